Background: an optimization exercise with open tools, aiming at small area. Do not read the settings as production practice. RTL that was checked went through simulation tests only; none was proved equivalent to the original. Runs are listed by start time; runs that overlapped did not see each other's results, and the first one shown may already differ from the original design. Not every run is shown, and edits may drop behaviour that the tests do not exercise. Function not checked in runs 10 and 16: the RTL went through the layout flow alone. Power figures rest on the tool's default switching activity, not on a simulated workload.

**flow/config.mk**
```make
export PLATFORM = sky130hd
export DESIGN_NAME = active_list
export DESIGN_NICKNAME = active_list
export VERILOG_FILES = /design/flow/design.v
export SDC_FILE = /design/flow/constraint.sdc
export NUM_CORES = 4
export LEC_CHECK = 0
export CAP_MARGIN = 20
export CORE_MARGIN = 2
export CORE_UTILIZATION = 40
export SLEW_MARGIN = 20
```
**flow/constraint.sdc**
```tcl
create_clock -name core_clock -period 7.5 [get_ports {clk}]
set_input_delay 1.5000 -clock core_clock [delete_from_list [all_inputs] [get_ports {clk}]]
set_output_delay 1.5000 -clock core_clock [all_outputs]
set_load 0.01 [all_outputs]
```
**flow/design.v**
```verilog
`timescale 1ns/10ps
package active_list_pkg;
  typedef logic [$clog2(32)-1:0] al_index_t;
  typedef logic [$clog2(8)-1:0] dq_index_t;  
  typedef logic [6-1:0] reg_addr_t;  
  typedef logic [32-1:0] data_t;  
  typedef struct packed {
    reg_addr_t logical;   
    reg_addr_t physical;  
  } map_pair_t;
  typedef struct packed {
    al_index_t tag;   
    data_t     data;
  } wb_result_t;
  typedef struct packed {
    reg_addr_t physical;  
    data_t     data;      
  } commit_t;
endpackage
`timescale 1ns/10ps
module slot_encoder #(
  parameter int NUM_SLOTS = 8
) (
  input  logic [NUM_SLOTS-1:0]                                 slot_busy,
  output logic [((NUM_SLOTS > 1) ? $clog2(NUM_SLOTS) : 1)-1:0] free_slot,
  output logic                                                 all_busy
);
  localparam int IDX_W = (NUM_SLOTS > 1) ? $clog2(NUM_SLOTS) : 1;
  always_comb begin
    free_slot = '0;  
    for (int i = NUM_SLOTS - 1; i >= 0; i--) begin
      if (!slot_busy[i]) begin
        free_slot = IDX_W'(i);
      end
    end
  end
  assign all_busy = &slot_busy;
endmodule
`timescale 1ns/10ps
module result_queue (
  input  logic                       clk,
  input  logic                       rst_n,
  input  logic                       wb_write,     
  input  active_list_pkg::data_t     wb_data,      
  input  active_list_pkg::dq_index_t commit_slot,  
  input  logic                       retire,       
  input  logic                       queue_clear,  
  output active_list_pkg::dq_index_t write_slot,   
  output active_list_pkg::data_t     commit_data,  
  output logic                       queue_full
);
  logic [32-1:0] slot_data [8];  
  logic [8-1:0] slot_busy;              
  logic [8-1:0] busy_next;
  active_list_pkg::dq_index_t            free_slot;
  logic                 all_busy;
  slot_encoder #(
    .NUM_SLOTS (8)
  ) u_slot_encoder (
    .slot_busy (slot_busy),
    .free_slot (free_slot),
    .all_busy  (all_busy)
  );
  assign write_slot = free_slot;
  assign queue_full = all_busy;  
  always_comb begin
    busy_next = slot_busy;
    if (retire) begin
      busy_next[commit_slot] = 1'b0;
    end
    if (wb_write) begin
      busy_next[free_slot] = 1'b1;
    end
    if (queue_clear) begin
      busy_next = '0;  
    end
  end
  always_ff @(posedge clk or negedge rst_n) begin
    if (!rst_n) begin
      slot_busy <= '0;
    end else begin
      slot_busy <= busy_next;
    end
  end
  always_ff @(posedge clk) begin
    if (wb_write) begin
      slot_data[free_slot] <= wb_data;
    end
  end
  assign commit_data = slot_data[commit_slot];
endmodule
`timescale 1ns/10ps
module mapping_table (
  input  logic                        clk,
  input  logic                        rst_n,
  input  logic                        add_mapping,   
  input  active_list_pkg::map_pair_t  alloc_pair,
  input  logic                        wb_valid,      
  input  active_list_pkg::wb_result_t wb_result,
  input  active_list_pkg::dq_index_t  write_slot,    
  input  active_list_pkg::data_t      commit_data,   
  input  logic                        commit_ack,    
  input  logic                        flush,
  input  logic                        queue_full,
  output active_list_pkg::al_index_t  alloc_tag,
  output logic                        wb_write,
  output active_list_pkg::dq_index_t  commit_slot,
  output logic                        retire,
  output logic                        queue_clear,
  output logic                        commit_valid,
  output active_list_pkg::commit_t    commit,
  output logic                        restore_valid,
  output active_list_pkg::map_pair_t  restore_pair,
  output logic                        flush_busy
);
  localparam int CNT_W = $clog2(32) + 1;
  typedef enum logic {
    FLUSH_IDLE,  
    FLUSH_WALK   
  } flush_state_t;
  logic [2*6-1:0]             pair_mem [32];  
  logic [$clog2(8)-1:0]        qtag_mem [32];  
  logic [32-1:0] done;                  
  active_list_pkg::al_index_t            head;                  
  active_list_pkg::al_index_t            tail;                  
  active_list_pkg::al_index_t            tail_prev;             
  logic [CNT_W-1:0]     entry_count;           
  logic [CNT_W-1:0]     count_next;
  flush_state_t         flush_state;
  logic                 alloc_accept;
  logic                 walk_step;
  logic                 list_empty;
  logic [2*6-1:0] head_pair;  
  assign flush_busy = (flush_state == FLUSH_WALK);
  assign list_empty = (entry_count == '0);
  assign tail_prev  = tail - 1'b1;  
  assign alloc_accept = add_mapping && !flush_busy;
  assign wb_write     = wb_valid && !flush_busy && !queue_full;  
  assign queue_clear  = flush && !flush_busy;  
  assign alloc_tag = tail;
  assign commit_valid    = !list_empty && !flush_busy && done[head];
  assign commit_slot     = qtag_mem[head];
  assign head_pair       = pair_mem[head];  
  assign commit          = {head_pair[6-1:0], commit_data};  
  assign retire          = commit_ack && commit_valid;  
  assign walk_step     = flush_busy && !list_empty;
  assign restore_valid = walk_step;
  assign restore_pair  = pair_mem[tail_prev];
  always_comb begin
    count_next = entry_count;
    if (alloc_accept) begin
      count_next = count_next + 1'b1;
    end
    if (retire || walk_step) begin
      count_next = count_next - 1'b1;
    end
  end
  always_ff @(posedge clk or negedge rst_n) begin
    if (!rst_n) begin
      head        <= '0;
      tail        <= '0;
      entry_count <= '0;
      done        <= '0;
      flush_state <= FLUSH_IDLE;
    end else begin
      entry_count <= count_next;
      if (retire) begin
        head <= head + 1'b1;  
      end
      if (walk_step) begin
        tail <= tail_prev;
      end else if (alloc_accept) begin
        tail <= tail + 1'b1;
      end
      if (alloc_accept) begin
        done[tail] <= 1'b0;  
      end
      if (wb_write) begin
        done[wb_result.tag] <= 1'b1;
      end
      case (flush_state)
        FLUSH_IDLE: begin
          if (flush) begin
            flush_state <= FLUSH_WALK;
          end
        end
        FLUSH_WALK: begin
          if (list_empty) begin
            flush_state <= FLUSH_IDLE;
          end
        end
        default: flush_state <= FLUSH_IDLE;
      endcase
    end
  end
  always_ff @(posedge clk) begin
    if (alloc_accept) begin
      pair_mem[tail] <= alloc_pair;
    end
    if (wb_write) begin
      qtag_mem[wb_result.tag] <= write_slot;  
    end
  end
endmodule
`timescale 1ns/10ps
module active_list (
  input  logic        clk,
  input  logic        rst_n,
  input  logic        add_mapping,    
  input  logic [11:0] alloc_pair,     
  output logic [4:0]  alloc_tag,      
  input  logic        wb_valid,
  input  logic [36:0] wb_result,      
  input  logic        commit_ack,     
  input  logic        flush,
  output logic        commit_valid,
  output logic [37:0] commit,         
  output logic        restore_valid,  
  output logic [11:0] restore_pair,   
  output logic        flush_busy,
  output logic        dq_full         
);
  logic                        wb_write;
  logic                        retire;
  logic                        queue_clear;
  active_list_pkg::dq_index_t  write_slot;
  active_list_pkg::dq_index_t  commit_slot;
  active_list_pkg::data_t      commit_data;
  active_list_pkg::wb_result_t wb_res;
  assign wb_res = active_list_pkg::wb_result_t'(wb_result);
  mapping_table u_mapping_table (
    .clk           (clk),
    .rst_n         (rst_n),
    .add_mapping   (add_mapping),
    .alloc_pair    (active_list_pkg::map_pair_t'(alloc_pair)),
    .wb_valid      (wb_valid),
    .wb_result     (wb_res),
    .write_slot    (write_slot),
    .commit_data   (commit_data),
    .commit_ack    (commit_ack),
    .flush         (flush),
    .queue_full    (dq_full),
    .alloc_tag     (alloc_tag),
    .wb_write      (wb_write),
    .commit_slot   (commit_slot),
    .retire        (retire),
    .queue_clear   (queue_clear),
    .commit_valid  (commit_valid),
    .commit        (commit),
    .restore_valid (restore_valid),
    .restore_pair  (restore_pair),
    .flush_busy    (flush_busy)
  );
  result_queue u_result_queue (
    .clk         (clk),
    .rst_n       (rst_n),
    .wb_write    (wb_write),
    .wb_data     (wb_res.data),
    .commit_slot (commit_slot),
    .retire      (retire),
    .queue_clear (queue_clear),
    .write_slot  (write_slot),
    .commit_data (commit_data),
    .queue_full  (dq_full)
  );
endmodule
```
**flow/run.sh**
```bash
#!/bin/bash
# synth_recipe.tcl (not shown) runs the flow's synth.tcl, then flattens the netlist and writes it again
# the make line also repeats each setting of config.mk as NAME=value (left out here)
make -C /OpenROAD-flow-scripts/flow DESIGN_CONFIG=/design/flow/config.mk WORK_HOME=/design/flow/orfs CLKGATE_MAP_FILE= SYNTH_SCRIPT=/design/flow/synth_recipe.tcl finish
```
==> results.txt, run 1 <==
Global routing
Entering global routing, the biggest net connects 70 pins. The wire length of the first global-routing pass is 117000 um. The global router's overall resource usage is 0.180. The number of antenna violations at the first check in global routing is 6. The via count of the first global-routing pass was 18398. After global routing the overflow that remains totals 0.

Worst setup path
STA puts the critical path data arrival time at 4.67 ns. In this run the worst path has a maximum fanout of 37. The number of stages on the worst setup path is 10. The kind of end point of the critical path is an output port. The category of the critical setup timing path is register to output port. The worst stage delay on the critical path is 0.71 ns. The launching point of the worst reg2reg path is u_mapping_table.head[2]$_DFFE_PN0N_. The worst-path cell with the longest stage delay is sky130_fd_sc_hd__dfrtp_4. The cell count of the worst reg-to-reg path is 12. STA classifies the critical path startpoint as a register. The critical path starts at u_mapping_table.head[0]$_DFFE_PN0N_. STA puts the critical path data required time at 6.00 ns. Grouping stages by cell kind, the critical path spends the most delay in multiplexers.

The critical path goes through mux4_1, o21a_1, a22o_1, a311oi_4, buf_6, buf_12, mux2i_1, mux2i_1, mux2_2, clkdlybuf4s50_1. The cell type with the highest occurrence count on the critical path is sky130_fd_sc_hd__mux2i_1. The combined buffer and inverter count along the critical path is 3.

Min path
The path class of the lowest-slack min-delay path is register to register. The source of the worst hold timing path is u_mapping_table.done[23]$_DFF_PN0_. The number of instances on the worst hold path is 2.

Place
The final weighted congestion in routability-driven placement is 0.769. The sum of net half-perimeters after detailed placement is 45500 um. The number of placed instances, taps included, is 2996. Buffers placed on the I/O ports in this run total 113.

Drt
The wire length on met2 is 38400 um. The length of routed wiring on met1 is 32900 um. The number of antenna-violating nets in the routed design is 0. The average via count per standard cell is 5.54. The number of detailed-route iterations in the first pass is 5. The detailed router placed 17464 vias in this run.

Signal routing reaches up to met5. The overall routed net length is 77800 um. The DRC marker count from the first detailed-route iteration is 1552. After detailed routing, the average wire length per cell comes to 24.7 um. The routed design uses 5200 um of met3 wire. In the routed design, unresolved DRC markers number 0.

Cells and area
The post-layout instance count excluding filler cells is 3152. The fraction of final layout cells sized beyond drive strength 1 is 0.230. The count of inserted antenna diode cells is 0. Relative to the synthesized area, the layout overhead comes to 15.3%. At the end of the flow, the number of nets in the layout was 2024.

Die
From left edge to right edge, the die measures 295 um. The core region is 83800 um^2. For this configuration, the core starts out at a cell density of 0.405. The die covers 87300 um^2.

In this run the count of I/O pins placed on the die edge is 114. The number of standard-cell rows in the floorplan is 106. In this run the vertical extent of the chip is 295 um.

Synthesis
The library cell occupying the most area in the post-synthesis netlist is sky130_fd_sc_hd__edfxtp_1. Yosys mapped a number of flops with a built-in enable equal to 736. The number of distinct library cells after synthesis is 67. The synthesis warning total is 3.

By area the synthesized netlist is led by sky130_fd_sc_hd__edfxtp_1 65%, sky130_fd_sc_hd__mux4_2 13%, sky130_fd_sc_hd__mux2i_1 6.2%. The fraction of post-synthesis cell area in the top cell type by area is 0.650. The netlist area before placement is 34000 um^2. After synthesis, the share of flip-flops with an asynchronous set or reset is 0.0719. The register bit count reported by yosys is 793. The average cell area after synthesis is 18.8 um^2. The register area share after synthesis is 0.692. The dominant synthesized flop cell is sky130_fd_sc_hd__edfxtp_1. The number of nets in the synthesized netlist is 1878. In the synthesized netlist, the number of instances is 1803.

Clock tree
The clock latency on the worst-skew pair is 0.64 ns. After clock tree synthesis, the clock-pin slew on the worst setup and hold paths is 0.06 ns. The count of cells resized by post-cts repair is 0. In this run the number of H-tree levels came out at 3. The clock net in this run drives a total of 793 sinks. The clock root buffer is sky130_fd_sc_hd__clkbuf_16. The number of buffers added to fix hold violations after cts is 0. TritonCTS built the clock tree.

The number of buffers on the longest clock path is 3. TritonCTS created 84 clock buffers. The number of post-CTS setup repair buffers is 0.

Pwr
The fraction of power spent switching nets is 0.286. IR analysis of the VDD net gives a maximum drop of 0.290 mV. The power dissipated by switching net loads is 3.62 mW. The share of total power in combinational logic is 0.269. The analysis attributes to cell leakage a power of 12.1 nW. The total power divided by cell area is 323 nW/um^2. Of the total power, the clock network draws 0.321. The internal power contribution is 9.03 mW.

Of the total power, registers draw 0.411.

Timing
Setup repair after global routing left no endpoint under its margin. The total negative slack is 0 ns. Based on the critical path, the design can be clocked at up to 162 MHz. The remaining max-slew budget at the tightest pin is 0.271. Dividing the final minimum period by the clock period gives 0.823.

Clock skew on the completed layout was measured at 0.0381 ns. The actual slew at the worst max-slew pin is 1.09 ns. Setup violations remaining at the end of the flow were counted as 0. The number of endpoints with negative hold slack in the final report is 0. The number of slew-limit violations in the final report is 0. The clock period minus final worst setup slack is 6.17 ns.

Run
The max-capacitance violation count is 0.

Run status
The run finished with no timing, DRC or antenna violations.
-- cells by family after synthesis --
family          share of synthesized area
xor+xnor                          0.00696
compound gates                     0.0212
simple gates                       0.0372
buf+inv                            0.0203
fa+ha+maj                         0.00736
flops                               0.692
mux                                 0.215
-- registers in the layout, summed over array words and instances (netlist names) --
| register | cells |
|---|---|
| u_result_queue.slot_data | 256 |
| u_mapping_table.qtag_mem | 96 |
| u_mapping_table.tail | 5 |
| u_mapping_table.pair_mem | 384 |
| u_mapping_table.head | 5 |
| u_mapping_table.entry_count | 6 |
| u_result_queue.slot_busy | 8 |
| u_mapping_table.done | 32 |
| u_mapping_table.flush_state | 1 |
-- synthesized netlist by cell type, drive strengths merged, types with 7 or more instances --
master and count:
xor2 11, o31ai 8, dfrtp 57, clkbuf 57
nand2b 10, mux4 206, inv 18, nand3 22
a22o 10, buf 41, nand3b 8, mux2 45
ha 20, edfxtp 736, nand2 86, xnor2 16
or3 7, nor3 12, nor2 101, o21ai 41
mux2i 212
-- power groups by stage --
stage          registers, mW  clock network [mW]  logic [mW]
2_1_floorplan           5.19                   0        2.22
3_3_place_gp            5.28                   0        3.42
3_5_place_dp            5.29                   0        3.43
4_1_cts                 5.19                4.15        3.45
5_1_grt                 5.22                4.33        3.62
6_report                5.19                4.06        3.40
-- worst paths after layout --
kind / to / slack, ns
setup / recovery: commit[12] / 1.33
hold / removal: u_mapping_table.done[23]$_DFF_PN0_ / 0.49
setup reg to reg: u_result_queue.slot_busy[2]$_DFF_PN0_ / 3.79
hold reg to reg: u_mapping_table.done[23]$_DFF_PN0_ / 0.49
max in group asynchronous: u_mapping_table.tail[0]$_DFFE_PN0P_ / 5.86
min in group asynchronous: u_mapping_table.head[2]$_DFFE_PN0N_ / 1.04
-- worst min-delay path: cells and delay by family, from the launching register on --
family	cells	cell delay, ns
AOI/OAI and AO/OA	1	0.06
and+or+nand+nor	1	0.05
DFF	1	0.35
-- placed cells by master (no fill, tap or decap), types with 15 or more instances in the layout --
master	synthesis	layout
sky130_fd_sc_hd__edfxtp_1	736	736
sky130_fd_sc_hd__dfrtp_1	57	54
sky130_fd_sc_hd__nor2_1	101	74
sky130_fd_sc_hd__mux4_2	199	199
sky130_fd_sc_hd__buf_4	4	39
sky130_fd_sc_hd__ha_1	20	19
sky130_fd_sc_hd__nand3_1	22	22
sky130_fd_sc_hd__clkbuf_16	0	84
sky130_fd_sc_hd__nand2_1	86	86
sky130_fd_sc_hd__nor2_2	0	21
sky130_fd_sc_hd__mux2_2	38	38
sky130_fd_sc_hd__mux2i_1	212	212
sky130_fd_sc_hd__clkdlybuf4s50_1	0	100
sky130_fd_sc_hd__clkinv_1	1	20
sky130_fd_sc_hd__clkbuf_1	52	15
sky130_fd_sc_hd__o21ai_0	35	35
sky130_fd_sc_hd__clkinv_2	0	17
sky130_fd_sc_hd__inv_1	17	17
-- area by class of cell --
| cell class | count | area (um^2) |
|---|---|---|
| inverters | 19 | 71.3 |
| clock buffers | 101 | 2190 |
| clock inverters | 54 | 520 |
| repair buffers | 159 | 1480 |
| multi-input cells | 892 | 9950 |
| flip-flops and latches | 793 | 23500 |
| fillers | 7077 | 44700 |
| well taps | 1134 | 1420 |
-- routing by layer --
layer,vias to the layer above,global-route usage
li1,7603,-
met1,9187,0.241
met2,557,0.297
met3,107,0.0423
met4,10,0.0444
met5,-,0
-- metrics by stage --
| step | power [mW] | util | hold WS, ns | instance area (um^2) | setup WS [ns] |
|---|---|---|---|---|---|
| 2_1_floorplan | 7.40 | - | 0.443 | 34000 | 1.98 |
| 3_3_place_gp | 8.70 | 0.435 | 0.471 | 36500 | 1.80 |
| 3_5_place_dp | 8.72 | 0.435 | 0.474 | 36500 | 1.75 |
| 4_1_cts | 12.8 | 0.468 | 0.489 | 39200 | 1.08 |
| 5_1_grt | 13.2 | 0.467 | 0.518 | 39200 | 1.09 |
| 6_report | 12.7 | 0.467 | 0.490 | 39200 | 1.33 |
==> inputs of run 2 (changes only) <==
==> flow/design.v (replaced) <==
`timescale 1ns/10ps
package active_list_pkg;
  typedef logic [$clog2(32)-1:0] al_index_t;
  typedef logic [$clog2(8)-1:0] dq_index_t;  
  typedef logic [6-1:0] reg_addr_t;  
  typedef logic [32-1:0] data_t;  
  typedef struct packed {
    reg_addr_t logical;   
    reg_addr_t physical;  
  } map_pair_t;
  typedef struct packed {
    al_index_t tag;   
    data_t     data;
  } wb_result_t;
  typedef struct packed {
    reg_addr_t physical;  
    data_t     data;      
  } commit_t;
endpackage
`timescale 1ns/10ps
module slot_encoder #(
  parameter int NUM_SLOTS = 8
) (
  input  logic [NUM_SLOTS-1:0] slot_busy,
  output logic [NUM_SLOTS-1:0] free_onehot,
  output logic                 all_busy
);
  logic [NUM_SLOTS:0] below_busy;  
  always_comb begin
    below_busy[0] = 1'b1;
    for (int i = 0; i < NUM_SLOTS; i++) begin
      free_onehot[i]  = below_busy[i] && !slot_busy[i];
      below_busy[i+1] = below_busy[i] && slot_busy[i];
    end
  end
  assign all_busy = &slot_busy;
endmodule
`timescale 1ns/10ps
module result_queue (
  input  logic                       clk,
  input  logic                       rst_n,
  input  logic                       wb_write,     
  input  active_list_pkg::wb_result_t wb_result,   
  input  active_list_pkg::al_index_t head,         
  input  logic                       retire,       
  input  logic                       queue_clear,  
  output logic                       head_done,    
  output active_list_pkg::data_t     commit_data,  
  output logic                       queue_full
);
  localparam int TW = $clog2(32);
  logic [32-1:0] slot_data [8];  
  logic [TW-1:0]          slot_tag  [8];  
  logic [8-1:0]   slot_busy;              
  logic [8-1:0]   free_onehot;
  logic [8-1:0]   hit;                    
  slot_encoder #(
    .NUM_SLOTS (8)
  ) u_slot_encoder (
    .slot_busy   (slot_busy),
    .free_onehot (free_onehot),
    .all_busy    (queue_full)
  );
  always_comb begin
    for (int i = 0; i < 8; i++) begin
      hit[i] = slot_busy[i] && (slot_tag[i] == head);
    end
  end
  assign head_done = |hit;
  always_comb begin
    commit_data = '0;
    for (int i = 0; i < 8; i++) begin
      commit_data = commit_data | ({32{hit[i]}} & slot_data[i]);
    end
  end
  always_ff @(posedge clk or negedge rst_n) begin
    if (!rst_n) begin
      slot_busy <= '0;
    end else if (queue_clear) begin
      slot_busy <= '0;  
    end else begin
      for (int i = 0; i < 8; i++) begin
        if (wb_write && free_onehot[i]) begin
          slot_busy[i] <= 1'b1;
        end else if (retire && hit[i]) begin
          slot_busy[i] <= 1'b0;
        end
      end
    end
  end
  always_ff @(posedge clk) begin
    for (int i = 0; i < 8; i++) begin
      if (wb_write && free_onehot[i]) begin
        slot_data[i] <= wb_result.data;
        slot_tag[i]  <= wb_result.tag;
      end
    end
  end
endmodule
`timescale 1ns/10ps
module mapping_table (
  input  logic                        clk,
  input  logic                        rst_n,
  input  logic                        add_mapping,   
  input  active_list_pkg::map_pair_t  alloc_pair,
  input  logic                        wb_valid,      
  input  logic                        head_done,     
  input  active_list_pkg::data_t      commit_data,   
  input  logic                        commit_ack,    
  input  logic                        flush,
  input  logic                        queue_full,
  output active_list_pkg::al_index_t  alloc_tag,
  output active_list_pkg::al_index_t  head_tag,
  output logic                        wb_write,
  output logic                        retire,
  output logic                        queue_clear,
  output logic                        commit_valid,
  output active_list_pkg::commit_t    commit,
  output logic                        restore_valid,
  output active_list_pkg::map_pair_t  restore_pair,
  output logic                        flush_busy
);
  localparam int AW = $clog2(32);
  localparam int PW = 2 * 6;
  logic [PW-1:0] pair_mem [32];  
  logic [PW-1:0] pair_rot [32];  
  logic [AW:0]   head;                  
  logic [AW:0]   tail;                  
  logic          walking;
  logic          alloc_accept;
  logic          walk_step;
  logic          list_empty;
  logic [PW-1:0] head_pair;
  assign flush_busy = walking;
  assign list_empty = (head == tail);
  assign alloc_accept = add_mapping && !walking;
  assign wb_write     = wb_valid && !walking && !queue_full;
  assign queue_clear  = flush && !walking;
  assign alloc_tag = tail[AW-1:0];
  assign head_tag  = head[AW-1:0];
  assign commit_valid = !list_empty && !walking && head_done;
  assign head_pair    = pair_mem[head[AW-1:0]];
  assign commit       = {head_pair[6-1:0], commit_data};
  assign retire       = commit_ack && commit_valid;
  always_comb begin
    for (int i = 0; i < 32; i++) begin
      pair_rot[i] = pair_mem[(i + 32 - 1) % 32];
    end
  end
  assign walk_step     = walking && !list_empty;
  assign restore_valid = walk_step;
  assign restore_pair  = pair_rot[tail[AW-1:0]];
  always_ff @(posedge clk or negedge rst_n) begin
    if (!rst_n) begin
      head    <= '0;
      tail    <= '0;
      walking <= 1'b0;
    end else begin
      if (retire) begin
        head <= head + 1'b1;
      end
      if (walk_step) begin
        tail <= tail - 1'b1;
      end else if (alloc_accept) begin
        tail <= tail + 1'b1;
      end
      if (!walking) begin
        walking <= flush;
      end else if (list_empty) begin
        walking <= 1'b0;
      end
    end
  end
  always_ff @(posedge clk) begin
    if (alloc_accept) begin
      pair_mem[tail[AW-1:0]] <= alloc_pair;
    end
  end
endmodule
`timescale 1ns/10ps
module active_list (
  input  logic        clk,
  input  logic        rst_n,
  input  logic        add_mapping,    
  input  logic [11:0] alloc_pair,     
  output logic [4:0]  alloc_tag,      
  input  logic        wb_valid,
  input  logic [36:0] wb_result,      
  input  logic        commit_ack,     
  input  logic        flush,
  output logic        commit_valid,
  output logic [37:0] commit,         
  output logic        restore_valid,  
  output logic [11:0] restore_pair,   
  output logic        flush_busy,
  output logic        dq_full         
);
  logic                        wb_write;
  logic                        retire;
  logic                        queue_clear;
  logic                        head_done;
  active_list_pkg::al_index_t  head_tag;
  active_list_pkg::data_t      commit_data;
  active_list_pkg::wb_result_t wb_res;
  assign wb_res = active_list_pkg::wb_result_t'(wb_result);
  mapping_table u_mapping_table (
    .clk           (clk),
    .rst_n         (rst_n),
    .add_mapping   (add_mapping),
    .alloc_pair    (active_list_pkg::map_pair_t'(alloc_pair)),
    .wb_valid      (wb_valid),
    .head_done     (head_done),
    .commit_data   (commit_data),
    .commit_ack    (commit_ack),
    .flush         (flush),
    .queue_full    (dq_full),
    .alloc_tag     (alloc_tag),
    .head_tag      (head_tag),
    .wb_write      (wb_write),
    .retire        (retire),
    .queue_clear   (queue_clear),
    .commit_valid  (commit_valid),
    .commit        (commit),
    .restore_valid (restore_valid),
    .restore_pair  (restore_pair),
    .flush_busy    (flush_busy)
  );
  result_queue u_result_queue (
    .clk         (clk),
    .rst_n       (rst_n),
    .wb_write    (wb_write),
    .wb_result   (wb_res),
    .head        (head_tag),
    .retire      (retire),
    .queue_clear (queue_clear),
    .head_done   (head_done),
    .commit_data (commit_data),
    .queue_full  (dq_full)
  );
endmodule
==> results.txt, run 2 <==
Timing
Measured against its own limit, the worst slew margin works out to 0.185. The worst hold slack is 0.496 ns. The clock period minus final worst setup slack is 6.38 ns. The number of slew-limit violations in the final report was 0. The number of endpoints with negative hold slack in the final report is 0. The share of the cycle needed by the critical path after routing is 0.850. The total negative slack is 0 ns. Setup violations remaining at the end of the flow were counted as 0. At the pin with the least slew margin, the transition time is 1.22 ns. The final critical-path setup slack is 1.12 ns.

Derived from the worst setup path, the maximum achievable clock frequency is 157 MHz. The setup skew after layout is 0.0331 ns. Setup repair after global routing left no endpoint under its margin.

Drt
The detailed router finished its first iteration with 3093 violations. The number of antenna-violating nets in the routed design is 0. The average via count per standard cell is 6.30.

Dividing the detail-routed wire length by the instance count gives 31.7 um. For this run, the detailed router's first-pass iteration total came to 6. The via count is 17546.

Wires add up to 88500 um. For this run, design rule violations remaining after detail routing come to 0.

Cells and area
The final cell utilization of the core is 0.479. The register with the most flip-flops in the layout has 384 of them. Leaving out fill and tap cells, the most frequent cells in the layout are 680 x sky130_fd_sc_hd__edfxtp_1, 197 x sky130_fd_sc_hd__a22oi_1, 104 x sky130_fd_sc_hd__clkdlybuf4s50_1.

In the final design database the tool counted 1858 nets. The post-layout instance count excluding filler cells is 2787. Fill cells in the final layout number 5796.

Of the cells placed in the final design, the portion with a size suffix greater than 1 is 0.176. The area overhead of the layout relative to synthesis is 17.9%. The finished layout cell area is 33000 um^2. The leading cell type in the layout, fill and taps excluded is sky130_fd_sc_hd__edfxtp_1.

Worst setup path
The category of the critical setup timing path is register to output port. The kind of end point of the critical path is an output port. The worst setup path is launched from a register. The required time at the worst-slack endpoint is 6.00 ns. The worst endpoint data arrival time is 4.88 ns. Along the worst path, the maximum fanout reaches 21.

Synthesis
A synthesized cell averages 17.1 um^2. The register area share after synthesis is 0.748. In the synthesized netlist, the cells that appear most often are 680 x sky130_fd_sc_hd__edfxtp_1, 197 x sky130_fd_sc_hd__a22oi_1, 73 x sky130_fd_sc_hd__clkbuf_1, 67 x sky130_fd_sc_hd__nor2_1, 61 x sky130_fd_sc_hd__mux4_2. The synthesis warning total is 6.

Synthesis instantiated 61 different standard cells from the library. The number of nets in the synthesized netlist is 1698. The dominant synthesized flop cell is sky130_fd_sc_hd__edfxtp_1. By area the synthesized netlist is led by sky130_fd_sc_hd__edfxtp_1 73%, sky130_fd_sc_hd__a22oi_1 5.3%, sky130_fd_sc_hd__mux4_2 4.9%. The fraction of synthesis flops using an asynchronous set or reset pin is 0.0300. The fraction of post-synthesis cell area in the top cell type by area is 0.729. Summed over all instances, the cell type with the most area after synthesis is sky130_fd_sc_hd__edfxtp_1. The register bit count reported by yosys is 701. Synthesis produced 1637 cells. Counting flops with a built-in enable in the synthesized netlist gives 680. The most common cell in the netlist is sky130_fd_sc_hd__edfxtp_1. The netlist area before placement is 28000 um^2.

Place
Summing all placed instances gives a cell area of 30600 um^2. After legalization and detailed placement, the total HPWL measured 55000 um. The final weighted congestion in routability-driven placement is 1.01.

The count of buffers from port buffering is 113. Timing analysis after detailed placement gives a worst setup slack of 2.02 ns. The total placed cells including tap cells is 2648.

Global routing
The global router's overall resource usage is 0.244. The number of antenna violations at the first check in global routing is 8. The first global-routing pass estimated 124000 um of wire. The total congestion overflow after global routing is 0. The via count of the first global-routing pass came to 17023. The largest net degree at the start of global routing is 58.

Clock tree
The count of clock tree sinks is 701. Hold repair after CTS inserted 0 buffers. TritonCTS built the clock tree.

The number of post-CTS setup repair buffers is 0. TritonCTS created 75 clock buffers. CTS placed an instance of sky130_fd_sc_hd__clkbuf_16 at the clock tree root.

The H-tree was split into 3 levels. The count of cells resized by post-cts repair is 0. The clock passes through at most 3 buffers. The clock latency on the worst-skew pair is 0.64 ns. After clock tree synthesis, the clock-pin slew on the worst setup and hold paths is 0.06 ns.

Pwr
The sequential share of power is 0.437. The worst-case IR drop observed on VDD is 0.226 mV. For this design the static power due to leakage is 10.5 nW. Cell internal power was estimated by the tool at 7.41 mW. The total power draw is 10.6 mW.

The share of total power dissipated in combinational logic is 0.222. The share of total power dissipated in the clock network is 0.341. The power dissipated by switching net loads is 3.17 mW.

Of the total power, the share spent switching nets is 0.300. In this run the power density over the cells is 320 nW/um^2.

Die
The number of standard-cell rows in the floorplan is 96. The die covers 72100 um^2. The starting density of the core is 0.406.

The overall die width is 269 um. The die span in y is 269 um. The core region is 68900 um^2.

114 I/O pins were placed.

Min path
The path class of the lowest-slack min-delay path is register to register.

Run
The max-capacitance violation count is 0.

Run status
The run finished with no timing, DRC or antenna violations.
-- run 2: changes by cell type after synthesis, moves of 25 or more --
cell                       previous run  this run
sky130_fd_sc_hd__nand2_1             86        57
sky130_fd_sc_hd__dfrtp_1             57        21
sky130_fd_sc_hd__nand3_1             22        54
sky130_fd_sc_hd__mux2_2              38        13
sky130_fd_sc_hd__a22oi_1              2       197
sky130_fd_sc_hd__nor2_1             101        67
sky130_fd_sc_hd__mux4_2             199        61
sky130_fd_sc_hd__edfxtp_1           736       680
sky130_fd_sc_hd__a221oi_1             6        34
sky130_fd_sc_hd__a22o_1              10        38
sky130_fd_sc_hd__xor2_1              11        37
sky130_fd_sc_hd__mux2i_1            212         9
sky130_fd_sc_hd__nor3_1              12        46
-- run 2: final cells by class --
class | count | area [um^2] | share of cell area
clock inverter | 41 | 394 | 0.0119
multi-input combinational | 825 | 6820 | 0.207
timing repair buffer | 189 | 1680 | 0.0509
tap | 931 | 1160 | 0.0353
sequential | 701 | 21000 | 0.634
clock buffer | 92 | 1980 | 0.0601
antenna | 3 | 7.51 | 0.000227
inverter | 5 | 18.8 | 0.000568
-- run 2: routing by layer --
metal	GRT usage	vias to the layer above	wire length (um)
met2	0.360	1306	38900
met5	0	-	36
li1	-	7106	-
met3	0.0778	281	11300
met1	0.333	8847	33900
met4	0.105	6	4320
-- run 2: power groups by stage --
stage | clock, mW | sequential (mW) | combinational, mW
after floorplan | 0 | 4.53 | 1.38
after global placement | 0 | 4.69 | 2.26
after detailed placement | 0 | 4.69 | 2.27
after CTS | 3.65 | 4.62 | 2.29
after global routing | 3.80 | 4.64 | 2.46
final | 3.61 | 4.62 | 2.35
-- run 2: final timing paths --
| path | start | to | slack, ns | cells after the start |
|---|---|---|---|---|
| worst min-delay path | u_mapping_table.head[5]$_DFFE_PN0N_ | u_mapping_table.head[5]$_DFFE_PN0N_ | 0.50 | 1 |
| max in group asynchronous | rst_n | u_mapping_table.head[0]$_DFFE_PN0N_ | 6.15 | 1 |
| worst max-delay path | u_mapping_table.tail[2]$_DFFE_PN0P_ | restore_pair[9] | 1.12 | 9 |
| worst min register to register | u_mapping_table.head[5]$_DFFE_PN0N_ | u_mapping_table.head[5]$_DFFE_PN0N_ | 0.50 | 1 |
| worst max register to register | u_mapping_table.tail[2]$_DFFE_PN0P_ | u_mapping_table.pair_mem[0][3]$_DFFE_PP_ | 3.59 | 4 |
| min in group asynchronous | rst_n | u_mapping_table.head[5]$_DFFE_PN0N_ | 0.89 | 1 |
-- run 2: cells by family (layout without fill, tap and decap cells) --
kind of cell / Yosys count / count (layout) / synth area share
AOI/OAI and AO/OA: 362 / 362 / 0.0984
xor gates and xnor gates: 56 / 56 / 0.0175
adders and majority gates: 6 / 6 / 0.00295
buffers and inverters: 111 / 327 / 0.0185
DFF: 701 / 701 / 0.748
muxes: 84 / 84 / 0.0581
other: 0 / 3 / 0
and+or+nand+nor: 317 / 317 / 0.0564
-- run 2: critical path, stage by stage (launching register included) --
cell                              delay (ns)
sky130_fd_sc_hd__dfrtp_1                1.00
sky130_fd_sc_hd__buf_4                  0.43
sky130_fd_sc_hd__or3_1                  0.41
sky130_fd_sc_hd__nor2_1                 0.22
sky130_fd_sc_hd__buf_4                  0.31
sky130_fd_sc_hd__a22oi_1                0.23
sky130_fd_sc_hd__nand4_1                0.11
sky130_fd_sc_hd__a2111oi_0              0.81
sky130_fd_sc_hd__a21oi_1                0.18
sky130_fd_sc_hd__clkdlybuf4s50_1        0.53
==> inputs of run 3 (changes only) <==
--- a/flow/config.mk
+++ b/flow/config.mk
@@ -8,4 +8,6 @@
 export CAP_MARGIN = 20
 export CORE_MARGIN = 2
 export CORE_UTILIZATION = 40
+export CTS_BUF_LIST = sky130_fd_sc_hd__clkbuf_4
+export CTS_CLUSTER_SIZE = 30
 export SLEW_MARGIN = 20
==> results.txt, run 3 <==
Drt
The average via count per standard cell is 6.20. The detailed router finished its first iteration with 3132 violations. The overall routed net length is 89500 um. The number of detailed-route iterations in the first pass is 7. After detailed routing, the number of remaining DRC violations is 0. Dividing the detail-routed wire length by the instance count gives 30.2 um. For this block, the via count after detailed routing is 18353. The number of antenna-violating nets in the routed design is 0.

Min path
The path class of the lowest-slack min-delay path is input pin to asynchronous set/reset pin.

Cells and area
The area of the multi-input gates is 6820 um^2. The flip-flop count of the largest register, all copies and words added is 384. The register cell area after layout is 21000 um^2. The number of nets in the layout is 1957. At the end of the flow the core is filled with cells to 0.478.

The fraction of final layout cells sized beyond drive strength 1 is 0.249. The number of fillers in the final layout is 5918. The finished layout holds 2962 standard cells, fillers aside. From synthesis to final layout, the design area changed by 17.6%. The top cell types in the final layout, fill and taps aside, are 680 x sky130_fd_sc_hd__edfxtp_1, 257 x sky130_fd_sc_hd__clkbuf_4, 197 x sky130_fd_sc_hd__a22oi_1. Leaving out fill and tap cells, the most frequent cell in the layout is sky130_fd_sc_hd__edfxtp_1.

The finished layout cell area is 32900 um^2.

Clock tree
The number of buffers on the longest clock path is 3. TritonCTS built the clock tree. After clock tree synthesis, the flow added hold-fix buffers numbering 0. Clock tree synthesis found a total of 701 sinks. The TritonCTS buffer count is 174.

The clock root buffer is sky130_fd_sc_hd__clkbuf_4. After clock tree synthesis, the setup repair step added 0 buffers. Once the clock tree was built, the resizer swapped 0 gates to a different size. The later pin in the worst-skew pair is clocked with a latency of 1.02 ns. After clock tree synthesis, the clock-pin slew on the worst setup and hold paths is 0.07 ns. The H-tree depth is 4.

Pwr
The analysis attributes to net switching a power of 3.21 mW. The fraction of power spent switching nets is 0.315. The internal portion of the total power is 7.00 mW. The share of total power in combinational logic is 0.231. The cell leakage power is 10.7 nW. The sequential share of power is 0.452. Dividing total power by cell area gives a power density of 310 nW/um^2. The relative contribution of the clock network to total power is 0.317. Overall power consumption after layout is estimated at 10.2 mW.

The worst-case IR drop observed on VDD is 0.211 mV.

Synthesis
The netlist area before placement is 28000 um^2. The number of nets in the synthesized netlist is 1698. The synthesized design contains 680 enable-type register cells. Ranked by total cell area, the synthesized netlist is headed by sky130_fd_sc_hd__edfxtp_1 73%, sky130_fd_sc_hd__a22oi_1 5.3%, sky130_fd_sc_hd__mux4_2 4.9%. Summed over all instances, the cell type with the most area after synthesis is sky130_fd_sc_hd__edfxtp_1.

The synthesis warning total is 6. After synthesis, the share of flip-flops with an asynchronous set or reset is 0.0300. The cell count after synthesis came out at 1637. Dividing the synthesized area by the synthesized cell count gives 17.1 um^2. The most common cell in the netlist is sky130_fd_sc_hd__edfxtp_1.

Counting instances in the post-synthesis netlist gives the leading cell types as 680 x sky130_fd_sc_hd__edfxtp_1, 197 x sky130_fd_sc_hd__a22oi_1, 73 x sky130_fd_sc_hd__clkbuf_1, 67 x sky130_fd_sc_hd__nor2_1, 61 x sky130_fd_sc_hd__mux4_2. The register bit count reported by yosys is 701. The most used flip-flop cell after synthesis is sky130_fd_sc_hd__edfxtp_1. The share of synthesized area in the top cell type comes to 0.729. Of the synthesized area, sequential elements account for 0.748. The number of distinct library cells after synthesis is 61.

Die
The die covers 72100 um^2. After floorplanning, the core was divided into 96 placement rows. In this run the standard cell core region covers 68900 um^2. The starting density of the core is 0.406.

114 I/O pins were placed. The die is 269 um wide. The die span in y is 269 um.

Timing
Setup repair after global routing left no endpoint under its margin. The total negative slack is 0 ns. For the pin with the worst max-slew slack, the measured transition is 1.17 ns. The worst pin sits at a relative slew slack of 0.213. In the finished design, the share of the clock period the worst path needs comes to 0.897.

The setup skew after layout is 0.0556 ns. The number of setup violations in the final report is 0. The maximum achievable frequency is 149 MHz.

Setup slack on the critical path of the routed design comes to 0.774 ns. The worst hold slack is 0.491 ns. The number of endpoints with negative hold slack in the final report is 0. After layout, the minimum clock period comes to 6.73 ns.

The number of slew-limit violations in the final report was 0.

Place
The count of buffers from port buffering is 113. The area of placed instances is 30600 um^2. Prior to clock tree synthesis, the placed netlist has a worst setup slack of 2.02 ns. The sum of net half-perimeters after detailed placement is 55000 um. After detailed placement, the design holds a cell count of 2648. The final weighted congestion in routability-driven placement is 1.01.

Worst setup path
The category of cells accounting for the largest share of critical-path delay is buffers and inverters. The endpoint identified for the worst register-to-register timing path is u_mapping_table.pair_mem[0][1]$_DFFE_PP_. The kind of end point of the critical path is an output port. STA classifies the critical path startpoint as a register. Traced cell by cell, the critical path runs through buf_4, or3_1, nor2_1, buf_4, a22oi_1, nand4_1, a2111oi_0, a21oi_1, clkdlybuf4s50_1.

The worst register-to-register path begins at u_mapping_table.tail[4]$_DFFE_PN0P_. The combined buffer and inverter count along the critical path is 3. The slowest stage of the critical path belongs to the cell sky130_fd_sc_hd__dfrtp_1.

The category of the critical setup timing path is register to output port. In this design, the stage delay of the slowest critical-path cell is 0.97 ns. At the worst endpoint, the arrival time is 5.23 ns. For flop-to-flop paths, the worst setup slack is 3.64 ns.

Counting cells, the worst reg-to-reg path comes to 5. For the worst setup path, the data required time is 6.00 ns. Of all nets on the critical path, the largest fanout is 21. Among the stages of the critical path, the cell type that occurs most often is sky130_fd_sc_hd__buf_4.

Global routing
For this run the aggregate overflow at the end of global routing stands at 0. For this run, the total global-route usage over all layers was measured as 0.247. The first global-routing pass estimated 126000 um of wire.

Entering global routing, the biggest net connects 58 pins. The via count of the first global-routing pass is 17825. The number of antenna violations at the first check in global routing is 8.

Run status
The flow ran to the end and the layout has no timing, DRC or antenna violations.

Run
Max-cap violations in this run came to 0.
==> run 3: worst max-delay path by stage <==
stage | startpoint | endpoint | slack [ns] | cells past startpoint
final | u_mapping_table.tail[2]$_DFFE_PN0P_ | restore_pair[9] | 0.77 | 9
after global routing | u_mapping_table.tail[3]$_DFFE_PN0P_ | restore_pair[9] | 0.63 | 9
after CTS | u_mapping_table.tail[2]$_DFFE_PN0P_ | restore_pair[9] | 0.91 | 9
after detailed placement | u_mapping_table.tail[2]$_DFFE_PN0P_ | restore_pair[9] | 2.02 | 9
after global placement | u_mapping_table.tail[2]$_DFFE_PN0P_ | restore_pair[2] | 2.08 | 9
after floorplan | wb_valid | u_result_queue.slot_data[6][0]$_DFFE_PP_ | 1.86 | 2
==> run 3: area by class of cell <==
class	count	share of cell area
Timing Repair Buffer	189	0.0513
Multi-Input combinational cell	825	0.207
Antenna cell	7	0.000532
Inverter	5	0.000570
Clock inverter	47	0.0101
Tap cell	931	0.0354
Clock buffer	257	0.0586
Sequential cell	701	0.636
==> run 3: logic make-up (layout without fill, tap and decap cells) <==
group                      count (synthesis)  in the layout  share of synthesized area
AOI/OAI and AO/OA                        362            362                     0.0984
xor gates and xnor gates                  56             56                     0.0175
adders and majority gates                  6              6                    0.00295
buffers and inverters                    111            498                     0.0185
DFF                                      701            701                      0.748
muxes                                     84             84                     0.0581
other                                      0              7                          0
and+or+nand+nor                          317            317                     0.0564
==> run 3: routing by layer <==
metal,wire length (um),global-route usage,share of wire
met5,36,0,0.00040
met4,3910,0.113,0.044
met3,11700,0.0837,0.13
met2,39900,0.365,0.45
met1,34000,0.331,0.38
==> run 3: power groups by stage <==
stage               sequential [mW]  clock, mW  combinational (mW)
floorplan                      4.53          0                1.38
global placement               4.69          0                2.26
detailed placement             4.69          0                2.27
CTS                            4.61       3.31                2.29
global route                   4.63       3.51                2.46
finish                         4.62       3.24                2.36
==> inputs of run 4 (changes only) <==
--- a/flow/design.v
+++ b/flow/design.v
@@ -123,14 +123,15 @@
   localparam int AW = $clog2(32);
   localparam int PW = 2 * 6;
   logic [PW-1:0] pair_mem [32];  
-  logic [PW-1:0] pair_rot [32];  
+  logic [AW-1:0] rd_index;              
+  logic [32-1:0] rd_sel;         
+  logic [PW-1:0] rd_pair;
   logic [AW:0]   head;                  
   logic [AW:0]   tail;                  
   logic          walking;
   logic          alloc_accept;
   logic          walk_step;
   logic          list_empty;
-  logic [PW-1:0] head_pair;
   assign flush_busy = walking;
   assign list_empty = (head == tail);
   assign alloc_accept = add_mapping && !walking;
@@ -139,17 +140,19 @@
   assign alloc_tag = tail[AW-1:0];
   assign head_tag  = head[AW-1:0];
   assign commit_valid = !list_empty && !walking && head_done;
-  assign head_pair    = pair_mem[head[AW-1:0]];
-  assign commit       = {head_pair[6-1:0], commit_data};
+  assign rd_index = walking ? (tail[AW-1:0] - 1'b1) : head[AW-1:0];
+  always_comb begin
+    rd_pair = '0;
+    for (int i = 0; i < 32; i++) begin
+      rd_sel[i] = (rd_index == AW'(i));
+      rd_pair   = rd_pair | ({PW{rd_sel[i]}} & pair_mem[i]);
+    end
+  end
+  assign restore_pair = rd_pair;
+  assign commit       = {rd_pair[6-1:0], commit_data};
   assign retire       = commit_ack && commit_valid;
-  always_comb begin
-    for (int i = 0; i < 32; i++) begin
-      pair_rot[i] = pair_mem[(i + 32 - 1) % 32];
-    end
-  end
   assign walk_step     = walking && !list_empty;
   assign restore_valid = walk_step;
-  assign restore_pair  = pair_rot[tail[AW-1:0]];
   always_ff @(posedge clk or negedge rst_n) begin
     if (!rst_n) begin
       head    <= '0;
==> flow/flow/run.sh (new file) <==
#!/bin/bash
# Own flow: the standard layout (standard.sh, unchanged synthesis and
# floorplan), with two knobs of the layout steps changed:
#  - port buffers use the smallest buffer, sky130_fd_sc_hd__buf_1
#  - clock tree synthesis inserts no dummy loads and builds from small
#    clock buffers
# Every tool's output goes to the ORFS step logs under orfs/logs/ and the
# whole make output to standard.log in this folder.
set -euo pipefail
export BUFFER_PORTS_ARGS="-buffer_cell sky130_fd_sc_hd__buf_1"
export CTS_ARGS="-sink_clustering_enable -repair_clock_nets -dont_use_dummy_load -buf_list {sky130_fd_sc_hd__clkbuf_4 sky130_fd_sc_hd__clkbuf_8}"
bash standard.sh > standard.log 2>&1
==> flow/standard.sh (new file) <==
#!/bin/bash
# synth_recipe.tcl (not shown) runs the flow's synth.tcl, then flattens the netlist and writes it again
# the make line also repeats each setting of config.mk as NAME=value (left out here)
make -C /OpenROAD-flow-scripts/flow DESIGN_CONFIG=/design/flow/config.mk WORK_HOME=/design/flow/orfs CLKGATE_MAP_FILE= SYNTH_SCRIPT=/design/flow/synth_recipe.tcl "${@:-finish}"
--- a/flow/config.mk
+++ b/flow/config.mk
@@ -8,6 +8,4 @@
 export CAP_MARGIN = 20
 export CORE_MARGIN = 2
 export CORE_UTILIZATION = 40
-export CTS_BUF_LIST = sky130_fd_sc_hd__clkbuf_4
-export CTS_CLUSTER_SIZE = 30
 export SLEW_MARGIN = 20
removed: flow/run.sh
==> results.txt, run 4 <==
Run status
The flow ran to the end and the layout has no timing, DRC or antenna violations.

Cells and area
Compared with the post-synthesis result, the final layout area differs by 11.2%. The register cell area after layout is 20900 um^2. The post-layout instance count excluding filler cells is 2655. Of the cells placed in the final design, the portion with a size suffix greater than 1 is 0.125. The library cells used most frequently in the layout, excluding fill and tap cells, are 680 x sky130_fd_sc_hd__edfxtp_1, 109 x sky130_fd_sc_hd__clkbuf_8, 105 x sky130_fd_sc_hd__buf_1. Summing all multi-input logic gate instances after layout gives 5760 um^2. The register with the most flip-flops in the layout has 384 of them. In the final design database the tool counted 1845 nets.

Leaving out fill and tap cells, the most frequent cell in the layout is sky130_fd_sc_hd__edfxtp_1. After filler insertion, the fill cell instance count of the layout stands at 5772.

Synthesis
The number of nets in the synthesized netlist is 1693. The average instance in the mapped netlist occupies 16.7 um^2. The number of distinct library cells after synthesis is 57. The library cell occupying the most area in the post-synthesis netlist is sky130_fd_sc_hd__edfxtp_1. In the post-synthesis netlist, the biggest area contributors are sky130_fd_sc_hd__edfxtp_1 75%, sky130_fd_sc_hd__a221oi_1 2.8%, sky130_fd_sc_hd__a22oi_1 2.4%. The synthesis warning total is 5. Yosys mapped a number of flops with a built-in enable equal to 680. Of the synthesized area, sequential elements account for 0.773. Of the post-synthesis cell area, the dominant cell type holds 0.753.

The cell area that synthesis handed to floorplanning was 27100 um^2. Among all flip-flop cells after synthesis, the most frequent one is sky130_fd_sc_hd__edfxtp_1. The most common cell in the netlist is sky130_fd_sc_hd__edfxtp_1. The register bit count reported by yosys is 701. The cell count after synthesis came out at 1627. Counting flops with an async set or reset pin after synthesis yields a share of 0.0300.

The commonest cells after synthesis are 680 x sky130_fd_sc_hd__edfxtp_1, 88 x sky130_fd_sc_hd__a22oi_1, 86 x sky130_fd_sc_hd__a221oi_1, 68 x sky130_fd_sc_hd__nor2_1, 67 x sky130_fd_sc_hd__nand3_1.

Place
At the end of routability-driven placement, the weighted congestion stood at 0.860. The sum of net half-perimeters after detailed placement is 39400 um. The total placed cells including tap cells is 2540.

Port buffering added 113 buffers.

Timing
The share of the cycle needed by the critical path after routing is 0.839. The worst pin sits at a relative slew slack of 0.259. The number of setup violations in the final report is 0. The number of endpoints with negative hold slack in the final report came to 0. Derived from the worst setup path, the maximum achievable clock frequency is 159 MHz. The total negative slack is 0 ns.

Setup repair after global routing left no endpoint under its margin. The number of slew-limit violations in the final report is 0. The clock period minus final worst setup slack is 6.29 ns. The setup skew after layout is 0.0916 ns. The actual slew at the worst max-slew pin is 1.11 ns.

Global routing
The first global-routing pass estimated 100000 um of wire. The met3 layer usage reported by global route is 0.0399. The met1 global-route usage is 0.260. The total congestion overflow after global routing is 0. For met2 alone, demand over resource in global routing was 0.308. The most used routing layer is met2.

The number of antenna violations at the first check in global routing is 5. Entering global routing, the biggest net connects 61 pins. The via count of the first global-routing pass is 15653. The global router's overall resource usage is 0.191.

Clock tree
The clock latency on the worst-skew pair is 0.71 ns. The number of buffers on the longest clock path is 3. The H-tree depth is 3. The count of clock tree sinks is 701. After clock tree synthesis, the repair step resized 0 gates. The root buffer cell chosen for the clock tree is sky130_fd_sc_hd__clkbuf_8. For this design, the CTS-stage hold fixing added 0 buffers. The TritonCTS clock tree is done. The number of clock buffers added by TritonCTS is 109. Once the clock tree was built, the setup fixing pass inserted 0 buffers. The post-CTS clock slew at the launch and capture registers of the worst setup and hold paths is 0.05 ns.

Run
The tool flagged a number of max-cap violations equal to 0.

Min path
The path class of the lowest-slack min-delay path is register to register.

Die
114 I/O pins were placed. The core region is 67200 um^2. The number of standard-cell rows in the floorplan is 95. The floorplan step defined a die boundary enclosing 69900 um^2. The die is 264 um wide.

The die span in y is 264 um. The initial utilization of the core area, before any placement, comes to 0.404.

Pwr
The total power divided by cell area is 349 nW/um^2. The worst supply voltage drop on vdd is 0.186 mV. The analysis attributes to cell leakage a power of 9.46 nW.

Worst setup path
The required time at the worst-slack endpoint is 6.00 ns. At the worst endpoint, the arrival time is 4.79 ns. The highest fanout seen on the critical path is 35. The worst setup path is launched from a register. The kind of end point of the critical path is an output port. The slack of the worst reg-to-reg path is 4.18 ns. The critical path is of the register to output port type.

Drt
The routed layout has 15653 vias. The number of antenna-violating nets in the routed design is 0. The number of DRC violations after detailed routing is 0. In the routed layout, each cell is associated on average with a via count of 5.90. The routed design has 68000 um of wire. The DRC marker count from the first detailed-route iteration is 1715. The routed wirelength normalized by instance count is 25.6 um. The number of detailed-route iterations in the first pass is 6.
-- run 4: worst max-delay path, stage by stage, from the launching register on --
cell	delay [ns]
sky130_fd_sc_hd__dfrtp_1	0.56
sky130_fd_sc_hd__inv_1	0.43
sky130_fd_sc_hd__ha_1	0.29
sky130_fd_sc_hd__nor3b_1	0.36
sky130_fd_sc_hd__xnor2_1	0.23
sky130_fd_sc_hd__a21o_1	0.91
sky130_fd_sc_hd__nor3_1	0.11
sky130_fd_sc_hd__buf_4	0.23
sky130_fd_sc_hd__a22o_1	0.18
sky130_fd_sc_hd__nor4_1	0.39
sky130_fd_sc_hd__nand3_1	0.27
sky130_fd_sc_hd__buf_1	0.19
-- run 4: final timing paths --
| path | startpoint | to | cells past startpoint |
|---|---|---|---|
| max in group asynchronous | rst_n | u_mapping_table.tail[3]$_DFFE_PN0P_ | 2 |
| min in group asynchronous | rst_n | u_mapping_table.tail[1]$_DFFE_PN0P_ | 2 |
| hold / removal | u_mapping_table.tail[5]$_DFFE_PN0P_ | u_mapping_table.tail[5]$_DFFE_PN0P_ | 1 |
| setup / recovery | u_mapping_table.tail[0]$_DFFE_PN0P_ | commit[34] | 11 |
| setup reg to reg | u_mapping_table.head[0]$_DFFE_PN0P_ | u_mapping_table.tail[5]$_DFFE_PN0P_ | 12 |
| hold reg to reg | u_mapping_table.tail[5]$_DFFE_PN0P_ | u_mapping_table.tail[5]$_DFFE_PN0P_ | 1 |
-- run 4: cells by family (layout without fill, tap and decap cells) --
group	after synthesis	after routing	synth area share
muxes	15	15	0.00563
DFF	701	701	0.773
buffers and inverters	130	280	0.0224
AOI/OAI and AO/OA	416	416	0.122
adders and majority gates	11	11	0.00535
xor gates and xnor gates	60	60	0.0194
and+or+nand+nor	294	294	0.0530
other	0	5	0
-- run 4: where the power goes --
group,total [mW],leakage [nW],internal (mW),switching [mW]
clock,2.55,0.784,1.27,1.28
combinational,3.45,2.30,1.07,2.37
sequential,4.54,6.38,4.40,0.139
-- run 4: area by class of cell --
| cell class | instances | share of cell area |
|---|---|---|
| multi-input cells | 796 | 0.191 |
| clock buffers | 109 | 0.0498 |
| diodes | 5 | 0.000415 |
| well taps | 873 | 0.0362 |
| flip-flops and latches | 701 | 0.695 |
| inverters | 12 | 0.00149 |
| repair buffers | 159 | 0.0259 |
-- run 4: per-layer routing --
layer  up-vias  routed length, um  part of all wire
met5         -                 16           0.00024
met4         2               1890             0.028
met3       134               5120             0.075
met2       632              32400              0.48
met1      8023              28600              0.42
li1       6862                  -                 -
-- run 4: per-stage QoR --
step | instance area (um^2) | utilization | power [mW] | setup slack [ns] | hold slack [ns]
2_1_floorplan | 27100 | - | 6.79 | 2.43 | 0.461
3_3_place_gp | 28500 | 0.425 | 7.97 | 1.99 | 0.480
3_5_place_dp | 28600 | 0.426 | 8.00 | 1.86 | 0.483
4_1_cts | 30100 | 0.448 | 10.5 | 1.17 | 0.492
5_1_grt | 30100 | 0.449 | 11.0 | 0.869 | 0.524
6_report | 30100 | 0.449 | 10.5 | 1.21 | 0.491
==> inputs of run 5 (changes only) <==
==> flow/run.sh (new file) <==
#!/bin/bash
# synth_recipe.tcl (not shown) runs the flow's synth.tcl, then flattens the netlist and writes it again
# the make line also repeats each setting of config.mk as NAME=value (left out here)
make -C /OpenROAD-flow-scripts/flow DESIGN_CONFIG=/design/flow/config.mk WORK_HOME=/design/flow/orfs CLKGATE_MAP_FILE= SYNTH_SCRIPT=/design/flow/synth_recipe.tcl finish
removed: flow/flow/run.sh
removed: flow/standard.sh
==> results.txt, run 5 <==
Synthesis
The commonest cells after synthesis are 680 x sky130_fd_sc_hd__edfxtp_1, 88 x sky130_fd_sc_hd__a22oi_1, 86 x sky130_fd_sc_hd__a221oi_1, 68 x sky130_fd_sc_hd__nor2_1, 67 x sky130_fd_sc_hd__nand3_1. For this run, the number of Yosys warnings is 5. Of the synthesized area, sequential elements account for 0.773.

The library cell occupying the most area in the post-synthesis netlist is sky130_fd_sc_hd__edfxtp_1. Of the post-synthesis cell area, the dominant cell type holds 0.753. The synthesized instance count is 1627. The synthesized netlist contains 57 unique library cells. Synthesis inferred 701 register bits. The cell area that synthesis handed to floorplanning was 27100 um^2.

When the netlist entered floorplanning its net count stood at 1693. The most common cell in the netlist is sky130_fd_sc_hd__edfxtp_1. The fraction of synthesis flops using an asynchronous set or reset pin is 0.0300.

Yosys mapped a number of flops with a built-in enable equal to 680. The average cell area after synthesis is 16.7 um^2. Sorting the synthesized cells by area gives the leading types as sky130_fd_sc_hd__edfxtp_1 75%, sky130_fd_sc_hd__a221oi_1 2.8%, sky130_fd_sc_hd__a22oi_1 2.4%.

The most used flip-flop cell after synthesis is sky130_fd_sc_hd__edfxtp_1.

Clock tree
The TritonCTS clock tree is done. The H-tree generated during clock tree synthesis spans 3 levels. The clock root buffer is sky130_fd_sc_hd__clkbuf_16. The clock latency on the worst-skew pair is 0.62 ns. In this run, CTS created clock tree buffers numbering 75.

The number of buffers on the longest clock path is 3. The count of clock tree sinks is 701. The number of buffers added to fix hold violations after cts is 0.

After clock tree synthesis, the setup repair step added 0 buffers. The post-CTS clock slew at the launch and capture registers of the worst setup and hold paths is 0.06 ns. Post-CTS repair changed the size of 0 cells.

Worst setup path
The category of the critical setup timing path is register to output port. STA classifies the critical path endpoint as an output port. The critical path launch point type is a register. The required time at the worst-slack endpoint is 6.00 ns.

The worst endpoint data arrival time is 4.98 ns. In this run the worst path has a maximum fanout of 14.

Cells and area
The flip-flop count of the largest register, all copies and words added is 384. Summing all multi-input logic gate instances after layout gives 5740 um^2. Fill cells in the final layout number 5571. The top cell types in the final layout, fill and taps aside, are 680 x sky130_fd_sc_hd__edfxtp_1, 111 x sky130_fd_sc_hd__clkdlybuf4s50_1, 88 x sky130_fd_sc_hd__a22oi_1.

The register cell area after layout is 20900 um^2. The post-layout instance count excluding filler cells is 2700. The leading cell type in the layout, fill and taps excluded is sky130_fd_sc_hd__edfxtp_1. Of the cells placed in the final design, the portion with a size suffix greater than 1 is 0.131. The number of nets in the layout is 1828. The area overhead of the layout relative to synthesis is 18.0%.

Die
The core region is 67200 um^2. The die span in y is 264 um. The starting density of the core is 0.404. The number of standard-cell rows in the floorplan is 95.

The overall die width is 264 um. The die covers 69900 um^2. 114 I/O pins were placed.

Drt
Summing over every cut layer, the via total after detailed routing is 15577. Once detail routing completed, the nets flagged for antenna violations numbered 0. After detailed routing, the number of remaining DRC violations is 0. After detailed routing, the average wire length per cell comes to 25.4 um. The average via count per standard cell is 5.77. The DRC marker count from the first detailed-route iteration is 1560.

The final layout contains routed wiring with a total length of 68700 um. For this run, the detailed router's first-pass iteration total came to 7.

Global routing
The via count of the first global-routing pass is 15312. Global routing finished with a remaining overflow of 0. Across every metal layer, demand over resource in global routing totals 0.194.

Entering global routing, the biggest net connects 42 pins. The wire length of the first global-routing pass is 101000 um. The number of antenna violations at the first check in global routing is 5.

Timing
The number of slew-limit violations in the final report is 0. Setup repair after global routing left no endpoint under its margin. The clock period minus final worst setup slack is 6.48 ns. Final hold analysis gives a worst-case slack of 0.490 ns.

Headroom to the max-slew limit came out at 0.292. Dividing the final minimum period by the clock period gives 0.864. The maximum achievable frequency is 154 MHz. At the pin with the least slew margin, the transition time is 1.06 ns. The setup skew after layout is 0.0204 ns.

Setup violations remaining at the end of the flow were counted as 0. The number of endpoints with negative hold slack in the final report was 0. The total negative slack is 0 ns.

Pwr
Summing internal, switching and leakage power gives 12.1 mW. The worst-case IR drop observed on VDD is 0.259 mV. The cell leakage power is 10.3 nW.

For this design the ratio of total power to cell area is 377 nW/um^2.

Place
Once placement completed, the tool counted placed cells totaling 2558. Buffers placed on the I/O ports in this run total 113. At the end of routability-driven placement, the weighted congestion stood at 0.835. Detailed placement finished with a half-perimeter wire length of 40200 um.

Min path
The path class of the lowest-slack min-delay path is register to register.

Run
The max-capacitance violation count is 0.

Run status
The flow ran to the end and the layout has no timing, DRC or antenna violations.
## run 5: cell families after synthesis
kind of cell | after synthesis | synth area share
compound gates | 416 | 0.122
xor+xnor | 60 | 0.0194
fa+ha+maj | 11 | 0.00535
buf+inv | 130 | 0.0224
flops | 701 | 0.773
mux | 15 | 0.00563
simple gates | 294 | 0.0530
## run 5: power breakdown
part,switching [mW],leakage (nW),internal (mW)
clock,1.56,1.24,2.23
sequential,0.132,6.38,4.39
combinational,2.35,2.65,1.40
total,4.04,10.3,8.02
## run 5: layer usage
layer | GRT usage | up-vias | wire, um
li1 | - | 6908 | -
met1 | 0.264 | 8001 | 29100
met2 | 0.312 | 548 | 32800
met3 | 0.0423 | 118 | 5150
met4 | 0.0613 | 2 | 1560
met5 | 0 | - | 16
## run 5: layout make-up
class / count / area share
timing repair buffer: 176 / 0.0501
clock buffer: 85 / 0.0605
multi-input combinational: 796 / 0.180
inverter: 12 / 0.00141
sequential: 701 / 0.655
antenna: 2 / 0.000156
tap: 873 / 0.0342
clock inverter: 55 / 0.0193
## run 5: stage by stage
step | util | setup WS [ns] | cell area (um^2)
2_1_floorplan | - | 2.43 | 27100
3_3_place_gp | 0.437 | 1.68 | 29400
3_5_place_dp | 0.438 | 1.56 | 29400
4_1_cts | 0.476 | 0.888 | 32000
5_1_grt | 0.476 | 0.604 | 32000
6_report | 0.476 | 1.02 | 32000
## run 5: path summary, 6_finish.rpt
check                                                    start                                 endpoint  slack (ns)  depth (start not counted)
max in group asynchronous                                rst_n      u_mapping_table.tail[0]$_DFFE_PN0P_        6.25                          1
hold / removal             u_mapping_table.tail[5]$_DFFE_PN0P_      u_mapping_table.tail[5]$_DFFE_PN0P_        0.49                          1
min in group asynchronous                                rst_n  u_result_queue.slot_busy[2]$_DFFE_PN0P_        0.87                          1
setup / recovery           u_mapping_table.tail[0]$_DFFE_PN0P_                          restore_pair[4]        1.02                         11
hold reg to reg            u_mapping_table.tail[5]$_DFFE_PN0P_      u_mapping_table.tail[5]$_DFFE_PN0P_        0.49                          1
setup reg to reg           u_mapping_table.head[2]$_DFFE_PN0P_      u_mapping_table.head[1]$_DFFE_PN0P_        3.87                          6
## run 5: critical path, cell delays in order, from the launching register on
cell                              delay, ns
sky130_fd_sc_hd__dfrtp_1               0.56
sky130_fd_sc_hd__inv_1                 0.43
sky130_fd_sc_hd__ha_1                  0.30
sky130_fd_sc_hd__nor3b_1               0.40
sky130_fd_sc_hd__xnor2_1               0.20
sky130_fd_sc_hd__a21oi_2               0.59
sky130_fd_sc_hd__buf_4                 0.33
sky130_fd_sc_hd__mux2i_1               0.19
sky130_fd_sc_hd__o21ai_0               0.11
sky130_fd_sc_hd__a2111oi_2             0.49
sky130_fd_sc_hd__nand4_1               0.20
sky130_fd_sc_hd__clkdlybuf4s50_1       0.54
==> inputs of run 6 (changes only) <==
==> flow/design.v (replaced) <==
`timescale 1ns/10ps
package active_list_pkg;
  typedef logic [$clog2(32)-1:0] al_index_t;
  typedef logic [$clog2(8)-1:0] dq_index_t;  
  typedef logic [6-1:0] reg_addr_t;  
  typedef logic [32-1:0] data_t;  
  typedef struct packed {
    reg_addr_t logical;   
    reg_addr_t physical;  
  } map_pair_t;
  typedef struct packed {
    al_index_t tag;   
    data_t     data;
  } wb_result_t;
  typedef struct packed {
    reg_addr_t physical;  
    data_t     data;      
  } commit_t;
endpackage
`timescale 1ns/10ps
module active_list (
  input  logic        clk,
  input  logic        rst_n,
  input  logic        add_mapping,    
  input  logic [11:0] alloc_pair,     
  output logic [4:0]  alloc_tag,      
  input  logic        wb_valid,
  input  logic [36:0] wb_result,      
  input  logic        commit_ack,     
  input  logic        flush,
  output logic        commit_valid,
  output logic [37:0] commit,         
  output logic        restore_valid,  
  output logic [11:0] restore_pair,   
  output logic        flush_busy,
  output logic        dq_full         
);
  localparam int AW = $clog2(32);
  localparam int PW = 2 * 6;
  localparam int DW = 32;
  localparam int NS = 8;
  active_list_pkg::wb_result_t wb_res;
  assign wb_res = active_list_pkg::wb_result_t'(wb_result);
  logic [PW-1:0]        pair_mem [32];  
  logic [AW:0]          head;                  
  logic [AW:0]          tail;                  
  logic                 walking;               
  logic                 list_empty;
  logic                 alloc_accept;
  logic                 wb_write;
  logic                 retire;
  logic                 walk_step;
  logic [AW-1:0]        rd_index;              
  logic [PW-1:0]        rd_pair;
  logic [DW-1:0]        slot_data [NS];        
  logic [AW-1:0]        slot_tag  [NS];        
  logic [NS-1:0]        slot_busy;             
  logic [NS-1:0]        slot_free;             
  logic [NS-1:0]        hit;                   
  logic [DW-1:0]        head_data;
  assign list_empty   = (head == tail);
  assign dq_full      = &slot_busy;
  assign flush_busy   = walking;
  assign alloc_accept = add_mapping && !walking;
  assign wb_write     = wb_valid && !walking && !dq_full;
  assign walk_step    = walking && !list_empty;
  assign alloc_tag     = tail[AW-1:0];
  assign restore_valid = walk_step;
  always_comb begin
    head_data = '0;
    for (int i = 0; i < NS; i++) begin
      hit[i]    = slot_busy[i] && (slot_tag[i] == head[AW-1:0]);
      head_data = head_data | ({DW{hit[i]}} & slot_data[i]);
    end
  end
  assign commit_valid = !list_empty && !walking && (|hit);
  assign retire       = commit_ack && commit_valid;
  assign rd_index = walking ? (tail[AW-1:0] - 1'b1) : head[AW-1:0];
  always_comb begin
    rd_pair = '0;
    for (int i = 0; i < 32; i++) begin
      rd_pair = rd_pair | ({PW{rd_index == AW'(i)}} & pair_mem[i]);
    end
  end
  assign restore_pair = rd_pair;
  assign commit       = {rd_pair[6-1:0], head_data};
  always_comb begin
    logic below_busy;
    below_busy = 1'b1;
    for (int i = 0; i < NS; i++) begin
      slot_free[i] = below_busy && !slot_busy[i];
      below_busy   = below_busy && slot_busy[i];
    end
  end
  always_ff @(posedge clk or negedge rst_n) begin
    if (!rst_n) begin
      head      <= '0;
      tail      <= '0;
      walking   <= 1'b0;
      slot_busy <= '0;
    end else begin
      if (retire) begin
        head <= head + 1'b1;
      end
      if (walk_step) begin
        tail <= tail - 1'b1;
      end else if (alloc_accept) begin
        tail <= tail + 1'b1;
      end
      if (!walking) begin
        walking <= flush;
      end else if (list_empty) begin
        walking <= 1'b0;
      end
      if (flush && !walking) begin
        slot_busy <= '0;  
      end else begin
        for (int i = 0; i < NS; i++) begin
          if (wb_write && slot_free[i]) begin
            slot_busy[i] <= 1'b1;
          end else if (retire && hit[i]) begin
            slot_busy[i] <= 1'b0;
          end
        end
      end
    end
  end
  always_ff @(posedge clk) begin
    if (alloc_accept) begin
      pair_mem[tail[AW-1:0]] <= alloc_pair;
    end
    for (int i = 0; i < NS; i++) begin
      if (wb_write && slot_free[i]) begin
        slot_data[i] <= wb_res.data;
        slot_tag[i]  <= wb_res.tag;
      end
    end
  end
endmodule
==> flow/flow/run.sh (new file) <==
#!/bin/bash
# Own flow: the standard layout (standard.sh: unchanged synthesis,
# floorplan, placement and routing), with two knobs of the layout steps set:
#  - port buffers use the smallest buffer, sky130_fd_sc_hd__buf_1
#  - clock tree synthesis clusters up to 16 flip-flops within 60 um under
#    each clkbuf_8 and inserts no dummy loads
# Each ORFS step writes its tool's full output to orfs/logs/; the whole
# make output also goes to standard.log in this folder.
set -euo pipefail
export BUFFER_PORTS_ARGS="-buffer_cell sky130_fd_sc_hd__buf_1"
export CTS_ARGS="-sink_clustering_enable -repair_clock_nets -dont_use_dummy_load -sink_clustering_size 16 -sink_clustering_max_diameter 60 -buf_list {sky130_fd_sc_hd__clkbuf_8}"
bash standard.sh > standard.log 2>&1
==> flow/standard.sh (new file) <==
#!/bin/bash
# synth_recipe.tcl (not shown) runs the flow's synth.tcl, then flattens the netlist and writes it again
# the make line also repeats each setting of config.mk as NAME=value (left out here)
make -C /OpenROAD-flow-scripts/flow DESIGN_CONFIG=/design/flow/config.mk WORK_HOME=/design/flow/orfs CLKGATE_MAP_FILE= SYNTH_SCRIPT=/design/flow/synth_recipe.tcl "${@:-finish}"
--- a/flow/config.mk
+++ b/flow/config.mk
@@ -7,5 +7,5 @@
 export LEC_CHECK = 0
 export CAP_MARGIN = 20
 export CORE_MARGIN = 2
-export CORE_UTILIZATION = 40
+export CORE_UTILIZATION = 65
 export SLEW_MARGIN = 20
removed: flow/run.sh
==> results.txt, run 6 <==
Die
The floorplan step set the die width to 209 um. The die area is 43500 um^2. The initial utilization of the core area, before any placement, comes to 0.662. In this run the count of I/O pins placed on the die edge is 114. The placeable core area is 41100 um^2. From bottom edge to top edge, the die measures 209 um. The number of standard-cell rows in the floorplan is 74.

Synthesis
The dominant synthesized flop cell is sky130_fd_sc_hd__edfxtp_1. In the synthesized netlist, the number of instances is 1609. The largest family of logic cells by synthesized area is compound AO/OA/AOI/OAI gates. By area the synthesized netlist is led by sky130_fd_sc_hd__edfxtp_1 75%, sky130_fd_sc_hd__a22oi_1 3.9%, sky130_fd_sc_hd__dfrtp_1 1.9%. The XOR/XNOR share of the synthesized area is 0.0196.

The compound-gate portion of the synthesized area is 0.112. The synthesized netlist occupies a cell area of 27200 um^2. Of the post-synthesis cell area, the part taken by muxes is 0.0134.

A synthesized cell averages 16.9 um^2. The most common cell in the netlist is sky130_fd_sc_hd__edfxtp_1. In the synthesized netlist the async set-or-reset flop fraction comes to 0.0300.

The library cell occupying the most area in the post-synthesis netlist is sky130_fd_sc_hd__edfxtp_1. Yosys mapped the design onto 74 distinct sky130hd cell types. The number of nets in the synthesized netlist is 1675.

The share of the Yosys chip area taken by registers is 0.770. Of the total synthesized cell area, the portion taken by full adders, half adders and majority gates is 0.00534. Of the post-synthesis cell area, the dominant cell type holds 0.751. Counting flops with a built-in enable in the synthesized netlist gives 680.

Of the total synthesized cell area, the portion taken by AND, OR, NAND and NOR gates is 0.0565. The register bit count reported by yosys is 701. The synthesis warning total is 3. By count the netlist is led by 680 x sky130_fd_sc_hd__edfxtp_1, 142 x sky130_fd_sc_hd__a22oi_1, 78 x sky130_fd_sc_hd__nand2_1, 57 x sky130_fd_sc_hd__nor2_1, 51 x sky130_fd_sc_hd__a21oi_1.

Timing
The total negative slack is 0 ns. In this run the tightest slew margin relative to its limit is 0.237. The number of slew-limit violations in the final report is 0.

For the pin with the worst max-slew slack, the measured transition is 1.14 ns. The number of endpoints with negative hold slack in the final report came to 0. Static timing analysis puts the maximum clock frequency at 154 MHz. The share of the cycle needed by the critical path after routing is 0.868. Setup violations remaining at the end of the flow were counted as 0. The setup skew after layout is 0.0399 ns. The worst path needs 6.51 ns of the cycle, external delays included. Setup repair after global routing left no endpoint under its margin.

Drt
In the routed layout, each cell is associated on average with a via count of 6.75. The overall routed net length is 62600 um. In the routed design, unresolved DRC markers number 0. After the first detailed-routing iteration, the DRC count stood at 1901. The pre-antenna-repair detailed-routing pass consisted of 5 iterations.

The routed wirelength normalized by instance count is 27.8 um. The via count is 15234. The number of antenna-violating nets in the routed design is 0.

Clock tree
Post-CTS timing repair inserted 0 buffers for setup. The tree is rooted in a sky130_fd_sc_hd__clkbuf_8. The count of clock tree sinks is 701. The number of clock buffers added by TritonCTS is 51. The clock passes through at most 3 buffers. The H-tree depth is 2. The post-CTS clock slew at the launch and capture registers of the worst setup and hold paths is 0.06 ns. The clock latency on the worst-skew pair is 0.68 ns. The TritonCTS clock tree is done. The number of buffers added to fix hold violations after cts is 0. Gates resized during post-CTS repair numbered 0.

Cells and area
At the end of the flow the core is filled with cells to 0.705. Fill cells in the final layout number 2726. 0 antenna diodes ended up in the layout.

In the layout the commonest cells are 680 x sky130_fd_sc_hd__edfxtp_1, 142 x sky130_fd_sc_hd__a22oi_1, 113 x sky130_fd_sc_hd__buf_1. The number of nets in the layout is 1793. The register with the most flip-flops in the layout has 384 of them. Summing all multi-input logic gate instances after layout gives 5770 um^2. The register cell area after layout is 20900 um^2. The fraction of final layout cells sized beyond drive strength 1 is 0.100.

Leaving out fill and tap cells, the most frequent cell in the layout is sky130_fd_sc_hd__edfxtp_1. Relative to the synthesized area, the layout overhead comes to 6.60%.

Min path
The path class of the lowest-slack min-delay path is register to register. Counting instances, the worst hold path has a depth of 1. The startpoint identified for the worst hold timing path is head[0]$_DFFE_PN0P_.

The worst-case hold path end point is head[0]$_DFFE_PN0P_.

Pwr
VDD sags by at most 0.239 mV. The internal power contribution is 6.12 mW. The sequential share of power is 0.472. The power dissipated by switching net loads is 3.49 mW.

Of the total power, the share spent switching nets is 0.363. Of the total power, the clock network draws 0.179. The analysis attributes to cell leakage a power of 9.05 nW. The total power divided by cell area is 331 nW/um^2. Of the total power, combinational logic draws 0.349.

Global routing
The total congestion overflow after global routing is 0. The via count of the first global-routing pass is 15274. The global router's overall resource usage is 0.293.

The largest net degree at the start of global routing is 52. The first global-routing pass estimated 94100 um of wire. The number of antenna violations at the first check in global routing is 4.

Worst setup path
The highest fanout seen on the critical path is 30. The worst reg2reg path endpoint is head[5]$_DFFE_PN0P_. The required time at the worst-slack endpoint is 6.00 ns. The kind of end point of the critical path is an output port. Measured in cells, the most critical reg-to-reg path has a length of 9.

The critical path launch point type is a register. The slack of the worst reg-to-reg path is 3.30 ns. The startpoint identified for the worst register-to-register timing path is head[1]$_DFFE_PN0P_. The category of the critical setup timing path is register to output port. Data arrives at the worst endpoint at 5.01 ns.

Run status
The flow ran to the end and the layout has no timing, DRC or antenna violations.

Run
The tool flagged a number of max-cap violations equal to 0.

Place
Routability-driven placement finished with a final weighted congestion of 0.834. The count of buffers from port buffering is 113. Detailed placement ended at an HPWL of 37500 um.
## run 6: cell count changes after synthesis, moves of 17 or more
cell | previous run | this run
sky130_fd_sc_hd__o21ai_0 | 48 | 6
sky130_fd_sc_hd__a22oi_1 | 88 | 142
sky130_fd_sc_hd__nand3_1 | 67 | 48
sky130_fd_sc_hd__o22ai_1 | 4 | 21
sky130_fd_sc_hd__nand2_1 | 60 | 78
sky130_fd_sc_hd__mux2i_1 | 13 | 33
sky130_fd_sc_hd__a221oi_1 | 86 | 46
sky130_fd_sc_hd__clkbuf_1 | 65 | 47
sky130_fd_sc_hd__a21oi_1 | 26 | 51
## run 6: worst max-delay path, cell delays in order (launching register included)
cell	delay (ns)
sky130_fd_sc_hd__dfrtp_1	0.74
sky130_fd_sc_hd__inv_1	0.30
sky130_fd_sc_hd__ha_1	0.87
sky130_fd_sc_hd__and3b_1	0.28
sky130_fd_sc_hd__or2_1	0.23
sky130_fd_sc_hd__buf_4	0.26
sky130_fd_sc_hd__a222oi_1	0.28
sky130_fd_sc_hd__o22ai_1	0.12
sky130_fd_sc_hd__a221o_1	0.29
sky130_fd_sc_hd__nor3_1	0.57
sky130_fd_sc_hd__nand4_1	0.20
sky130_fd_sc_hd__buf_1	0.18
## run 6: cell type report
class,instances,share of cell area
Tap cell,532,0.0230
Sequential cell,701,0.722
Timing Repair Buffer,173,0.0302
Clock buffer,51,0.0242
Inverter,8,0.00104
Multi-Input combinational cell,792,0.199
## run 6: power groups by stage
stage               Clock [mW]  Sequential, mW  Combinational (mW)
floorplan                    0            4.54                2.36
global placement             0            4.62                3.27
detailed placement           0            4.62                3.32
CTS                       1.74            4.53                3.33
global route              1.87            4.55                3.59
finish                    1.72            4.53                3.36
## run 6: worst max-delay path by stage
stage | startpoint | to | slack, ns | cells past startpoint
finish | tail[0]$_DFFE_PN0P_ | commit[36] | 0.99 | 11
global route | tail[0]$_DFFE_PN0P_ | commit[35] | 0.81 | 11
CTS | tail[0]$_DFFE_PN0P_ | restore_pair[1] | 1.0 | 11
detailed placement | tail[0]$_DFFE_PN0P_ | restore_pair[1] | 1.71 | 11
global placement | tail[0]$_DFFE_PN0P_ | restore_pair[1] | 1.84 | 11
floorplan | tail[0]$_DFFE_PN0P_ | restore_pair[0] | 2.87 | 13
## run 6: cell families (layout without fill, tap and decap cells)
group	after synthesis	count (layout)
adders and majority gates	11	11
AOI/OAI and AO/OA	393	393
and+or+nand+nor	292	292
buffers and inverters	116	232
muxes	36	36
xor gates and xnor gates	60	60
DFF	701	701
## run 6: metal layers
layer  track usage  share of wire  vias up
met1         0.399           0.40     7730
met4         0.110          0.034        8
met5             0        0.00097        -
met3        0.0546          0.081      127
li1              -              -     6689
met2         0.477           0.49      680
## run 6: stage by stage
| step | area, um^2 | setup slack (ns) | hold slack [ns] | instances | total power [mW] |
|---|---|---|---|---|---|
| 6_report | 29000 | 0.992 | 0.472 | 2257 | 9.61 |
| 5_1_grt | 29000 | 0.813 | 0.496 | 2257 | 10.0 |
| 4_1_cts | 29000 | 0.999 | 0.472 | 2256 | 9.60 |
| 3_5_place_dp | 28300 | 1.71 | 0.462 | 2205 | 7.94 |
| 3_3_place_gp | 28200 | 1.84 | 0.457 | 2205 | 7.89 |
| 2_1_floorplan | 27200 | 2.87 | 0.461 | 1609 | 6.90 |
==> inputs of run 7 (changes only) <==
--- a/flow/config.mk
+++ b/flow/config.mk
@@ -5,7 +5,8 @@
 export SDC_FILE = /design/flow/constraint.sdc
 export NUM_CORES = 4
 export LEC_CHECK = 0
-export CAP_MARGIN = 20
+export CAP_MARGIN = 0
 export CORE_MARGIN = 2
 export CORE_UTILIZATION = 65
-export SLEW_MARGIN = 20
+export GPL_TIMING_DRIVEN = 0
+export SLEW_MARGIN = 0
==> results.txt, run 7 <==
Cells and area
The post-layout instance count excluding filler cells is 2317. The leading cell type in the layout, fill and taps excluded is sky130_fd_sc_hd__edfxtp_1. Across the whole layout, storage elements account for 20900 um^2. The area overhead of the layout relative to synthesis is 7.64%.

The register with the most flip-flops in the layout has 384 of them. Counting the fill cells in the layout gives 2662. For this run, the post-layout net count is 1852. In the layout the commonest cells are 680 x sky130_fd_sc_hd__edfxtp_1, 142 x sky130_fd_sc_hd__a22oi_1, 104 x sky130_fd_sc_hd__buf_1. The fraction of final layout cells sized beyond drive strength 1 is 0.0975. Summing all multi-input logic gate instances after layout gives 5690 um^2.

Die
The die area is 43500 um^2. The starting density of the core is 0.662. The number of standard-cell rows in the floorplan is 74. The overall die width is 209 um.

The die span in y is 209 um. After floorplanning, the core was sized to cover 41100 um^2. In this run the count of I/O pins placed on the die edge is 114.

Synthesis
By area the synthesized netlist is led by sky130_fd_sc_hd__edfxtp_1 75%, sky130_fd_sc_hd__a22oi_1 3.9%, sky130_fd_sc_hd__dfrtp_1 1.9%. The adder and majority gate portion of the synthesized area is 0.00534. The mapped netlist covers 27200 um^2. The library cell occupying the most area in the post-synthesis netlist is sky130_fd_sc_hd__edfxtp_1. The fraction of synthesis flops using an asynchronous set or reset pin is 0.0300. The register area share after synthesis is 0.770. The compound-gate portion of the synthesized area came to 0.112.

The number of distinct library cells after synthesis is 74. The synthesized instance count is 1609. The number of nets in the synthesized netlist is 1675. Of the total synthesized cell area, the portion taken by AND, OR, NAND and NOR gates is 0.0565. The share of synthesized area in the top cell type comes to 0.751. The largest family of logic cells by synthesized area is compound AO/OA/AOI/OAI gates. The synthesis warning total is 3. The register bit count reported by yosys is 701.

The multiplexer share of the synthesized area is 0.0134. The most common cell in the netlist is sky130_fd_sc_hd__edfxtp_1. Sorting the synthesized cells by how often they occur yields 680 x sky130_fd_sc_hd__edfxtp_1, 142 x sky130_fd_sc_hd__a22oi_1, 78 x sky130_fd_sc_hd__nand2_1, 57 x sky130_fd_sc_hd__nor2_1, 51 x sky130_fd_sc_hd__a21oi_1. The XOR/XNOR share of the synthesized area is 0.0196. Each instance of the synthesized netlist takes up on average 16.9 um^2. The dominant synthesized flop cell is sky130_fd_sc_hd__edfxtp_1. The synthesized design contains 680 enable-type register cells.

Global routing
The number of antenna violations at the first check in global routing was 2. The via count of the first global-routing pass is 15141. The total congestion overflow after global routing is 0. The global router's overall resource usage is 0.296. The first global-routing pass estimated 94800 um of wire. Entering global routing, the biggest net connects 33 pins.

Timing
Between clock sinks in the finished design, the worst skew comes to 0.0619 ns. Setup repair after global routing left no endpoint under its margin. Measured against its own limit, the worst slew margin works out to 0.0523. The clock period minus final worst setup slack is 6.67 ns.

The number of endpoints with negative hold slack in the final report was 0. The number of setup violations in the final report is 0. The number of slew-limit violations in the final report is 0.

The maximum achievable frequency is 150 MHz. After routing, the total negative slack on setup checks comes to 0 ns. At the pin with the least slew margin, the transition time is 1.42 ns. The share of the cycle needed by the critical path after routing is 0.889.

Clock tree
Buffers added to address setup during post-CTS repair amount to 0. Once the clock tree was built, the resizer swapped 0 gates to a different size. The H-tree depth is 2.

The TritonCTS clock tree is done. The tree is rooted in a sky130_fd_sc_hd__clkbuf_8. In this run, CTS created clock tree buffers numbering 50. Clock-pin slew was measured on the worst setup and hold paths at 0.10 ns. The number of hold buffers added after CTS was 0. The number of buffers on the longest clock path is 3. Clock tree synthesis found a total of 701 sinks. At the later pin of the worst-skew pair, clock insertion delay measures 0.68 ns.

Place
The sum of net half-perimeters after detailed placement is 42000 um. Port buffering added 113 buffers. The number of placed instances, taps included, is 2266. At the end of routability-driven placement, the weighted congestion stood at 0.866.

Worst setup path
The worst reg2reg path endpoint is tail[5]$_DFFE_PN0P_. The signal on the critical path passes through buf_2, inv_1, ha_1, buf_2, and3b_1, o21bai_1, clkbuf_1, a222oi_1, o22ai_1, a221o_1, nor3_1, nand4_1, buf_4, buf_1. The category of the critical setup timing path is register to output port. STA puts the critical path data required time at 6.00 ns. Among all stages on the critical path, the largest delay is contributed by sky130_fd_sc_hd__dfrtp_1. The kind of end point of the critical path is an output port. The worst register-to-register path begins at tail[4]$_DFFE_PN0P_. Of all nets on the critical path, the largest fanout is 10. The worst endpoint data arrival time is 5.17 ns. For flop-to-flop paths, the worst setup slack is 4.09 ns. In this design, the stage delay of the slowest critical-path cell is 0.59 ns.

Counting cells, the worst reg-to-reg path comes to 13. The worst setup path is launched from a register. The cell that appears most often on the critical path is sky130_fd_sc_hd__buf_2.

Drt
The first detailed-routing pass ran for 6 iterations. The via count is 15495. After the first detailed-routing iteration, the DRC count stood at 1623. In the routed design, unresolved DRC markers number 0. The average via count per standard cell is 6.69. The routed wirelength normalized by instance count is 27.6 um. The number of antenna-violating nets in the routed design is 0. The overall routed net length is 64000 um.

Pwr
The design draws 9.86 mW. The fraction of power spent switching nets is 0.363. The internal portion of the total power is 6.28 mW.

The power dissipated by switching net loads is 3.58 mW. The sequential share of power is 0.454. The share of total power dissipated in the clock network is 0.173. The cell leakage power is 9.20 nW. The worst supply voltage drop on vdd is 0.231 mV.

The total power divided by cell area is 337 nW/um^2. The share of total power in combinational logic is 0.374.

Min path
The number of instances on the worst hold path is 1. The worst hold path belongs to the class register to register. The source of the worst hold timing path is tail[5]$_DFFE_PN0P_. The worst-case hold path end point is tail[5]$_DFFE_PN0P_.

Run
The max-capacitance violation count is 0.

Run status
The run finished with no timing, DRC or antenna violations.
==> run 7: cell counts after synthesis <==
Identical to the previous run, type by type.
==> run 7: worst max path at each step <==
stage | slack (ns) | endpoint | startpoint | cells after the start
CTS | 0.86 | restore_pair[3] | tail[0]$_DFFE_PN0P_ | 14
global route | 0.69 | restore_pair[3] | tail[0]$_DFFE_PN0P_ | 14
floorplan | 2.87 | restore_pair[0] | tail[0]$_DFFE_PN0P_ | 13
detailed placement | 1.62 | restore_pair[3] | tail[0]$_DFFE_PN0P_ | 14
finish | 0.83 | restore_pair[3] | tail[0]$_DFFE_PN0P_ | 14
global placement | 0.37 | slot_data[4][10]$_DFFE_PP_ | wb_valid | 3
==> run 7: critical path, delay by kind of cell, from the launching register on <==
family / cells / cell delay [ns]
AO/OA/AOI/OAI: 4 / 1.28
adder cells (fa/ha/maj): 1 / 0.31
buffers and inverters: 6 / 1.33
flip-flops: 1 / 0.59
AND/OR/NAND/NOR: 3 / 0.96
==> run 7: logic make-up (layout without fill, tap and decap cells) <==
kind of cell,Yosys count,after routing
adder cells (fa/ha/maj),11,11
buffers and inverters,116,291
AO/OA/AOI/OAI,393,393
XOR/XNOR,60,60
AND/OR/NAND/NOR,292,292
other,0,1
flip-flops,701,701
multiplexers,36,36
==> run 7: layout make-up <==
cell class	instances	share of cell area
Clock buffer	50	0.0235
Timing Repair Buffer	125	0.0227
Tap cell	532	0.0227
Buffer	108	0.0200
Inverter	8	0.00103
Multi-Input combinational cell	792	0.194
Sequential cell	701	0.715
Antenna cell	1	0.0000855
==> run 7: power by group through the flow <==
stage               clock network [mW]  logic [mW]  registers [mW]
global placement                     0        3.58            4.56
CTS                               1.72        3.65            4.47
detailed placement                   0        3.64            4.56
finish                            1.70        3.68            4.47
floorplan                            0        2.36            4.54
global route                      1.84        3.94            4.48
==> run 7: routing by layer <==
metal,vias to the layer above,share of wire,track usage
met3,102,0.080,0.0509
li1,6819,-,-
met4,2,0.025,0.0862
met1,7825,0.39,0.403
met5,-,0.00017,0
met2,747,0.50,0.501
==> run 7: per-stage QoR <==
stage / utilization / setup WS [ns] / instance area [um^2] / hold WS [ns]
floorplan: - / 2.87 / 27200 / 0.461
global placement: 0.688 / 0.370 / 28300 / 0.497
detailed placement: 0.695 / 1.62 / 28600 / 0.495
CTS: 0.712 / 0.863 / 29300 / 0.511
global route: 0.712 / 0.695 / 29300 / 0.528
finish: 0.712 / 0.832 / 29300 / 0.514
==> inputs of run 8 (changes only) <==
--- a/flow/config.mk
+++ b/flow/config.mk
@@ -7,6 +7,5 @@
 export LEC_CHECK = 0
 export CAP_MARGIN = 0
 export CORE_MARGIN = 2
-export CORE_UTILIZATION = 65
-export GPL_TIMING_DRIVEN = 0
+export CORE_UTILIZATION = 75
 export SLEW_MARGIN = 0
==> results.txt, run 8 <==
Run status
The flow ran to the end and the layout has no timing, DRC or antenna violations.

Place
The sum of net half-perimeters after detailed placement is 36000 um. At the end of routability-driven placement, the weighted congestion stood at 0.844. The minimum setup slack after placement is 1.63 ns. During placement, the flow inserted port buffers numbering 113.

Clock tree
In this run, post-CTS repair resized a total of 0 instances. The number of buffers on the longest clock path is 3. The H-tree depth is 2. The TritonCTS clock tree is done.

The post-CTS clock slew at the launch and capture registers of the worst setup and hold paths is 0.10 ns. The number of clock buffers added by TritonCTS is 50. The count of clock tree sinks is 701. Post-CTS timing repair inserted 0 buffers for setup. The number of buffers added to fix hold violations after cts is 0. The later pin in the worst-skew pair is clocked with a latency of 0.68 ns. The clock root buffer is sky130_fd_sc_hd__clkbuf_8.

Worst setup path
The worst-path cell with the longest stage delay is sky130_fd_sc_hd__ha_1. In this run the worst path has a maximum fanout of 21. The required time at the worst-slack endpoint is 6.00 ns.

The worst setup path is launched from a register. The cell family contributing the most delay on the critical path is simple AND/OR/NAND/NOR gates. The combined buffer and inverter count along the critical path is 3. For the worst setup path, the data arrival time is 5.26 ns. Walking the worst path, the cells encountered are inv_1, ha_1, nand3_1, o21ai_2, buf_4, nor3b_2, a22oi_1, and4b_1, nand4_1, buf_1.

The kind of end point of the critical path is an output port. The largest single stage delay on the critical path is 0.85 ns. The worst setup path is of the register to output port kind.

Synthesis
The synthesized netlist occupies a cell area of 27200 um^2. The cell count after synthesis came out at 1609. Of the synthesized area, sequential elements account for 0.770. The average cell area after synthesis is 16.9 um^2.

The register bit count reported by yosys is 701. In the post-synthesis netlist, the cell with the most instances is sky130_fd_sc_hd__edfxtp_1. The dominant synthesized flop cell is sky130_fd_sc_hd__edfxtp_1.

The fraction of post-synthesis cell area in the top cell type by area is 0.751. The number of nets in the synthesized netlist is 1675. Ranked by instance count, the synthesized netlist is headed by 680 x sky130_fd_sc_hd__edfxtp_1, 142 x sky130_fd_sc_hd__a22oi_1, 78 x sky130_fd_sc_hd__nand2_1, 57 x sky130_fd_sc_hd__nor2_1, 51 x sky130_fd_sc_hd__a21oi_1. By area the synthesized netlist is led by sky130_fd_sc_hd__edfxtp_1 75%, sky130_fd_sc_hd__a22oi_1 3.9%, sky130_fd_sc_hd__dfrtp_1 1.9%. The synthesis warning total is 3. The number of distinct library cells after synthesis is 74. The number of synthesized flops with an enable pin is 680.

Of all cell types, the one taking the most synthesized area is sky130_fd_sc_hd__edfxtp_1. The fraction of synthesis flops using an asynchronous set or reset pin is 0.0300.

Global routing
The total congestion overflow after global routing is 0. The first global-routing pass estimated 92000 um of wire. The number of antenna violations at the first check in global routing is 3.

The largest net degree at the start of global routing is 46. The global router's overall resource usage is 0.330. The via count of the first global-routing pass is 15409.

Timing
Dividing the final minimum period by the clock period gives 0.902. In this run the tightest slew margin relative to its limit is 0.142. Setup repair after global routing left no endpoint under its margin.

The number of endpoints with negative hold slack in the final report is 0. The worst hold slack is 0.506 ns. The clock period minus final worst setup slack is 6.76 ns. Setup violations remaining at the end of the flow were counted as 0. The maximum achievable frequency is 148 MHz.

Setup slack closes at 0.738 ns. For the pin with the worst max-slew slack, the measured transition is 1.28 ns. The number of slew-limit violations in the final report is 0. The setup skew after layout is 0.0646 ns. The total negative slack is 0 ns.

Cells and area
For this run, the share of the core covered by cells in the final layout is 0.807. The library cell used most frequently in the layout, excluding fill and tap cells, is sky130_fd_sc_hd__edfxtp_1. The fraction of final layout cells sized beyond drive strength 1 is 0.0861. Compared with the post-synthesis result, the final layout area differs by 5.84%. The register with the most flip-flops in the layout has 384 of them. At the end of the flow, the number of nets in the layout was 1786.

In the layout the commonest cells are 680 x sky130_fd_sc_hd__edfxtp_1, 142 x sky130_fd_sc_hd__a22oi_1, 113 x sky130_fd_sc_hd__buf_1.

Drt
For this run, design rule violations remaining after detail routing come to 0. Before antenna repair, the detailed router went through 20 iterations. The number of antenna-violating nets in the routed design is 0. The routed design has 60600 um of wire. The DRC marker count from the first detailed-route iteration is 1947. Dividing the detail-routed wire length by the instance count gives 27.8 um. The routed layout has 15470 vias. After detailed routing, the number of vias per cell comes to 7.10.

Die
The die span in y is 194 um. The number of standard-cell rows in the floorplan is 69. Measured along the x axis, the die boundary spans 194 um. The count of boundary I/O pins is 114. The placeable core area is 35700 um^2.

The die area is 37800 um^2. The initial utilization of the core area, before any placement, comes to 0.763.

Min path
The worst hold path belongs to the class register to register.

Pwr
Power spread over the standard cell area amounts to 332 nW/um^2. Overall power consumption after layout is estimated at 9.54 mW. In this run the static leakage power is 9.01 nW.

The worst supply voltage drop on vdd is 0.279 mV.

Run
The max-capacitance violation count is 0.
[run 8: cell types whose count changed in the layout (fill, tap and decap cells not counted), moves of 4 or more]
cell,before,now
sky130_fd_sc_hd__clkbuf_1,47,0
sky130_fd_sc_hd__buf_12,4,0
sky130_fd_sc_hd__buf_6,12,0
sky130_fd_sc_hd__buf_4,20,54
sky130_fd_sc_hd__buf_2,38,0
sky130_fd_sc_hd__buf_1,104,113
[run 8: final cells by class]
type	count	area [um^2]
clock buffer	50	688
sequential	701	20900
multi-input combinational	792	5710
timing repair buffer	167	830
tap	461	577
fill	1835	6870
antenna	1	2.50
inverter	8	30.0
[run 8: final timing paths]
check | start | to | slack (ns) | cells past startpoint
max | tail[0]$_DFFE_PN0P_ | restore_pair[9] | 0.74 | 10
min | tail[5]$_DFFE_PN0P_ | tail[5]$_DFFE_PN0P_ | 0.51 | 1
max reg2reg | head[2]$_DFFE_PN0P_ | head[5]$_DFFE_PN0P_ | 3.88 | 8
min reg2reg | tail[5]$_DFFE_PN0P_ | tail[5]$_DFFE_PN0P_ | 0.51 | 1
max in group asynchronous | rst_n | slot_busy[2]$_DFFE_PN0P_ | 6.44 | 2
min in group asynchronous | rst_n | slot_busy[1]$_DFFE_PN0P_ | 0.79 | 2
[run 8: stage by stage]
step,cells,area (um^2)
2_1_floorplan,1609,27200
3_3_place_gp,2129,28100
3_5_place_dp,2129,28100
4_1_cts,2179,28800
5_1_grt,2179,28800
6_report,2180,28800
[run 8: cells by family after synthesis]
group / share of synthesized area
flops: 0.770
compound gates: 0.112
simple gates: 0.0565
buf+inv: 0.0226
xor+xnor: 0.0196
mux: 0.0134
fa+ha+maj: 0.00534
[run 8: routing by layer]
metal | global-route usage | routed length (um) | vias to the layer above
met5 | 0 | 31 | -
met4 | 0.151 | 2240 | 4
met3 | 0.0672 | 6050 | 143
met2 | 0.533 | 30100 | 906
met1 | 0.443 | 22200 | 7744
li1 | - | - | 6673
[run 8: power breakdown]
group	internal, mW	switching [mW]
clock network	0.597	1.08
logic	1.10	2.24
registers	4.40	0.128
total	6.10	3.45
==> inputs of run 9 (changes only) <==
==> flow/flow/run.sh (replaced) <==
#!/bin/bash
# Own flow: the standard layout (standard.sh), with these changes:
#  - synthesis is the standard one except for the ABC script that maps the
#    combinational logic, which is flow/abc_area_map.script (area recovery
#    with &nf -R instead of the delay-driven default); registers, their
#    names and cell types are untouched, since dfflibmap runs before ABC
#  - port buffers use the smallest buffer, sky130_fd_sc_hd__buf_1
#  - clock tree synthesis clusters up to 16 flip-flops within 60 um under
#    each clkbuf_8 and inserts no dummy loads
# Each ORFS step writes its tool's full output to orfs/logs/; the whole
# make output also goes to standard.log in this folder.
set -euo pipefail
here=$(pwd)
rm -rf "$here/scripts_own"
cp -r "$FLOW_HOME/scripts" "$here/scripts_own"
cp "$here/flow/abc_area_map.script" "$here/scripts_own/abc_speed.script"
export SCRIPTS_DIR="$here/scripts_own"
export BUFFER_PORTS_ARGS="-buffer_cell sky130_fd_sc_hd__buf_1"
export CTS_ARGS="-sink_clustering_enable -repair_clock_nets -dont_use_dummy_load -sink_clustering_size 16 -sink_clustering_max_diameter 60 -buf_list {sky130_fd_sc_hd__clkbuf_8}"
bash standard.sh > standard.log 2>&1
==> flow/flow/abc_area_map.script (new file) <==
&get -n
&st
&syn2
&dch -f
&nf -R 1000
&st
&syn2
&dch -f
&nf -R 1000
&st
&synch2
&nf -R 1000
&put
topo
dnsize -c
==> flow/config.mk (replaced) <==
export PLATFORM = sky130hd
export DESIGN_NAME = active_list
export DESIGN_NICKNAME = active_list
export VERILOG_FILES = /design/flow/design.v
export SDC_FILE = /design/flow/constraint.sdc
export NUM_CORES = 4
export LEC_CHECK = 0
export CAP_MARGIN = 20
export CORE_MARGIN = 2
export CORE_UTILIZATION = 65
export SLEW_MARGIN = 20
==> results.txt, run 9 <==
Worst setup path
By startpoint and endpoint, the worst setup path is classified as register to output port. The critical path launch point type is a register. The worst reg2reg path endpoint is tail[5]$_DFFE_PN0P_.

The kind of end point of the critical path is an output port. The cell count of the worst reg-to-reg path is 13. The required time at the worst-slack endpoint is 6.00 ns. The worst register-to-register path begins at head[3]$_DFFE_PN0P_. The slack of the worst reg-to-reg path is 3.50 ns.

At the worst endpoint, the arrival time is 5.12 ns. The highest fanout seen on the critical path is 19.

Synthesis
Of the total synthesized cell area, the portion taken by AND, OR, NAND and NOR gates is 0.0532. The number of synthesized flops with an enable pin is 680. The number of distinct library cells after synthesis is 44.

Of all cell types, the one taking the most synthesized area is sky130_fd_sc_hd__edfxtp_1. In this run, synthesis produced a sequential element count of 701. Of the total synthesized cell area, the portion taken by full adders, half adders and majority gates is 0.00559.

The average cell area after synthesis is 17.5 um^2. The most common cell in the netlist is sky130_fd_sc_hd__edfxtp_1. Measured against the total synthesized area, the mux share comes to 0.000820. The synthesized instance count is 1483.

Counting instances in the post-synthesis netlist gives the leading cell types as 680 x sky130_fd_sc_hd__edfxtp_1, 224 x sky130_fd_sc_hd__a22oi_1, 91 x sky130_fd_sc_hd__nor2_1, 69 x sky130_fd_sc_hd__a21oi_1, 60 x sky130_fd_sc_hd__nand2_1. The number of nets in the synthesized netlist is 1549. Of the total synthesized cell area, the portion taken by XOR and XNOR cells is 0.0111. Yosys printed 3 warnings.

In the synthesized netlist the dominant register cell turns out to be sky130_fd_sc_hd__edfxtp_1. After synthesis, the share of flip-flops with an asynchronous set or reset is 0.0300. The largest family of logic cells by synthesized area is compound AO/OA/AOI/OAI gates. The compound-gate portion of the synthesized area came to 0.116. In this run the cell area of the synthesized design comes to 25900 um^2. The fraction of post-synthesis cell area in the top cell type by area is 0.787. By area the synthesized netlist is led by sky130_fd_sc_hd__edfxtp_1 79%, sky130_fd_sc_hd__a22oi_1 6.5%, sky130_fd_sc_hd__dfrtp_1 2.0%. The register area share after synthesis is 0.807.

Clock tree
The number of gates resized after CTS was 0. The cell sitting at the root of the clock tree is a sky130_fd_sc_hd__clkbuf_8. The TritonCTS clock tree is done.

The number of buffers on the longest clock path is 3. The number of setup buffers added after CTS is 0. Clock latency on the worst-skew pair, taken at its later pin, is 0.69 ns. The count of clock tree sinks is 701. The post-CTS clock slew at the launch and capture registers of the worst setup and hold paths is 0.10 ns. The TritonCTS buffer count is 51.

In this run, post-CTS hold repair placed 0 buffers. The H-tree was split into 2 levels.

Timing
The total negative slack is 0 ns. The number of slew-limit violations in the final report is 0. The remaining max-slew budget at the tightest pin is 0.254. The setup skew after layout is 0.0666 ns. Setup repair after global routing left no endpoint under its margin. The number of endpoints with negative hold slack in the final report is 0. For the pin with the worst max-slew slack, the measured transition is 1.11 ns. The clock period could shrink to 6.62 ns. Of the available clock period, the critical path in the final layout requires 0.882. Setup violations remaining at the end of the flow were counted as 0. The maximum achievable frequency is 151 MHz.

Pwr
The cell leakage power is 8.62 nW. The worst supply voltage drop on vdd is 0.198 mV. For this design the ratio of total power to cell area is 335 nW/um^2.

Die
The die is 204 um wide. Pin placement for this block handled 114 I/O pins. For this configuration, the core starts out at a cell density of 0.656.

The placeable core area is 39500 um^2. The die span in y is 204 um. The floorplan step defined a die boundary enclosing 41500 um^2. The initialized floorplan defines 73 standard-cell rows.

Global routing
Across every metal layer, demand over resource in global routing totals 0.309. The largest net degree at the start of global routing is 39. The wire length of the first global-routing pass is 92700 um.

The total overflow left after global routing is 0. The via count of the first global-routing pass is 14724. The number of antenna violations at the first check in global routing is 1.

Min path
The tightest min-delay check is of the register to register type. The worst-case hold path end point is head[5]$_DFFE_PN0P_. In this run the most critical hold path is launched from head[5]$_DFFE_PN0P_.

The number of instances on the worst hold path is 1.

Place
Detailed placement finished with a half-perimeter wire length of 37000 um. In this run the tool buffered the top-level ports with 113 buffer cells. The final weighted congestion in routability-driven placement is 0.864.

Cells and area
The area overhead of the layout relative to synthesis is 9.05%. The final cell utilization of the core is 0.715. The leading cell type in the layout, fill and taps excluded is sky130_fd_sc_hd__edfxtp_1. The register with the most flip-flops in the layout has 384 of them. The final layout contains 1765 nets. The filler cells instantiated in the layout total 2580. Of the cells placed in the final design, the portion with a size suffix greater than 1 is 0.0854. Leaving out fill and tap cells, the most frequent cells in the layout are 680 x sky130_fd_sc_hd__edfxtp_1, 224 x sky130_fd_sc_hd__a22oi_1, 113 x sky130_fd_sc_hd__buf_1.

Drt
The average via count per standard cell is 6.76. The detailed router finished its first iteration with 1903 violations. The number of antenna-violating nets in the routed design is 0. The detailed router placed 15018 vias in this run. The number of detailed-route iterations in the first pass is 7.

For this block, the routed nets add up to 63100 um of wire. The routed wirelength normalized by instance count is 28.4 um. The number of DRC violations after detailed routing is 0.

Run
The max-capacitance violation count is 0.

Run status
The flow ran to the end and the layout has no timing, DRC or antenna violations.
run 9: cell type report:
class	count	area, um^2	area share
Timing Repair Buffer	174	882	0.0312
Sequential cell	701	20900	0.740
Tap cell	525	657	0.0232
Antenna cell	1	2.50	0.0000884
Clock buffer	51	702	0.0248
Inverter	17	63.8	0.00226
Multi-Input combinational cell	754	5040	0.178
run 9: per-stage QoR:
step	setup slack [ns]	total power, mW	hold slack (ns)	cells	cell area (um^2)
floorplan	0.967	6.55	0.462	1483	25900
global placement	1.69	7.79	0.482	2170	27500
detailed placement	1.59	7.83	0.483	2171	27600
CTS	0.867	9.48	0.500	2222	28300
global route	0.612	9.89	0.507	2222	28300
finish	0.883	9.49	0.494	2223	28300
run 9: logic make-up (layout without fill, tap and decap cells):
group,after synthesis,in the layout
AO/OA/AOI/OAI,421,421
XOR/XNOR,33,33
adder cells (fa/ha/maj),11,11
buffers and inverters,28,242
flip-flops,701,701
multiplexers,2,2
other,0,1
AND/OR/NAND/NOR,287,287
run 9: worst max-delay path, stage by stage (launching register included):
cell,delay (ns)
sky130_fd_sc_hd__dfrtp_1,0.54
sky130_fd_sc_hd__clkinv_1,0.33
sky130_fd_sc_hd__ha_1,0.33
sky130_fd_sc_hd__xnor2_1,0.13
sky130_fd_sc_hd__nand2_1,0.10
sky130_fd_sc_hd__o21a_1,0.62
sky130_fd_sc_hd__nand2_1,0.59
sky130_fd_sc_hd__nor2_1,0.98
sky130_fd_sc_hd__a22oi_1,0.21
sky130_fd_sc_hd__nand4_1,0.25
sky130_fd_sc_hd__nor3_1,0.10
sky130_fd_sc_hd__nand3_1,0.11
sky130_fd_sc_hd__buf_1,0.16
run 9: worst max path at each step:
stage | to | slack (ns) | cells after the start | start
2_1_floorplan | slot_data[7][0]$_DFFE_PP_ | 0.97 | 3 | wb_valid
3_3_place_gp | restore_pair[9] | 1.69 | 12 | tail[0]$_DFFE_PN0P_
3_5_place_dp | commit[34] | 1.59 | 14 | tail[0]$_DFFE_PN0P_
4_1_cts | commit[34] | 0.87 | 14 | tail[0]$_DFFE_PN0P_
5_1_grt | restore_pair[11] | 0.61 | 13 | tail[0]$_DFFE_PN0P_
6_report | restore_pair[9] | 0.88 | 12 | tail[0]$_DFFE_PN0P_
run 9: power by group:
| group | total [mW] | leakage [nW] | internal, mW | switching (mW) |
|---|---|---|---|---|
| logic | 3.24 | 1.88 | 0.999 | 2.24 |
| clock network | 1.71 | 0.367 | 0.608 | 1.10 |
| registers | 4.54 | 6.38 | 4.40 | 0.136 |
run 9: layer usage:
| metal | part of all wire | up-vias | GRT usage |
|---|---|---|---|
| met2 | 0.48 | 760 | 0.502 |
| met4 | 0.040 | 0 | 0.118 |
| li1 | - | 6550 | - |
| met3 | 0.091 | 148 | 0.0646 |
| met1 | 0.39 | 7560 | 0.416 |
| met5 | 0 | - | 0 |
==> inputs of run 10 (changes only) <==
--- a/flow/design.v
+++ b/flow/design.v
@@ -50,7 +50,6 @@
   logic                 wb_write;
   logic                 retire;
   logic                 walk_step;
-  logic [AW-1:0]        rd_index;              
   logic [PW-1:0]        rd_pair;
   logic [DW-1:0]        slot_data [NS];        
   logic [AW-1:0]        slot_tag  [NS];        
@@ -75,11 +74,11 @@
   end
   assign commit_valid = !list_empty && !walking && (|hit);
   assign retire       = commit_ack && commit_valid;
-  assign rd_index = walking ? (tail[AW-1:0] - 1'b1) : head[AW-1:0];
   always_comb begin
     rd_pair = '0;
     for (int i = 0; i < 32; i++) begin
-      rd_pair = rd_pair | ({PW{rd_index == AW'(i)}} & pair_mem[i]);
+      rd_pair = rd_pair | ({PW{walking ? (tail[AW-1:0] == AW'((i + 1) % 32))
+                                       : (head[AW-1:0] == AW'(i))}} & pair_mem[i]);
     end
   end
   assign restore_pair = rd_pair;
==> flow/flow/abc_area_map.script (replaced) <==
&get -n
&st
&syn3
&dch -f
&nf -R 2000 -p
&st
&syn3
&dch -f
&nf -R 2000 -p
&put
topo
dnsize -c
==> flow/config.mk (replaced) <==
export PLATFORM = sky130hd
export DESIGN_NAME = active_list
export DESIGN_NICKNAME = active_list
export VERILOG_FILES = /design/flow/design.v
export SDC_FILE = /design/flow/constraint.sdc
export NUM_CORES = 4
export LEC_CHECK = 0
export CAP_MARGIN = 0
export CORE_MARGIN = 2
export CORE_UTILIZATION = 70
export SLEW_MARGIN = 0
==> results.txt, run 10 <==
Run status
The run finished with no timing, DRC or antenna violations.

Synthesis
The average cell area after synthesis is 18.9 um^2. The dominant synthesized flop cell is sky130_fd_sc_hd__edfxtp_1. After synthesis, the cell types taking the most area are sky130_fd_sc_hd__edfxtp_1 80%, sky130_fd_sc_hd__a222oi_1 4.4%, sky130_fd_sc_hd__a22oi_1 2.3%.

After synthesis the netlist holds a flip-flop and latch count of 701. The Yosys step of the flow raised 3 warnings. The number of nets in the synthesized netlist is 1418. The cell area that synthesis handed to floorplanning was 25500 um^2. Counting instances in the post-synthesis netlist gives the leading cell types as 680 x sky130_fd_sc_hd__edfxtp_1, 113 x sky130_fd_sc_hd__a222oi_1, 77 x sky130_fd_sc_hd__a22oi_1, 67 x sky130_fd_sc_hd__nand2_1. The synthesized instance count is 1352. The most common cell in the netlist is sky130_fd_sc_hd__edfxtp_1.

Of the post-synthesis cell area, the dominant cell type holds 0.801. The register area share after synthesis is 0.822. The library cell occupying the most area in the post-synthesis netlist is sky130_fd_sc_hd__edfxtp_1. The number of distinct library cells after synthesis is 37. The fraction of synthesis flops using an asynchronous set or reset pin is 0.0300.

The number of synthesized flops with an enable pin is 680.

Place
The minimum setup slack after placement is 2.46 ns. The congestion estimate from routability-driven global placement came to 0.944. Once placement finished, the instance area stood at 27100 um^2. The wire-length estimate of the detail-placed layout is 39100 um.

The count of buffers from port buffering is 113.

Global routing
The global router's overall resource usage is 0.357. The largest net degree at the start of global routing is 39. The total congestion overflow after global routing is 0. The first global-routing pass estimated 96300 um of wire. The number of antenna violations at the first check in global routing was 4. The via count of the first global-routing pass was 14856.

Drt
After detailed routing, the average wire length per cell comes to 32.9 um. The via count is 15014. The number of antenna-violating nets in the routed design is 0. The number of detailed-route iterations in the first pass is 8. The number of DRC violations after detailed routing is 0. After detailed routing, the total wire length is 66700 um. The DRC marker count from the first detailed-route iteration is 2658. The average via count per standard cell is 7.41.

Cells and area
The area overhead of the layout relative to synthesis is 9.10%. The finished layout cell area is 27800 um^2. The number of fillers in the final layout is 1986.

The register with the most flip-flops in the layout has 384 of them. In the final layout, the share of cells above drive strength 1 is 0.0999. For this run, the post-layout net count is 1630. The final cell utilization of the core is 0.778. The top cell types in the final layout, fill and taps aside, are 680 x sky130_fd_sc_hd__edfxtp_1, 113 x sky130_fd_sc_hd__a222oi_1, 113 x sky130_fd_sc_hd__buf_1. The leading cell type in the layout, fill and taps excluded is sky130_fd_sc_hd__edfxtp_1.

Worst setup path
Data on the critical path arrives at its endpoint at 4.22 ns. The launching point of the worst reg2reg path is head[4]$_DFFE_PN0P_. The kind of end point of the critical path is an output port. The worst setup path is of the register to output port kind. The required time at the worst-slack endpoint is 6.00 ns.

On the critical path, the stage with the largest delay is an instance of sky130_fd_sc_hd__o22ai_2. The slack of the worst reg-to-reg path is 3.25 ns. The critical path launch point type is a register. The critical path endpoint is restore_pair[4]. Walking the worst path, the cells encountered are clkinv_1, or3_1, o22ai_2, a222oi_1, and4_1, nand4_1, buf_1. The startpoint of the most critical setup path is head[4]$_DFFE_PN0P_. The combined buffer and inverter count along the critical path is 2. The worst stage delay on the critical path is 0.77 ns.

The category of cells accounting for the largest share of critical-path delay is simple AND/OR/NAND/NOR gates. The endpoint identified for the worst register-to-register timing path is head[5]$_DFFE_PN0P_. Along the worst path, the maximum fanout reaches 19. The critical path crosses 7 cells after its start point. Counting cells, the worst reg-to-reg path comes to 9.

Die
The number of standard-cell rows in the floorplan is 69. The starting density of the core is 0.713. The die covers 38000 um^2. From bottom edge to top edge, the die measures 195 um. The overall die width is 195 um.

The count of boundary I/O pins is 114. The placeable core area is 35700 um^2.

Timing
The number of endpoints with negative hold slack in the final report is 0. The worst path needs 5.72 ns of the cycle, external delays included. The number of setup violations in the final report is 0. The worst hold slack is 0.488 ns. At the pin with the least slew margin, the transition time is 1.36 ns. Of the available clock period, the critical path in the final layout requires 0.762. Static timing analysis puts the maximum clock frequency at 175 MHz. For the final database, setup skew stands at 0.0647 ns. The total negative slack is 0 ns.

Setup repair after global routing left no endpoint under its margin. The worst pin sits at a relative slew slack of 0.0927. Across all setup checks in the final design, the least slack found is 1.78 ns. The number of slew-limit violations in the final report is 0.

Clock tree
The clock tree synthesis step divided the H-tree into 2 levels. The count of cells resized by post-cts repair is 0. The TritonCTS clock tree is done. The tree built by TritonCTS fans out to 701 sinks. The number of buffers on the longest clock path is 3.

At the later pin of the worst-skew pair, clock insertion delay measures 0.66 ns. Buffers inserted during clock tree synthesis total 50. The post-CTS clock slew at the launch and capture registers of the worst setup and hold paths is 0.10 ns. The cell sitting at the root of the clock tree is a sky130_fd_sc_hd__clkbuf_8. The number of buffers added to fix hold violations after cts is 0.

The number of post-CTS setup repair buffers is 0.

Pwr
The share of total power dissipated in combinational logic is 0.200. The share of total power dissipated in sequential elements is 0.584. The analysis attributes to net switching a power of 2.25 mW. Summed over all cells, the static leakage comes to 8.46 nW. The fraction of power spent switching nets is 0.289.

VDD sags by at most 0.181 mV. Internal power comes to 5.52 mW. The total power divided by cell area is 279 nW/um^2.

The share of total power dissipated in the clock network is 0.216.

Run
The tool flagged a number of max-cap violations equal to 0.

Min path
Along the worst hold path, the cell count comes to 1. The worst hold path belongs to the class register to register.
run 10: final cells by class:
class / count / area (um^2) / share of cell area
antenna: 2 / 5.00 / 0.000180
clock buffer: 50 / 688 / 0.0247
timing repair buffer: 171 / 860 / 0.0309
inverter: 13 / 48.8 / 0.00175
sequential: 701 / 20900 / 0.753
tap: 461 / 577 / 0.0207
multi-input combinational: 627 / 4690 / 0.169
run 10: cell families (layout without fill, tap and decap cells):
| logic type | Yosys count | after routing | synth area share |
|---|---|---|---|
| compound gates | 309 | 309 | 0.101 |
| fa+ha+maj | 11 | 11 | 0.00569 |
| xor+xnor | 47 | 47 | 0.0161 |
| buf+inv | 24 | 234 | 0.00515 |
| other cells | 0 | 2 | 0 |
| simple gates | 258 | 258 | 0.0497 |
| mux | 2 | 2 | 0.000834 |
| flops | 701 | 701 | 0.822 |
run 10: power groups by stage:
stage | clock [mW] | combinational [mW] | sequential (mW)
2_1_floorplan | 0 | 0.946 | 4.59
3_3_place_gp | 0 | 1.49 | 4.62
3_5_place_dp | 0 | 1.52 | 4.63
4_1_cts | 1.68 | 1.53 | 4.54
5_1_grt | 1.81 | 1.65 | 4.55
6_report | 1.68 | 1.55 | 4.54
run 10: how the worst min path moves through the flow:
stage,endpoint,from
final,head[5]$_DFFE_PN0P_,head[5]$_DFFE_PN0P_
after detailed placement,head[5]$_DFFE_PN0P_,head[5]$_DFFE_PN0P_
after floorplan,head[5]$_DFFE_PN0P_,head[5]$_DFFE_PN0P_
after global routing,tail[5]$_DFFE_PN0P_,tail[5]$_DFFE_PN0P_
after CTS,head[5]$_DFFE_PN0P_,head[5]$_DFFE_PN0P_
after global placement,head[5]$_DFFE_PN0P_,head[5]$_DFFE_PN0P_
run 10: routing by layer:
layer / up-vias / share of wire / GRT usage / routed length, um
met5: - / 0.00041 / 0 / 27
met4: 4 / 0.057 / 0.190 / 3790
met3: 233 / 0.13 / 0.0828 / 8850
met2: 1188 / 0.48 / 0.573 / 31900
met1: 7405 / 0.33 / 0.464 / 22100
li1: 6184 / - / - / -
run 10: per-stage QoR:
stage	total power [mW]	instances
after global routing	8.01	2024
after floorplan	5.53	1352
after detailed placement	6.15	1973
after CTS	7.75	2023
after global placement	6.11	1973
final	7.77	2025
==> inputs of run 11 (changes only) <==
--- a/flow/design.v
+++ b/flow/design.v
@@ -50,6 +50,7 @@
   logic                 wb_write;
   logic                 retire;
   logic                 walk_step;
+  logic [AW-1:0]        rd_index;              
   logic [PW-1:0]        rd_pair;
   logic [DW-1:0]        slot_data [NS];        
   logic [AW-1:0]        slot_tag  [NS];        
@@ -74,11 +75,11 @@
   end
   assign commit_valid = !list_empty && !walking && (|hit);
   assign retire       = commit_ack && commit_valid;
+  assign rd_index = walking ? (tail[AW-1:0] - 1'b1) : head[AW-1:0];
   always_comb begin
     rd_pair = '0;
     for (int i = 0; i < 32; i++) begin
-      rd_pair = rd_pair | ({PW{walking ? (tail[AW-1:0] == AW'((i + 1) % 32))
-                                       : (head[AW-1:0] == AW'(i))}} & pair_mem[i]);
+      rd_pair = rd_pair | ({PW{rd_index == AW'(i)}} & pair_mem[i]);
     end
   end
   assign restore_pair = rd_pair;
==> results.txt, run 11 <==
Run status
The run finished with no timing, DRC or antenna violations.

Cells and area
Leaving out fill and tap cells, the most frequent cells in the layout are 680 x sky130_fd_sc_hd__edfxtp_1, 132 x sky130_fd_sc_hd__a22oi_1, 113 x sky130_fd_sc_hd__buf_1. The leading cell type in the layout, fill and taps excluded is sky130_fd_sc_hd__edfxtp_1. The fraction of final layout cells sized beyond drive strength 1 is 0.0762.

The post-layout instance count excluding filler cells is 2043. In the final layout, the multi-input gates occupy 4670 um^2. Relative to the synthesized area, the layout overhead comes to 8.53%. Across the whole layout, storage elements account for 20900 um^2. The finished layout cell area is 27800 um^2. The layout has 2083 filler cells. The final layout contains 1642 nets. The register with the most flip-flops in the layout has 384 of them.

Die
The count of boundary I/O pins is 114. The die span in y is 195 um. The die area is 38100 um^2. In this run the standard cell core region covers 36300 um^2. The floorplan has 70 rows. The floorplan step set the die width to 195 um. For this configuration, the core starts out at a cell density of 0.705.

Global routing
Entering global routing, the biggest net connects 39 pins. The total congestion overflow after global routing is 0. The number of antenna violations at the first check in global routing is 4. The first global-routing pass estimated 85400 um of wire. For this run, the total global-route usage over all layers was measured as 0.308. The via count of the first global-routing pass is 13764.

Synthesis
The netlist area before placement is 25600 um^2. Sorting the synthesized cells by area gives the leading types as sky130_fd_sc_hd__edfxtp_1 80%, sky130_fd_sc_hd__a22oi_1 3.9%, sky130_fd_sc_hd__dfrtp_1 2.1%. After synthesis the netlist holds a flip-flop and latch count of 701. The number of distinct library cells after synthesis is 33. The synthesized instance count is 1368. Yosys instantiated no cell more often than sky130_fd_sc_hd__edfxtp_1. The number of synthesized flops with an enable pin is 680. The largest total area in the synthesized netlist belongs to sky130_fd_sc_hd__edfxtp_1. Of the synthesized area, sequential elements account for 0.819. The dominant synthesized flop cell is sky130_fd_sc_hd__edfxtp_1.

In the synthesized netlist the async set-or-reset flop fraction comes to 0.0300. The number of nets in the synthesized netlist is 1434. The commonest cells after synthesis are 680 x sky130_fd_sc_hd__edfxtp_1, 132 x sky130_fd_sc_hd__a22oi_1, 88 x sky130_fd_sc_hd__nor2_1, 59 x sky130_fd_sc_hd__nand4_1, 55 x sky130_fd_sc_hd__a221oi_1. The share of synthesized area in the top cell type comes to 0.799. The synthesis warning total is 3. Averaged over all synthesized cells, the footprint is 18.7 um^2.

Worst setup path
Counting stages on the worst path, the most repeated cell is sky130_fd_sc_hd__nor2_1. Of all nets on the critical path, the largest fanout is 12. The slack of the worst reg-to-reg path is 2.96 ns.

The worst reg2reg path endpoint is head[5]$_DFFE_PN0P_. The launching point of the worst reg2reg path is head[4]$_DFFE_PN0P_. Traced cell by cell, the critical path runs through clkinv_1, ha_1, xnor2_1, a21oi_1, nor2_1, nand2_1, nor2_1, a22o_1, a221oi_1, nand4_1, or3_1, buf_1. The required time at the worst-slack endpoint is 6.00 ns. At the worst endpoint, the arrival time is 4.50 ns. The worst-path cell with the longest stage delay is sky130_fd_sc_hd__dfrtp_1. The critical path launch point type is a register. In this run the worst setup path begins at tail[0]$_DFFE_PN0P_.

The category of the critical setup timing path is register to output port. The worst stage delay on the critical path is 0.50 ns. Measured in cells, the most critical reg-to-reg path has a length of 9. STA classifies the critical path endpoint as an output port.

Clock tree
The clock latency on the worst-skew pair is 0.66 ns. The number of gates resized after CTS was 0. Post-CTS timing repair inserted 0 buffers for setup.

Hold repair after CTS inserted 0 buffers. The TritonCTS buffer count is 50. After clock tree synthesis, the clock-pin slew on the worst setup and hold paths is 0.09 ns. The H-tree depth is 2. The clock passes through at most 3 buffers. The count of clock tree sinks is 701. The TritonCTS clock tree is done. The clock root buffer is sky130_fd_sc_hd__clkbuf_8.

Drt
After detailed routing, the total wire length is 57700 um. Dividing the detail-routed wire length by the instance count gives 28.2 um. After the first detailed-routing iteration, the DRC count stood at 1606. The average via count per standard cell is 6.89. The number of DRC violations after detailed routing is 0. The number of antenna-violating nets in the routed design is 0. The via count is 14084. The number of detailed-route iterations in the first pass is 6.

Pwr
VDD sags by at most 0.220 mV. The total power draw is 8.10 mW. For this design the ratio of total power to cell area is 292 nW/um^2.

Summed over all cells, the static leakage comes to 8.48 nW.

Timing
The number of setup violations in the final report is 0. The clock period minus final worst setup slack is 6.00 ns. The number of endpoints with negative hold slack in the final report is 0. The actual slew at the worst max-slew pin is 1.28 ns. Between clock sinks in the finished design, the worst skew comes to 0.0542 ns. The remaining max-slew budget at the tightest pin is 0.146. Setup repair after global routing left no endpoint under its margin. For the final routed database, the setup TNS stands at 0 ns. The number of slew-limit violations in the final report is 0.

The maximum achievable frequency is 167 MHz. The share of the cycle needed by the critical path after routing is 0.801.

Min path
The worst hold path terminates at tail[5]$_DFFE_PN0P_. The worst hold path begins at tail[5]$_DFFE_PN0P_. Along the worst hold path, the cell count comes to 1. The path class of the lowest-slack min-delay path is register to register.

Run
The max-capacitance violation count is 0.

Place
The total placed cells including tap cells is 1991. Once detailed placement completed, the half-perimeter wirelength came to 34700 um. The final weighted congestion in routability-driven placement is 0.888. The count of buffers from port buffering is 113. The area of placed instances is 27100 um^2.
==> run 11: logic make-up (layout without fill, tap and decap cells) <==
group	count (synthesis)	in the layout	synth area share
DFF	701	701	0.819
and+or+nand+nor	253	253	0.0482
other	0	1	0
AOI/OAI and AO/OA	334	334	0.105
adders and majority gates	11	11	0.00568
buffers and inverters	18	224	0.00426
xor gates and xnor gates	50	50	0.0171
muxes	1	1	0.000440
==> run 11: worst max path at each step <==
stage,end
after floorplan,slot_data[5][0]$_DFFE_PP_
after global placement,restore_pair[4]
after detailed placement,restore_pair[4]
after CTS,restore_pair[4]
after global routing,restore_pair[9]
final,restore_pair[9]
==> run 11: report_power, final <==
group / leakage (nW) / internal [mW] / switching (mW)
clock: 0.360 / 0.597 / 1.07
combinational: 1.73 / 0.623 / 1.32
sequential: 6.38 / 4.39 / 0.0997
==> run 11: critical path, delay by kind of cell, from the launching register on <==
family,cells,cell delay [ns]
simple gates,5,1.36
buf+inv,2,0.41
flops,1,0.50
compound gates,3,1.17
xor+xnor,1,0.14
fa+ha+maj,1,0.31
==> run 11: metrics by stage <==
stage / hold slack [ns] / setup slack [ns] / util
6_report: 0.498 / 1.50 / 0.765
5_1_grt: 0.514 / 1.31 / 0.765
4_1_cts: 0.496 / 1.54 / 0.765
3_5_place_dp: 0.479 / 2.22 / 0.746
3_3_place_gp: 0.476 / 2.21 / 0.746
2_1_floorplan: 0.460 / 2.17 / -
==> run 11: metal layers <==
layer / track usage / vias up / wire length [um]
met5: 0 / - / 39
met4: 0.130 / 6 / 2230
met3: 0.0549 / 116 / 5230
met2: 0.507 / 753 / 28700
met1: 0.417 / 7041 / 21500
li1: - / 6168 / -
==> run 11: cell type report <==
cell class / count / share of cell area
multi-input combinational: 649 / 0.168
timing repair buffer: 167 / 0.0300
tap: 468 / 0.0211
inverter: 7 / 0.000947
antenna: 1 / 0.0000902
clock buffer: 50 / 0.0248
sequential: 701 / 0.755
==> inputs of run 12 (changes only) <==
--- a/flow/config.mk
+++ b/flow/config.mk
@@ -8,4 +8,5 @@
 export CAP_MARGIN = 0
 export CORE_MARGIN = 2
 export CORE_UTILIZATION = 70
+export GPL_TIMING_DRIVEN = 0
 export SLEW_MARGIN = 0
==> results.txt, run 12 <==
Clock tree
The number of buffers on the longest clock path is 3. Clock tree synthesis inserted a total of 50 buffers. The number of buffers added to fix hold violations after cts is 0. The cell sitting at the root of the clock tree is a sky130_fd_sc_hd__clkbuf_8.

The count of cells resized by post-cts repair is 0. After clock tree synthesis, the setup repair step added 0 buffers. The post-CTS clock slew at the launch and capture registers of the worst setup and hold paths is 0.09 ns. The H-tree depth is 2. The TritonCTS clock tree is done. CTS saw 701 sinks. The clock latency on the worst-skew pair is 0.64 ns.

Worst setup path
The highest fanout seen on the critical path is 12. The worst-path cell with the longest stage delay is sky130_fd_sc_hd__dfrtp_1. The cell type with the highest occurrence count on the critical path is sky130_fd_sc_hd__nor2_1. At the worst endpoint, the arrival time is 4.70 ns. The cell count of the worst reg-to-reg path is 10.

The critical path launch point type is a register. The worst setup path is of the register to output port kind. The startpoint of the most critical setup path is tail[0]$_DFFE_PN0P_. Traced cell by cell, the critical path runs through clkinv_1, ha_1, xnor2_1, a21oi_1, nor2_1, nand2_1, nor2_1, a22o_1, a221oi_1, nand4_1, or3_1, buf_4, buf_1. In this design, the stage delay of the slowest critical-path cell is 0.58 ns. Counting buffers and inverters, the worst setup path is 13 cells deep.

The required time at the worst-slack endpoint is 6.00 ns. The category of cells accounting for the largest share of critical-path delay is simple AND/OR/NAND/NOR gates. The combined buffer and inverter count along the critical path is 3. STA classifies the critical path endpoint as an output port. The launching point of the worst reg2reg path is head[4]$_DFFE_PN0P_.

Drt
Once detail routing completed, the nets flagged for antenna violations numbered 0. The number of DRC violations after detailed routing is 0. For this block, the via count after detailed routing is 13951. After detailed routing, the number of vias per cell comes to 6.87. The number of detailed-route iterations in the first pass is 6. After detailed routing, the average wire length per cell comes to 27.9 um. For this block, the initial DRC count from the detailed router was 1662.

For this block, the routed nets add up to 56600 um of wire.

Die
The placeable core area is 36300 um^2. The count of boundary I/O pins is 114. The die covers 38100 um^2. The die span in y is 195 um. The number of standard-cell rows in the floorplan is 70. For this configuration, the core starts out at a cell density of 0.705. The overall die width is 195 um.

Cells and area
The final layout contains 1630 nets. The final cell utilization of the core is 0.773. From synthesis to final layout, the design area changed by 9.59%. In the layout the commonest cells are 680 x sky130_fd_sc_hd__edfxtp_1, 132 x sky130_fd_sc_hd__a22oi_1, 102 x sky130_fd_sc_hd__buf_1. Of the cells placed in the final design, the portion with a size suffix greater than 1 is 0.0768.

The register with the most flip-flops in the layout has 384 of them. Leaving out fill and tap cells, the most frequent cell in the layout is sky130_fd_sc_hd__edfxtp_1.

Synthesis
The fraction of synthesis flops using an asynchronous set or reset pin is 0.0300. After synthesis the cells add up to 25600 um^2. Of the post-synthesis cell area, the dominant cell type holds 0.799.

The register area share after synthesis is 0.819. For this run, the number of Yosys warnings is 3. The synthesized instance count is 1368. The synthesized design spends more area on one cell type than any other, namely sky130_fd_sc_hd__edfxtp_1.

The average cell area after synthesis is 18.7 um^2. The number of nets in the synthesized netlist is 1434. In the synthesized netlist the dominant register cell turns out to be sky130_fd_sc_hd__edfxtp_1. The number of synthesized flops with an enable pin is 680. The register bit count reported by yosys is 701. The number of distinct library cells after synthesis is 33.

After synthesis, the most frequently instantiated cells are 680 x sky130_fd_sc_hd__edfxtp_1, 132 x sky130_fd_sc_hd__a22oi_1, 88 x sky130_fd_sc_hd__nor2_1, 59 x sky130_fd_sc_hd__nand4_1, 55 x sky130_fd_sc_hd__a221oi_1. Sorting the synthesized cells by area gives the leading types as sky130_fd_sc_hd__edfxtp_1 80%, sky130_fd_sc_hd__a22oi_1 3.9%, sky130_fd_sc_hd__dfrtp_1 2.1%. The most common cell in the netlist is sky130_fd_sc_hd__edfxtp_1.

Global routing
The via count of the first global-routing pass came to 13973. The wire length of the first global-routing pass is 84000 um. Entering global routing, the biggest net connects 33 pins. Summed over all layers, the global routing overflow is 0. The number of antenna violations at the first check in global routing was 2.

The global router's overall resource usage is 0.301.

Pwr
The cell leakage power is 8.54 nW. The worst supply voltage drop on vdd is 0.197 mV. The total power draw is 8.22 mW. The total power divided by cell area is 293 nW/um^2.

Timing
The share of the cycle needed by the critical path after routing is 0.827. Setup repair after global routing left no endpoint under its margin. The actual slew at the worst max-slew pin is 1.38 ns. The number of endpoints with negative hold slack in the final report is 0. The number of slew-limit violations in the final report came to 0. The maximum achievable frequency is 161 MHz. The remaining max-slew budget at the tightest pin is 0.0770. Setup violations remaining at the end of the flow were counted as 0.

Counting I/O delays and the setup requirement, the final critical path takes 6.20 ns. The setup skew after layout is 0.0310 ns.

Run
Across the run, the number of max-cap violations was 0.

Place
The congestion estimate from routability-driven global placement came to 0.837. The count of buffers from port buffering is 113. The sum of net half-perimeters after detailed placement is 35600 um.

Run status
The run finished with no timing, DRC or antenna violations.

Min path
Along the worst hold path, the cell count comes to 1. The tightest min-delay check is of the register to register type. The source of the worst hold timing path is head[5]$_DFFE_PN0P_.
[run 12: cell count changes in the layout (fill, tap and decap cells not counted), moves of 4 or more]
cell	change
sky130_fd_sc_hd__buf_8	+13
sky130_fd_sc_hd__clkbuf_2	+10
sky130_fd_sc_hd__buf_16	+9
sky130_fd_sc_hd__buf_6	+4
sky130_fd_sc_hd__buf_12	+4
sky130_fd_sc_hd__buf_1	-11
sky130_fd_sc_hd__buf_4	-42
[run 12: worst paths after layout]
check                                 endpoint  slack (ns)
min                        head[5]$_DFFE_PN0P_        0.50
max                            restore_pair[0]        1.30
min in group asynchronous  head[1]$_DFFE_PN0P_        0.84
min reg2reg                head[5]$_DFFE_PN0P_        0.50
max reg2reg                head[5]$_DFFE_PN0P_        3.39
max in group asynchronous  tail[4]$_DFFE_PN0P_        6.27
[run 12: metal layers]
| layer | vias to the layer above | wire [um] | GRT usage |
|---|---|---|---|
| met5 | - | 12 | 0 |
| met4 | 2 | 2050 | 0.126 |
| met3 | 115 | 4610 | 0.0572 |
| met2 | 690 | 27700 | 0.484 |
| met1 | 7003 | 22200 | 0.415 |
| li1 | 6141 | - | - |
[run 12: cell families (layout without fill, tap and decap cells)]
kind of cell	count (synthesis)	after routing	synth area share
AO/OA/AOI/OAI	334	334	0.105
XOR/XNOR	50	50	0.0171
adder cells (fa/ha/maj)	11	11	0.00568
buffers and inverters	18	212	0.00426
flip-flops	701	701	0.819
multiplexers	1	1	0.000440
other	0	2	0
AND/OR/NAND/NOR	253	253	0.0482
[run 12: worst register-to-register path, stage by stage (launching register included)]
cell	delay (ns)
sky130_fd_sc_hd__dfrtp_1	0.55
sky130_fd_sc_hd__clkinv_1	0.69
sky130_fd_sc_hd__a211oi_4	0.68
sky130_fd_sc_hd__buf_8	0.24
sky130_fd_sc_hd__buf_16	0.17
sky130_fd_sc_hd__nor4_1	0.07
sky130_fd_sc_hd__a21oi_1	0.35
sky130_fd_sc_hd__and2_0	0.70
sky130_fd_sc_hd__nand4_1	0.23
sky130_fd_sc_hd__nor2_1	0.19
sky130_fd_sc_hd__xor2_1	0.16
[run 12: per-stage QoR]
step	std cells	setup slack, ns	setup TNS (ns)	hold slack (ns)	instance area [um^2]
after floorplan	1368	2.17	0	0.460	25600
after global placement	1949	-0.723	-61.70	0.477	26600
after detailed placement	1980	2.01	0	0.479	27300
after CTS	2030	1.33	0	0.495	28000
after global routing	2030	1.06	0	0.510	28000
final	2032	1.30	0	0.498	28000
[run 12: cell type report]
class	instances	area [um^2]
Multi-Input combinational cell	649	4680
Clock buffer	50	688
Timing Repair Buffer	144	1020
Buffer	11	82.6
Antenna cell	2	5.00
Fill cell	2023	8230
Tap cell	468	586
Sequential cell	701	20900
Inverter	7	26.3
[run 12: power breakdown]
group	switching, mW	total (mW)	internal [mW]
logic	1.33	2.05	0.723
clock network	1.07	1.67	0.598
registers	0.105	4.50	4.39
==> inputs of run 13 (changes only) <==
--- a/flow/config.mk
+++ b/flow/config.mk
@@ -8,5 +8,5 @@
 export CAP_MARGIN = 0
 export CORE_MARGIN = 2
 export CORE_UTILIZATION = 70
-export GPL_TIMING_DRIVEN = 0
+export PLACE_DENSITY = 0.95
 export SLEW_MARGIN = 0
==> results.txt, run 13 <==
Run status
The run finished with no timing, DRC or antenna violations.

Die
The floorplan step defined a core boundary enclosing 36300 um^2. The floorplan step defined a die boundary enclosing 38100 um^2. Measured along the x axis, the die boundary spans 195 um. The initial utilization of the core area, before any placement, comes to 0.705. The die span in y is 195 um.

The count of boundary I/O pins is 114. The number of standard-cell rows in the floorplan is 70.

Drt
The DRC marker count from the first detailed-route iteration is 3147. Before antenna repair, the detailed router went through 9 iterations. Dividing the detail-routed wire length by the instance count gives 31.6 um.

The number of DRC violations after detailed routing is 0. Detailed routing inserted a total of 15607 vias. The count of nets left with antenna violations once routing finished came out at 0. The average via count per standard cell is 7.66.

Wires add up to 64400 um.

Global routing
The largest net degree at the start of global routing is 39. The global router's overall resource usage is 0.344. The number of antenna violations at the first check in global routing is 4. The via count of the first global-routing pass came to 15283. The total overflow left after global routing is 0. The first global-routing pass estimated 95900 um of wire.

Synthesis
Of the total synthesized cell area, the portion taken by AND, OR, NAND and NOR gates is 0.0482. The netlist area before placement is 25600 um^2. The number of nets in the synthesized netlist is 1434.

The number of synthesized flops with an enable pin is 680. The largest family of logic cells by synthesized area is compound AO/OA/AOI/OAI gates. The synthesized instance count is 1368. The dominant synthesized flop cell is sky130_fd_sc_hd__edfxtp_1.

In the synthesized netlist, the cells that appear most often are 680 x sky130_fd_sc_hd__edfxtp_1, 132 x sky130_fd_sc_hd__a22oi_1, 88 x sky130_fd_sc_hd__nor2_1, 59 x sky130_fd_sc_hd__nand4_1, 55 x sky130_fd_sc_hd__a221oi_1. By instance count, the leading cell after synthesis is sky130_fd_sc_hd__edfxtp_1. Of the total synthesized cell area, the portion taken by XOR and XNOR cells is 0.0171.

The compound-gate portion of the synthesized area came to 0.105. By area the synthesized netlist is led by sky130_fd_sc_hd__edfxtp_1 80%, sky130_fd_sc_hd__a22oi_1 3.9%, sky130_fd_sc_hd__dfrtp_1 2.1%. Averaged over all synthesized cells, the footprint is 18.7 um^2. The fraction of post-synthesis cell area in the top cell type by area is 0.799.

The synthesis warning total is 3. Of the total synthesized cell area, the portion taken by full adders, half adders and majority gates is 0.00568. The fraction of synthesis flops using an asynchronous set or reset pin is 0.0300.

For this run, the register share of the synthesized area comes to 0.819. Summed over all instances, the cell type with the most area after synthesis is sky130_fd_sc_hd__edfxtp_1. The multiplexer share of the synthesized area is 0.000440. The register bit count reported by yosys is 701. Yosys mapped the design onto 33 distinct sky130hd cell types.

Place
The total placed cells including tap cells is 1984. The count of buffers from port buffering is 113. At the end of routability-driven placement, the weighted congestion stood at 0.882. The sum of net half-perimeters after detailed placement is 38300 um. The area of placed instances is 27000 um^2.

Cells and area
The area overhead of the layout relative to synthesis is 8.36%. The final layout contains 1635 nets. In the final layout, the share of cells above drive strength 1 is 0.0728.

The top cell types in the final layout, fill and taps aside, are 680 x sky130_fd_sc_hd__edfxtp_1, 132 x sky130_fd_sc_hd__a22oi_1, 113 x sky130_fd_sc_hd__buf_1. Leaving out fill and tap cells, the most frequent cell in the layout is sky130_fd_sc_hd__edfxtp_1. Fill cells in the final layout number 1724.

The finished layout cell area is 27700 um^2. Once layout is complete, the cells apart from fillers number 2037. The register with the most flip-flops in the layout has 384 of them.

Worst setup path
The worst setup path is launched from a register. The worst stage delay on the critical path is 0.97 ns. The kind of end point of the critical path is an output port. Data arrives at the worst endpoint at 4.80 ns. The critical path in this run is classified as register to output port. The most critical setup path has its startpoint at tail[0]$_DFFE_PN0P_.

Among all stages on the critical path, the largest delay is contributed by sky130_fd_sc_hd__nor2_1. The cell count of the worst reg-to-reg path is 9. The slack of the worst reg-to-reg path is 2.72 ns. Walking the worst path, the cells encountered are clkinv_1, ha_1, xnor2_1, a21oi_1, nand3_1, nor2_1, a22o_1, a221oi_1, nand4_1, or3_1, buf_1. Of all nets on the critical path, the largest fanout is 12.

The launching point of the worst reg2reg path is head[4]$_DFFE_PN0P_. The required time at the worst-slack endpoint is 6.00 ns. The endpoint identified for the worst register-to-register timing path is head[5]$_DFFE_PN0P_.

Pwr
Power spread over the standard cell area amounts to 298 nW/um^2. Summed over all cells, the static leakage comes to 8.44 nW. The worst supply voltage drop on vdd is 0.330 mV.

Timing
The remaining max-slew budget at the tightest pin is 0.0537. The maximum achievable frequency is 159 MHz. The actual slew at the worst max-slew pin is 1.41 ns.

Setup repair after global routing left no endpoint under its margin. The total negative slack is 0 ns. The number of setup violations in the final report is 0.

The number of endpoints with negative hold slack in the final report is 0. The setup skew after layout is 0.0733 ns. The clock period minus final worst setup slack is 6.30 ns. Dividing the final minimum period by the clock period gives 0.840. The number of slew-limit violations in the final report is 0.

Min path
In this run the most critical hold path is launched from head[5]$_DFFE_PN0P_. The path class of the lowest-slack min-delay path is register to register. Counting instances, the worst hold path has a depth of 1.

The path with the worst hold slack has its endpoint at head[5]$_DFFE_PN0P_.

Clock tree
The later pin in the worst-skew pair is clocked with a latency of 0.68 ns. The clock root buffer is sky130_fd_sc_hd__clkbuf_8. In this run the number of H-tree levels came out at 2. The post-CTS clock slew at the launch and capture registers of the worst setup and hold paths is 0.09 ns. The number of buffers added to fix hold violations after cts is 0. TritonCTS built the clock tree. In this run the post-CTS setup repair buffer count came out at 0. Clock tree synthesis found a total of 701 sinks.

The TritonCTS buffer count is 51. The number of buffers on the longest clock path is 3. The count of cells resized by post-cts repair is 0.

Run
Max-cap violations in this run came to 0.
run 13: cell counts after synthesis:
Identical to the previous run, type by type.
run 13: cell type report:
type	count	area (um^2)	area share
Antenna cell	2	5.00	0.000181
Inverter	7	26.3	0.000948
Clock buffer	51	702	0.0253
Multi-Input combinational cell	649	4680	0.169
Tap cell	468	586	0.0211
Sequential cell	701	20900	0.756
Timing Repair Buffer	159	769	0.0278
run 13: cells by family (layout without fill, tap and decap cells):
logic type	count (synthesis)	in the layout
and+or+nand+nor	253	253
adders and majority gates	11	11
other	0	2
muxes	1	1
xor gates and xnor gates	50	50
DFF	701	701
AOI/OAI and AO/OA	334	334
buffers and inverters	18	217
run 13: how the worst max path moves through the flow:
stage	endpoint	slack, ns	depth (start not counted)
after floorplan	slot_data[5][0]$_DFFE_PP_	2.17	5
after global placement	commit[34]	2.57	12
after detailed placement	restore_pair[2]	2.17	12
after CTS	restore_pair[5]	1.43	12
after global routing	restore_pair[5]	1.07	11
final	restore_pair[5]	1.20	11
run 13: metal layers:
layer	wire, um	global-route usage
met1	20500	0.445
met2	31200	0.560
met5	35	0
met4	3860	0.169
met3	8860	0.0807
run 13: critical path, delay by kind of cell (launching register included):
| family | cells | cell delay, ns |
|---|---|---|
| AND/OR/NAND/NOR | 4 | 1.82 |
| AO/OA/AOI/OAI | 3 | 0.81 |
| flip-flops | 1 | 0.52 |
| buffers and inverters | 2 | 0.49 |
| adder cells (fa/ha/maj) | 1 | 0.34 |
| XOR/XNOR | 1 | 0.15 |
run 13: where the power goes:
group	switching [mW]	internal (mW)	leakage, nW	total, mW
clock	1.11	0.609	0.367	1.72
combinational	1.41	0.616	1.69	2.02
sequential	0.110	4.39	6.38	4.50
run 13: per-stage QoR:
stage	setup slack [ns]	hold slack (ns)	utilization	power, mW
after floorplan	2.17	0.460	-	5.77
after global placement	2.57	0.476	0.745	6.34
after detailed placement	2.17	0.490	0.745	6.49
after CTS	1.43	0.506	0.764	8.15
after global routing	1.07	0.537	0.764	8.44
final	1.20	0.505	0.764	8.25
==> inputs of run 14 (changes only) <==
--- a/flow/config.mk
+++ b/flow/config.mk
@@ -8,5 +8,5 @@
 export CAP_MARGIN = 0
 export CORE_MARGIN = 2
 export CORE_UTILIZATION = 70
-export PLACE_DENSITY = 0.95
+export PLACE_DENSITY = 0.85
 export SLEW_MARGIN = 0
==> results.txt, run 14 <==
Run status
The run finished with no timing, DRC or antenna violations.

Synthesis
The number of distinct library cells after synthesis is 33. The share of the Yosys chip area taken by registers is 0.819. In the synthesized netlist, the cells that appear most often are 680 x sky130_fd_sc_hd__edfxtp_1, 132 x sky130_fd_sc_hd__a22oi_1, 88 x sky130_fd_sc_hd__nor2_1, 59 x sky130_fd_sc_hd__nand4_1, 55 x sky130_fd_sc_hd__a221oi_1. In the post-synthesis netlist, the biggest area contributors are sky130_fd_sc_hd__edfxtp_1 80%, sky130_fd_sc_hd__a22oi_1 3.9%, sky130_fd_sc_hd__dfrtp_1 2.1%. A synthesized cell averages 18.7 um^2.

The netlist area before placement is 25600 um^2. The synthesis warning total is 3. Of the post-synthesis cell area, the dominant cell type holds 0.799. Counting flops with an async set or reset pin after synthesis yields a share of 0.0300. Of all cell types, the one taking the most synthesized area is sky130_fd_sc_hd__edfxtp_1. The dominant synthesized flop cell is sky130_fd_sc_hd__edfxtp_1. sky130_fd_sc_hd__edfxtp_1 is the most common cell in the netlist. Synthesis produced a netlist with a net count of 1434. The number of synthesized flops with an enable pin is 680.

Counting flops and latches in the post-synthesis netlist gives 701. The synthesized instance count is 1368.

Timing
Measured against its own limit, the worst slew margin works out to 0.113. The number of slew-limit violations in the final report was 0. Across the routed clock network, the largest skew measured is 0.0405 ns. Setup violations remaining at the end of the flow were counted as 0. In the final timing run, aggregate negative setup slack is 0 ns. The maximum achievable frequency is 163 MHz. The number of endpoints with negative hold slack in the final report is 0. The worst hold slack is 0.497 ns. Setup repair after global routing left no endpoint under its margin.

The clock period minus final worst setup slack is 6.12 ns. For the pin with the worst max-slew slack, the measured transition is 1.33 ns. The share of the cycle needed by the critical path after routing is 0.816.

Clock tree
The number of buffers on the longest clock path is 3. Clock latency on the worst-skew pair, taken at its later pin, is 0.67 ns. After clock tree synthesis, the repair step resized 0 gates. TritonCTS built the clock tree. In this run, post-CTS hold repair placed 0 buffers. In this run the clock root is driven by a sky130_fd_sc_hd__clkbuf_8. The number of post-CTS setup repair buffers is 0. The post-CTS clock slew at the launch and capture registers of the worst setup and hold paths is 0.10 ns. CTS built an H-tree with a depth of 2. The TritonCTS buffer count is 49. CTS saw 701 sinks.

Worst setup path
For the worst setup path, the data required time is 6.00 ns. The critical path launch point type is a register. On the worst path, the slowest cell contributes a delay of 0.53 ns. The setup path with the least slack is of type register to output port. The worst endpoint data arrival time is 4.62 ns.

Measured in cells, the most critical reg-to-reg path has a length of 9. The startpoint identified for the worst register-to-register timing path is head[4]$_DFFE_PN0P_. The kind of end point of the critical path is an output port. The highest fanout seen on the critical path is 12. Traced cell by cell, the critical path runs through clkinv_1, ha_1, xnor2_1, a21oi_1, nor2_1, nand2_1, nor2_1, a22o_1, a221oi_1, nand4_1, or3_1, buf_1. The cell type with the highest occurrence count on the critical path is sky130_fd_sc_hd__nor2_1. The worst-path cell with the longest stage delay is sky130_fd_sc_hd__dfrtp_1. The endpoint identified for the worst register-to-register timing path is head[5]$_DFFE_PN0P_. The setup check on the worst reg-to-reg path leaves a slack of 3.17 ns. The startpoint of the most critical setup path is tail[0]$_DFFE_PN0P_.

Global routing
The largest net degree at the start of global routing is 39. For this run the aggregate overflow at the end of global routing stands at 0. The global router's overall resource usage is 0.302.

The via count of the first global-routing pass is 14021. The number of antenna violations at the first check in global routing came to 3. The first global-routing pass estimated 84600 um of wire.

Cells and area
In the layout the commonest cells are 680 x sky130_fd_sc_hd__edfxtp_1, 132 x sky130_fd_sc_hd__a22oi_1, 113 x sky130_fd_sc_hd__buf_1. The flip-flop count of the largest register, all copies and words added is 384. The final cell utilization of the core is 0.761. The leading cell type in the layout, fill and taps excluded is sky130_fd_sc_hd__edfxtp_1. The number of nets in the layout is 1623.

From synthesis to final layout, the design area changed by 7.95%. The fraction of final layout cells sized beyond drive strength 1 is 0.0650.

Die
During I/O placement, the number of pins put on the boundary was 114. The floorplan step set the die width to 195 um. In this run the vertical extent of the chip is 195 um.

The die covers 38100 um^2. The core region is 36300 um^2. In this run the core area contains 70 standard-cell rows. The initial utilization of the core area, before any placement, comes to 0.705.

Drt
The overall routed net length is 57200 um. The via count is 14414. Before antenna repair, the detailed router went through 7 iterations.

In the routed design, unresolved DRC markers number 0. The average via count per standard cell is 7.12. The routed wirelength normalized by instance count is 28.2 um. The count of nets left with antenna violations once routing finished came out at 0. For this block, the initial DRC count from the detailed router was 1930.

Min path
The path with the worst hold slack has its endpoint at head[5]$_DFFE_PN0P_. Counting instances, the worst hold path has a depth of 1. The worst hold path belongs to the class register to register.

The worst hold path begins at head[5]$_DFFE_PN0P_.

Place
The sum of net half-perimeters after detailed placement is 34600 um. Routability-driven placement finished with a final weighted congestion of 0.901. Buffers placed on the I/O ports in this run total 113.

Pwr
In this run the static leakage power is 8.37 nW. The total power draw is 8.05 mW. The worst supply voltage drop on vdd is 0.205 mV. The total power divided by cell area is 292 nW/um^2.

Run
The max-capacitance violation count is 0.
-- run 14: cell count changes in the layout (fill, tap and decap cells not counted), sizes merged --
cell,delta
clkbuf,-2
buf,-10
-- run 14: final cells by class --
class	instances	area (um^2)
sequential	701	20900
fill	1956	8660
tap	468	586
timing repair buffer	149	694
multi-input combinational	649	4670
antenna	2	5.00
clock buffer	49	674
inverter	7	26.3
-- run 14: kinds of logic (layout without fill, tap and decap cells) --
group,count (synthesis),count (layout),share of synthesized area
muxes,1,1,0.000440
DFF,701,701,0.819
and+or+nand+nor,253,253,0.0482
other,0,2,0
buffers and inverters,18,205,0.00426
xor gates and xnor gates,50,50,0.0171
adders and majority gates,11,11,0.00568
AOI/OAI and AO/OA,334,334,0.105
-- run 14: per-stage QoR --
| step | area, um^2 | std cells | setup WS [ns] |
|---|---|---|---|
| 6_report | 27600 | 2025 | 1.38 |
| 5_1_grt | 27600 | 2023 | 1.24 |
| 3_5_place_dp | 26900 | 1974 | 2.27 |
| 4_1_cts | 27600 | 2023 | 1.54 |
| 3_3_place_gp | 26900 | 1974 | 2.47 |
| 2_1_floorplan | 25600 | 1368 | 2.17 |
-- run 14: report_power, final --
part           switching (mW)  internal [mW]  total (mW)
registers               0.106           4.39        4.50
logic                    1.29          0.613        1.91
clock network            1.06          0.586        1.65
-- run 14: worst max path at each step --
| stage | end | depth (start not counted) |
|---|---|---|
| 6_report | restore_pair[2] | 12 |
| 5_1_grt | restore_pair[2] | 12 |
| 4_1_cts | restore_pair[11] | 12 |
| 3_5_place_dp | restore_pair[11] | 12 |
| 3_3_place_gp | commit[32] | 12 |
| 2_1_floorplan | slot_data[5][0]$_DFFE_PP_ | 5 |
-- run 14: per-layer routing --
layer | share of wire | global-route usage | vias to the layer above
li1 | - | - | 6125
met1 | 0.37 | 0.410 | 7128
met2 | 0.49 | 0.485 | 1002
met3 | 0.11 | 0.0713 | 159
met4 | 0.037 | 0.123 | 0
met5 | 0 | 0 | -
-- run 14: critical path: cells and delay by family (launching register included) --
family	cells	cell delay, ns
buffers and inverters	2	0.43
adders and majority gates	1	0.33
and+or+nand+nor	5	1.34
AOI/OAI and AO/OA	3	1.18
xor gates and xnor gates	1	0.14
DFF	1	0.53
==> inputs of run 15 (changes only) <==
==> flow/flow/run.sh (replaced) <==
#!/bin/bash
# Own flow: the standard layout (standard.sh), with these changes:
#  - synthesis is the standard one except for the ABC script that maps the
#    combinational logic, which is flow/abc_area_map.script (area recovery
#    with &nf -R instead of the delay-driven default); registers, their
#    names and cell types are untouched, since dfflibmap runs before ABC
#  - port buffers use the smallest buffer, sky130_fd_sc_hd__buf_1
#  - clock tree synthesis clusters up to 12 flip-flops within 40 um under
#    each clkbuf_4 and inserts no dummy loads
# Each ORFS step writes its tool's full output to orfs/logs/; the whole
# make output also goes to standard.log in this folder.
set -euo pipefail
here=$(pwd)
rm -rf "$here/scripts_own"
cp -r "$FLOW_HOME/scripts" "$here/scripts_own"
cp "$here/flow/abc_area_map.script" "$here/scripts_own/abc_speed.script"
export SCRIPTS_DIR="$here/scripts_own"
export BUFFER_PORTS_ARGS="-buffer_cell sky130_fd_sc_hd__buf_1"
export CTS_ARGS="-sink_clustering_enable -repair_clock_nets -dont_use_dummy_load -sink_clustering_size 12 -sink_clustering_max_diameter 40 -buf_list {sky130_fd_sc_hd__clkbuf_4}"
bash standard.sh > standard.log 2>&1
==> results.txt, run 15 <==
Drt
After detailed routing, the number of vias per cell comes to 7.08. Wires add up to 57600 um. After detailed routing, the average wire length per cell comes to 28.0 um. The via count is 14536. The first detailed-routing pass took 6 iterations. The DRC marker count from the first detailed-route iteration is 2077. The number of DRC violations after detailed routing is 0. The number of antenna-violating nets in the routed design is 0.

Synthesis
For this run, the number of Yosys warnings is 3. The average instance in the mapped netlist occupies 18.7 um^2. The basic-gate share of the synthesized area counting and, or, nand and nor cells is 0.0482.

The library cell occupying the most area in the post-synthesis netlist is sky130_fd_sc_hd__edfxtp_1. When the netlist entered floorplanning its net count stood at 1434. Yosys attributes the largest share of cell area to sky130_fd_sc_hd__edfxtp_1 80%, sky130_fd_sc_hd__a22oi_1 3.9%, sky130_fd_sc_hd__dfrtp_1 2.1%. After synthesis, the netlist uses 33 different library cells. After synthesis the netlist holds a flip-flop and latch count of 701. The fraction of post-synthesis cell area in the top cell type by area is 0.799. The XOR/XNOR share of the synthesized area is 0.0171. The synthesized design contains 680 enable-type register cells. The adder and majority gate portion of the synthesized area is 0.00568. The multiplexer share of the synthesized area is 0.000440. The most common cell in the netlist is sky130_fd_sc_hd__edfxtp_1. The largest family of logic cells by synthesized area is compound AO/OA/AOI/OAI gates. The compound-gate portion of the synthesized area came to 0.105. Synthesis produced 1368 cells. The fraction of synthesis flops using an asynchronous set or reset pin is 0.0300.

Among all flip-flop cells after synthesis, the most frequent one is sky130_fd_sc_hd__edfxtp_1. The cell area that synthesis handed to floorplanning was 25600 um^2. The commonest cells after synthesis are 680 x sky130_fd_sc_hd__edfxtp_1, 132 x sky130_fd_sc_hd__a22oi_1, 88 x sky130_fd_sc_hd__nor2_1, 59 x sky130_fd_sc_hd__nand4_1, 55 x sky130_fd_sc_hd__a221oi_1.

For this run, the register share of the synthesized area comes to 0.819.

Timing
The share of the cycle needed by the critical path after routing is 0.828. The actual slew at the worst max-slew pin is 1.31 ns. Setup repair after global routing left no endpoint under its margin. The maximum achievable frequency is 161 MHz. The worst hold slack is 0.496 ns.

The remaining max-slew budget at the tightest pin is 0.120. After layout, the worst setup slack is 1.29 ns. Setup total negative slack on the finished layout was measured at 0 ns. Setup violations remaining at the end of the flow were counted as 0. The number of endpoints with negative hold slack in the final report came to 0. Between clock sinks in the finished design, the worst skew comes to 0.0579 ns. The number of slew-limit violations in the final report is 0.

The clock period minus final worst setup slack is 6.21 ns.

Cells and area
Of the cells placed in the final design, the portion with a size suffix greater than 1 is 0.0797. The area growth from synthesis to layout is 7.50%. The number of nets in the layout is 1648. In the final layout, the multi-input gates occupy 4670 um^2. The finished layout cell area is 27500 um^2. In the layout the commonest cells are 680 x sky130_fd_sc_hd__edfxtp_1, 132 x sky130_fd_sc_hd__a22oi_1, 113 x sky130_fd_sc_hd__buf_1.

The register with the most flip-flops in the layout has 384 of them. The library cell used most frequently in the layout, excluding fill and tap cells, is sky130_fd_sc_hd__edfxtp_1. Registers take 20900 um^2. Fill cells in the final layout number 1989.

Worst setup path
The kind of end point of the critical path is an output port. At the worst endpoint, the required time is 6.00 ns. The critical path goes through clkinv_1, ha_1, xnor2_1, a21oi_1, nor2_1, nand2_1, nor2_1, a22o_1, a221oi_1, nand4_1, or3_1, buf_1. STA puts the critical path data arrival time at 4.71 ns. STA classifies the critical path startpoint as a register. The worst-path cell with the longest stage delay is sky130_fd_sc_hd__dfrtp_1.

Of all nets on the critical path, the largest fanout is 12. The most numerous cell type found on the critical path is sky130_fd_sc_hd__nor2_1. The worst setup path is of the register to output port kind. On the worst path, the slowest cell contributes a delay of 0.52 ns. The slack of the worst reg-to-reg path is 3.11 ns.

Pwr
Summed over all cells, the static leakage comes to 8.36 nW. The worst supply voltage drop on vdd is 0.213 mV. The total power divided by cell area is 289 nW/um^2. Power comes to 7.94 mW.

Clock tree
The H-tree generated during clock tree synthesis spans 3 levels. After clock tree synthesis, the clock-pin slew on the worst setup and hold paths is 0.11 ns. The clock latency on the worst-skew pair is 0.80 ns. The clock root buffer is sky130_fd_sc_hd__clkbuf_4.

CTS saw 701 sinks. The number of buffers added to fix hold violations after cts is 0. In this run the deepest clock path goes through 3 buffers. Gates resized during post-CTS repair numbered 0. The number of setup buffers added after CTS is 0.

The TritonCTS buffer count is 74. The TritonCTS clock tree is done.

Min path
The path class of the lowest-slack min-delay path is register to register.

Place
Buffers placed on the I/O ports in this run total 113. OpenSTA, run right after detailed placement, puts the worst setup slack at 2.27 ns. The area of placed instances is 26900 um^2. The congestion estimate from routability-driven global placement came to 0.901.

The sum of net half-perimeters after detailed placement is 34600 um.

Die
The starting density of the core is 0.705. After floorplanning, the core was divided into 70 placement rows. Measured along the y axis, the die boundary spans 195 um.

The die covers 38100 um^2. For this design the top-level I/O count stands at 114. The placeable core area is 36300 um^2. The overall die width is 195 um.

Global routing
The number of antenna violations at the first check in global routing is 4. The via count of the first global-routing pass is 14401. The first global-routing pass estimated 85300 um of wire. After global routing the overflow that remains totals 0.

Entering global routing, the biggest net connects 39 pins. The global router's overall resource usage is 0.304.

Run status
The flow ran to the end and the layout has no timing, DRC or antenna violations.

Run
The max-capacitance violation count is 0.
run 15: cell counts after synthesis:
No cell type changed its count.
run 15: cell families after synthesis:
logic type | Yosys count
compound gates | 334
xor+xnor | 50
fa+ha+maj | 11
buf+inv | 18
flops | 701
mux | 1
simple gates | 253
run 15: path summary, 6_finish.rpt:
check | endpoint | startpoint | cells past startpoint
worst max-delay path | restore_pair[2] | tail[0]$_DFFE_PN0P_ | 12
worst min-delay path | tail[5]$_DFFE_PN0P_ | tail[5]$_DFFE_PN0P_ | 1
worst max register to register | head[5]$_DFFE_PN0P_ | head[4]$_DFFE_PN0P_ | 9
worst min register to register | tail[5]$_DFFE_PN0P_ | tail[5]$_DFFE_PN0P_ | 1
max in group asynchronous | tail[3]$_DFFE_PN0P_ | rst_n | 1
min in group asynchronous | head[2]$_DFFE_PN0P_ | rst_n | 1
run 15: metal layers:
layer	up-vias	wire length (um)	global-route usage
li1	6209	-	-
met1	7147	20600	0.401
met2	1038	28500	0.490
met3	142	6460	0.0756
met4	0	2030	0.140
met5	-	0	0
run 15: area by class of cell:
type | count | share of cell area
inverters | 7 | 0.000956
diodes | 4 | 0.000364
repair buffers | 149 | 0.0253
clock buffers | 74 | 0.0202
well taps | 468 | 0.0213
flip-flops and latches | 701 | 0.762
multi-input cells | 649 | 0.170
run 15: per-stage QoR:
| step | std cells | util |
|---|---|---|
| after floorplan | 1368 | - |
| after global placement | 1974 | 0.743 |
| after detailed placement | 1974 | 0.743 |
| after CTS | 2048 | 0.758 |
| after global routing | 2049 | 0.758 |
| final | 2052 | 0.758 |
run 15: where the power goes:
| group | internal [mW] | switching [mW] | total, mW |
|---|---|---|---|
| clock network | 0.457 | 1.08 | 1.54 |
| logic | 0.613 | 1.29 | 1.90 |
| registers | 4.39 | 0.105 | 4.50 |
run 15: critical path: cells and delay by family, from the launching register on:
family	cells	cell delay, ns
flops	1	0.52
xor+xnor	1	0.14
fa+ha+maj	1	0.33
compound gates	3	1.20
simple gates	5	1.33
buf+inv	2	0.44
==> inputs of run 16 (changes only) <==
--- a/flow/design.v
+++ b/flow/design.v
@@ -50,7 +50,6 @@
   logic                 wb_write;
   logic                 retire;
   logic                 walk_step;
-  logic [AW-1:0]        rd_index;              
   logic [PW-1:0]        rd_pair;
   logic [DW-1:0]        slot_data [NS];        
   logic [AW-1:0]        slot_tag  [NS];        
@@ -75,11 +74,11 @@
   end
   assign commit_valid = !list_empty && !walking && (|hit);
   assign retire       = commit_ack && commit_valid;
-  assign rd_index = walking ? (tail[AW-1:0] - 1'b1) : head[AW-1:0];
   always_comb begin
     rd_pair = '0;
     for (int i = 0; i < 32; i++) begin
-      rd_pair = rd_pair | ({PW{rd_index == AW'(i)}} & pair_mem[i]);
+      rd_pair = rd_pair | ({PW{walking ? (tail[AW-1:0] == AW'((i + 1) % 32))
+                                       : (head[AW-1:0] == AW'(i))}} & pair_mem[i]);
     end
   end
   assign restore_pair = rd_pair;
==> flow/flow/run.sh (replaced) <==
#!/bin/bash
# Own flow: the standard layout (standard.sh), with these changes:
#  - synthesis is the standard one except for the ABC script that maps the
#    combinational logic, which is flow/abc_area_map.script (area recovery
#    with &nf -R instead of the delay-driven default); registers, their
#    names and cell types are untouched, since dfflibmap runs before ABC
#  - port buffers use the smallest buffer, sky130_fd_sc_hd__buf_1
#  - clock tree synthesis clusters up to 16 flip-flops within 60 um under
#    each clkbuf_8 and inserts no dummy loads
# Each ORFS step writes its tool's full output to orfs/logs/; the whole
# make output also goes to standard.log in this folder.
set -euo pipefail
here=$(pwd)
rm -rf "$here/scripts_own"
cp -r "$FLOW_HOME/scripts" "$here/scripts_own"
cp "$here/flow/abc_area_map.script" "$here/scripts_own/abc_speed.script"
export SCRIPTS_DIR="$here/scripts_own"
export BUFFER_PORTS_ARGS="-buffer_cell sky130_fd_sc_hd__buf_1"
export CTS_ARGS="-sink_clustering_enable -repair_clock_nets -dont_use_dummy_load -sink_clustering_size 16 -sink_clustering_max_diameter 60 -buf_list {sky130_fd_sc_hd__clkbuf_8}"
bash standard.sh > standard.log 2>&1
==> results.txt, run 16 <==
Run status
The flow ran to the end and the layout has no timing, DRC or antenna violations.

Clock tree
Post-CTS timing repair inserted 0 buffers for setup. The number of buffers added to fix hold violations after cts is 0. CTS placed an instance of sky130_fd_sc_hd__clkbuf_8 at the clock tree root. Buffers inserted during clock tree synthesis total 51.

The TritonCTS clock tree is done. The tree built by TritonCTS fans out to 701 sinks. The clock tree synthesis step divided the H-tree into 2 levels. The count of cells resized by post-cts repair is 0. The post-CTS clock slew at the launch and capture registers of the worst setup and hold paths is 0.10 ns. The clock latency on the worst-skew pair is 0.67 ns.

The number of buffers on the longest clock path is 3.

Drt
The DRC marker count from the first detailed-route iteration is 3069. Dividing the detail-routed via count by the number of cells gives 7.67. The number of DRC violations after detailed routing is 0.

The number of detailed-route iterations in the first pass is 9. The count of nets left with antenna violations once routing finished came out at 0. The routed wirelength normalized by instance count is 34.2 um.

The via count is 15511. After detailed routing, the total wire length is 69100 um.

Place
The final weighted congestion in routability-driven placement is 0.887. The sum of net half-perimeters after detailed placement is 40200 um. The count of buffers from port buffering is 113.

Synthesis
In this run the mean area of a mapped cell was 18.9 um^2. The synthesized design spends more area on one cell type than any other, namely sky130_fd_sc_hd__edfxtp_1. In the synthesized netlist, the number of instances is 1352. During synthesis, Yosys emitted a total of 3 warnings. The most common cell in the netlist is sky130_fd_sc_hd__edfxtp_1. The cell area that synthesis handed to floorplanning was 25500 um^2.

Sorting the synthesized cells by how often they occur yields 680 x sky130_fd_sc_hd__edfxtp_1, 113 x sky130_fd_sc_hd__a222oi_1, 77 x sky130_fd_sc_hd__a22oi_1, 67 x sky130_fd_sc_hd__nand2_1. The fraction of post-synthesis cell area in the top cell type by area is 0.801. The number of distinct library cells after synthesis is 37. The register area share after synthesis is 0.822.

The most used flip-flop cell after synthesis is sky130_fd_sc_hd__edfxtp_1. The number of nets in the synthesized netlist is 1418. Yosys mapped a number of flops with a built-in enable equal to 680.

Counting flops and latches in the post-synthesis netlist gives 701. Of all flip-flops after synthesis, the portion carrying an async set or reset was 0.0300. Ranked by total cell area, the synthesized netlist is headed by sky130_fd_sc_hd__edfxtp_1 80%, sky130_fd_sc_hd__a222oi_1 4.4%, sky130_fd_sc_hd__a22oi_1 2.3%.

Pwr
The total power draw is 7.80 mW. Summed over all cells, the static leakage comes to 8.45 nW. IR analysis of the VDD net gives a maximum drop of 0.230 mV. In this run the power density over the cells is 280 nW/um^2.

Die
The core region is 35700 um^2. Measured along the y axis, the die boundary spans 195 um. The count of boundary I/O pins is 114.

From left edge to right edge, the die measures 195 um. The die area is 38000 um^2. The floorplan has 69 rows. The starting density of the core is 0.713.

Worst setup path
The critical path launch point type is a register. The category of the critical setup timing path is register to output port. STA puts the critical path data arrival time at 4.66 ns. STA classifies the critical path endpoint as an output port. The startpoint of the most critical setup path is head[4]$_DFFE_PN0P_. The highest fanout seen on the critical path is 19. The cell count of the worst reg-to-reg path is 9. The launching point of the worst reg2reg path is head[4]$_DFFE_PN0P_. The slowest stage of the critical path belongs to the cell sky130_fd_sc_hd__o22ai_1. The worst reg2reg path endpoint is head[5]$_DFFE_PN0P_. The critical path goes through clkinv_1, or3_1, o22ai_1, buf_4, a22o_1, a221oi_1, and4_1, nand4_1, buf_1. Data on the critical path is required at its endpoint by 6.00 ns.

In this design, the stage delay of the slowest critical-path cell is 0.99 ns. The slack of the worst reg-to-reg path is 2.85 ns.

Timing
The clock period minus final worst setup slack is 6.16 ns. The number of endpoints with negative hold slack in the final report is 0. In the finished design, the share of the clock period the worst path needs comes to 0.822. The maximum achievable frequency is 162 MHz. The number of slew-limit violations in the final report was 0. Setup repair after global routing left no endpoint under its margin. The setup skew after layout is 0.0602 ns. Setup violations remaining at the end of the flow were counted as 0. The remaining max-slew budget at the tightest pin is 0.0894.

At the pin with the least slew margin, the transition time is 1.36 ns. The total negative slack is 0 ns.

Min path
The path class of the lowest-slack min-delay path is register to register. The worst-case hold path end point is head[5]$_DFFE_PN0P_. The number of instances on the worst hold path is 1.

The startpoint identified for the worst hold timing path is head[5]$_DFFE_PN0P_.

Run
Across the run, the number of max-cap violations was 0.

Cells and area
The leading cell type in the layout, fill and taps excluded is sky130_fd_sc_hd__edfxtp_1. The area of the multi-input gates is 4690 um^2. The area overhead of the layout relative to synthesis is 9.07%.

The library cells used most frequently in the layout, excluding fill and tap cells, are 680 x sky130_fd_sc_hd__edfxtp_1, 113 x sky130_fd_sc_hd__a222oi_1, 113 x sky130_fd_sc_hd__buf_1. The number of fillers in the final layout is 1917. Summing all flip-flop and latch instances after layout gives 20900 um^2.

The number of nets in the layout is 1628. Of the cells placed in the final design, the portion with a size suffix greater than 1 is 0.100. The register with the most flip-flops in the layout has 384 of them.

Global routing
The first global-routing pass estimated 99400 um of wire. The global router's overall resource usage is 0.369. The number of antenna violations at the first check in global routing is 2.

The largest net degree at the start of global routing is 37. The via count of the first global-routing pass is 15428. Summed over all layers, the global routing overflow is 0.
run 16: changes by cell type after synthesis, moves of 6 or more:
| cell | change |
|---|---|
| sky130_fd_sc_hd__a221oi_1 | -28 |
| sky130_fd_sc_hd__nand2_1 | +25 |
| sky130_fd_sc_hd__clkinv_1 | +6 |
| sky130_fd_sc_hd__nand4_1 | -19 |
| sky130_fd_sc_hd__nand3_1 | +27 |
| sky130_fd_sc_hd__a22o_1 | -29 |
| sky130_fd_sc_hd__a22oi_1 | -55 |
| sky130_fd_sc_hd__or4_1 | +7 |
| sky130_fd_sc_hd__a222oi_1 | +65 |
| sky130_fd_sc_hd__nor2_1 | -34 |
| sky130_fd_sc_hd__o22ai_1 | +32 |
| sky130_fd_sc_hd__or3_1 | -9 |
run 16: logic make-up after synthesis:
| family | Yosys count | synth area share |
|---|---|---|
| compound gates | 309 | 0.101 |
| flops | 701 | 0.822 |
| xor+xnor | 47 | 0.0161 |
| simple gates | 258 | 0.0497 |
| mux | 2 | 0.000834 |
| buf+inv | 24 | 0.00515 |
| fa+ha+maj | 11 | 0.00569 |
run 16: power by group:
group	total (mW)	internal (mW)	switching [mW]
registers	4.55	4.40	0.144
clock network	1.70	0.609	1.09
logic	1.55	0.523	1.03
total	7.80	5.54	2.26
run 16: final cells by class:
| cell class | count | area share |
|---|---|---|
| Tap cell | 461 | 0.0207 |
| Sequential cell | 701 | 0.753 |
| Clock buffer | 51 | 0.0252 |
| Multi-Input combinational cell | 627 | 0.169 |
| Antenna cell | 2 | 0.000180 |
| Inverter | 13 | 0.00175 |
| Timing Repair Buffer | 168 | 0.0301 |
run 16: critical path: cells and delay by family (launching register included):
kind / cells / cell delay, ns
buf+inv: 3 / 1.23
compound gates: 3 / 1.19
simple gates: 3 / 1.04
flops: 1 / 0.53
run 16: worst max path at each step:
stage / endpoint
floorplan: slot_data[5][0]$_DFFE_PP_
global placement: restore_pair[6]
CTS: restore_pair[6]
global route: restore_pair[6]
finish: restore_pair[6]
detailed placement: restore_pair[6]
run 16: per-layer routing:
metal	wire length, um	vias up	global-route usage
met3	10300	287	0.0972
met1	21800	7485	0.467
met5	0	-	0
met2	32500	1547	0.585
li1	-	6192	-
met4	4510	0	0.219
run 16: metrics by stage:
stage | util | instance area [um^2] | std cells | setup WS, ns | hold WS [ns]
final | 0.778 | 27800 | 2023 | 1.34 | 0.487
after global routing | 0.778 | 27800 | 2023 | 1.21 | 0.494
after CTS | 0.778 | 27800 | 2021 | 1.43 | 0.487
after detailed placement | 0.758 | 27100 | 1970 | 2.24 | 0.480
after global placement | 0.758 | 27100 | 1970 | 2.41 | 0.475
after floorplan | - | 25500 | 1352 | 2.25 | 0.460
==> inputs of run 17 (changes only) <==
--- a/flow/design.v
+++ b/flow/design.v
@@ -50,6 +50,7 @@
   logic                 wb_write;
   logic                 retire;
   logic                 walk_step;
+  logic [AW-1:0]        rd_index;              
   logic [PW-1:0]        rd_pair;
   logic [DW-1:0]        slot_data [NS];        
   logic [AW-1:0]        slot_tag  [NS];        
@@ -74,11 +75,11 @@
   end
   assign commit_valid = !list_empty && !walking && (|hit);
   assign retire       = commit_ack && commit_valid;
+  assign rd_index = walking ? (tail[AW-1:0] - 1'b1) : head[AW-1:0];
   always_comb begin
     rd_pair = '0;
     for (int i = 0; i < 32; i++) begin
-      rd_pair = rd_pair | ({PW{walking ? (tail[AW-1:0] == AW'((i + 1) % 32))
-                                       : (head[AW-1:0] == AW'(i))}} & pair_mem[i]);
+      rd_pair = rd_pair | ({PW{rd_index == AW'(i)}} & pair_mem[i]);
     end
   end
   assign restore_pair = rd_pair;
--- a/flow/config.mk
+++ b/flow/config.mk
@@ -7,6 +7,6 @@
 export LEC_CHECK = 0
 export CAP_MARGIN = 0
 export CORE_MARGIN = 2
-export CORE_UTILIZATION = 70
-export PLACE_DENSITY = 0.85
+export CORE_UTILIZATION = 60
+export PLACE_DENSITY = 0.8
 export SLEW_MARGIN = 0
==> results.txt, run 17 <==
Clock tree
The count of cells resized by post-cts repair is 0. The post-CTS clock slew at the launch and capture registers of the worst setup and hold paths is 0.10 ns. The TritonCTS buffer count is 50. TritonCTS built the clock tree. The number of post-CTS setup repair buffers is 0. After clock tree synthesis, the flow added hold-fix buffers numbering 0. The clock root buffer is sky130_fd_sc_hd__clkbuf_8. The clock net in this run drives a total of 701 sinks. The later pin in the worst-skew pair is clocked with a latency of 0.65 ns. The H-tree depth is 2. In this run the deepest clock path goes through 3 buffers.

Place
The sum of net half-perimeters after detailed placement is 33800 um. The final weighted congestion in routability-driven placement is 0.855. The minimum setup slack after placement is 2.30 ns.

Counting tap cells, the placed design contains a total of 2052 instances. Once placement finished, the instance area stood at 27100 um^2. Buffers placed on the I/O ports in this run total 113.

Drt
The average via count per standard cell is 6.83. The detail route stage leaves a number of antenna-violating nets equal to 0. The routed layout has 14350 vias. Wires add up to 57600 um. For this run, design rule violations remaining after detail routing come to 0.

The number of detailed-route iterations in the first pass is 8. The DRC marker count from the first detailed-route iteration is 2057. Dividing the detail-routed wire length by the instance count gives 27.4 um.

Cells and area
Compared with the post-synthesis result, the final layout area differs by 8.53%. The number of antenna diodes in the final layout is 0. Summing all non-filler instances in the final layout gives an area of 27800 um^2. The fraction of final layout cells sized beyond drive strength 1 is 0.0697. The leading cell type in the layout, fill and taps excluded is sky130_fd_sc_hd__edfxtp_1. The library cells used most frequently in the layout, excluding fill and tap cells, are 680 x sky130_fd_sc_hd__edfxtp_1, 132 x sky130_fd_sc_hd__a22oi_1, 113 x sky130_fd_sc_hd__buf_1. The flip-flop count of the largest register, all copies and words added is 384.

The number of nets in the layout is 1631. The post-layout instance count excluding filler cells is 2102.

Timing
After routing, the total negative slack on setup checks comes to 0 ns. Measured against its own limit, the worst slew margin works out to 0.122. The clock period minus final worst setup slack is 5.96 ns. The number of endpoints with negative hold slack in the final report is 0. The number of slew-limit violations in the final report came to 0.

The maximum achievable frequency is 168 MHz. On the final layout, the worst clock skew is 0.0386 ns. Dividing the final minimum period by the clock period gives 0.794. Setup repair after global routing left no endpoint under its margin. Setup violations remaining at the end of the flow were counted as 0. In the post-route analysis, the smallest setup slack over all paths is 1.54 ns. At the pin with the least slew margin, the transition time is 1.31 ns.

Run status
The run finished with no timing, DRC or antenna violations.

Synthesis
After synthesis, the cell types taking the most area are sky130_fd_sc_hd__edfxtp_1 80%, sky130_fd_sc_hd__a22oi_1 3.9%, sky130_fd_sc_hd__dfrtp_1 2.1%. The fraction of synthesis flops using an asynchronous set or reset pin is 0.0300. Yosys instantiated no cell more often than sky130_fd_sc_hd__edfxtp_1. The library cell occupying the most area in the post-synthesis netlist is sky130_fd_sc_hd__edfxtp_1. For this run, the register share of the synthesized area comes to 0.819. After synthesis, the most frequently instantiated cells are 680 x sky130_fd_sc_hd__edfxtp_1, 132 x sky130_fd_sc_hd__a22oi_1, 88 x sky130_fd_sc_hd__nor2_1, 59 x sky130_fd_sc_hd__nand4_1, 55 x sky130_fd_sc_hd__a221oi_1. The number of synthesized flops with an enable pin is 680. The number of nets in the synthesized netlist is 1434. The register bit count reported by yosys is 701.

The synthesized instance count is 1368. The share of synthesized area in the top cell type comes to 0.799. The average cell area after synthesis is 18.7 um^2.

The number of distinct library cells after synthesis is 33. The netlist area before placement is 25600 um^2. The dominant synthesized flop cell is sky130_fd_sc_hd__edfxtp_1.

The synthesis warning total is 3.

Worst setup path
The category of the critical setup timing path is register to output port. The launching point of the worst reg2reg path is head[4]$_DFFE_PN0P_. Across all register-to-register paths, the minimum setup slack is 3.07 ns. STA classifies the critical path endpoint as an output port. STA puts the critical path data required time at 6.00 ns. The startpoint of the most critical setup path is tail[0]$_DFFE_PN0P_. The most critical setup path has its endpoint at restore_pair[3].

The worst reg2reg path endpoint is head[5]$_DFFE_PN0P_. The highest fanout seen on the critical path is 12. The worst setup path is launched from a register.

For the worst setup path, the data arrival time is 4.46 ns. The cell count of the worst reg-to-reg path is 9.

Die
The die covers 44300 um^2. The floorplan step defined a core boundary enclosing 42000 um^2. The overall die width is 210 um. The floorplan step set the die height to 210 um. The number of standard-cell rows in the floorplan is 75. For this configuration, the core starts out at a cell density of 0.608.

114 I/O pins were placed.

Global routing
The via count of the first global-routing pass is 14100. The total congestion overflow after global routing is 0. The global router's overall resource usage is 0.261. The wire length of the first global-routing pass is 85500 um. The number of antenna violations at the first check in global routing is 2. The largest net degree at the start of global routing is 39.

Pwr
The total power divided by cell area is 291 nW/um^2. VDD sags by at most 0.224 mV. Total power for the finished layout comes to 8.07 mW. The cell leakage power is 8.42 nW.

Min path
The path class of the lowest-slack min-delay path is register to register.

Run
Max-cap violations in this run came to 0.
[run 17: changes by cell type after synthesis, moves of 7 or more]
cell / before / now
sky130_fd_sc_hd__a221oi_1: 27 / 55
sky130_fd_sc_hd__a222oi_1: 113 / 48
sky130_fd_sc_hd__a22o_1: 25 / 54
sky130_fd_sc_hd__a22oi_1: 77 / 132
sky130_fd_sc_hd__nand2_1: 67 / 42
sky130_fd_sc_hd__nand3_1: 54 / 27
sky130_fd_sc_hd__nand4_1: 40 / 59
sky130_fd_sc_hd__nor2_1: 54 / 88
sky130_fd_sc_hd__o22ai_1: 32 / 0
sky130_fd_sc_hd__or3_1: 4 / 13
sky130_fd_sc_hd__or4_1: 7 / 0
[run 17: worst min-delay path by stage]
stage	start	to	slack, ns	cells past startpoint
5_1_grt	head[5]$_DFFE_PN0P_	head[5]$_DFFE_PN0P_	0.51	1
3_3_place_gp	head[5]$_DFFE_PN0P_	head[5]$_DFFE_PN0P_	0.48	1
2_1_floorplan	head[5]$_DFFE_PN0P_	head[5]$_DFFE_PN0P_	0.46	1
4_1_cts	tail[5]$_DFFE_PN0P_	tail[5]$_DFFE_PN0P_	0.49	1
3_5_place_dp	tail[5]$_DFFE_PN0P_	tail[5]$_DFFE_PN0P_	0.48	1
6_report	tail[5]$_DFFE_PN0P_	tail[5]$_DFFE_PN0P_	0.49	1
[run 17: layer usage]
metal  wire length, um  GRT usage  up-vias  part of all wire
met5                13          0        -           0.00023
met4              1880     0.0998        2             0.033
met3              5970     0.0507      119              0.10
met2             28200      0.431      911              0.49
met1             21600      0.349     7176              0.37
li1                  -          -     6142                 -
[run 17: area by class of cell]
cell class / instances / area, um^2
Fill cell: 2732 / 14300
Multi-Input combinational cell: 649 / 4670
Inverter: 7 / 26.3
Sequential cell: 701 / 20900
Clock buffer: 50 / 688
Timing Repair Buffer: 156 / 747
Tap cell: 539 / 674
[run 17: worst max-delay path, stage by stage (launching register included)]
cell                       delay (ns)
sky130_fd_sc_hd__dfrtp_1         0.52
sky130_fd_sc_hd__clkinv_1        0.26
sky130_fd_sc_hd__ha_1            0.31
sky130_fd_sc_hd__and3_1          0.17
sky130_fd_sc_hd__o21ai_0         0.21
sky130_fd_sc_hd__o21a_1          0.23
sky130_fd_sc_hd__nand3_1         0.20
sky130_fd_sc_hd__nor2_1          0.95
sky130_fd_sc_hd__a22o_1          0.28
sky130_fd_sc_hd__a221oi_1        0.06
sky130_fd_sc_hd__nand4_1         0.28
sky130_fd_sc_hd__or3_1           0.19
sky130_fd_sc_hd__buf_1           0.16
[run 17: through the flow]
stage / util / hold WS [ns]
after detailed placement: 0.644 / 0.477
after floorplan: - / 0.460
final: 0.660 / 0.493
after CTS: 0.660 / 0.494
after global placement: 0.644 / 0.476
after global routing: 0.660 / 0.511
[run 17: logic make-up (layout without fill, tap and decap cells)]
group / after synthesis / count (layout) / share of synthesized area
multiplexers: 1 / 1 / 0.000440
buffers and inverters: 18 / 213 / 0.00426
AO/OA/AOI/OAI: 334 / 334 / 0.105
XOR/XNOR: 50 / 50 / 0.0171
adder cells (fa/ha/maj): 11 / 11 / 0.00568
flip-flops: 701 / 701 / 0.819
AND/OR/NAND/NOR: 253 / 253 / 0.0482
[run 17: power breakdown]
part	switching, mW	internal [mW]	total [mW]
logic	1.28	0.613	1.90
clock network	1.08	0.598	1.68
registers	0.101	4.39	4.49
==> inputs of run 18 (changes only) <==
--- a/flow/config.mk
+++ b/flow/config.mk
@@ -7,6 +7,6 @@
 export LEC_CHECK = 0
 export CAP_MARGIN = 0
 export CORE_MARGIN = 2
-export CORE_UTILIZATION = 60
-export PLACE_DENSITY = 0.8
+export CORE_UTILIZATION = 78
+export PLACE_DENSITY = 0.9
 export SLEW_MARGIN = 0
==> results.txt, run 18 <==
Run status
The flow ran to the end and the layout has no timing, DRC or antenna violations.

Drt
In the routed layout, each cell is associated on average with a via count of 7.57. The number of detailed-route iterations in the first pass is 9. After detailed routing, the total wire length is 61000 um.

The via count is 15135. The count of nets left with antenna violations once routing finished came out at 0. In this run, the number of DRC markers left after iteration 0 of detailed routing was 2637. After detailed routing, the number of remaining DRC violations is 0. After detailed routing, the average wire length per cell comes to 30.5 um.

Timing
Setup violations remaining at the end of the flow were counted as 0. The number of slew-limit violations in the final report is 0. Summed over all failing endpoints, the final setup total negative slack is 0 ns. Setup repair after global routing left no endpoint under its margin. The actual slew at the worst max-slew pin is 1.40 ns.

In this run the tightest slew margin relative to its limit is 0.0628. The routed design could run at a clock period as short as 6.10 ns. The maximum achievable frequency is 164 MHz. The number of endpoints with negative hold slack in the final report was 0. In the finished design, the share of the clock period the worst path needs comes to 0.813. The setup skew after layout is 0.0277 ns.

Die
In this run the standard cell core region covers 32400 um^2. The number of standard-cell rows in the floorplan is 66. From left edge to right edge, the die measures 185 um. For this configuration, the core starts out at a cell density of 0.790. 114 I/O pins were placed. The floorplan step set the die height to 185 um.

The floorplan step defined a die boundary enclosing 34200 um^2.

Worst setup path
The launching point of the worst reg2reg path is head[4]$_DFFE_PN0P_. The worst endpoint data arrival time is 4.60 ns. The number of cells on the worst reg-to-reg path is 9. Of all nets on the critical path, the largest fanout is 12. On the critical path, the stage with the largest delay is an instance of sky130_fd_sc_hd__a221oi_1. On the critical path the largest part of the delay comes from simple AND/OR/NAND/NOR gates. The endpoint identified for the worst register-to-register timing path is head[5]$_DFFE_PN0P_. The worst setup path is captured at an output port. The category of the critical setup timing path is register to output port.

The critical path goes through clkinv_1, ha_1, and3_1, o21ai_0, o21ai_0, nand3_1, nor2_1, a22o_1, a221oi_1, nand4_1, or3_1, buf_1. The slack of the worst reg-to-reg path is 2.89 ns. The most numerous cell type found on the critical path is sky130_fd_sc_hd__o21ai_0. The number of stages on the worst setup path is 12. The critical path launch point type is a register. The combined buffer and inverter count along the critical path is 2. The required time at the worst-slack endpoint is 6.00 ns. On the worst path, the slowest cell contributes a delay of 0.59 ns.

Run
Max-cap violations in this run came to 0.

Clock tree
The count of cells resized by post-cts repair is 0. The H-tree depth is 2. The clock root buffer is sky130_fd_sc_hd__clkbuf_8. The post-CTS clock slew at the launch and capture registers of the worst setup and hold paths is 0.10 ns. TritonCTS built the clock tree. Buffers added to address setup during post-CTS repair amount to 0.

The number of buffers added to fix hold violations after cts is 0. The clock latency on the worst-skew pair is 0.62 ns. The count of clock tree sinks is 701. No sink is reached through more buffers than the 3 on the longest clock path. TritonCTS created 49 clock buffers.

Cells and area
The area of the multi-input gates is 4670 um^2. The count of inserted antenna diode cells is 0. The area overhead of the layout relative to synthesis is 7.89%. At the end of the flow, the number of nets in the layout was 1626.

The register cell area after layout is 20900 um^2. The filler cells instantiated in the layout total 1379. The library cell used most frequently in the layout, excluding fill and tap cells, is sky130_fd_sc_hd__edfxtp_1. Once layout is complete, the utilization of the core stands at 0.852. In the final layout, the share of cells above drive strength 1 is 0.0668. The flip-flop count of the largest register, all copies and words added is 384. In the layout the commonest cells are 680 x sky130_fd_sc_hd__edfxtp_1, 132 x sky130_fd_sc_hd__a22oi_1, 113 x sky130_fd_sc_hd__buf_1.

Min path
The path class of the lowest-slack min-delay path is register to register. The startpoint identified for the worst hold timing path is head[5]$_DFFE_PN0P_. Counting instances, the worst hold path has a depth of 1. The worst hold path terminates at head[5]$_DFFE_PN0P_.

Global routing
The number of antenna violations at the first check in global routing is 1. The largest net degree at the start of global routing is 39. Across every metal layer, demand over resource in global routing totals 0.364. The first global-routing pass estimated 90100 um of wire. The via count of the first global-routing pass came to 14879. Global routing finished with a remaining overflow of 0.

Place
Once detailed placement completed, the half-perimeter wirelength came to 36600 um. The count of buffers added on input and output ports is 113. Routability-driven placement finished with a final weighted congestion of 0.846.

Synthesis
Yosys mapped a number of flops with a built-in enable equal to 680. Yosys attributes the largest share of cell area to sky130_fd_sc_hd__edfxtp_1 80%, sky130_fd_sc_hd__a22oi_1 3.9%, sky130_fd_sc_hd__dfrtp_1 2.1%. The dominant synthesized flop cell is sky130_fd_sc_hd__edfxtp_1. The most common cell in the netlist is sky130_fd_sc_hd__edfxtp_1. Synthesis produced a netlist whose cell count is 1368.

Each instance of the synthesized netlist takes up on average 18.7 um^2. Of all cell types, the one taking the most synthesized area is sky130_fd_sc_hd__edfxtp_1. The commonest cells after synthesis are 680 x sky130_fd_sc_hd__edfxtp_1, 132 x sky130_fd_sc_hd__a22oi_1, 88 x sky130_fd_sc_hd__nor2_1, 59 x sky130_fd_sc_hd__nand4_1, 55 x sky130_fd_sc_hd__a221oi_1.

Of all flip-flops after synthesis, the portion carrying an async set or reset was 0.0300. The number of distinct library cells after synthesis is 33. The netlist area before placement is 25600 um^2. The register bit count reported by yosys is 701.

The share of the Yosys chip area taken by registers is 0.819. The fraction of post-synthesis cell area in the top cell type by area is 0.799. The synthesis warning total is 3. Counting every net in the synthesized netlist gives 1434.

Pwr
Summed over all cells, the static leakage comes to 8.39 nW. The worst-case IR drop observed on VDD is 0.217 mV. The total power divided by cell area is 293 nW/um^2.
==> run 18: cell counts after synthesis <==
Identical to the previous run, type by type.
==> run 18: logic make-up (layout without fill, tap and decap cells) <==
family / after synthesis / count (layout) / share of synthesized area
simple gates: 253 / 253 / 0.0482
compound gates: 334 / 334 / 0.105
mux: 1 / 1 / 0.000440
fa+ha+maj: 11 / 11 / 0.00568
buf+inv: 18 / 208 / 0.00426
flops: 701 / 701 / 0.819
xor+xnor: 50 / 50 / 0.0171
==> run 18: final cells by class <==
type | count | area share
clock buffers | 49 | 0.0244
inverters | 7 | 0.000952
multi-input cells | 649 | 0.169
flip-flops and latches | 701 | 0.759
well taps | 442 | 0.0200
repair buffers | 152 | 0.0260
==> run 18: power breakdown <==
part	total (mW)	switching, mW	leakage (nW)	internal, mW
clock network	1.67	1.08	0.352	0.587
registers	4.50	0.105	6.38	4.39
logic	1.92	1.30	1.65	0.613
total	8.08	2.49	8.39	5.59
==> run 18: routing by layer <==
layer | vias up | wire length, um | track usage
li1 | 6129 | - | -
met1 | 7398 | 20200 | 0.483
met2 | 1388 | 30500 | 0.607
met3 | 218 | 7720 | 0.0718
met4 | 2 | 2560 | 0.148
met5 | - | 17 | 0
==> run 18: how the worst max path moves through the flow <==
stage | from | end | slack [ns]
6_report | tail[0]$_DFFE_PN0P_ | commit[37] | 1.40
4_1_cts | tail[0]$_DFFE_PN0P_ | restore_pair[9] | 1.65
3_5_place_dp | tail[0]$_DFFE_PN0P_ | restore_pair[9] | 2.28
2_1_floorplan | wb_valid | slot_data[5][0]$_DFFE_PP_ | 2.17
3_3_place_gp | tail[0]$_DFFE_PN0P_ | commit[33] | 2.58
5_1_grt | tail[0]$_DFFE_PN0P_ | restore_pair[11] | 1.25
==> run 18: stage by stage <==
step	cell area, um^2	power (mW)	setup slack (ns)	hold WS (ns)	cells
floorplan	25600	5.77	2.17	0.460	1368
global placement	26900	6.36	2.58	0.482	1951
detailed placement	26900	6.45	2.28	0.484	1951
CTS	27600	8.03	1.65	0.500	2000
global route	27600	8.34	1.25	0.523	2000
finish	27600	8.08	1.40	0.502	2000

==> static timing again, ports no longer ideal <==
Ports are ideal in the flow. The routed layouts listed here were re-timed in OpenROAD.
Step 1 assumes that a clkbuf_16 drives the clock port and a buf_2 every other input.
Step 2 times the ports against the registers' clock, not the clock port: input delays grow and output delays shrink by t, the midpoint of the rising clock arrivals with the driver on.
Slacks: ideal ports / drivers / drivers and shift; pairs: ideal ports / drivers.
run	t (ns)	slack for setup (ns)	clock arrival spread, ns
run 1	0.688	1.328 / 1.262 / 1.950	0.039 / 0.039
run 2	0.678	1.123 / 1.062 / 1.740	0.038 / 0.038
run 3	1.055	0.774 / 0.722 / 1.777	0.083 / 0.083
run 4	0.715	1.208 / 1.149 / 1.864	0.115 / 0.115
run 5	0.673	1.018 / 0.956 / 1.628	0.027 / 0.027
run 6	0.716	0.992 / 0.937 / 1.653	0.040 / 0.040
run 7	0.706	0.832 / 0.775 / 1.481	0.072 / 0.071
run 8	0.701	0.738 / 0.684 / 1.385	0.065 / 0.065
run 9	0.693	0.883 / 0.829 / 1.522	0.106 / 0.106
run 10	0.683	1.782 / 1.726 / 2.410	0.064 / 0.065
run 11	0.688	1.496 / 1.444 / 2.131	0.054 / 0.055
run 12	0.677	1.300 / 1.250 / 1.927	0.033 / 0.032
run 13	0.699	1.198 / 1.150 / 1.848	0.088 / 0.087
run 14	0.691	1.378 / 1.327 / 2.018	0.054 / 0.054
run 15	0.824	1.289 / 1.235 / 2.059	0.059 / 0.059
run 16	0.686	1.337 / 1.289 / 1.976	0.061 / 0.061
run 17	0.681	1.543 / 1.490 / 2.171	0.041 / 0.040
run 18	0.652	1.404 / 1.352 / 2.004	0.032 / 0.032
After both steps every run listed still meets setup and hold.
